From an optimization exercise on the open Yosys and OpenROAD flow, aimed at small area, a short achievable clock period and few clock cycles; shortcuts taken in it are not production practice.
RTL that was checked went through simulation tests only; none was proved equivalent to the original.
The runs stand in the order in which they began. Some may have run side by side, so a run need not build on the results above it, and the first need not be the original design.
Some runs may be left out. An edit can pass the tests and still lose a function that they never use.
Function not checked in runs 3 and 4: the RTL went through the layout flow alone.

==> flow/design.v <==
package dds_pkg;
   localparam int NPROC_DEF = 8;
   localparam int NRES_DEF  = 4;
   localparam int ACTION_W  = 2;
   localparam int PIDX_W    = 3;
   localparam int RIDX_W    = 2;
   localparam int UNITS_W   = 16;
   localparam int WORK_W    = 20;
   localparam int MASK_W    = 8;
   localparam int COUNT_W   = 4;
   localparam int IDX_MAX_W = 4;
   localparam logic [WORK_W-1:0] WORK_MAX = {WORK_W{1'b1}};
   typedef enum logic [ACTION_W-1:0] {
      ACT_LOAD_ENTRY = 2'd0,
      ACT_LOAD_FREE  = 2'd1,
      ACT_RUN        = 2'd2
   } action_type;
   typedef enum logic [2:0] {
      ST_IDLE,
      ST_PICK,
      ST_CHECK,
      ST_RELEASE,
      ST_ADVANCE,
      ST_REPORT
   } state_type;
   typedef struct packed {
      logic                 copy;
      logic                 free_we;
      logic [IDX_MAX_W-1:0] free_idx;
      logic [UNITS_W-1:0]   free_data;
      logic                 rel;
      logic [IDX_MAX_W-1:0] idx;
   } work_cmd_type;
endpackage
module dds_ram #(
   parameter int WIDTH = 32,
   parameter int DEPTH = 32
) (
   input  logic                     clock,
   input  logic                     we,
   input  logic [$clog2(DEPTH)-1:0] waddr,
   input  logic [WIDTH-1:0]         wdata,
   input  logic                     re,
   input  logic [$clog2(DEPTH)-1:0] raddr,
   output logic [WIDTH-1:0]         rdata
);
   logic [WIDTH-1:0] mem_ff [DEPTH];
   logic [WIDTH-1:0] rdata_ff;
   always_ff @(posedge clock) begin
      if (we) begin
         mem_ff[waddr] <= wdata;
      end
      if (re) begin
         rdata_ff <= mem_ff[raddr];
      end
   end
   assign rdata = rdata_ff;
endmodule
module dds_work #(
   parameter int NRES = dds_pkg::NRES_DEF
) (
   input  logic                        clock,
   input  logic                        reset,
   input  dds_pkg::work_cmd_type       cmd,
   input  logic [dds_pkg::UNITS_W-1:0] held,
   input  logic [dds_pkg::UNITS_W-1:0] need,
   output logic                        fit
);
   localparam int RW = (NRES > 1) ? $clog2(NRES) : 1;
   logic [dds_pkg::UNITS_W-1:0] free_ff [NRES];
   logic [dds_pkg::WORK_W-1:0]  work_ff [NRES];
   logic [dds_pkg::WORK_W-1:0]  work_sel;
   logic [dds_pkg::WORK_W:0]    sum;
   logic [dds_pkg::WORK_W-1:0]  sum_sat;
   logic [RW-1:0]               idx;
   logic [RW-1:0]               free_idx;
   assign idx      = cmd.idx[RW-1:0];
   assign free_idx = cmd.free_idx[RW-1:0];
   assign work_sel = work_ff[idx];
   assign fit      = (dds_pkg::WORK_W'(need) <= work_sel);
   assign sum      = (dds_pkg::WORK_W+1)'(work_sel) + (dds_pkg::WORK_W+1)'(held);
   assign sum_sat  = sum[dds_pkg::WORK_W] ? dds_pkg::WORK_MAX : sum[dds_pkg::WORK_W-1:0];
   always_ff @(posedge clock) begin
      if (cmd.free_we) begin
         free_ff[free_idx] <= cmd.free_data;
      end
   end
   always_ff @(posedge clock) begin
      if (reset) begin
         for (int i = 0; i < NRES; i++) begin
            work_ff[i] <= '0;
         end
      end else if (cmd.copy) begin
         for (int i = 0; i < NRES; i++) begin
            work_ff[i] <= dds_pkg::WORK_W'(free_ff[i]);
         end
      end else if (cmd.rel) begin
         work_ff[idx] <= sum_sat;
      end
   end
endmodule
module deadlock_detection_safety_check #(
   parameter int NPROC = dds_pkg::NPROC_DEF,
   parameter int NRES  = dds_pkg::NRES_DEF
) (
   input  logic                         clock,
   input  logic                         reset,
   input  logic                         req_valid,
   output logic                         req_ready,
   input  logic [dds_pkg::ACTION_W-1:0] req_action,
   input  logic [dds_pkg::PIDX_W-1:0]   req_process_index,
   input  logic [dds_pkg::RIDX_W-1:0]   req_resource_index,
   input  logic [dds_pkg::UNITS_W-1:0]  req_held_units,
   input  logic [dds_pkg::UNITS_W-1:0]  req_max_units,
   input  logic [dds_pkg::UNITS_W-1:0]  req_free_units,
   output logic                         rsp_valid,
   input  logic                         rsp_ready,
   output logic                         rsp_deadlocked,
   output logic [dds_pkg::MASK_W-1:0]   rsp_blocked_mask,
   output logic [dds_pkg::COUNT_W-1:0]  rsp_finished_count
);
   localparam int PW    = (NPROC > 1) ? $clog2(NPROC) : 1;
   localparam int RW    = (NRES > 1) ? $clog2(NRES) : 1;
   localparam int CW    = $clog2(NRES + 1);
   localparam int NW    = $clog2(NPROC + 1);
   localparam int AW    = PW + RW;
   localparam int DEPTH = 1 << AW;
   localparam int DW    = 2 * dds_pkg::UNITS_W;
   dds_pkg::state_type state_ff, state_in;
   logic [PW-1:0]    proc_ff, proc_in;
   logic [PW-1:0]    pass_ff, pass_in;
   logic [CW-1:0]    iss_ff, iss_in;
   logic             rd_vld_ff, rd_vld_in;
   logic [RW-1:0]    rd_idx_ff, rd_idx_in;
   logic             fit_ff, fit_in;
   logic             progress_ff, progress_in;
   logic [NW-1:0]    done_ff, done_in;
   logic [NPROC-1:0] flags_ff, flags_in;
   logic                        rsp_valid_ff, rsp_valid_in;
   logic                        rsp_dead_ff, rsp_dead_in;
   logic [dds_pkg::MASK_W-1:0]  rsp_mask_ff, rsp_mask_in;
   logic [dds_pkg::COUNT_W-1:0] rsp_count_ff, rsp_count_in;
   logic [dds_pkg::MASK_W-1:0]  blocked;
   logic                        req_fire;
   logic                        issuing;
   logic                        rd_last;
   logic                        report_fire;
   logic                        entry_ok;
   logic                        free_ok;
   logic [dds_pkg::UNITS_W-1:0] load_need;
   logic          ram_we;
   logic [AW-1:0] ram_waddr;
   logic [DW-1:0] ram_wdata;
   logic          ram_re;
   logic [AW-1:0] ram_raddr;
   logic [DW-1:0] ram_rdata;
   dds_pkg::work_cmd_type cmd;
   logic                  chk_fit;
   assign req_ready   = (state_ff == dds_pkg::ST_IDLE);
   assign req_fire    = req_valid && req_ready;
   assign issuing     = (iss_ff != CW'(NRES));
   assign rd_last     = (rd_idx_ff == RW'(NRES - 1));
   assign report_fire = !rsp_valid_ff || rsp_ready;
   assign entry_ok    = (32'(req_process_index) < NPROC) && (32'(req_resource_index) < NRES);
   assign free_ok     = (32'(req_resource_index) < NRES);
   assign load_need   = (req_max_units > req_held_units) ? (req_max_units - req_held_units)
                                                          : '0;
   for (genvar g = 0; g < dds_pkg::MASK_W; g++) begin : g_mask
      if (g < NPROC) begin : g_live
         assign blocked[g] = !flags_ff[g];
      end else begin : g_none
         assign blocked[g] = 1'b0;
      end
   end
   dds_ram #(
      .WIDTH (DW),
      .DEPTH (DEPTH)
   ) u_table (
      .clock (clock),
      .we    (ram_we),
      .waddr (ram_waddr),
      .wdata (ram_wdata),
      .re    (ram_re),
      .raddr (ram_raddr),
      .rdata (ram_rdata)
   );
   dds_work #(
      .NRES (NRES)
   ) u_work (
      .clock (clock),
      .reset (reset),
      .cmd   (cmd),
      .held  (ram_rdata[DW-1:dds_pkg::UNITS_W]),
      .need  (ram_rdata[dds_pkg::UNITS_W-1:0]),
      .fit   (chk_fit)
   );
   always_comb begin
      state_in = state_ff;
      unique case (state_ff)
         dds_pkg::ST_IDLE: begin
            if (req_fire && (req_action == dds_pkg::ACT_RUN)) begin
               state_in = dds_pkg::ST_PICK;
            end
         end
         dds_pkg::ST_PICK: begin
            state_in = flags_ff[proc_ff] ? dds_pkg::ST_ADVANCE : dds_pkg::ST_CHECK;
         end
         dds_pkg::ST_CHECK: begin
            if (rd_vld_ff && rd_last) begin
               state_in = (fit_ff && chk_fit) ? dds_pkg::ST_RELEASE : dds_pkg::ST_ADVANCE;
            end
         end
         dds_pkg::ST_RELEASE: begin
            if (rd_vld_ff && rd_last) begin
               state_in = dds_pkg::ST_ADVANCE;
            end
         end
         dds_pkg::ST_ADVANCE: begin
            if (proc_ff != PW'(NPROC - 1)) begin
               state_in = dds_pkg::ST_PICK;
            end else if (progress_ff && (pass_ff != PW'(NPROC - 1))) begin
               state_in = dds_pkg::ST_PICK;
            end else begin
               state_in = dds_pkg::ST_REPORT;
            end
         end
         dds_pkg::ST_REPORT: begin
            if (report_fire) begin
               state_in = dds_pkg::ST_IDLE;
            end
         end
         default: state_in = dds_pkg::ST_IDLE;
      endcase
   end
   always_comb begin
      proc_in     = proc_ff;
      pass_in     = pass_ff;
      iss_in      = iss_ff;
      rd_vld_in   = 1'b0;
      rd_idx_in   = iss_ff[RW-1:0];
      fit_in      = fit_ff;
      progress_in = progress_ff;
      done_in     = done_ff;
      flags_in    = flags_ff;
      ram_we    = 1'b0;
      ram_waddr = {PW'(req_process_index), RW'(req_resource_index)};
      ram_wdata = {req_held_units, load_need};
      ram_re    = 1'b0;
      ram_raddr = {proc_ff, iss_ff[RW-1:0]};
      cmd           = '0;
      cmd.free_idx  = dds_pkg::IDX_MAX_W'(req_resource_index);
      cmd.free_data = req_free_units;
      cmd.idx       = dds_pkg::IDX_MAX_W'(rd_idx_ff);
      rsp_valid_in = rsp_valid_ff && !rsp_ready;
      rsp_dead_in  = rsp_dead_ff;
      rsp_mask_in  = rsp_mask_ff;
      rsp_count_in = rsp_count_ff;
      unique case (state_ff)
         dds_pkg::ST_IDLE: begin
            if (req_fire) begin
               case (req_action)
                  dds_pkg::ACT_LOAD_ENTRY: ram_we = entry_ok;
                  dds_pkg::ACT_LOAD_FREE:  cmd.free_we = free_ok;
                  dds_pkg::ACT_RUN: begin
                     cmd.copy    = 1'b1;
                     flags_in    = '0;
                     done_in     = '0;
                     proc_in     = '0;
                     pass_in     = '0;
                     progress_in = 1'b0;
                  end
                  default: ;
               endcase
            end
         end
         dds_pkg::ST_PICK: begin
            iss_in = '0;
            fit_in = 1'b1;
         end
         dds_pkg::ST_CHECK: begin
            if (issuing) begin
               ram_re    = 1'b1;
               rd_vld_in = 1'b1;
               iss_in    = iss_ff + CW'(1);
            end
            if (rd_vld_ff) begin
               fit_in = fit_ff && chk_fit;
               if (rd_last) begin
                  iss_in = '0;
               end
            end
         end
         dds_pkg::ST_RELEASE: begin
            if (issuing) begin
               ram_re    = 1'b1;
               rd_vld_in = 1'b1;
               iss_in    = iss_ff + CW'(1);
            end
            if (rd_vld_ff) begin
               cmd.rel = 1'b1;
               if (rd_last) begin
                  flags_in[proc_ff] = 1'b1;
                  done_in           = done_ff + NW'(1);
                  progress_in       = 1'b1;
               end
            end
         end
         dds_pkg::ST_ADVANCE: begin
            if (proc_ff != PW'(NPROC - 1)) begin
               proc_in = proc_ff + PW'(1);
            end else if (progress_ff && (pass_ff != PW'(NPROC - 1))) begin
               proc_in     = '0;
               pass_in     = pass_ff + PW'(1);
               progress_in = 1'b0;
            end
         end
         dds_pkg::ST_REPORT: begin
            if (report_fire) begin
               rsp_valid_in = 1'b1;
               rsp_dead_in  = (done_ff != NW'(NPROC));
               rsp_mask_in  = blocked;
               rsp_count_in = dds_pkg::COUNT_W'(done_ff);
            end
         end
         default: ;
      endcase
   end
   always_ff @(posedge clock) begin
      if (reset) begin
         state_ff     <= dds_pkg::ST_IDLE;
         proc_ff      <= '0;
         pass_ff      <= '0;
         iss_ff       <= '0;
         rd_vld_ff    <= 1'b0;
         fit_ff       <= 1'b0;
         progress_ff  <= 1'b0;
         done_ff      <= '0;
         flags_ff     <= '0;
         rsp_valid_ff <= 1'b0;
      end else begin
         state_ff     <= state_in;
         proc_ff      <= proc_in;
         pass_ff      <= pass_in;
         iss_ff       <= iss_in;
         rd_vld_ff    <= rd_vld_in;
         fit_ff       <= fit_in;
         progress_ff  <= progress_in;
         done_ff      <= done_in;
         flags_ff     <= flags_in;
         rsp_valid_ff <= rsp_valid_in;
      end
   end
   always_ff @(posedge clock) begin
      rd_idx_ff    <= rd_idx_in;
      rsp_dead_ff  <= rsp_dead_in;
      rsp_mask_ff  <= rsp_mask_in;
      rsp_count_ff <= rsp_count_in;
   end
   assign rsp_valid          = rsp_valid_ff;
   assign rsp_deadlocked     = rsp_dead_ff;
   assign rsp_blocked_mask   = rsp_mask_ff;
   assign rsp_finished_count = rsp_count_ff;
endmodule
==> flow/run.sh <==
#!/bin/bash
# synth_recipe.tcl (not shown) runs the flow's synth.tcl, then flattens the netlist and writes it again
# the make line also repeats each setting of config.mk as NAME=value (left out here)
make -C /OpenROAD-flow-scripts/flow DESIGN_CONFIG=/design/flow/config.mk WORK_HOME=/design/flow/orfs CLKGATE_MAP_FILE= SYNTH_SCRIPT=/design/flow/synth_recipe.tcl finish
==> flow/config.mk <==
export PLATFORM = sky130hd
export DESIGN_NAME = deadlock_detection_safety_check
export DESIGN_NICKNAME = deadlock_detection_safety_check
export VERILOG_FILES = /design/flow/design.v
export SDC_FILE = /design/flow/constraint.sdc
export NUM_CORES = 4
export LEC_CHECK = 0
export CAP_MARGIN = 20
export CORE_MARGIN = 2
export CORE_UTILIZATION = 40
export SLEW_MARGIN = 20
==> flow/constraint.sdc <==
create_clock -name core_clock -period 5.0 [get_ports {clock}]
set_input_delay 1.0000 -clock core_clock [delete_from_list [all_inputs] [get_ports {clock}]]
set_output_delay 1.0000 -clock core_clock [all_outputs]
set_load 0.01 [all_outputs]
==> results list, run 1 <==
- Result of the run: finished clean
* Number of ports placed on the die boundary: 74
- The clock passes through at most 3 buffers.
* Final core utilization: 0.468
- Residual antenna-violating net count after detailed routing: 0
- Die Width: 356 um
- Headroom to the max-slew limit: 0.257
* Count of maximum capacitance violations: 0
* Number of DRC markers after the initial detailed-route iteration: 2548
* Total of hold buffers inserted after clock tree synthesis: 0
- Number of distinct library cells after synthesis: 59
- Die area: 0.127 mm2
* RR Startpoint: rd_idx_ff[0]$_DFF_P_
* Worst min path class: reg -> reg
- Syn nets: 2539
- Setup TNS Final: 0 ns
* Clock tree from TritonCTS: done
* # resized after CTS: 0
* Arrival @ worst endpoint: 4.64 ns
* Wirelength per Cell: 29.1 um
* Hold EP: rsp_mask_ff[1]$_DFFE_PP_
- Number of max-slew violations in the final report: 0
- At the worst endpoint, the required time is 5.56 ns.
- Counting cells, the worst reg-to-reg path comes to 10.
* GRT Util Overall: 0.200
- Detailed-route via count: 25.1k
- STA classifies the critical path startpoint as a register.
- Largest fanout of any net on the critical path: 17
- During synthesis, Yosys emitted a total of 3 warnings.
* Cell total after placement: 4126
* Number of optimization iterations in the first detailed-route pass: 6
- For this run the aggregate overflow at the end of global routing stands at 0.
- Slowest cell on the critical path: a211oi_4
- The number of antenna violations at the first check in global routing was 3.
- Worst Tran Pin Value: 1.12 ns
* Worst min-delay path startpoint: flags_ff[1]$_SDFFE_PP0P_
- Setup violation total in the final timing report: 0
- Final Instance Count excl. Fillers: 4354
- After detailed routing, the total wire length is 127 mm.
- For this configuration, the core starts out at a cell density of 0.402.
* Clock skew: 0.0382 ns
- Flops & latches, synth: 1243
- The cell sitting at the root of the clock tree is a clkbuf_16.
- Area of the mapped netlist: 0.0497 mm2
- Asr flop ratio synth: 0
- Number of enable flip-flop cells after synthesis: 1213
- # DRC: 0
- Fill cells in the final layout number 10.0k.
- The via count of the first global-routing pass is 25.7k.
* Routability congestion estimate: 0.870
- Number of cell rows: 129
- Setup repair after global routing left no endpoint under its margin.
- After clock tree synthesis, the clock-pin slew on the worst setup and hold paths is 0.06 ns.
- Area growth from synthesis to layout: 16.4%
* Peak per-stage delay on the critical path: 0.77 ns
- Derived from the worst setup path, the maximum achievable clock frequency is 246 MHz.
* Most Used Layer, Global Route: met2
* Final Hold Violating Endpoints: 0
- Entering global routing, the biggest net connects 55 pins.
- Final Net Count: 2734
- After technology mapping, the gate count stands at 2418.
* H-tree depth reported by CTS: 3
- Traced cell by cell, the critical path runs through buf_4, mux4_2, ha_1, nor2b_1, o2111ai_1, a21oi_2, o21ai_1, a211oi_4, o21bai_1, a22o_1.
- The HPWL after detailed placement is 71.3 mm.
- In the global route stage, met3 resource usage came out at 0.0329.
- Number of cells traversed by the worst hold path: 1
* M2 GR Usage: 0.331
* Reg-to-Reg End: u_work.work_ff[0][15]$_DFFE_PP_
- Share of post-route cells with drive strength above 1: 0.266
- Clk sink count: 1243
- Port buffer count: 73
* Most used flip-flop cell after synthesis: edfxtp_1
* Detailed-route vias per instance: 5.76
- Met1 demand-to-capacity share in global routing: 0.278
- Clock insertion delay at the later pin of the skew report: 0.73 ns
- Global-route wire length before repair: 182 mm
- Die Y: 356 um
- The worst setup path is captured at a register.
- R2R setup slack: 0.93 ns
* Post-route fraction of the period consumed by the critical path: 0.814
- Core Area: 0.123 mm2
* Average instance area after synthesis: 20.5 um2
- Number of buffers created by CTS: 121
* Start-to-end type of the worst setup path: reg -> reg
- Sequential-to-total area share from yosys stat: 0.746
* Minimum period implied by the final worst setup slack: 4.07 ns
- Postcts setup bufs: 0
-- layout make-up --
type	count	area (um2)	area share
repair buffers	181	2100	0.0363
diodes	1	2.50	0.0000433
clock buffers	143	3180	0.0551
well taps	1637	2050	0.0354
flip-flops and latches	1243	37000	0.641
multi-input cells	999	12200	0.211
inverters	67	254	0.00439
clock inverters	83	997	0.0172
-- cells in the mapped netlist, types with 7 or more instances --
cell         n  area (um2)
a21oi_1     45         225
dfxtp_1     30         601
ha_1        60         751
nand3_1     19        95.1
and3_1       7        43.8
buf_2       36         180
nand4_1      7        43.8
o21ai_0     61         305
a21o_1      17         128
o21bai_1     8        60.1
o21a_1       7        52.6
nor2b_1      7        43.8
mux4_2     342        7700
xor2_1       7        61.3
nand2b_1    17         106
nand2_1    103         387
inv_1       67         251
buf_1       13        48.8
nor3_1       9        45.0
xnor2_1     20         175
o21ai_1      8        40.0
edfxtp_1  1213       36400
mux2_2      32         360
a22o_1      16         140
nor2_1     125         469
clkbuf_1    53         199
-- sequential cells by signal, indices dropped and copies added (netlist names) --
name / count
u_table.mem_ff: 1024
u_work.work_ff: 80
u_work.free_ff: 64
u_table.rdata_ff: 32
flags_ff: 8
rsp_mask_ff: 8
done_ff: 4
rsp_count_ff: 4
iss_ff: 3
pass_ff: 3
proc_ff: 3
state_ff: 3
rd_idx_ff: 2
fit_ff: 1
progress_ff: 1
rd_vld_ff: 1
rsp_dead_ff: 1
rsp_valid_ff: 1
-- cells by family (layout without fill, tap and decap cells) --
group,count (synthesis),after routing,synth area share
adders and majority gates,62,62,0.0159
AOI/OAI and AO/OA,204,204,0.0260
other,0,1,0
and+or+nand+nor,329,329,0.0298
buffers and inverters,176,474,0.0150
xor gates and xnor gates,27,27,0.00476
muxes,377,377,0.163
DFF,1243,1243,0.746
-- metal layers --
metal  routed length, um  share of wire
met4                3280          0.026
met5                  11       0.000087
met1               52800           0.42
met3                8600          0.068
met2               62200           0.49
-- worst max path at each step --
stage	from	end	cells past startpoint
4_1_cts	rd_idx_ff[0]$_DFF_P_	u_work.work_ff[0][15]$_DFFE_PP_	10
2_1_floorplan	req_max_units[0]	u_table.mem_ff[0][3]$_DFFE_PP_	12
6_report	rd_idx_ff[0]$_DFF_P_	u_work.work_ff[0][15]$_DFFE_PP_	10
3_3_place_gp	req_held_units[2]	u_table.mem_ff[20][15]$_DFFE_PP_	10
5_1_grt	rd_idx_ff[0]$_DFF_P_	u_work.work_ff[3][4]$_DFFE_PP_	10
3_5_place_dp	req_held_units[6]	u_table.mem_ff[1][15]$_DFFE_PP_	9
-- cells in the final DEF, fill, tap and decap left out, types with 8 or more instances in the layout --
| master | n |
|---|---|
| a21o_1 | 17 |
| a21oi_1 | 44 |
| a22o_1 | 16 |
| buf_12 | 43 |
| buf_4 | 64 |
| bufinv_16 | 19 |
| clkbuf_1 | 17 |
| clkbuf_16 | 123 |
| clkdlybuf4s50_1 | 73 |
| clkinv_1 | 22 |
| clkinv_2 | 23 |
| dfxtp_1 | 26 |
| edfxtp_1 | 1213 |
| ha_1 | 60 |
| inv_1 | 66 |
| mux2_2 | 32 |
| mux4_2 | 342 |
| nand2_1 | 103 |
| nand2b_1 | 17 |
| nand3_1 | 19 |
| nor2_1 | 90 |
| nor2_4 | 35 |
| nor3_1 | 8 |
| o21ai_0 | 61 |
| o21ai_1 | 8 |
| o21bai_1 | 8 |
| xnor2_1 | 20 |
-- critical path: cells and delay by family (launching register included) --
| kind | cells | cell delay (ns) |
|---|---|---|
| compound gates | 6 | 2.05 |
| buf+inv | 1 | 0.22 |
| simple gates | 1 | 0.22 |
| mux | 1 | 0.56 |
| fa+ha+maj | 1 | 0.37 |
| flops | 1 | 0.49 |
-- through the flow --
stage | instance area (um2) | hold WS [ns] | worst slack, ns
detailed placement | 53600 | 0.464 | 0.283
global placement | 53600 | 0.454 | 0.430
CTS | 57800 | 0.481 | 0.973
global route | 57800 | 0.494 | 0.813
floorplan | 49700 | 0.353 | 0.522
finish | 57800 | 0.474 | 0.929
Testbench counts, summed over its fixed seeds: cycles 73,336.
Power of run 1 is not shown: the default activity estimate is doubtful for this run.
==> inputs of run 2 (changes only) <==
==> flow/design.v (replaced) <==
package dds_pkg;
   localparam int NPROC_DEF = 8;
   localparam int NRES_DEF  = 4;
   localparam int ACTION_W  = 2;
   localparam int PIDX_W    = 3;
   localparam int RIDX_W    = 2;
   localparam int UNITS_W   = 16;
   localparam int WORK_W    = 20;
   localparam int MASK_W    = 8;
   localparam int COUNT_W   = 4;
   localparam int IDX_MAX_W = 4;
   localparam logic [WORK_W-1:0] WORK_MAX = {WORK_W{1'b1}};
   typedef enum logic [ACTION_W-1:0] {
      ACT_LOAD_ENTRY = 2'd0,
      ACT_LOAD_FREE  = 2'd1,
      ACT_RUN        = 2'd2
   } action_type;
   typedef enum logic [2:0] {
      ST_IDLE,
      ST_PICK,
      ST_CHECK,
      ST_RELEASE,
      ST_ADVANCE,
      ST_REPORT
   } state_type;
   typedef struct packed {
      logic                 copy;
      logic                 free_we;
      logic [IDX_MAX_W-1:0] free_idx;
      logic [UNITS_W-1:0]   free_data;
      logic                 rel;
      logic [IDX_MAX_W-1:0] idx;
   } work_cmd_type;
endpackage
module dds_ram #(
   parameter int WIDTH = 32,
   parameter int DEPTH = 32
) (
   input  logic                     clock,
   input  logic                     we,
   input  logic [$clog2(DEPTH)-1:0] waddr,
   input  logic [WIDTH-1:0]         wdata,
   input  logic                     re,
   input  logic [$clog2(DEPTH)-1:0] raddr,
   output logic [WIDTH-1:0]         rdata
);
   logic [WIDTH-1:0] mem_ff [DEPTH];
   logic [WIDTH-1:0] rdata_ff;
   always_ff @(posedge clock) begin
      if (we) begin
         mem_ff[waddr] <= wdata;
      end
      if (re) begin
         rdata_ff <= mem_ff[raddr];
      end
   end
   assign rdata = rdata_ff;
endmodule
module dds_work #(
   parameter int NRES = dds_pkg::NRES_DEF
) (
   input  logic                        clock,
   input  logic                        reset,
   input  dds_pkg::work_cmd_type       cmd,
   input  logic [dds_pkg::UNITS_W-1:0] held,
   input  logic [dds_pkg::UNITS_W-1:0] need,
   output logic                        fit
);
   localparam int RW = (NRES > 1) ? $clog2(NRES) : 1;
   logic [dds_pkg::UNITS_W-1:0] free_ff [NRES];
   logic [dds_pkg::WORK_W-1:0]  work_ff [NRES];
   logic [dds_pkg::WORK_W-1:0]  work_sel;
   logic [dds_pkg::WORK_W:0]    sum;
   logic [dds_pkg::WORK_W-1:0]  sum_sat;
   logic [RW-1:0]               idx;
   logic [RW-1:0]               free_idx;
   assign idx      = cmd.idx[RW-1:0];
   assign free_idx = cmd.free_idx[RW-1:0];
   assign work_sel = work_ff[idx];
   assign fit      = (dds_pkg::WORK_W'(need) <= work_sel);
   assign sum      = (dds_pkg::WORK_W+1)'(work_sel) + (dds_pkg::WORK_W+1)'(held);
   assign sum_sat  = sum[dds_pkg::WORK_W] ? dds_pkg::WORK_MAX : sum[dds_pkg::WORK_W-1:0];
   always_ff @(posedge clock) begin
      if (cmd.free_we) begin
         free_ff[free_idx] <= cmd.free_data;
      end
   end
   always_ff @(posedge clock) begin
      if (reset) begin
         for (int i = 0; i < NRES; i++) begin
            work_ff[i] <= '0;
         end
      end else if (cmd.copy) begin
         for (int i = 0; i < NRES; i++) begin
            work_ff[i] <= dds_pkg::WORK_W'(free_ff[i]);
         end
      end else if (cmd.rel) begin
         work_ff[idx] <= sum_sat;
      end
   end
endmodule
module deadlock_detection_safety_check #(
   parameter int NPROC = dds_pkg::NPROC_DEF,
   parameter int NRES  = dds_pkg::NRES_DEF
) (
   input  logic                         clock,
   input  logic                         reset,
   input  logic                         req_valid,
   output logic                         req_ready,
   input  logic [dds_pkg::ACTION_W-1:0] req_action,
   input  logic [dds_pkg::PIDX_W-1:0]   req_process_index,
   input  logic [dds_pkg::RIDX_W-1:0]   req_resource_index,
   input  logic [dds_pkg::UNITS_W-1:0]  req_held_units,
   input  logic [dds_pkg::UNITS_W-1:0]  req_max_units,
   input  logic [dds_pkg::UNITS_W-1:0]  req_free_units,
   output logic                         rsp_valid,
   input  logic                         rsp_ready,
   output logic                         rsp_deadlocked,
   output logic [dds_pkg::MASK_W-1:0]   rsp_blocked_mask,
   output logic [dds_pkg::COUNT_W-1:0]  rsp_finished_count
);
   localparam int UW = dds_pkg::UNITS_W;
   logic                         in_v_ff;
   logic [dds_pkg::ACTION_W-1:0] in_act_ff;
   logic [dds_pkg::PIDX_W-1:0]   in_p_ff;
   logic [dds_pkg::RIDX_W-1:0]   in_r_ff;
   logic [UW-1:0]                in_a_ff;    
   logic [UW-1:0]                in_b_ff;    
   logic [UW-1:0] held_ff [NPROC][NRES];
   logic [UW-1:0] need_ff [NPROC][NRES];
   logic [UW-1:0] free_ff [NRES];
   logic [UW-1:0] work_ff [NRES];
   logic          ovf_ff  [NRES];
   logic             ready_ff;
   logic             running_ff;
   logic             relprev_ff;
   logic [NPROC-1:0] sel_ff;
   logic [NPROC-1:0] fin_ff;
   logic                        rsp_valid_ff;
   logic                        rsp_dead_ff;
   logic [dds_pkg::MASK_W-1:0]  rsp_mask_ff;
   logic [dds_pkg::COUNT_W-1:0] rsp_count_ff;
   logic             req_fire;
   logic             ld_entry, ld_free, start;
   logic             active, done, report_fire;
   logic [UW-1:0]    load_need;
   logic [NPROC-1:0] fits, cand, pick;
   logic [UW-1:0]    hsel [NRES];
   logic [UW:0]      sum  [NRES];
   logic [3:0]       popc;
   assign req_ready   = ready_ff;
   assign req_fire    = req_valid && ready_ff;
   assign ld_entry    = in_v_ff && (in_act_ff == 2'd0);
   assign ld_free     = in_v_ff && (in_act_ff == 2'd1);
   assign start       = in_v_ff && (in_act_ff == 2'd2);
   assign active      = running_ff || start;
   assign done        = running_ff && (sel_ff == '0) && !relprev_ff;
   assign report_fire = !rsp_valid_ff || rsp_ready;
   assign load_need   = (in_b_ff > in_a_ff) ? (in_b_ff - in_a_ff) : '0;
   always_comb begin
      for (int p = 0; p < NPROC; p++) begin
         fits[p] = 1'b1;
         for (int r = 0; r < NRES; r++) begin
            if (!ovf_ff[r] && (need_ff[p][r] > work_ff[r])) fits[p] = 1'b0;
         end
      end
   end
   assign cand = fits & ~fin_ff & ~sel_ff;
   assign pick = cand & (~cand + NPROC'(1));    
   always_comb begin
      for (int r = 0; r < NRES; r++) begin
         hsel[r] = '0;
         for (int p = 0; p < NPROC; p++) begin
            hsel[r] = hsel[r] | (held_ff[p][r] & {UW{sel_ff[p]}});
         end
         sum[r] = (UW+1)'(work_ff[r]) + (UW+1)'(hsel[r]);
      end
   end
   always_comb begin
      popc = '0;
      for (int p = 0; p < NPROC; p++) popc = popc + 4'(fin_ff[p]);
   end
   always_ff @(posedge clock) begin
      in_act_ff <= req_action;
      in_p_ff   <= req_process_index;
      in_r_ff   <= req_resource_index;
      in_a_ff   <= (req_action == 2'd1) ? req_free_units : req_held_units;
      in_b_ff   <= req_max_units;
   end
   always_ff @(posedge clock) begin
      for (int p = 0; p < NPROC; p++) begin
         for (int r = 0; r < NRES; r++) begin
            if (ld_entry && (in_p_ff == p) && (in_r_ff == r)) begin
               held_ff[p][r] <= in_a_ff;
               need_ff[p][r] <= load_need;
            end
         end
      end
      for (int r = 0; r < NRES; r++) begin
         if (ld_free && (in_r_ff == r)) begin
            free_ff[r] <= in_a_ff;
         end
      end
   end
   always_ff @(posedge clock) begin
      for (int r = 0; r < NRES; r++) begin
         if (done) begin
            work_ff[r] <= free_ff[r];
            ovf_ff[r]  <= 1'b0;
         end else if (ld_free && (in_r_ff == r)) begin
            work_ff[r] <= in_a_ff;
            ovf_ff[r]  <= 1'b0;
         end else if (running_ff && (sel_ff != '0)) begin
            work_ff[r] <= sum[r][UW-1:0];
            ovf_ff[r]  <= ovf_ff[r] | sum[r][UW];
         end
      end
   end
   always_ff @(posedge clock) begin
      if (reset) begin
         in_v_ff      <= 1'b0;
         ready_ff     <= 1'b1;
         running_ff   <= 1'b0;
         relprev_ff   <= 1'b0;
         sel_ff       <= '0;
         fin_ff       <= '0;
         rsp_valid_ff <= 1'b0;
      end else begin
         in_v_ff    <= req_fire;
         relprev_ff <= (sel_ff != '0);
         if (done) begin
            if (report_fire) begin
               running_ff <= 1'b0;
               fin_ff     <= '0;
            end
            sel_ff <= '0;
         end else if (active) begin
            running_ff <= 1'b1;
            fin_ff     <= fin_ff | sel_ff;
            sel_ff     <= pick;
         end
         if (req_fire && (req_action == 2'd2)) begin
            ready_ff <= 1'b0;
         end else if (active && !done) begin
            ready_ff <= (sel_ff == '0) && (cand == '0) && !(rsp_valid_ff && !rsp_ready);
         end else if (done && !report_fire) begin
            ready_ff <= rsp_ready;
         end else begin
            ready_ff <= 1'b1;
         end
         if (report_fire) begin
            rsp_valid_ff <= done;
         end
      end
   end
   always_ff @(posedge clock) begin
      if (done && report_fire) begin
         rsp_dead_ff  <= (fin_ff != '1);
         rsp_mask_ff  <= ~fin_ff;
         rsp_count_ff <= popc;
      end
   end
   assign rsp_valid          = rsp_valid_ff;
   assign rsp_deadlocked     = rsp_dead_ff;
   assign rsp_blocked_mask   = rsp_mask_ff;
   assign rsp_finished_count = rsp_count_ff;
endmodule
==> results list, run 2 <==
- The flow ran to the end and the layout has no timing, DRC or antenna violations.
* Crit path launch type: register
- Leaving out fill and tap cells, the most frequent cell in the layout is edfxtp_1.
- GRT Util Overall: 0.227 (+0.0270)
- The post-synthesis instance area came to 0.0561 mm2 (+13%).
* Number of buffers created by CTS: 137 (+13%)
* # resized after CTS: 0 (unchanged)
- The fraction of the mapped netlist area in adder cells is 0.136 (+0.120).
- The global-route wire length before repair is 236 mm (+30%).
- Slowest cell on the critical path: dfxtp_4
- The max-slew violation count was 0 (unchanged).
* Wirelength per Cell: 26.4 um (-9.3%)
* Asr flop ratio synth: 0 (unchanged)
- The largest total area in the synthesized netlist belongs to edfxtp_1.
- Flops & latches, synth: 1229 (-1.1%)
* Clock root buffer: clkbuf_16
- Arrival @ worst endpoint: 4.82 ns (+0.18 ns)
* Area growth from synthesis to layout: 15.3%
- The share of cell area taken by muxes after synthesis is 0.00357 (-0.159).
- The worst register-to-register path ends at ovf_ff[1]$_SDFFE_PP0P_.
* Combinational family with the most area after synthesis: adder cells
- The average cell area after synthesis was 14.2 um2 (-31%).
- The count of cells along the worst hold path is 2 (+1).
- The number of nets in the synthesized netlist was 4619 (+82%).
* Grt total ovfl: 0 (unchanged)
- The post-route fraction of the period consumed by the critical path was 0.833 (+0.0191).
* Post-detailed-placement half-perimeter wirelength: 106 mm (+49%)
- Number of DRC markers after the initial detailed-route iteration: 4039 (+59%)
- Achievable Freq: 240 MHz (-2.3%)
* Synth Instances: 3955 (+64%)
- Cell-by-cell trace of the critical path: buf_4, a22oi_1, nand4_1, ha_1, a211oi_1, o21bai_1, a31oi_1, o21ai_0, o41ai_1, o21ai_0, a2111oi_0, nor4_1
- Setup violation total in the final timing report: 0 (unchanged)
- The largest registers in the layout are held_ff x512, need_ff x512.
* R2R setup slack: 0.83 ns (-0.10 ns)
- The net count of the finished layout is 4842 (+77%).
- Number of ports placed on the die boundary: 74 (unchanged)
- Number of enable flip-flop cells after synthesis: 1165 (-4.0%)
- The maximum number of pins on one net before global-route repair was 63 (+15%).
* Worst min path class: reg -> reg
- Unrepaired setup endpoints after global routing: false
- # DRC: 0 (unchanged)
* Number of global-route vias before repair: 35.2k (+37%)
* Routability congestion estimate: 0.875 (+0.53%)
- Worst Tran Pin Value: 1.15 ns (+0.0337 ns)
- RR Startpoint: sel_ff[0]$_SDFFE_PP0P_
- The height of the chip is 379 um (+6.2%).
- The maximum single-stage delay on the critical path came to 0.72 ns (-0.05 ns).
- Sequential-to-total area share from yosys stat: 0.646 (-0.0992)
* Maximum buffer depth of the clock tree: 3 (unchanged)
* Leading cell types in the layout, fill and taps excluded: edfxtp_1, ha_1, a21oi_1, a22oi_1, nor2_1
- The synthesized-area fraction occupied by xor and xnor cells was 0.00858 (+0.00382).
* Start-to-end type of the worst setup path: reg -> reg
- The number of violations of the max-capacitance limit was 0 (unchanged).
- The count of port buffers added during placement came to 73 (unchanged).
- The per-cell via count in the routed design came to 5.84 (+1.4%).
- The post-synthesis compound-gate area fraction is 0.113 (+0.0872).
- The total number of placement rows came to 137 (+6.2%).
* Number of optimization iterations in the first detailed-route pass: 6 (unchanged)
* Initial antenna violation count: 5 (+2)
- Clock tree from TritonCTS: done
* Clk pin slew, worst setup/hold paths: 0.06 ns (about the same)
* Cell with the most instances after synthesis: edfxtp_1
* Fraction of post-synthesis cell area in the top cell type by area: 0.623 (-0.110)
* Data required time at the worst endpoint: 5.65 ns (+0.09 ns)
* Share of post-route cells with drive strength above 1: 0.0982 (-0.168)
- Worst R2R Path Depth: 12 (+2)
- The count of H-tree levels built during CTS came to 4 (+1).
* Most Frequent Cell on Critical Path: o21ai_0
- Buf/Inv on CP: 1 (unchanged)
- The number of sinks handled by clock tree synthesis was 1229 (-1.1%).
* Minimum period implied by the final worst setup slack: 4.17 ns (+0.0954 ns)
* Endpoint kind of the worst setup timing path: register
* Hold EP: work_ff[2][2]$_DFFE_PP_
- The count of synthesis-stage warnings from yosys is 8 (+5).
- Residual antenna-violating net count after detailed routing: 0 (unchanged)
- CP delay by family, top: compound AO/OA/AOI/OAI gates
- The latest clock arrival within the worst-skew pair is 0.77 ns (+0.04 ns).
* Number of distinct library cells after synthesis: 86 (+46%)
* Simple-gate share of the synthesized area: 0.0744 (+0.0446)
- The worst-case clock skew is 0.0265 ns (-0.0117 ns).
- Most used flip-flop cell after synthesis: edfxtp_1
- Core Area: 0.139 mm2 (+13%)
- Die Width: 379 um (+6.2%)
- Die area: 0.143 mm2 (+13%)
* Final Hold Violating Endpoints: 0 (unchanged)
* Most frequent cells after synthesis: edfxtp_1, ha_1, a21oi_1
- Total of hold buffers inserted after clock tree synthesis: 0 (unchanged)
- Detailed-route via count: 36.0k (+44%)
- The maximum fanout count along the critical path came to 35 (+18).
* Cells taking the most area after synthesis: edfxtp_1, ha_1, a22oi_1
* Starting utilization of the core area: 0.403 (+0.000427)
- The number of post-CTS setup repair buffers came to 0 (unchanged).
- Worst min-delay path startpoint: free_ff[2][2]$_DFFE_PP_
- The worst slew slack as a fraction of its limit was 0.232 (-0.0243).
* Setup TNS Final: 0 ns (unchanged)
- Total wire length: 163 mm (+28%)
## run 2: changes by cell type after synthesis, moves of 48 or more
cell      change
ha_1        +536
mux4_2      -342
a22oi_1     +262
a21oi_1     +235
nand4_1     +140
nor2_1       +94
inv_1        +87
nand2_1      +67
o21ai_0      +63
nor3_1       +50
edfxtp_1     -48
## run 2: worst reg2reg max path: stages, from the launching register on
cell and delay [ns]:
dfxtp_4 0.72, buf_4 0.47, a22oi_1 0.15, nand4_1 0.12
ha_1 0.30, a211oi_1 0.30, o21bai_1 0.16, a31oi_1 0.28
o21ai_0 0.22, o41ai_1 0.53, o21ai_0 0.27, a2111oi_0 0.45
nor4_1 0.08
## run 2: stage by stage
stage                     cell area [um2]  std cells  hold WS [ns]  setup WS [ns]  utilization
after global placement              59900       5906         0.508          0.988        0.430
after detailed placement            60100       5911         0.513           1.01        0.431
after global routing                64700       6163         0.557          0.562        0.464
after floorplan                     56100       3955         0.477          0.337            -
final                               64700       6164         0.527          0.834        0.464
after CTS                           64600       6159         0.526          0.974        0.464
## run 2: area by class of cell
type	instances	area, um2
multi-input combinational	2469	19200
fill	12074	74600
clock buffer	190	3850
timing repair buffer	187	1720
clock inverter	58	708
antenna	1	2.50
tap	1876	2350
sequential	1229	36300
inverter	154	578
## run 2: layer usage
| metal | GRT usage | up-vias | routed length, um |
|---|---|---|---|
| li1 | - | 16163 | - |
| met2 | 0.352 | 1489 | 73400 |
| met4 | 0.0684 | 0 | 4150 |
| met1 | 0.327 | 18116 | 72800 |
| met3 | 0.0381 | 226 | 12600 |
| met5 | 0 | - | 0 |
## run 2: logic make-up after synthesis
| kind of cell | after synthesis |
|---|---|
| flip-flops | 1229 |
| AO/OA/AOI/OAI | 963 |
| AND/OR/NAND/NOR | 828 |
| adder cells (fa/ha/maj) | 605 |
| buffers and inverters | 257 |
| XOR/XNOR | 55 |
| multiplexers | 18 |
## run 2: worst max-delay path by stage
stage,startpoint,end,slack [ns],cells after the start
after global routing,sel_ff[7]$_SDFFE_PP0P_,ovf_ff[3]$_SDFFE_PP0P_,0.56,12
after floorplan,in_a_ff[0]$_DFF_P_,need_ff[0][14]$_DFFE_PP_,0.34,12
final,sel_ff[0]$_SDFFE_PP0P_,ovf_ff[1]$_SDFFE_PP0P_,0.83,12
after global placement,work_ff[0][1]$_DFFE_PP_,sel_ff[7]$_SDFFE_PP0P_,0.99,11
after CTS,work_ff[0][1]$_DFFE_PP_,sel_ff[7]$_SDFFE_PP0P_,0.97,11
after detailed placement,sel_ff[0]$_SDFFE_PP0P_,ovf_ff[1]$_SDFFE_PP0P_,1.01,12
Testbench counts for the RTL of run 2, summed over its fixed seeds: cycles 11,725.
Power of run 2 is not shown: the default activity estimate is doubtful for this run.
==> inputs of run 3 (changes only) <==
--- a/flow/design.v
+++ b/flow/design.v
@@ -135,2 +135,3 @@
    logic             running_ff;
+   logic             ending_ff;     
    logic             relprev_ff;
@@ -143,4 +144,9 @@
    logic             req_fire;
-   logic             ld_entry, ld_free, start;
-   logic             active, done, report_fire;
+   logic             apply, ld_entry, ld_free, start;
+   logic             done, report_fire, report_ok_next;
+   logic             running_next, ending_next;
+   logic [NPROC-1:0] fin_next;
+   logic             nb_v;
+   logic [1:0]       nb_act;
+   logic [2:0]       nb_p;
    logic [UW-1:0]    load_need;
@@ -152,9 +158,36 @@
    assign req_fire    = req_valid && ready_ff;
-   assign ld_entry    = in_v_ff && (in_act_ff == 2'd0);
-   assign ld_free     = in_v_ff && (in_act_ff == 2'd1);
-   assign start       = in_v_ff && (in_act_ff == 2'd2);
-   assign active      = running_ff || start;
    assign done        = running_ff && (sel_ff == '0) && !relprev_ff;
    assign report_fire = !rsp_valid_ff || rsp_ready;
-   assign load_need   = (in_b_ff > in_a_ff) ? (in_b_ff - in_a_ff) : '0;
+   assign apply = in_v_ff && ready_ff;
+   assign ld_entry  = apply && (in_act_ff == 2'd0);
+   assign ld_free   = apply && (in_act_ff == 2'd1);
+   assign start     = apply && (in_act_ff == 2'd2);
+   assign load_need = (req_max_units > req_held_units) ? (req_max_units - req_held_units) : '0;
+   function automatic logic gt_tree(input logic [UW-1:0] a, input logic [UW-1:0] b);
+      logic [UW-1:0] g, ge;
+      g  = a & ~b;
+      ge = a | ~b;
+      for (int w = 1; w < UW; w = w * 2) begin
+         for (int i = 0; i + w < UW; i = i + 2 * w) begin
+            g[i]  = g[i + w] | (ge[i + w] & g[i]);
+            ge[i] = g[i + w] | (ge[i + w] & ge[i]);
+         end
+      end
+      gt_tree = g[0];
+   endfunction
+   function automatic logic [UW:0] add_tree(input logic [UW-1:0] a, input logic [UW-1:0] b);
+      logic [UW-1:0] g, t, c;
+      g = a & b;
+      t = a | b;
+      for (int w = 1; w < UW; w = w * 2) begin
+         for (int i = 0; i < UW; i++) begin
+            if ((i / w) % 2 == 1) begin
+               g[i] = g[i] | (t[i] & g[(i / w) * w - 1]);
+               t[i] = t[i] & t[(i / w) * w - 1];
+            end
+         end
+      end
+      c = {g[UW-2:0], 1'b0};
+      add_tree = {g[UW-1], a ^ b ^ c};
+   endfunction
    always_comb begin
@@ -163,3 +196,3 @@
          for (int r = 0; r < NRES; r++) begin
-            if (!ovf_ff[r] && (need_ff[p][r] > work_ff[r])) fits[p] = 1'b0;
+            if (!ovf_ff[r] && gt_tree(need_ff[p][r], work_ff[r])) fits[p] = 1'b0;
          end
@@ -175,3 +208,3 @@
          end
-         sum[r] = (UW+1)'(work_ff[r]) + (UW+1)'(hsel[r]);
+         sum[r] = add_tree(work_ff[r], hsel[r]);
       end
@@ -182,8 +215,39 @@
    end
-   always_ff @(posedge clock) begin
-      in_act_ff <= req_action;
-      in_p_ff   <= req_process_index;
-      in_r_ff   <= req_resource_index;
-      in_a_ff   <= (req_action == 2'd1) ? req_free_units : req_held_units;
-      in_b_ff   <= req_max_units;
+   assign report_ok_next = !(rsp_valid_ff && !rsp_ready);
+   always_comb begin
+      running_next = running_ff;
+      ending_next  = 1'b0;
+      fin_next     = fin_ff;
+      if (done) begin
+         if (report_fire) begin
+            running_next = 1'b0;
+            fin_next     = '0;
+         end else begin
+            ending_next = report_ok_next;
+         end
+      end else if (running_ff || start) begin
+         running_next = 1'b1;
+         fin_next     = fin_ff | sel_ff;
+         ending_next  = (sel_ff == '0) && (cand == '0) && report_ok_next;
+      end
+   end
+   always_comb begin
+      if (in_v_ff && !apply) begin
+         nb_v   = 1'b1;
+         nb_act = in_act_ff;
+         nb_p   = in_p_ff;
+      end else begin
+         nb_v   = req_fire;
+         nb_act = req_action;
+         nb_p   = req_process_index;
+      end
+   end
+   always_ff @(posedge clock) begin
+      if (ready_ff) begin
+         in_act_ff <= req_action;
+         in_p_ff   <= req_process_index;
+         in_r_ff   <= req_resource_index;
+         in_a_ff   <= (req_action == 2'd1) ? req_free_units : req_held_units;
+         in_b_ff   <= load_need;
+      end
    end
@@ -194,3 +258,3 @@
                held_ff[p][r] <= in_a_ff;
-               need_ff[p][r] <= load_need;
+               need_ff[p][r] <= in_b_ff;
             end
@@ -206,7 +270,7 @@
       for (int r = 0; r < NRES; r++) begin
-         if (done) begin
+         if (ld_free && (in_r_ff == r) && (!running_ff || done)) begin
+            work_ff[r] <= in_a_ff;
+            ovf_ff[r]  <= 1'b0;
+         end else if (done) begin
             work_ff[r] <= free_ff[r];
-            ovf_ff[r]  <= 1'b0;
-         end else if (ld_free && (in_r_ff == r)) begin
-            work_ff[r] <= in_a_ff;
             ovf_ff[r]  <= 1'b0;
@@ -223,2 +287,3 @@
          running_ff   <= 1'b0;
+         ending_ff    <= 1'b0;
          relprev_ff   <= 1'b0;
@@ -228,24 +293,13 @@
       end else begin
-         in_v_ff    <= req_fire;
+         in_v_ff    <= nb_v;
+         running_ff <= running_next;
+         ending_ff  <= ending_next;
+         fin_ff     <= fin_next;
          relprev_ff <= (sel_ff != '0);
-         if (done) begin
-            if (report_fire) begin
-               running_ff <= 1'b0;
-               fin_ff     <= '0;
-            end
-            sel_ff <= '0;
-         end else if (active) begin
-            running_ff <= 1'b1;
-            fin_ff     <= fin_ff | sel_ff;
-            sel_ff     <= pick;
-         end
-         if (req_fire && (req_action == 2'd2)) begin
-            ready_ff <= 1'b0;
-         end else if (active && !done) begin
-            ready_ff <= (sel_ff == '0) && (cand == '0) && !(rsp_valid_ff && !rsp_ready);
-         end else if (done && !report_fire) begin
-            ready_ff <= rsp_ready;
-         end else begin
-            ready_ff <= 1'b1;
-         end
+         sel_ff     <= (!done && (running_ff || start)) ? pick : '0;
+         unique case (nb_act)
+            2'd0:    ready_ff <= !nb_v || !running_next || ending_next || fin_next[nb_p];
+            2'd2:    ready_ff <= !nb_v || !running_next;
+            default: ready_ff <= 1'b1;
+         endcase
          if (report_fire) begin
==> results list, run 3 <==
- Result of the run: finished clean
* H-tree depth reported by CTS: 4 (unchanged)
- The post-synthesis instance area is 0.0549 mm2 (-2.1%).
- Ys Warns: 8 (unchanged)
- Initial antenna violation count: 9 (+4)
- Footprint of the flip-flops and latches: 0.0367 mm2 (+1.0%)
- The global-route wire length before repair is 231 mm (-2.0%).
- Number of global-route vias before repair: 34.1k (-3.1%)
- Number of enable flip-flop cells after synthesis: 1204 (+3.3%)
- The worst setup path is launched from a register.
- The minimum clock period is 4.22 ns (+0.0584 ns).
- TritonCTS built the clock tree.
- The horizontal die dimension was 375 um (-1.1%).
- The number of top-level design ports is 74 (unchanged).
- The maximum number of pins on one net before global-route repair came to 92 (+46%).
- The core occupancy in the finished layout was 0.464 (about the same).
* Average instance area after synthesis: 13.6 um2 (-4.0%)
- Sequential-to-total area share from yosys stat: 0.668 (+0.0212)
- The global routing usage summed across all routing layers came to 0.225 (-0.00258).
- Fill cell total of the finished layout: 11.9k (-1.4%)
- Clock insertion delay at the later pin of the skew report: 0.75 ns (-0.02 ns)
- The length of the first detailed-routing pass in iterations was 6 (unchanged).
* Clk sink count: 1229 (unchanged)
- The cts-stage hold buffer count came to 0 (unchanged).
- CTS placed an instance of clkbuf_16 at the clock tree root.
- The largest registers in the layout are held_ff x512, need_ff x512.
* Fraction of post-synthesis cell area in the top cell type by area: 0.658 (+0.0349)
* Synth Instances: 4033 (+2.0%)
- The number of vias after detailed routing came to 35.4k (-1.8%).
- Setup violation total in the final timing report: 0 (unchanged)
* Clk pin slew, worst setup/hold paths: 0.06 ns (about the same)
- The final antenna-violating net count is 0 (unchanged).
- The per-cell via count in the routed design came to 5.79 (-0.81%).
- In this run the worst hold path is classified as reg -> reg.
* Postcts setup bufs: 0 (unchanged)
- Number of distinct library cells after synthesis: 89 (+3.5%)
* Most frequent cells after synthesis: edfxtp_1, a22oi_1, nor2_1
- The number of nets in the synthesized netlist is 4249 (-8.0%).
* Leading cell types in the layout, fill and taps excluded: edfxtp_1, a22oi_1, inv_1, maj3_1, nor2_1
- The net count of the finished layout is 4432 (-8.5%).
- # resized after CTS: 0 (unchanged)
- Grt total ovfl: 0 (unchanged)
* Number of buffers created by CTS: 135 (-1.5%)
- Wirelength per Cell: 26.1 um (-1.2%)
- Starting utilization of the core area: 0.404 (+0.00171)
- Arrival @ worst endpoint: 4.87 ns (+0.05 ns)
- Traced cell by cell, the critical path runs through clkinv_1, maj3_1, o221ai_1, a21oi_1, a2111oi_0, nand2_1, a311oi_1, nand4_1, nand4b_1, o21ai_1.
- In the post-synthesis netlist, the biggest area contributors are edfxtp_1, maj3_1, a22oi_1.
- Count of maximum capacitance violations: 0 (unchanged)
- Area growth from synthesis to layout: 14.8%
- The number of remaining DRC errors is 0 (unchanged).
- The detailed router's first-iteration violation count is 4106 (+1.7%).
- Setup TNS Final: 0 ns (unchanged)
* Core Area: 0.136 mm2 (-2.6%)
- Peak per-stage delay on the critical path: 0.85 ns (+0.13 ns)
- Data required time at the worst endpoint: 5.64 ns (about the same)
- The max-slew violation count was 0 (unchanged).
- The total number of placement rows came to 135 (-1.5%).
- Worst Tran Pin Value: 1.07 ns (-0.0833 ns)
* Multi-input logic area: 0.0169 mm2 (-12%)
- Share of post-route cells with drive strength above 1: 0.0967 (-0.00151)
* Port buffer count: 73 (unchanged)
- The worst-case clock skew came to 0.0258 ns (-0.000775 ns).
- The library cell used most frequently in the layout, excluding fill and tap cells, is edfxtp_1.
- Final Hold Violating Endpoints: 0 (unchanged)
- Unrepaired setup endpoints after global routing: false
- Largest area contributor in the netlist: edfxtp_1
- Die Y: 375 um (-1.1%)
* Largest fanout of any net on the critical path: 9 (-74%)
* Flops & latches, synth: 1229 (unchanged)
- The total half-perimeter wirelength after legalization and detailed placement came to 100 mm (-5.5%).
- Total wire length: 159 mm (-2.2%)
* Most used flip-flop cell after synthesis: edfxtp_1
- The slowest stage of the critical path belongs to the cell a311oi_1.
- Routability congestion estimate: 0.839 (-4.1%)
- Achievable Freq: 237 MHz (-1.4%)
- edfxtp_1 is the most common cell in the netlist.
- Post-route fraction of the period consumed by the critical path: 0.845 (+0.0117)
* Headroom to the max-slew limit: 0.290 (+0.0574)
- The critical path is of the reg -> reg type.
* Asr flop ratio synth: 0 (unchanged)
- STA classifies the critical path endpoint as a register.
* Maximum buffer depth of the clock tree: 3 (unchanged)
- The die footprint was 0.140 mm2 (-2.1%).
[run 3: metal layers]
layer	share of wire	up-vias	GRT usage	wire length, um
li1	-	15776	-	-
met1	0.43	17965	0.315	68400
met2	0.46	1379	0.357	73900
met3	0.079	235	0.0376	12700
met4	0.028	6	0.0714	4500
met5	0.00027	-	0	43
[run 3: area by class of cell]
cell class	count	share of cell area
sequential	1229	0.582
timing repair buffer	209	0.0308
inverter	268	0.0160
tap	1781	0.0353
antenna	1	0.0000397
multi-input combinational	2373	0.268
clock buffer	167	0.0575
clock inverter	77	0.0107
[run 3: per-stage QoR]
stage	instances	cell area, um2	setup WS, ns	hold WS [ns]
floorplan	4033	54900	1.16	0.479
global placement	5851	58500	0.549	0.588
detailed placement	5855	58600	0.626	0.605
CTS	6099	62900	0.762	0.617
global route	6104	63100	0.483	0.647
finish	6105	63100	0.775	0.620
[run 3: final timing paths]
path	from	end	slack (ns)	depth (start not counted)
max	work_ff[2][13]$_DFFE_PP_	ready_ff$_SDFF_PP1_	0.78	10
min	free_ff[0][14]$_DFFE_PP_	work_ff[0][14]$_DFFE_PP_	0.62	2
max reg2reg	work_ff[2][13]$_DFFE_PP_	ready_ff$_SDFF_PP1_	0.78	10
min reg2reg	free_ff[0][14]$_DFFE_PP_	work_ff[0][14]$_DFFE_PP_	0.62	2
[run 3: kinds of logic (layout without fill, tap and decap cells)]
kind of cell | Yosys count | in the layout | share of synthesized area
buffers and inverters | 431 | 721 | 0.0297
adders and majority gates | 412 | 412 | 0.0856
muxes | 8 | 8 | 0.00198
AOI/OAI and AO/OA | 960 | 960 | 0.119
DFF | 1229 | 1229 | 0.668
other | 0 | 1 | 0
xor gates and xnor gates | 52 | 52 | 0.00829
and+or+nand+nor | 941 | 941 | 0.0881
[run 3: worst max-delay path, delay by kind of cell, from the launching register on]
kind,cells,cell delay (ns)
AOI/OAI and AO/OA,5,2.09
buffers and inverters,1,0.35
adders and majority gates,1,0.45
and+or+nand+nor,3,0.75
DFF,1,0.48
Power of run 3 is not shown: the default activity estimate is doubtful for this run.
==> inputs of run 4 (changes only) <==
--- a/flow/config.mk
+++ b/flow/config.mk
@@ -10,2 +10,3 @@
 export CORE_UTILIZATION = 40
+export SETUP_SLACK_MARGIN = 1.5
 export SLEW_MARGIN = 20
==> results list, run 4 <==
* Post-route fraction of the period consumed by the critical path: 0.705 (-0.140)
- Clk pin slew, worst setup/hold paths: 0.06 ns (about the same)
- The height of the chip was 375 um (unchanged).
* Detailed-route vias per instance: 5.82 (+0.52%)
- The post-layout instance count excluding filler cells is 6270 (+2.7%).
- TritonCTS built the clock tree.
- The worst slew slack as a fraction of its limit came to 0.241 (-0.0488).
- The share of flip-flops with an asynchronous set or reset is 0 (unchanged).
- The count of port buffers added during placement came to 73 (unchanged).
- Core Area: 0.136 mm2 (unchanged)
- H-tree depth reported by CTS: 4 (unchanged)
- Worst min path class: reg -> reg
* Number of buffers created by CTS: 133 (-1.5%)
- Largest area contributor in the netlist: edfxtp_1
- Count of maximum capacitance violations: 0 (unchanged)
- Average instance area after synthesis: 13.6 um2 (unchanged)
* Origin of the worst setup path: sel_ff[0]$_SDFF_PP0_
* Grt total ovfl: 0 (unchanged)
- Largest fanout of any net on the critical path: 5 (-4)
- Top flop regs: held_ff x512, need_ff x512
- The ratio of cells with drive above 1 in the final layout was 0.159 (+0.0625).
* Worst min-delay path startpoint: fin_ff[6]$_SDFF_PP0_
* RR Startpoint: sel_ff[0]$_SDFF_PP0_
- The total negative slack for setup checks is 0 ns (unchanged).
* Flops & latches, synth: 1229 (unchanged)
- The horizontal die dimension is 375 um (unchanged).
- Post-detailed-placement half-perimeter wirelength: 99.7 mm (-0.34%)
- The cts-stage hold buffer count was 0 (unchanged).
- The number of top-level design ports was 74 (unchanged).
- The register-to-register setup slack was 1.48 ns (+0.70 ns).
* Area of the mapped netlist: 0.0549 mm2 (unchanged)
- Post-Layout Inst Area: 0.0655 mm2 (+3.8%)
- The worst endpoint required time is 5.48 ns (-0.16 ns).
* Total wire length: 168 mm (+5.5%)
- The starting utilization of the core area came to 0.404 (unchanged).
- Minimum period implied by the final worst setup slack: 3.52 ns (-0.702 ns)
- STA classifies the critical path endpoint as a register.
* Sequential-to-total area share from yosys stat: 0.668 (unchanged)
- Crit path launch type: register
- Die area: 0.140 mm2 (unchanged)
- The distinct cell type count after synthesis was 89 (unchanged).
* # DRC: 0 (unchanged)
- The total number of placement rows was 135 (unchanged).
- The library cell used most frequently in the layout, excluding fill and tap cells, is edfxtp_1.
- Initial antenna violation count: 18 (+9)
* Arrival @ worst endpoint: 4.01 ns (-0.86 ns)
- The via count of the first global-routing pass is 34.8k (+1.9%).
* Number of enable flip-flop cells after synthesis: 1204 (unchanged)
* Cell with the most instances after synthesis: edfxtp_1
- The latest clock arrival within the worst-skew pair was 0.77 ns (+0.02 ns).
- The detailed-route wire length per cell is 26.8 um (+2.7%).
- Syn nets: 4249 (unchanged)
* Most used flip-flop cell after synthesis: edfxtp_1
- Yosys attributes the largest share of cell area to edfxtp_1, maj3_1, a22oi_1.
* Number of max-slew violations in the final report: 0 (unchanged)
- The number of vias after detailed routing is 36.5k (+3.2%).
- The achievable clock frequency is 284 MHz (+20%).
- The count of synthesis-stage warnings from yosys came to 8 (unchanged).
- The area after detailed placement is 0.0586 mm2 (about the same).
- The net count of the finished layout is 4593 (+3.6%).
- Setup violation total in the final timing report: 0 (unchanged)
- The worst setup path is of the reg -> reg kind.
- Most frequent cells after synthesis: edfxtp_1, a22oi_1, nor2_1
- The maximum clock path buffer count was 3 (unchanged).
* Unrepaired setup endpoints after global routing: true
- Result of the run: finished clean
* Clk sink count: 1229 (unchanged)
- Reg-to-Reg End: work_ff[0][15]$_DFFE_PP_
* Synth Instances: 4033 (unchanged)
- Cell total after placement: 5848 (-0.12%)
* Residual antenna-violating net count after detailed routing: 0 (unchanged)
- The length of the first detailed-routing pass in iterations was 6 (unchanged).
* Worst R2R Path Depth: 16 (+6)
- Relative to the synthesized area, the layout overhead comes to 19.2%.
* Fraction of post-synthesis cell area in the top cell type by area: 0.658 (unchanged)
- Worst Tran Pin Value: 1.14 ns (+0.0704 ns)
- The global-route wire length before repair is 239 mm (+3.5%).
- Clock skew: 0.0326 ns (+0.00682 ns)
* Final Hold Violating Endpoints: 0 (unchanged)
- The detailed router's first-iteration violation count is 4391 (+6.9%).
- Largest net degree at the start of global routing: 92 (unchanged)
* Routability congestion estimate: 0.883 (+5.3%)
* Clock root buffer: clkbuf_16
* End point of the critical path: work_ff[0][15]$_DFFE_PP_
* GRT Util Overall: 0.234 (+0.00954)
- Leading cell types in the layout, fill and taps excluded: edfxtp_1, a22oi_1, maj3_1, buf_4, inv_1
## run 4: cell counts after synthesis
Identical to the previous run, type by type.
## run 4: cells by family (layout without fill, tap and decap cells)
family                     Yosys count  count (layout)  share of synthesized area
AOI/OAI and AO/OA                  960             960                      0.119
adders and majority gates          412             412                     0.0856
DFF                               1229            1229                      0.668
muxes                                8               8                    0.00198
and+or+nand+nor                    941             941                     0.0881
xor gates and xnor gates            52              52                    0.00829
other                                0               5                          0
buffers and inverters              431             882                     0.0297
## run 4: how the worst min path moves through the flow
| stage | endpoint | slack [ns] | cells past startpoint |
|---|---|---|---|
| 2_1_floorplan | rsp_mask_ff[2]$_DFFE_PP_ | 0.48 | 1 |
| 3_3_place_gp | fin_ff[6]$_SDFF_PP0_ | 0.56 | 2 |
| 3_5_place_dp | fin_ff[6]$_SDFF_PP0_ | 0.56 | 2 |
| 4_1_cts | fin_ff[6]$_SDFF_PP0_ | 0.57 | 2 |
| 5_1_grt | work_ff[1][10]$_DFFE_PP_ | 0.65 | 2 |
| 6_report | fin_ff[6]$_SDFF_PP0_ | 0.57 | 2 |
## run 4: stage by stage
step	setup slack (ns)	hold WS, ns	utilization
final	1.48	0.571	0.482
after global routing	1.34	0.645	0.482
after CTS	1.38	0.574	0.474
after detailed placement	0.748	0.560	0.431
after global placement	0.692	0.556	0.430
after floorplan	1.16	0.479	-
## run 4: layer usage
| layer | vias up | routed length, um | track usage |
|---|---|---|---|
| met5 | - | 0 | 0 |
| met1 | 18436 | 68900 | 0.321 |
| met2 | 1625 | 77900 | 0.373 |
| met4 | 0 | 5960 | 0.0822 |
| met3 | 290 | 15500 | 0.0449 |
| li1 | 16154 | - | - |
## run 4: worst max-delay path, cell delays in order, from the launching register on
cell and delay [ns]:
dfxtp_4 0.36, buf_8 0.15, buf_12 0.16, buf_16 0.16, a22oi_2 0.15, nand4_1 0.20
ha_2 0.24, o21bai_4 0.17, a21oi_4 0.18, o211ai_1 0.18, a2111oi_4 0.39, nor2_2 0.10
a221oi_2 0.33, o21bai_1 0.14, xor2_1 0.17, nand2_1 0.07, a31oi_1 0.09
## run 4: cell type report
class / instances / area (um2)
fill: 11683 / 70300
sequential: 1229 / 36700
multi-input combinational: 2373 / 17500
timing repair buffer: 372 / 3830
clock buffer: 172 / 3600
tap: 1781 / 2230
inverter: 268 / 1070
clock inverter: 70 / 591
antenna: 5 / 12.5
## run 4: what timing repair did
item,in CTS,in global routing
resized for setup,80,128
cloned,4,1
setup endpoints to repair,97,116
setup buffers,96,70
pin swaps,46,97
Power of run 4 is not shown: the default activity estimate is doubtful for this run.
==> inputs of run 5 (changes only) <==
--- a/flow/design.v
+++ b/flow/design.v
@@ -139,2 +139,3 @@
    logic [NPROC-1:0] fin_ff;
+   logic [3:0]       cnt_ff;
    logic                        rsp_valid_ff;
@@ -147,3 +148,3 @@
    logic             running_next, ending_next;
-   logic [NPROC-1:0] fin_next;
+   logic [NPROC-1:0] fin_next, fin_all;
    logic             nb_v;
@@ -158,3 +159,4 @@
    assign req_fire    = req_valid && ready_ff;
-   assign done        = running_ff && (sel_ff == '0) && !relprev_ff;
+   assign fin_all     = fin_ff | sel_ff;
+   assign done        = running_ff && (((sel_ff == '0) && !relprev_ff) || (fin_all == '1));
    assign report_fire = !rsp_valid_ff || rsp_ready;
@@ -178,3 +180,3 @@
    function automatic logic [UW:0] add_tree(input logic [UW-1:0] a, input logic [UW-1:0] b);
-      logic [UW-1:0] g, t, c;
+      logic [UW-1:0] g, t, gn, tn, c;
       g = a & b;
@@ -182,8 +184,10 @@
       for (int w = 1; w < UW; w = w * 2) begin
-         for (int i = 0; i < UW; i++) begin
-            if ((i / w) % 2 == 1) begin
-               g[i] = g[i] | (t[i] & g[(i / w) * w - 1]);
-               t[i] = t[i] & t[(i / w) * w - 1];
-            end
+         gn = g;
+         tn = t;
+         for (int i = w; i < UW; i++) begin
+            gn[i] = g[i] | (t[i] & g[i - w]);
+            tn[i] = t[i] & t[i - w];
          end
+         g = gn;
+         t = tn;
       end
@@ -201,3 +205,10 @@
    assign cand = fits & ~fin_ff & ~sel_ff;
-   assign pick = cand & (~cand + NPROC'(1));    
+   always_comb begin
+      logic lower;
+      lower = 1'b0;
+      for (int p = 0; p < NPROC; p++) begin
+         pick[p] = cand[p] && !lower;
+         lower   = lower || cand[p];
+      end
+   end
    always_comb begin
@@ -211,6 +222,3 @@
    end
-   always_comb begin
-      popc = '0;
-      for (int p = 0; p < NPROC; p++) popc = popc + 4'(fin_ff[p]);
-   end
+   assign popc = cnt_ff + 4'(sel_ff != '0);
    assign report_ok_next = !(rsp_valid_ff && !rsp_ready);
@@ -226,2 +234,3 @@
             ending_next = report_ok_next;
+            fin_next    = fin_all;
          end
@@ -230,3 +239,3 @@
          fin_next     = fin_ff | sel_ff;
-         ending_next  = (sel_ff == '0) && (cand == '0) && report_ok_next;
+         ending_next  = (((sel_ff == '0) && (cand == '0)) || (fin_all == '1)) && report_ok_next;
       end
@@ -270,11 +279,11 @@
       for (int r = 0; r < NRES; r++) begin
-         if (ld_free && (in_r_ff == r) && (!running_ff || done)) begin
+         if (running_ff && !done) begin
+            work_ff[r] <= sum[r][UW-1:0];
+            ovf_ff[r]  <= ovf_ff[r] | sum[r][UW];
+         end else if (ld_free && (in_r_ff == r)) begin
             work_ff[r] <= in_a_ff;
             ovf_ff[r]  <= 1'b0;
-         end else if (done) begin
+         end else begin
             work_ff[r] <= free_ff[r];
             ovf_ff[r]  <= 1'b0;
-         end else if (running_ff && (sel_ff != '0)) begin
-            work_ff[r] <= sum[r][UW-1:0];
-            ovf_ff[r]  <= ovf_ff[r] | sum[r][UW];
          end
@@ -310,5 +319,12 @@
    always_ff @(posedge clock) begin
+      if (!running_ff) begin
+         cnt_ff <= '0;
+      end else if (sel_ff != '0) begin
+         cnt_ff <= cnt_ff + 4'd1;
+      end
+   end
+   always_ff @(posedge clock) begin
       if (done && report_fire) begin
-         rsp_dead_ff  <= (fin_ff != '1);
-         rsp_mask_ff  <= ~fin_ff;
+         rsp_dead_ff  <= (fin_all != '1);
+         rsp_mask_ff  <= ~fin_all;
          rsp_count_ff <= popc;
--- a/flow/config.mk
+++ b/flow/config.mk
@@ -10,3 +10,3 @@
 export CORE_UTILIZATION = 40
-export SETUP_SLACK_MARGIN = 1.5
+export SETUP_SLACK_MARGIN = 2.2
 export SLEW_MARGIN = 20
==> results list, run 5 <==
- Total wire length: 181 mm (+7.5%)
- The total of flip-flops plus latches after synthesis came to 1233 (+0.33%).
- The cell count along the critical path was 18 (+2).
- The ratio of cells with drive above 1 in the final layout is 0.252 (+0.0924).
- The horizontal die dimension is 371 um (-0.97%).
- Port buffer count: 73 (unchanged)
- The number of sinks handled by clock tree synthesis came to 1233 (+0.33%).
* Slowest cell on the critical path: o41a_1
- The per-cell via count in the routed design was 5.86 (+0.69%).
- On the critical path the largest part of the delay comes from compound AO/OA/AOI/OAI gates.
* Worst Tran Pin Value: 1.08 ns (-0.0540 ns)
- The worst setup path is launched from a register.
- Largest area contributor in the netlist: edfxtp_1
- Core Area: 0.133 mm2 (-1.7%)
* Met1 demand-to-capacity share in global routing: 0.336 (+0.0153)
- The leftover overflow at the end of global routing came to 0 (unchanged).
* Most used flip-flop cell after synthesis: edfxtp_1
* Met3 layer usage reported by global route: 0.0590 (+0.0141)
* Headroom to the max-slew limit: 0.277 (+0.0361)
- GRT Util Overall: 0.254 (+0.0200)
- The min-delay analysis places its worst path in the category reg -> reg.
- Setup repair after global routing could not meet its margin everywhere.
* Top flop regs: held_ff x512, need_ff x512
- The number of violations of the max-capacitance limit came to 0 (unchanged).
- The number of standard cells after synthesis was 4013 (-0.50%).
- Starting utilization of the core area: 0.403 (-0.000885)
- The arrival time at the worst endpoint came to 3.89 ns (-0.12 ns).
- Clock skew: 0.0390 ns (+0.00642 ns)
- Data required time at the worst endpoint: 5.61 ns (+0.13 ns)
* Post-route fraction of the period consumed by the critical path: 0.656 (-0.0489)
* Number of buffers created by CTS: 134 (+0.75%)
- The global routing usage on met2 is 0.399 (+0.0260).
* Buf/Inv on CP: 6 (+3)
- The sequential cell area fraction in the yosys report is 0.658 (-0.00908).
* Number of cell rows: 134 (-0.74%)
- The global-route wire length before repair came to 251 mm (+5.0%).
- The placer congestion estimate came to 0.873 (-1.1%).
- Leading cell types in the layout, fill and taps excluded: edfxtp_1, buf_4, a22oi_1, nor2_1, maj3_1
* Ys Warns: 8 (unchanged)
- The number of placed instances with taps included came to 5823 (-0.43%).
* Syn nets: 4220 (-0.68%)
* # DRC: 0 (unchanged)
- Achievable Freq: 305 MHz (+7.5%)
- Initial antenna violation count: 13 (-5)
* Most frequent standard cell in the layout excluding fill and tap cells: edfxtp_1
- Area of the mapped netlist: 0.0538 mm2 (-1.9%)
- Clk pin slew, worst setup/hold paths: 0.06 ns (about the same)
* RR Startpoint: sel_ff[3]$_SDFF_PP0_
- In this run the critical register-to-register path is captured at work_ff[0][12]$_DFF_P_.
- Maximum buffer depth of the clock tree: 3 (unchanged)
- R2R setup slack: 1.72 ns (+0.24 ns)
- Fraction of post-synthesis cell area in the top cell type by area: 0.600 (-0.0583)
- Area growth from synthesis to layout: 25.4%
- Setup violation total in the final timing report: 0 (unchanged)
* Largest fanout of any net on the critical path: 7 (+2)
- Result of the run: finished clean
- Most frequent cells after synthesis: edfxtp_1, a22oi_1, nor2_1
* Largest net degree at the start of global routing: 42 (-54%)
- The distinct cell type count after synthesis was 79 (-11%).
- Number of max-slew violations in the final report: 0 (unchanged)
- Final Hold Violating Endpoints: 0 (unchanged)
* H-tree depth reported by CTS: 4 (unchanged)
- By area the synthesized netlist is led by edfxtp_1, dfxtp_1, maj3_1.
- Average instance area after synthesis: 13.4 um2 (-1.5%)
* Peak per-stage delay on the critical path: 0.44 ns (+0.05 ns)
* End point of the critical path: work_ff[0][12]$_DFF_P_
* Number of optimization iterations in the first detailed-route pass: 7 (+1)
- The number of vias after detailed routing is 37.6k (+3.0%).
- The die footprint is 0.138 mm2 (-1.9%).
- The number of synthesized flops with an enable pin is 1076 (-11%).
* Final Net Count: 4735 (+3.1%)
* Clock tree from TritonCTS: done
- Final core utilization: 0.506 (+0.0237)
* Number of global-route vias before repair: 35.6k (+2.4%)
* Worst R2R Path Depth: 18 (+2)
- edfxtp_1 is the most common cell in the netlist.
- Minimum period implied by the final worst setup slack: 3.28 ns (-0.245 ns)
- Most Used Layer, Global Route: met2
* Origin of the worst setup path: sel_ff[3]$_SDFF_PP0_
- The total half-perimeter wirelength after legalization and detailed placement is 102 mm (+2.7%).
- Wirelength per Cell: 28.2 um (+5.1%)
- The latest clock arrival within the worst-skew pair came to 0.76 ns (about the same).
- The critical path goes through buf_4, buf_12, buf_16, a22oi_1, nand4_1, inv_1, ha_1, nand2b_1, a21oi_2, o21bai_1, a21oi_2, nor4_4, o41a_1, buf_4, buf_6, o31ai_4, xnor2_1, a21oi_1.
- Die Y: 371 um (-0.97%)
- The critical path is of the reg -> reg type.
* Endpoint kind of the worst setup timing path: register
- Asr flop ratio synth: 0 (unchanged)
* Setup TNS Final: 0 ns (unchanged)
- The post-layout instance count excluding filler cells was 6411 (+2.2%).
- The root buffer cell chosen for the clock tree is clkbuf_16.
* Residual antenna-violating net count after detailed routing: 0 (unchanged)
- Number of DRC markers after the initial detailed-route iteration: 4427 (+0.82%)
* Number of ports placed on the die boundary: 74 (unchanged)
==> run 5: cell count changes after synthesis, moves of 16 or more <==
cell      before   now
edfxtp_1    1204  1076
nand2_1      187   114
mux2_2         3    65
fa_1          21     5
dfxtp_1       25   157
a21oi_1      186   202
o21ai_0      160   129
inv_1        246   228
xnor2_1        7    30
a211oi_1      35    19
==> run 5: cells by family after synthesis <==
| family | synth area share |
|---|---|
| compound gates | 0.117 |
| xor+xnor | 0.0111 |
| fa+ha+maj | 0.0811 |
| buf+inv | 0.0275 |
| flops | 0.658 |
| mux | 0.0160 |
| simple gates | 0.0889 |
==> run 5: what timing repair did <==
action                                  CTS  global route
hold buffers                              0             0
setup buffers                           217           105
gates resized for setup                 328           218
pin swaps                               130           146
cloned                                   11             4
endpoints found under the setup margin  240           352
==> run 5: worst register-to-register path, cell delays in order (launching register included) <==
cell and delay [ns]:
dfxtp_4 0.36, buf_4 0.12, buf_12 0.13, buf_16 0.14
a22oi_1 0.10, nand4_1 0.17, inv_1 0.07, ha_1 0.20
nand2b_1 0.16, a21oi_2 0.19, o21bai_1 0.10, a21oi_2 0.22
nor4_4 0.07, o41a_1 0.44, buf_4 0.16, buf_6 0.11
o31ai_4 0.17, xnor2_1 0.14, a21oi_1 0.07
==> run 5: per-layer routing <==
layer | wire (um) | up-vias
met1 | 72000 | 18832
met3 | 18500 | 412
met2 | 81800 | 1930
met5 | 29 | -
met4 | 8470 | 4
li1 | - | 16404
==> run 5: cell type report <==
class | instances | area, um2
fill | 11215 | 65900
timing repair buffer | 515 | 5260
antenna | 5 | 12.5
multi-input combinational | 2394 | 19000
clock inverter | 44 | 404
inverter | 249 | 1100
sequential | 1233 | 35600
tap | 1768 | 2210
timing repair inverter | 1 | 7.51
clock buffer | 202 | 3900
==> run 5: worst min path at each step <==
stage                                start                endpoint  slack (ns)  cells past startpoint
detailed placement   free_ff[3][3]$_DFF_P_   free_ff[3][3]$_DFF_P_        0.46                      1
global placement     free_ff[1][2]$_DFF_P_   free_ff[1][2]$_DFF_P_        0.46                      1
floorplan           free_ff[1][15]$_DFF_P_  free_ff[1][15]$_DFF_P_        0.45                      1
finish               free_ff[2][5]$_DFF_P_   free_ff[2][5]$_DFF_P_        0.47                      1
CTS                  free_ff[3][8]$_DFF_P_   free_ff[3][8]$_DFF_P_        0.47                      1
global route         free_ff[2][1]$_DFF_P_   free_ff[2][1]$_DFF_P_        0.48                      1
==> run 5: stage by stage <==
stage / area, um2 / hold slack, ns / worst slack, ns
final: 67500 / 0.473 / 1.72
after global routing: 67500 / 0.483 / 1.56
after CTS: 65600 / 0.475 / 1.73
after detailed placement: 57700 / 0.462 / 0.777
after global placement: 57500 / 0.456 / 0.818
after floorplan: 54400 / 0.447 / 1.94
Testbench counts for the RTL of run 5, summed over its fixed seeds: cycles 10,301.
Power of run 5 is not shown: the default activity estimate is doubtful for this run.
==> inputs of run 6 (changes only) <==
--- a/flow/config.mk
+++ b/flow/config.mk
@@ -9,3 +9,3 @@
 export CORE_MARGIN = 2
-export CORE_UTILIZATION = 40
+export CORE_UTILIZATION = 60
 export SETUP_SLACK_MARGIN = 2.2
==> results list, run 6 <==
* Result of the run: finished clean
- Of all cell types, the one taking the most synthesized area is edfxtp_1.
- Setup TNS Final: 0 ns (unchanged)
* Leading cell types in the layout, fill and taps excluded: edfxtp_1, buf_4, a22oi_1, maj3_1, nor2_1
- Residual antenna-violating net count after detailed routing: 0 (unchanged)
- The leftover overflow at the end of global routing came to 0 (unchanged).
- Detailed-route vias per instance: 6.65 (+13%)
- Number of DRC markers after the initial detailed-route iteration: 4967 (+12%)
* Data required time at the worst endpoint: 5.63 ns (+0.02 ns)
* Most frequent standard cell in the layout excluding fill and tap cells: edfxtp_1
- The number of synthesized flops with an enable pin was 1076 (unchanged).
- The number of placed instances with taps included came to 5209 (-11%).
* Starting utilization of the core area: 0.607 (+0.204)
- Largest fanout of any net on the critical path: 7 (unchanged)
* Post-route fraction of the period consumed by the critical path: 0.682 (+0.0265)
* GRT Util Overall: 0.370 (+0.116)
* H-tree depth reported by CTS: 4 (unchanged)
* Number of cell rows: 109 (-19%)
* Average instance area after synthesis: 13.4 um2 (unchanged)
* Initial antenna violation count: 15 (+2)
- The height of the chip was 304 um (-18%).
- Sequential-to-total area share from yosys stat: 0.658 (unchanged)
- Unrepaired setup endpoints after global routing: true
- Port buffer count: 73 (unchanged)
- Compared with the post-synthesis result, the final layout area differs by 23.4%.
- Achievable Freq: 293 MHz (-3.9%)
* Share of post-route cells with drive strength above 1: 0.243 (-0.00830)
- Fraction of post-synthesis cell area in the top cell type by area: 0.600 (unchanged)
- The max-slew violation count came to 0 (unchanged).
- The arrival time at the worst endpoint was 4.04 ns (+0.15 ns).
- Top flop regs: held_ff x512, need_ff x512
- Clock root buffer: clkbuf_16
- The met2 layer wire length in the routed design came to 80.3 mm (-1.8%).
* Setup violation total in the final timing report: 0 (unchanged)
- The worst setup path is captured at a register.
* Maximum buffer depth of the clock tree: 3 (unchanged)
- Clk pin slew, worst setup/hold paths: 0.06 ns (about the same)
- Global-route wire length before repair: 244 mm (-3.1%)
* Ys Warns: 8 (unchanged)
- Most frequent cells after synthesis: edfxtp_1, a22oi_1, nor2_1
- Post-detailed-placement half-perimeter wirelength: 103 mm (+0.76%)
- The number of sinks handled by clock tree synthesis was 1233 (unchanged).
- The cts-stage hold buffer count was 0 (unchanged).
- Final Hold Violating Endpoints: 0 (unchanged)
- Wirelength per Cell: 30.3 um (+7.3%)
- The number of vias after detailed routing was 38.6k (+2.8%).
* Highest routing layer actually used: met5
* Area of the mapped netlist: 0.0538 mm2 (unchanged)
- Cells taking the most area after synthesis: edfxtp_1, dfxtp_1, maj3_1
- The slew at the pin with the worst max-slew slack is 1.21 ns (+0.128 ns).
- Met3 Wirelength: 20.0 mm (+8.0%)
* Count of maximum capacitance violations: 0 (unchanged)
* Crit path launch type: register
- Clock insertion delay at the later pin of the skew report: 0.76 ns (about the same)
* Largest net degree at the start of global routing: 55 (+31%)
- # DRC: 0 (unchanged)
- Number of buffers created by CTS: 131 (-2.2%)
- The number of top-level design ports is 74 (unchanged).
- Number of distinct library cells after synthesis: 79 (unchanged)
- Headroom to the max-slew limit: 0.193 (-0.0837)
- Final Instance Count excl. Fillers: 5810 (-9.4%)
- The sum of routed wire segments on met1 came to 66.3 mm (-7.8%).
* Clock skew: 0.0412 ns (+0.00220 ns)
- Minimum period implied by the final worst setup slack: 3.41 ns (+0.132 ns)
- Worst min path class: reg -> reg
- Asr flop ratio synth: 0 (unchanged)
- TritonCTS built the clock tree.
- Cell with the most instances after synthesis: edfxtp_1
* Synth Instances: 4013 (unchanged)
* Flops & latches, synth: 1233 (unchanged)
* Routability congestion estimate: 0.912 (+4.4%)
- The register-to-register setup slack came to 1.59 ns (-0.13 ns).
* Core Area: 0.0886 mm2 (-34%)
- The fill cell total of the finished layout was 5481 (-51%).
* Total wire length: 176 mm (-2.8%)
- Die area: 0.0922 mm2 (-33%)
- Number of optimization iterations in the first detailed-route pass: 8 (+1)
* Syn nets: 4220 (unchanged)
- Start-to-end type of the worst setup path: reg -> reg
* Die Width: 304 um (-18%)
- Final Net Count: 4741 (+0.13%)
- Among all flip-flop cells after synthesis, the most frequent one is edfxtp_1.
- Number of global-route vias before repair: 36.5k (+2.5%)
-- run 6: path summary, 6_finish.rpt --
check,cells past startpoint,endpoint,start
worst min-delay path,1,free_ff[1][5]$_DFF_P_,free_ff[1][5]$_DFF_P_
worst min register to register,1,free_ff[1][5]$_DFF_P_,free_ff[1][5]$_DFF_P_
worst max-delay path,14,work_ff[3][14]$_DFF_P_,sel_ff[0]$_SDFF_PP0_
worst max register to register,14,work_ff[3][14]$_DFF_P_,sel_ff[0]$_SDFF_PP0_
-- run 6: worst max-delay path, stage by stage (launching register included) --
cell       delay, ns
dfxtp_4         0.39
buf_6           0.15
buf_12          0.14
buf_4           0.15
buf_4           0.18
a22oi_1         0.19
nand4_1         0.34
ha_1            0.38
nor3_1          0.29
a21oi_2         0.12
a221oi_2        0.34
o2111ai_2       0.15
a21oi_2         0.20
xor2_1          0.16
a21oi_1         0.08
-- run 6: metal layers --
metal	GRT usage	vias up
met2	0.578	2450
met5	0	-
li1	-	16416
met1	0.498	19278
met3	0.0839	475
met4	0.169	10
-- run 6: stage by stage --
step / setup slack [ns] / util / area, um2 / hold WS [ns]
6_report: 1.59 / 0.750 / 66500 / 0.475
5_1_grt: 1.45 / 0.750 / 66500 / 0.483
4_1_cts: 1.62 / 0.721 / 63900 / 0.476
3_5_place_dp: 0.686 / 0.642 / 56900 / 0.463
3_3_place_gp: 0.772 / 0.640 / 56700 / 0.457
2_1_floorplan: 1.94 / - / 54400 / 0.447
-- run 6: layout make-up --
class                      count  area (um2)  share of cell area
sequential                  1233       35600               0.535
multi-input combinational   2394       18900               0.284
timing repair buffer         525        5260              0.0791
clock buffer                 172        3600              0.0541
tap                         1165        1460              0.0219
inverter                     249        1080              0.0163
clock inverter                67         589             0.00887
antenna                        5        12.5            0.000188
-- run 6: timing repair --
item	CTS	global route
pin swaps	78	147
setup buffers	189	146
gates resized for setup	228	318
gates cloned	13	2
endpoints found under the setup margin	458	115
-- run 6: logic make-up (layout without fill, tap and decap cells) --
logic type / Yosys count / count (layout) / share of synthesized area
multiplexers: 78 / 78 / 0.0160
buffers and inverters: 394 / 1013 / 0.0275
adder cells (fa/ha/maj): 394 / 394 / 0.0811
other: 0 / 5 / 0
XOR/XNOR: 68 / 68 / 0.0111
AND/OR/NAND/NOR: 919 / 927 / 0.0889
AO/OA/AOI/OAI: 927 / 927 / 0.117
flip-flops: 1233 / 1233 / 0.658
Power of run 6 is not shown: the default activity estimate is doubtful for this run.
==> inputs of run 7 (changes only) <==
--- a/flow/design.v
+++ b/flow/design.v
@@ -131,4 +131,6 @@
    logic [UW-1:0] free_ff [NRES];
-   logic [UW-1:0] work_ff [NRES];
-   logic          ovf_ff  [NRES];
+   logic [UW-1:0]    work_ff [NRES];
+   logic             ovf_ff  [NRES];
+   logic [NPROC-1:0] fit_ff;
+   logic [UW-1:0]    hsel_ff [NRES];
    logic             ready_ff;
@@ -136,5 +138,6 @@
    logic             ending_ff;     
-   logic             relprev_ff;
-   logic [NPROC-1:0] sel_ff;
+   logic             pk1_ff;        
+   logic             pk2_ff;        
    logic [NPROC-1:0] fin_ff;
+   logic [NRES-1:0]  free_we_ff;
    logic [3:0]       cnt_ff;
@@ -148,3 +151,3 @@
    logic             running_next, ending_next;
-   logic [NPROC-1:0] fin_next, fin_all;
+   logic [NPROC-1:0] fin_next;
    logic             nb_v;
@@ -152,11 +155,10 @@
    logic [2:0]       nb_p;
+   logic [1:0]       nb_r;
    logic [UW-1:0]    load_need;
    logic [NPROC-1:0] fits, cand, pick;
+   logic             picking;
    logic [UW-1:0]    hsel [NRES];
    logic [UW:0]      sum  [NRES];
-   logic [3:0]       popc;
    assign req_ready   = ready_ff;
    assign req_fire    = req_valid && ready_ff;
-   assign fin_all     = fin_ff | sel_ff;
-   assign done        = running_ff && (((sel_ff == '0) && !relprev_ff) || (fin_all == '1));
    assign report_fire = !rsp_valid_ff || rsp_ready;
@@ -164,3 +166,3 @@
    assign ld_entry  = apply && (in_act_ff == 2'd0);
-   assign ld_free   = apply && (in_act_ff == 2'd1);
+   assign ld_free   = in_v_ff && (in_act_ff == 2'd1);
    assign start     = apply && (in_act_ff == 2'd2);
@@ -204,3 +206,3 @@
    end
-   assign cand = fits & ~fin_ff & ~sel_ff;
+   assign cand = running_ff ? (fit_ff & ~fin_ff) : '0;
    always_comb begin
@@ -213,2 +215,3 @@
    end
+   assign picking = (cand != '0);
    always_comb begin
@@ -217,8 +220,12 @@
          for (int p = 0; p < NPROC; p++) begin
-            hsel[r] = hsel[r] | (held_ff[p][r] & {UW{sel_ff[p]}});
+            hsel[r] = hsel[r] | (held_ff[p][r] & {UW{pick[p]}});
          end
-         sum[r] = add_tree(work_ff[r], hsel[r]);
       end
    end
-   assign popc = cnt_ff + 4'(sel_ff != '0);
+   always_comb begin
+      for (int r = 0; r < NRES; r++) begin
+         sum[r] = add_tree(work_ff[r], hsel_ff[r]);
+      end
+   end
+   assign done = running_ff && !picking && ((!pk1_ff && !pk2_ff) || (fin_ff == '1));
    assign report_ok_next = !(rsp_valid_ff && !rsp_ready);
@@ -234,3 +241,2 @@
             ending_next = report_ok_next;
-            fin_next    = fin_all;
          end
@@ -238,4 +244,4 @@
          running_next = 1'b1;
-         fin_next     = fin_ff | sel_ff;
-         ending_next  = (((sel_ff == '0) && (cand == '0)) || (fin_all == '1)) && report_ok_next;
+         fin_next     = fin_ff | pick;
+         ending_next  = (fin_next == '1) && report_ok_next;
       end
@@ -247,2 +253,3 @@
          nb_p   = in_p_ff;
+         nb_r   = in_r_ff;
       end else begin
@@ -251,2 +258,3 @@
          nb_p   = req_process_index;
+         nb_r   = req_resource_index;
       end
@@ -272,3 +280,3 @@
       for (int r = 0; r < NRES; r++) begin
-         if (ld_free && (in_r_ff == r)) begin
+         if (free_we_ff[r]) begin
             free_ff[r] <= in_a_ff;
@@ -278,3 +286,5 @@
    always_ff @(posedge clock) begin
+      fit_ff <= fits;
       for (int r = 0; r < NRES; r++) begin
+         hsel_ff[r] <= hsel[r];
          if (running_ff && !done) begin
@@ -282,3 +292,3 @@
             ovf_ff[r]  <= ovf_ff[r] | sum[r][UW];
-         end else if (ld_free && (in_r_ff == r)) begin
+         end else if (free_we_ff[r]) begin
             work_ff[r] <= in_a_ff;
@@ -294,2 +304,3 @@
          in_v_ff      <= 1'b0;
+         free_we_ff   <= '0;
          ready_ff     <= 1'b1;
@@ -297,4 +308,4 @@
          ending_ff    <= 1'b0;
-         relprev_ff   <= 1'b0;
-         sel_ff       <= '0;
+         pk1_ff       <= 1'b0;
+         pk2_ff       <= 1'b0;
          fin_ff       <= '0;
@@ -303,2 +314,5 @@
          in_v_ff    <= nb_v;
+         for (int r = 0; r < NRES; r++) begin
+            free_we_ff[r] <= nb_v && (nb_act == 2'd1) && (nb_r == r);
+         end
          running_ff <= running_next;
@@ -306,4 +320,4 @@
          fin_ff     <= fin_next;
-         relprev_ff <= (sel_ff != '0);
-         sel_ff     <= (!done && (running_ff || start)) ? pick : '0;
+         pk1_ff     <= picking;
+         pk2_ff     <= pk1_ff;
          unique case (nb_act)
@@ -321,3 +335,3 @@
          cnt_ff <= '0;
-      end else if (sel_ff != '0) begin
+      end else if (picking) begin
          cnt_ff <= cnt_ff + 4'd1;
@@ -327,5 +341,5 @@
       if (done && report_fire) begin
-         rsp_dead_ff  <= (fin_all != '1);
-         rsp_mask_ff  <= ~fin_all;
-         rsp_count_ff <= popc;
+         rsp_dead_ff  <= (fin_ff != '1);
+         rsp_mask_ff  <= ~fin_ff;
+         rsp_count_ff <= cnt_ff;
       end
--- a/flow/config.mk
+++ b/flow/config.mk
@@ -7,6 +7,7 @@
 export LEC_CHECK = 0
+export ABC_AREA = 1
 export CAP_MARGIN = 20
 export CORE_MARGIN = 2
-export CORE_UTILIZATION = 60
-export SETUP_SLACK_MARGIN = 2.2
+export CORE_UTILIZATION = 40
+export SETUP_SLACK_MARGIN = 2.7
 export SLEW_MARGIN = 20
==> results list, run 7 <==
- The share of the synthesized area in the top cell type is 0.560 (-0.0399).
- The height of the chip came to 384 um (+26%).
- Minimum period implied by the final worst setup slack: 2.37 ns (-1.04 ns)
* Final Net Count: 6029 (+27%)
- Crit path launch type: register
* GRT Util Overall: 0.216 (-0.154)
* Average instance area after synthesis: 10.6 um2 (-21%)
- Fraction of the mapped netlist area in adder cells: 0.0323 (-0.0487)
- The number of hold-slack violations in the final timing report is 0 (unchanged).
* Final Instance Count excl. Fillers: 7844 (+35%)
* Core Area: 0.143 mm2 (+62%)
- The final wirelength came to 162 mm (-7.9%).
- The count of cells along the worst hold path is 2 (+1).
- The count of H-tree levels built during CTS was 4 (unchanged).
- Number of optimization iterations in the first detailed-route pass: 6 (-2)
- Routability congestion estimate: 0.824 (-9.6%)
* Worst min path class: reg -> reg
- The die footprint is 0.147 mm2 (+60%).
* Fill cell total of the finished layout: 12.7k (+130%)
* End point of the critical path: req_ready
- Largest area contributor in the netlist: edfxtp_1
* Residual antenna-violating net count after detailed routing: 0 (unchanged)
- The detailed-route wire length per cell was 20.6 um (-32%).
- The post-synthesis instance area is 0.0577 mm2 (+7.1%).
- The worst-case clock skew was 0.0277 ns (-0.0135 ns).
- Post-synthesis mux area share: 0.000195 (-0.0158)
- Starting utilization of the core area: 0.403 (-0.205)
* Headroom to the max-slew limit: 0.470 (+0.277)
- Count of maximum capacitance violations: 0 (unchanged)
- Simple-gate share of the synthesized area: 0.156 (+0.0669)
- The number of standard cells after synthesis came to 5445 (+36%).
- The cts-stage hold buffer count was 0 (unchanged).
- Share of post-route cells with drive strength above 1: 0.160 (-0.0832)
- Number of buffers created by CTS: 137 (+4.6%)
- The total negative slack for setup checks came to 0 ns (unchanged).
- Origin of the worst setup path: ready_ff$_SDFF_PP1_
* Number of cell rows: 139 (+28%)
- The latest clock arrival within the worst-skew pair was 0.77 ns (about the same).
- The synthesized-area fraction occupied by xor and xnor cells was 0.00623 (-0.00484).
- Result of the run: finished clean
- RR Startpoint: ready_ff$_SDFF_PP1_
* Clock root buffer: clkbuf_16
- Number of max-slew violations in the final report: 0 (unchanged)
- The post-place setup slack was 1.21 ns (+0.521 ns).
- The number of vias after detailed routing came to 41.2k (+6.7%).
- The leftover overflow at the end of global routing was 0 (unchanged).
* Number of global-route vias before repair: 39.0k (+7.0%)
- The largest registers in the layout are held_ff x512, need_ff x512.
- The post-route fraction of the period consumed by the critical path was 0.474 (-0.208).
- Number of enable flip-flop cells after synthesis: 1076 (unchanged)
- The library cell used most frequently in the layout, excluding fill and tap cells, is nand2_1.
- Clk pin slew, worst setup/hold paths: 0.06 ns (about the same)
- The global-route wire length before repair was 238 mm (-2.3%).
* Endpoint kind of the worst setup timing path: output pin
- By instance count, the leading cell after synthesis is nand2_1.
- Most used flip-flop cell after synthesis: edfxtp_1
* Sequential-to-total area share from yosys stat: 0.639 (-0.0199)
- Initial antenna violation count: 9 (-6)
- Leading cell types in the layout, fill and taps excluded: nand2_1, edfxtp_1, inv_1, o21ai_0, nor2_1
* Maximum buffer depth of the clock tree: 3 (unchanged)
- The count of synthesis-stage warnings from yosys is 9 (+1).
- Flops & latches, synth: 1302 (+5.6%)
* Asr flop ratio synth: 0 (unchanged)
- R2R setup slack: 2.74 ns (+1.15 ns)
- Detailed-route vias per instance: 5.25 (-21%)
- The number of top-level design ports was 74 (unchanged).
- Number of DRC markers after the initial detailed-route iteration: 3678 (-26%)
* Clk sink count: 1302 (+5.6%)
- The horizontal die dimension is 384 um (+26%).
- Largest net degree at the start of global routing: 117 (+110%)
- The setup path with the least slack is of type reg -> out.
- The number of remaining DRC errors was 0 (unchanged).
* Most frequent cells after synthesis: nand2_1, edfxtp_1, inv_1
- Final setup slack of the worst path: 2.63 ns (+1.04 ns)
- Combinational family with the most area after synthesis: simple AND/OR/NAND/NOR gates
* Area growth from synthesis to layout: 19.1%
* Setup violation total in the final timing report: 0 (unchanged)
- The number of placed instances with taps included is 7346 (+41%).
- Fraction of the mapped netlist area in compound gates: 0.120 (+0.00301)
- The depth of the worst register-to-register path was 8 (-6).
* Arrival @ worst endpoint: 1.37 ns (-2.67 ns)
* Data required time at the worst endpoint: 4.00 ns (-1.63 ns)
* Syn nets: 5650 (+34%)
* Cells taking the most area after synthesis: edfxtp_1, nand2_1, dfxtp_1
* Largest fanout of any net on the critical path: 4 (-3)
- Setup repair after global routing could not meet its margin everywhere.
- Port buffer count: 73 (unchanged)
* Worst Tran Pin Value: 0.793 ns (-0.417 ns)
- Clock tree from TritonCTS: done
- The distinct cell type count after synthesis came to 55 (-30%).
- The achievable clock frequency is 422 MHz (+44%).
* Reg-to-Reg End: free_we_ff[2]$_SDFF_PP0_
* Post-detailed-placement half-perimeter wirelength: 96.9 mm (-6.1%)
==> run 7: cell types whose count changed in the layout (fill, tap and decap cells not counted), moves of 135 or more <==
cell      previous run  this run
nand2_1            107      1510
a22oi_1            243        77
nor2b_1            150         0
inv_1              193       435
o21ai_0            110       429
nand2b_1           135         0
nand3_1             34       241
maj3_1             219         0
==> run 7: area by class of cell <==
cell class | instances | area, um2 | area share
repair inverters | 7 | 45.0 | 0.000656
multi-input cells | 3489 | 19000 | 0.276
repair buffers | 384 | 3710 | 0.0541
diodes | 3 | 7.51 | 0.000109
clock buffers | 191 | 3830 | 0.0558
inverters | 503 | 2190 | 0.0319
clock inverters | 62 | 653 | 0.00951
well taps | 1903 | 2380 | 0.0347
flip-flops and latches | 1302 | 36900 | 0.537
==> run 7: layer usage <==
layer | vias up | wire length [um] | GRT usage | share of wire
met4 | 6 | 5970 | 0.0851 | 0.037
li1 | 19651 | - | - | -
met5 | - | 47 | 0 | 0.00029
met1 | 19975 | 68400 | 0.283 | 0.42
met3 | 292 | 10700 | 0.0360 | 0.066
met2 | 1291 | 76800 | 0.359 | 0.47
==> run 7: worst min-delay path by stage <==
stage | endpoint | startpoint
after global placement | pk2_ff$_SDFF_PP0_ | pk1_ff$_SDFF_PP0_
final | pk2_ff$_SDFF_PP0_ | pk1_ff$_SDFF_PP0_
after floorplan | pk2_ff$_SDFF_PP0_ | pk1_ff$_SDFF_PP0_
after CTS | pk2_ff$_SDFF_PP0_ | pk1_ff$_SDFF_PP0_
after detailed placement | pk2_ff$_SDFF_PP0_ | pk1_ff$_SDFF_PP0_
after global routing | pk2_ff$_SDFF_PP0_ | pk1_ff$_SDFF_PP0_
==> run 7: logic make-up after synthesis <==
group,Yosys count
XOR/XNOR,41
adder cells (fa/ha/maj),146
multiplexers,1
AND/OR/NAND/NOR,2227
buffers and inverters,661
flip-flops,1302
AO/OA/AOI/OAI,1067
==> run 7: what timing repair did <==
action,in CTS,in global routing
setup buffers,125,96
endpoints found under the setup margin,1109,1096
resized for setup,257,132
cloned,11,6
pin swaps,55,32
==> run 7: worst max-delay path, cell delays in order (launching register included) <==
cell     delay (ns)
dfxtp_4        0.36
buf_16         0.13
buf_6          0.11
==> run 7: through the flow <==
| step | utilization | instance area (um2) | hold WS, ns |
|---|---|---|---|
| 2_1_floorplan | - | 58000 | 0.398 |
| 3_3_place_gp | 0.425 | 60900 | 0.405 |
| 3_5_place_dp | 0.426 | 61100 | 0.411 |
| 4_1_cts | 0.470 | 67300 | 0.422 |
| 5_1_grt | 0.479 | 68700 | 0.444 |
| 6_report | 0.479 | 68700 | 0.424 |
Testbench counts for the RTL of run 7, summed over its fixed seeds: cycles 11,342.
Power of run 7 is not shown: the default activity estimate is doubtful for this run.
==> inputs of run 8 (changes only) <==
--- a/flow/design.v
+++ b/flow/design.v
@@ -135,3 +135,4 @@
    logic [UW-1:0]    hsel_ff [NRES];
-   logic             ready_ff;
+   logic             ready_ff;      
+   logic             busy_ff;       
    logic             running_ff;
@@ -142,4 +143,6 @@
    logic [NRES-1:0]  free_we_ff;
+   logic [NPROC-1:0] stale_ff;      
    logic [3:0]       cnt_ff;
-   logic                        rsp_valid_ff;
+   logic                        rsp_valid_ff;    
+   logic                        rsp_free_ff;     
    logic                        rsp_dead_ff;
@@ -150,3 +153,3 @@
    logic             done, report_fire, report_ok_next;
-   logic             running_next, ending_next;
+   logic             running_next, ending_next, ready_next;
    logic [NPROC-1:0] fin_next;
@@ -162,5 +165,5 @@
    assign req_ready   = ready_ff;
-   assign req_fire    = req_valid && ready_ff;
-   assign report_fire = !rsp_valid_ff || rsp_ready;
-   assign apply = in_v_ff && ready_ff;
+   assign req_fire    = req_valid && !busy_ff;
+   assign report_fire = rsp_free_ff || rsp_ready;
+   assign apply = in_v_ff && !busy_ff;
    assign ld_entry  = apply && (in_act_ff == 2'd0);
@@ -206,3 +209,11 @@
    end
-   assign cand = running_ff ? (fit_ff & ~fin_ff) : '0;
+   always_comb begin
+      if (running_ff) begin
+         cand = fit_ff & ~fin_ff;
+      end else if (start) begin
+         cand = fit_ff & ~stale_ff;
+      end else begin
+         cand = '0;
+      end
+   end
    always_comb begin
@@ -230,3 +241,3 @@
    assign done = running_ff && !picking && ((!pk1_ff && !pk2_ff) || (fin_ff == '1));
-   assign report_ok_next = !(rsp_valid_ff && !rsp_ready);
+   assign report_ok_next = rsp_free_ff || rsp_ready;
    always_comb begin
@@ -249,2 +260,9 @@
    always_comb begin
+      unique case (nb_act)
+         2'd0:    ready_next = !nb_v || !running_next || ending_next || fin_next[nb_p];
+         2'd2:    ready_next = !nb_v || !running_next;
+         default: ready_next = 1'b1;
+      endcase
+   end
+   always_comb begin
       if (in_v_ff && !apply) begin
@@ -262,3 +280,3 @@
    always_ff @(posedge clock) begin
-      if (ready_ff) begin
+      if (!busy_ff) begin
          in_act_ff <= req_action;
@@ -304,4 +322,6 @@
          in_v_ff      <= 1'b0;
+         stale_ff     <= '1;
          free_we_ff   <= '0;
          ready_ff     <= 1'b1;
+         busy_ff      <= 1'b0;
          running_ff   <= 1'b0;
@@ -312,4 +332,8 @@
          rsp_valid_ff <= 1'b0;
+         rsp_free_ff  <= 1'b1;
       end else begin
          in_v_ff    <= nb_v;
+         for (int p = 0; p < NPROC; p++) begin
+            stale_ff[p] <= running_ff || ld_free || (ld_entry && (in_p_ff == p));
+         end
          for (int r = 0; r < NRES; r++) begin
@@ -322,9 +346,7 @@
          pk2_ff     <= pk1_ff;
-         unique case (nb_act)
-            2'd0:    ready_ff <= !nb_v || !running_next || ending_next || fin_next[nb_p];
-            2'd2:    ready_ff <= !nb_v || !running_next;
-            default: ready_ff <= 1'b1;
-         endcase
+         ready_ff    <= ready_next;
+         busy_ff     <= !ready_next;
          if (report_fire) begin
             rsp_valid_ff <= done;
+            rsp_free_ff  <= !done;
          end
@@ -333,4 +355,6 @@
    always_ff @(posedge clock) begin
-      if (!running_ff) begin
+      if (!running_ff && !start) begin
          cnt_ff <= '0;
+      end else if (start) begin
+         cnt_ff <= 4'(picking);
       end else if (picking) begin
--- a/flow/config.mk
+++ b/flow/config.mk
@@ -11,2 +11,4 @@
 export CORE_UTILIZATION = 40
+export CTS_CLUSTER_DIAMETER = 60
+export CTS_CLUSTER_SIZE = 30
 export SETUP_SLACK_MARGIN = 2.7
==> results list, run 8 <==
- The tree is rooted in a clkbuf_16.
* Area of the mapped netlist: 0.0574 mm2 (-0.53%)
- The number of standard cells after synthesis was 5499 (+0.99%).
* Largest net degree at the start of global routing: 72 (-38%)
- Area growth from synthesis to layout: 19.9%
- Wirelength per Cell: 22.0 um (+6.6%)
* Core Area: 0.142 mm2 (-0.96%)
- The worst endpoint required time is 5.41 ns (+1.41 ns).
* Headroom to the max-slew limit: 0.357 (-0.112)
* H-tree depth reported by CTS: 3 (-1)
- The worst-case clock skew was 0.0362 ns (+0.00852 ns).
* Global-route wire length before repair: 246 mm (+3.2%)
- GRT Util Overall: 0.224 (+0.00799)
- Setup violation total in the final timing report: 0 (unchanged)
- The max-slew violation count was 0 (unchanged).
- Total wire length: 172 mm (+6.4%)
- Number of enable flip-flop cells after synthesis: 1076 (unchanged)
- Number of buffers created by CTS: 102 (-26%)
* Initial antenna violation count: 11 (+2)
- Asr flop ratio synth: 0 (unchanged)
* Top flop regs: held_ff x512, need_ff x512
* Result of the run: finished clean
- Buf/Inv on CP: 4 (+2)
- Largest fanout of any net on the critical path: 18 (+14)
- Clk sink count: 1312 (+0.77%)
- Worst Tran Pin Value: 0.962 ns (+0.168 ns)
- The total half-perimeter wirelength after legalization and detailed placement came to 98.4 mm (+1.5%).
- Largest area contributor in the netlist: edfxtp_1
- Grt total ovfl: 0 (unchanged)
- The number of top-level design ports is 74 (unchanged).
- In this design, the largest share of critical-path delay is due to simple AND/OR/NAND/NOR gates.
- The ratio of cells with drive above 1 in the final layout was 0.154 (-0.00576).
- Leading cell types in the layout, fill and taps excluded: nand2_1, edfxtp_1, inv_1, nor2_1, o21ai_0
* Syn nets: 5704 (+0.96%)
- The number of vias after detailed routing is 42.4k (+3.0%).
- Most frequent cells after synthesis: nand2_1, edfxtp_1, inv_1
- Clock insertion delay at the later pin of the skew report: 0.77 ns (about the same)
- The height of the chip came to 383 um (-0.26%).
- In the synthesized netlist the dominant register cell turns out to be edfxtp_1.
* Residual antenna-violating net count after detailed routing: 0 (unchanged)
* Ys Warns: 9 (unchanged)
- Die Width: 383 um (-0.26%)
- The total number of placement rows came to 138 (-0.72%).
- The register-to-register setup slack came to 2.66 ns (-0.08 ns).
* Slowest cell on the critical path: edfxtp_1
- The share of the synthesized area in the top cell type is 0.563 (+0.00299).
* Unrepaired setup endpoints after global routing: true
- Cell-by-cell trace of the critical path: inv_2, buf_4, nand3_1, nor2_4, buf_12, nand2_4, nor2_4, buf_4
- Start-to-end type of the worst setup path: reg -> reg
* Number of global-route vias before repair: 39.3k (+0.56%)
- The path class of the tightest hold or removal check is reg -> reg.
* Number of distinct library cells after synthesis: 50 (-9.1%)
* Number of DRC markers after the initial detailed-route iteration: 4312 (+17%)
- The number of remaining DRC errors was 0 (unchanged).
- The clock transition time at the flip-flop clock pins of the worst setup and hold paths is 0.09 ns (+0.03 ns).
* Number of optimization iterations in the first detailed-route pass: 6 (unchanged)
- The total of flip-flops plus latches after synthesis came to 1312 (+0.77%).
* Average instance area after synthesis: 10.4 um2 (-1.5%)
* Port buffer count: 73 (unchanged)
- The sequential cell area fraction in the yosys report came to 0.645 (+0.00690).
* Cell with the most instances after synthesis: nand2_1
- The cts-stage hold buffer count was 0 (unchanged).
- The post-route fraction of the period consumed by the critical path was 0.467 (-0.00699).
- The total negative slack for setup checks was 0 ns (unchanged).
- Achievable Freq: 428 MHz (+1.5%)
* Final Net Count: 6048 (+0.32%)
- Arrival @ worst endpoint: 2.75 ns (+1.38 ns)
- The starting utilization of the core area came to 0.404 (+0.00174).
- Most frequent standard cell in the layout excluding fill and tap cells: nand2_1
- STA classifies the critical path startpoint as a register.
- The per-cell via count in the routed design was 5.42 (+3.2%).
- Routability congestion estimate: 0.858 (+4.1%)
* Endpoint kind of the worst setup timing path: register
* Final Hold Violating Endpoints: 0 (unchanged)
- TritonCTS built the clock tree.
- The maximum clock path buffer count was 3 (unchanged).
* Peak per-stage delay on the critical path: 0.41 ns (+0.05 ns)
* Cells taking the most area after synthesis: edfxtp_1, nand2_1, dfxtp_1
- The number of violations of the max-capacitance limit is 0 (unchanged).
- The die footprint is 0.146 mm2 (-0.53%).
* Minimum period implied by the final worst setup slack: 2.34 ns (-0.0350 ns)
==> run 8: cells by family (layout without fill, tap and decap cells) <==
logic type                 Yosys count  in the layout  share of synthesized area
DFF                               1312           1312                      0.645
adders and majority gates          146            146                     0.0325
buffers and inverters              747           1167                     0.0512
muxes                                1              1                   0.000196
other                                0              3                          0
AOI/OAI and AO/OA                 1003           1003                      0.103
and+or+nand+nor                   2230           2244                      0.158
xor gates and xnor gates            60             60                    0.00916
==> run 8: final timing paths <==
path,startpoint,to,depth (start not counted)
setup / recovery,in_act_ff[1]$_DFFE_PN_,need_ff[17][9]$_DFFE_PP_,8
hold reg to reg,pk1_ff$_SDFF_PP0_,pk2_ff$_SDFF_PP0_,2
hold / removal,pk1_ff$_SDFF_PP0_,pk2_ff$_SDFF_PP0_,2
setup reg to reg,in_act_ff[1]$_DFFE_PN_,need_ff[17][9]$_DFFE_PP_,8
==> run 8: cell type report <==
type	instances	area [um2]
clock inverter	86	1160
multi-input combinational	3454	18900
clock buffer	108	2600
inverter	562	2410
timing repair inverter	16	110
timing repair buffer	395	4120
fill	12478	73100
sequential	1312	37100
tap	1890	2360
antenna	3	7.51
==> run 8: routing by layer <==
metal | part of all wire | vias to the layer above | GRT usage
met2 | 0.47 | 1662 | 0.369
met3 | 0.079 | 301 | 0.0256
met5 | 0 | - | 0
met4 | 0.041 | 0 | 0.0899
met1 | 0.41 | 20615 | 0.303
li1 | - | 19865 | -
==> run 8: through the flow <==
| stage | util | hold WS [ns] | std cells | cell area (um2) | setup slack, ns |
|---|---|---|---|---|---|
| 5_1_grt | 0.485 | 0.461 | 7825 | 68800 | 2.63 |
| 2_1_floorplan | - | 0.398 | 5499 | 57500 | 2.33 |
| 6_report | 0.485 | 0.430 | 7826 | 68800 | 2.66 |
| 3_5_place_dp | 0.427 | 0.422 | 7350 | 60600 | 1.15 |
| 4_1_cts | 0.468 | 0.439 | 7687 | 66500 | 2.27 |
| 3_3_place_gp | 0.426 | 0.404 | 7342 | 60500 | 1.21 |
==> run 8: worst min-delay path, stage by stage (launching register included) <==
cell and delay, ns:
dfxtp_1 0.32, inv_1 0.05, nor2_1 0.03
==> run 8: what timing repair did <==
item                                    CTS  global route
endpoints found under the setup margin  871          1146
hold endpoints to repair                  0             0
pin swaps                                50            76
gates resized for setup                 299           278
gates cloned                             21            15
setup buffers                           122           116
Testbench counts for the RTL of run 8, summed over its fixed seeds: cycles 11,124.
Power of run 8 is not shown: the default activity estimate is doubtful for this run.
==> inputs of run 9 (changes only) <==
--- a/flow/config.mk
+++ b/flow/config.mk
@@ -13,3 +13,3 @@
 export CTS_CLUSTER_SIZE = 30
-export SETUP_SLACK_MARGIN = 2.7
+export SETUP_SLACK_MARGIN = 2.9
 export SLEW_MARGIN = 20
==> results list, run 9 <==
- Among the stages of the critical path, the cell type that occurs most often is nand2_4.
- In the final layout, the registers with the most flip-flops are held_ff x512, need_ff x512.
- Residual antenna-violating net count after detailed routing: 0 (unchanged)
- The cts-stage hold buffer count came to 0 (unchanged).
- Number of ports placed on the die boundary: 74 (unchanged)
- Clk sink count: 1312 (unchanged)
- The post-synthesis compound-gate area fraction is 0.103 (unchanged).
* Average instance area after synthesis: 10.4 um2 (unchanged)
- The worst endpoint required time was 5.64 ns (+0.23 ns).
* Sequential-to-total area share from yosys stat: 0.645 (unchanged)
- Ys Warns: 9 (unchanged)
- GRT Util Overall: 0.223 (-0.000945)
- Fraction of post-synthesis cell area in the top cell type by area: 0.563 (unchanged)
* Minimum period implied by the final worst setup slack: 2.38 ns (+0.0470 ns)
- # DRC: 0 (unchanged)
* Area growth from synthesis to layout: 26.0%
* Most used flip-flop cell after synthesis: edfxtp_1
* Simple-gate share of the synthesized area: 0.158 (unchanged)
- RR Startpoint: in_act_ff[1]$_DFFE_PN_
- The worst setup path is captured at a register.
- Origin of the worst setup path: in_act_ff[1]$_DFFE_PN_
- The number of antenna violations at the first check in global routing was 7 (-4).
* Clock root buffer: clkbuf_16
- Achievable Freq: 420 MHz (-2.0%)
- Total wire length: 183 mm (+6.0%)
- After synthesis, the cell types taking the most area are edfxtp_1, nand2_1, dfxtp_1.
- Count of maximum capacitance violations: 0 (unchanged)
* Number of optimization iterations in the first detailed-route pass: 7 (+1)
- By startpoint and endpoint, the worst setup path is classified as reg -> reg.
- The cell count along the critical path is 17 (+9).
* Detailed-route via count: 43.8k (+3.3%)
* Unrepaired setup endpoints after global routing: true
- Wirelength per Cell: 22.9 um (+4.3%)
- Clock insertion delay at the later pin of the skew report: 0.74 ns (-0.03 ns)
* Setup violation total in the final timing report: 0 (unchanged)
- The slew at the pin with the worst max-slew slack came to 0.797 ns (-0.164 ns).
- The detailed router's first-iteration violation count is 4682 (+8.6%).
* Die Width: 383 um (unchanged)
* Combinational family with the most area after synthesis: simple AND/OR/NAND/NOR gates
* Final Instance Count excl. Fillers: 7954 (+1.6%)
* Result of the run: finished clean
- Slowest cell on the critical path: edfxtp_1
* Most frequent standard cell in the layout excluding fill and tap cells: nand2_1
* R2R setup slack: 2.62 ns (-0.05 ns)
- Worst min-delay path startpoint: pk1_ff$_SDFF_PP0_
* Number of cell rows: 138 (unchanged)
- The leftover overflow at the end of global routing was 0 (unchanged).
* Number of buffers created by CTS: 94 (-7.8%)
- Cell-by-cell trace of the critical path: inv_2, nor2_4, nand2_4, nand2_8, nand2_8, nand2_4, nor2_4, nand4_1, buf_6, nand2_4, nand3_1, nand3_1, nand2_1, nand2_1, nand3_2, nand2_2, inv_2
* Post-route fraction of the period consumed by the critical path: 0.476 (+0.00940)
* Setup TNS Final: 0 ns (unchanged)
* Largest fanout of any net on the critical path: 6 (-12)
- The worst-case clock skew came to 0.0542 ns (+0.0180 ns).
- Worst R2R Path Depth: 17 (+9)
- Arrival @ worst endpoint: 3.03 ns (+0.28 ns)
- Flops & latches, synth: 1312 (unchanged)
- The maximum single-stage delay on the critical path is 0.41 ns (about the same).
- edfxtp_1 takes more of the synthesized area than any other cell.
* Cell total after placement: 7358 (+0.11%)
- Xor/xnor share of the synthesized area: 0.00916 (unchanged)
* Clk pin slew, worst setup/hold paths: 0.10 ns (about the same)
- The share of flip-flops with an asynchronous set or reset is 0 (unchanged).
* Largest net degree at the start of global routing: 65 (-9.7%)
* End point of the critical path: busy_ff$_SDFF_PP0_
- The number of standard cells after synthesis was 5499 (unchanged).
* Crit path launch type: register
- Fraction of the mapped netlist area in adder cells: 0.0325 (unchanged)
* Core Area: 0.142 mm2 (unchanged)
- Detailed-route vias per instance: 5.51 (+1.6%)
- Leading cell types in the layout, fill and taps excluded: nand2_1, edfxtp_1, inv_1, nor2_1, o21ai_0
- Post-synthesis mux area share: 0.000196 (unchanged)
- Maximum buffer depth of the clock tree: 3 (unchanged)
- The max-slew violation count came to 0 (unchanged).
- Final Hold Violating Endpoints: 0 (unchanged)
- The tightest min-delay check is of the reg -> reg type.
- The distinct cell type count after synthesis was 50 (unchanged).
* Buf/Inv on CP: 3 (-1)
- The count of port buffers added during placement was 73 (unchanged).
* Share of post-route cells with drive strength above 1: 0.220 (+0.0652)
- Headroom to the max-slew limit: 0.468 (+0.110)
* Routability congestion estimate: 0.832 (-3.0%)
* H-tree depth reported by CTS: 3 (unchanged)
- Global-route wire length before repair: 246 mm (+0.29%)
- Die Y: 383 um (unchanged)
- The post-synthesis instance area was 0.0574 mm2 (unchanged).
* Syn nets: 5704 (unchanged)
* Final Net Count: 6186 (+2.3%)
- In the synthesized netlist, the cells that appear most often are nand2_1, edfxtp_1, inv_1.
- Number of global-route vias before repair: 39.7k (+1.1%)
- Among all cell types in the netlist, the one instantiated most often is nand2_1.
- The starting utilization of the core area is 0.404 (unchanged).
- The die footprint came to 0.146 mm2 (unchanged).
* Number of enable flip-flop cells after synthesis: 1076 (unchanged)
* Reg-to-Reg End: busy_ff$_SDFF_PP0_
* Post-detailed-placement half-perimeter wirelength: 96.7 mm (-1.7%)
* Clock tree from TritonCTS: done
* CP delay by family, top: simple AND/OR/NAND/NOR gates
## run 9: cell counts after synthesis
No cell type changed its count.
## run 9: cell families (layout without fill, tap and decap cells)
logic type	Yosys count	count (layout)
AND/OR/NAND/NOR	2230	2237
flip-flops	1312	1312
AO/OA/AOI/OAI	1003	1003
buffers and inverters	747	1303
adder cells (fa/ha/maj)	146	146
XOR/XNOR	60	60
multiplexers	1	1
other	0	2
## run 9: how the worst min path moves through the flow
| stage | cells after the start | to | slack (ns) |
|---|---|---|---|
| 2_1_floorplan | 2 | pk2_ff$_SDFF_PP0_ | 0.40 |
| 3_3_place_gp | 2 | pk2_ff$_SDFF_PP0_ | 0.41 |
| 3_5_place_dp | 2 | pk2_ff$_SDFF_PP0_ | 0.41 |
| 4_1_cts | 2 | pk2_ff$_SDFF_PP0_ | 0.42 |
| 5_1_grt | 2 | free_ff[3][7]$_DFF_P_ | 0.47 |
| 6_report | 2 | pk2_ff$_SDFF_PP0_ | 0.42 |
## run 9: metrics by stage
stage                     instance area [um2]   util  setup slack (ns)  hold slack (ns)
final                                   72300  0.509              2.62            0.424
after global placement                  60600  0.427              1.20            0.407
after global routing                    72300  0.509              2.53            0.467
after floorplan                         57800      -              2.42            0.398
after CTS                               67400  0.475              2.53            0.424
after detailed placement                60800  0.429              1.19            0.406
## run 9: timing repair
| item | CTS | global route |
|---|---|---|
| setup buffers | 182 | 159 |
| gates cloned | 24 | 52 |
| pin swaps | 86 | 240 |
| setup endpoints to repair | 1218 | 954 |
| gates resized for setup | 463 | 700 |
## run 9: cell type report
type	count	area (um2)
clock inverter	75	987
multi-input combinational	3447	20400
timing repair inverter	18	164
timing repair buffer	546	6360
fill	12072	69600
tap	1890	2360
clock buffer	102	2430
sequential	1312	37200
antenna	2	5.00
inverter	562	2420
## run 9: metal layers
layer  track usage  part of all wire  up-vias
met5             0                 0        -
met4        0.0799             0.041        0
met3        0.0266             0.094      317
met2         0.367              0.46     2001
met1         0.305              0.40    21365
li1              -                 -    20155
## run 9: worst min-delay path, delay by kind of cell (launching register included)
kind | cells | cell delay [ns]
buffers and inverters | 1 | 0.04
flip-flops | 1 | 0.32
AND/OR/NAND/NOR | 1 | 0.03
Power of run 9 is not shown: the default activity estimate is doubtful for this run.
==> inputs of run 10 (changes only) <==
--- a/flow/design.v
+++ b/flow/design.v
@@ -220,5 +220,9 @@
       logic lower;
+      logic [NPROC-1:0] pref;
+      for (int p = 0; p < NPROC; p++) begin
+         pref[p] = cand[p] && in_v_ff && (in_act_ff == 2'd0) && (in_p_ff == p);
+      end
       lower = 1'b0;
       for (int p = 0; p < NPROC; p++) begin
-         pick[p] = cand[p] && !lower;
+         pick[p] = (pref != '0) ? pref[p] : (cand[p] && !lower);
          lower   = lower || cand[p];
--- a/flow/config.mk
+++ b/flow/config.mk
@@ -13,3 +13,3 @@
 export CTS_CLUSTER_SIZE = 30
-export SETUP_SLACK_MARGIN = 2.9
+export SETUP_SLACK_MARGIN = 2.7
 export SLEW_MARGIN = 20
==> results list, run 10 <==
- The run finished with no timing, DRC or antenna violations.
- The average cell area after synthesis came to 10.4 um2 (-0.73%).
- The clock transition time at the flip-flop clock pins of the worst setup and hold paths came to 0.08 ns (-0.02 ns).
* Minimum period implied by the final worst setup slack: 2.73 ns (+0.347 ns)
- Syn nets: 5761 (+1.0%)
- The number of violations of the max-capacitance limit is 0 (unchanged).
* Buf/Inv on CP: 8 (+5)
- Achievable Freq: 366 MHz (-13%)
- The core box area was 0.143 mm2 (+0.85%).
* Number of buffers created by CTS: 104 (+11%)
- The net count of the finished layout is 6282 (+1.6%).
- The total half-perimeter wirelength after legalization and detailed placement is 101 mm (+4.3%).
* Number of cells traversed by the worst hold path: 2 (unchanged)
- Unrepaired setup endpoints after global routing: true
* Cell with the most instances after synthesis: nand2_1
- Crit path launch type: register
- Reg-to-Reg End: hsel_ff[1][8]$_DFF_P_
* Total of hold buffers inserted after clock tree synthesis: 0 (unchanged)
- Worst Tran Pin Value: 1.17 ns (+0.371 ns)
* RR Startpoint: in_act_ff[1]$_DFFE_PN_
* Leading cell types in the layout, fill and taps excluded: nand2_1, edfxtp_1, inv_1, o21ai_0, nor2_1
- Counting stages on the worst path, the most repeated cell is buf_6.
- The maximum single-stage delay on the critical path is 0.41 ns (about the same).
* Routability congestion estimate: 0.867 (+4.2%)
* Top flop regs: held_ff x512, need_ff x512
- Worst R2R Path Depth: 20 (+3)
* Port buffer count: 73 (unchanged)
- The total of flip-flops plus latches after synthesis came to 1312 (unchanged).
- The count of H-tree levels built during CTS was 3 (unchanged).
* Initial antenna violation count: 6 (-1)
- The final wirelength came to 192 mm (+5.0%).
* Ys Warns: 9 (unchanged)
* Synth Instances: 5556 (+1.0%)
* Die Width: 383 um (+0.15%)
- Maximum buffer depth of the clock tree: 3 (unchanged)
* Worst min-delay path startpoint: pk1_ff$_SDFF_PP0_
- The per-cell via count in the routed design was 5.51 (about the same).
- CP delay by family, top: simple AND/OR/NAND/NOR gates
- The max-slew violation count is 0 (unchanged).
* Clock root buffer: clkbuf_16
- Number of ports placed on the die boundary: 74 (unchanged)
* Headroom to the max-slew limit: 0.221 (-0.247)
- Share of post-route cells with drive strength above 1: 0.226 (+0.00612)
- # DRC: 0 (unchanged)
- The number of vias after detailed routing came to 44.5k (+1.6%).
- Fraction of the mapped netlist area in adder cells: 0.0324 (-0.0000954)
- Leaving out fill and tap cells, the most frequent cell in the layout is nand2_1.
- R2R setup slack: 2.27 ns (-0.35 ns)
- Residual antenna-violating net count after detailed routing: 0 (unchanged)
- The detailed router's first-iteration violation count is 5216 (+11%).
- Fraction of post-synthesis cell area in the top cell type by area: 0.561 (-0.00165)
* Xor/xnor share of the synthesized area: 0.00791 (-0.00124)
- Of all cell types, the one taking the most synthesized area is edfxtp_1.
- Clock insertion delay at the later pin of the skew report: 0.76 ns (+0.02 ns)
* Final Hold Violating Endpoints: 0 (unchanged)
- Slowest cell on the critical path: edfxtp_1
* Wirelength per Cell: 23.7 um (+3.5%)
- Number of cell rows: 139 (+0.72%)
- The number of sinks handled by clock tree synthesis is 1312 (unchanged).
- Most frequent cells after synthesis: nand2_1, edfxtp_1, inv_1
- Setup TNS Final: 0 ns (unchanged)
* Largest net degree at the start of global routing: 41 (-37%)
- For hold timing, the worst endpoint is pk2_ff$_SDFF_PP0_.
- The post-synthesis compound-gate area fraction came to 0.108 (+0.00431).
- The arrival time at the worst endpoint was 3.36 ns (+0.33 ns).
- The starting utilization of the core area was 0.402 (-0.00222).
- Global-route wire length before repair: 267 mm (+8.3%)
- Number of global-route vias before repair: 41.5k (+4.6%)
- Clock skew: 0.0470 ns (-0.00721 ns)
- Die Y: 383 um (+0.15%)
- Area of the mapped netlist: 0.0575 mm2 (+0.29%)
- The count of endpoints failing setup in the final report is 0 (unchanged).
* Asr flop ratio synth: 0 (unchanged)
* GRT Util Overall: 0.246 (+0.0230)
- The share of cell area taken by muxes after synthesis is 0.000370 (+0.000173).
* Cell-by-cell trace of the critical path: buf_6, nor2_4, buf_6, buf_6, nand2_8, nor2_4, nand3_2, nand2_2, nor2_4, nand2_2, nor2_4, buf_6, buf_6, nand2_4, nand2_8, buf_12, inv_16, buf_16, a211oi_2, nand2_1
- Most used flip-flop cell after synthesis: edfxtp_1
- The simple-gate portion of the synthesized area came to 0.158 (-0.000182).
- The distinct cell type count after synthesis is 59 (+18%).
* Number of optimization iterations in the first detailed-route pass: 6 (-1)
- The die footprint came to 0.147 mm2 (+0.29%).
* Start-to-end type of the worst setup path: reg -> reg
- Area growth from synthesis to layout: 28.1%
* Sequential-to-total area share from yosys stat: 0.644 (-0.00189)
* Number of enable flip-flop cells after synthesis: 1076 (unchanged)
- The min-delay analysis places its worst path in the category reg -> reg.
* Post-route fraction of the period consumed by the critical path: 0.546 (+0.0694)
- Grt total ovfl: 0 (unchanged)
- Endpoint kind of the worst setup timing path: register
- The maximum fanout count along the critical path came to 5 (-1).
- Cells taking the most area after synthesis: edfxtp_1, nand2_1, dfxtp_1
- After synthesis, the largest family of logic cells by area is simple AND/OR/NAND/NOR gates.
- Clock tree from TritonCTS: done
* Data required time at the worst endpoint: 5.63 ns (about the same)
[run 10: worst max-delay path by stage]
stage	from	to	slack, ns	cells after the start
after floorplan	req_max_units[0]	in_b_ff[3]$_SDFFCE_PP0N_	2.42	13
after global placement	running_ff$_SDFF_PP0_	busy_ff$_SDFF_PP0_	1.11	14
after CTS	in_act_ff[1]$_DFFE_PN_	busy_ff$_SDFF_PP0_	2.37	22
after global routing	in_act_ff[1]$_DFFE_PN_	hsel_ff[1][14]$_DFF_P_	2.18	19
after detailed placement	running_ff$_SDFF_PP0_	busy_ff$_SDFF_PP0_	1.12	14
final	in_act_ff[1]$_DFFE_PN_	hsel_ff[1][8]$_DFF_P_	2.27	20
[run 10: logic make-up (layout without fill, tap and decap cells)]
group,count (synthesis),in the layout
AND/OR/NAND/NOR,2240,2255
flip-flops,1312,1312
AO/OA/AOI/OAI,1070,1070
buffers and inverters,734,1331
adder cells (fa/ha/maj),146,146
XOR/XNOR,52,52
multiplexers,2,2
other,0,2
[run 10: worst min-delay path, delay by kind of cell (launching register included)]
kind          cells  cell delay [ns]
simple gates      1             0.03
buf+inv           1             0.05
flops             1             0.31
[run 10: layer usage]
metal,track usage,wire [um],up-vias
li1,-,-,20288
met1,0.314,73400,21662
met2,0.411,89300,2055
met3,0.0394,17500,510
met4,0.115,11500,4
met5,0,26,-
[run 10: cell type report]
class | count | area [um2]
repair buffers | 559 | 7340
clock buffers | 114 | 2680
fillers | 11963 | 69400
clock inverters | 83 | 1070
well taps | 1903 | 2380
repair inverters | 14 | 165
diodes | 2 | 5.00
inverters | 561 | 2410
multi-input cells | 3525 | 20500
flip-flops and latches | 1312 | 37200
[run 10: stage by stage]
| stage | instances | hold WS, ns | worst slack [ns] | util | cell area, um2 |
|---|---|---|---|---|---|
| 3_5_place_dp | 7450 | 0.410 | 1.12 | 0.427 | 61200 |
| 6_report | 8073 | 0.421 | 2.27 | 0.515 | 73700 |
| 4_1_cts | 7957 | 0.422 | 2.37 | 0.494 | 70700 |
| 5_1_grt | 8071 | 0.448 | 2.18 | 0.515 | 73700 |
| 3_3_place_gp | 7447 | 0.404 | 1.11 | 0.427 | 61100 |
| 2_1_floorplan | 5556 | 0.398 | 2.42 | - | 58100 |
[run 10: timing repair]
action,CTS,global route
pin swaps,157,149
resized for setup,722,427
setup buffers,240,86
cloned,70,28
endpoints found under the setup margin,1220,908
Testbench counts for the RTL of run 10, summed over its fixed seeds: cycles 10,902.
Power of run 10 is not shown: the default activity estimate is doubtful for this run.
==> inputs of run 11 (changes only) <==
--- a/flow/design.v
+++ b/flow/design.v
@@ -128,2 +128,7 @@
    logic [UW-1:0]                in_b_ff;    
+   logic                         pv_ff;
+   logic [dds_pkg::PIDX_W-1:0]   pp_ff;
+   logic [dds_pkg::RIDX_W-1:0]   pr_ff;
+   logic [UW-1:0]                pa_ff;
+   logic [UW-1:0]                pb_ff;
    logic [UW-1:0] held_ff [NPROC][NRES];
@@ -142,3 +147,10 @@
    logic [NPROC-1:0] fin_ff;
-   logic [NRES-1:0]  free_we_ff;
+   logic [NRES-1:0]  free_we_ff;    
+   logic             wpark_ff;      
+   logic             wn_ff;         
+   logic             n2park_ff;     
+   logic             start_ff;      
+   logic [NPROC-1:0] wrow_ff;       
+   logic [NRES-1:0]  wcol_ff;       
+   logic [NPROC-1:0] pref_ff;       
    logic [NPROC-1:0] stale_ff;      
@@ -151,3 +163,6 @@
    logic             req_fire;
-   logic             apply, ld_entry, ld_free, start;
+   logic             ld_free, start;
+   logic             pv_n, wpark_n, wn_n, n2park_n, start_n;
+   logic [2:0]       pp_n;
+   logic [1:0]       pr_n;
    logic             done, report_fire, report_ok_next;
@@ -167,6 +182,4 @@
    assign report_fire = rsp_free_ff || rsp_ready;
-   assign apply = in_v_ff && !busy_ff;
-   assign ld_entry  = apply && (in_act_ff == 2'd0);
-   assign ld_free   = in_v_ff && (in_act_ff == 2'd1);
-   assign start     = apply && (in_act_ff == 2'd2);
+   assign ld_free   = (free_we_ff != '0);
+   assign start     = start_ff;
    assign load_need = (req_max_units > req_held_units) ? (req_max_units - req_held_units) : '0;
@@ -221,5 +234,3 @@
       logic [NPROC-1:0] pref;
-      for (int p = 0; p < NPROC; p++) begin
-         pref[p] = cand[p] && in_v_ff && (in_act_ff == 2'd0) && (in_p_ff == p);
-      end
+      pref  = cand & pref_ff;
       lower = 1'b0;
@@ -263,6 +274,14 @@
    end
+   assign pv_n = n2park_ff || (pv_ff && !wpark_ff);
+   assign pp_n = n2park_ff ? in_p_ff : pp_ff;
+   assign pr_n = n2park_ff ? in_r_ff : pr_ff;
    always_comb begin
+      wpark_n  = pv_n && (!running_next || ending_next || fin_ff[pp_n]);
+      wn_n     = nb_v && (nb_act == 2'd0) && !wpark_n &&
+                 (!running_next || ending_next || fin_ff[nb_p]);
+      n2park_n = nb_v && (nb_act == 2'd0) && !wn_n && (!pv_n || wpark_n);
+      start_n  = nb_v && (nb_act == 2'd2) && !running_next && !pv_n;
       unique case (nb_act)
-         2'd0:    ready_next = !nb_v || !running_next || ending_next || fin_next[nb_p];
-         2'd2:    ready_next = !nb_v || !running_next;
+         2'd0:    ready_next = !nb_v || wn_n || n2park_n;
+         2'd2:    ready_next = !nb_v || start_n;
          default: ready_next = 1'b1;
@@ -271,3 +290,3 @@
    always_comb begin
-      if (in_v_ff && !apply) begin
+      if (in_v_ff && busy_ff) begin
          nb_v   = 1'b1;
@@ -295,5 +314,5 @@
          for (int r = 0; r < NRES; r++) begin
-            if (ld_entry && (in_p_ff == p) && (in_r_ff == r)) begin
-               held_ff[p][r] <= in_a_ff;
-               need_ff[p][r] <= in_b_ff;
+            if (wrow_ff[p] && wcol_ff[r]) begin
+               held_ff[p][r] <= wpark_ff ? pa_ff : in_a_ff;
+               need_ff[p][r] <= wpark_ff ? pb_ff : in_b_ff;
             end
@@ -308,2 +327,10 @@
    always_ff @(posedge clock) begin
+      if (n2park_ff) begin
+         pp_ff <= in_p_ff;
+         pr_ff <= in_r_ff;
+         pa_ff <= in_a_ff;
+         pb_ff <= in_b_ff;
+      end
+   end
+   always_ff @(posedge clock) begin
       fit_ff <= fits;
@@ -326,2 +353,10 @@
          in_v_ff      <= 1'b0;
+         pv_ff        <= 1'b0;
+         wpark_ff     <= 1'b0;
+         wn_ff        <= 1'b0;
+         n2park_ff    <= 1'b0;
+         start_ff     <= 1'b0;
+         wrow_ff      <= '0;
+         wcol_ff      <= '0;
+         pref_ff      <= '0;
          stale_ff     <= '1;
@@ -339,4 +374,16 @@
          in_v_ff    <= nb_v;
+         pv_ff      <= pv_n;
+         wpark_ff   <= wpark_n;
+         wn_ff      <= wn_n;
+         n2park_ff  <= n2park_n;
+         start_ff   <= start_n;
+         for (int p = 0; p < NPROC; p++) begin
+            wrow_ff[p]  <= (wpark_n && (pp_n == p)) || (wn_n && (nb_p == p));
+            stale_ff[p] <= running_ff || ld_free || wrow_ff[p];
+         end
+         for (int r = 0; r < NRES; r++) begin
+            wcol_ff[r] <= (wpark_n && (pr_n == r)) || (wn_n && (nb_r == r));
+         end
          for (int p = 0; p < NPROC; p++) begin
-            stale_ff[p] <= running_ff || ld_free || (ld_entry && (in_p_ff == p));
+            pref_ff[p] <= pv_n ? (pp_n == p) : (nb_v && (nb_act == 2'd0) && (nb_p == p));
          end
==> results list, run 11 <==
* Peak per-stage delay on the critical path: 0.41 ns (about the same)
- Detailed-route vias per instance: 5.34 (-3.2%)
- Slowest cell on the critical path: dfxtp_4
- The post-route cell area was 0.0699 mm2 (-5.2%).
- Top flop regs: held_ff x512, need_ff x512
- Worst min path class: reg -> reg
- Largest area contributor in the netlist: edfxtp_1
- Arrival @ worst endpoint: 3.12 ns (-0.24 ns)
- Worst Tran Pin Value: 1.06 ns (-0.113 ns)
- Most frequent standard cell in the layout excluding fill and tap cells: nand2_1
- The count of cells along the worst hold path came to 2 (unchanged).
* Total wire length: 169 mm (-12%)
- Area growth from synthesis to layout: 18.8%
* H-tree depth reported by CTS: 3 (unchanged)
- Number of enable flip-flop cells after synthesis: 1108 (+3.0%)
* Met1 demand-to-capacity share in global routing: 0.282 (-0.0323)
- The maximum fanout count along the critical path was 7 (+2).
- The count of synthesis-stage warnings from yosys is 9 (unchanged).
- Achievable Freq: 406 MHz (+11%)
- By count the netlist is led by nand2_1, edfxtp_1, inv_1.
- Clk sink count: 1373 (+4.6%)
- Routability congestion estimate: 0.879 (+1.3%)
- The horizontal die dimension was 387 um (+1.1%).
* Core Area: 0.146 mm2 (+1.8%)
* Reg-to-Reg End: wcol_ff[2]$_SDFF_PP0_
* Most Used Layer, Global Route: met2
- The number of remaining DRC errors is 0 (unchanged).
- The global-route wire length before repair was 243 mm (-8.9%).
* Flops & latches, synth: 1373 (+4.6%)
- The signal on the critical path passes through buf_6, a21oi_4, nand3_2, nand2_2, nor2_4, nand2_4, nand2_2, nand2_4, nand2_2, nand4_1, nor2_2, nand2_2, nand3_4, nand2_8, nand2_8, o21ai_4.
- Leading cell types in the layout, fill and taps excluded: nand2_1, edfxtp_1, inv_1, o21ai_0, nor2_1
- Largest net degree at the start of global routing: 65 (+59%)
- The area after detailed placement was 0.0621 mm2 (+1.6%).
- The final antenna-violating net count came to 0 (unchanged).
- Among all flip-flop cells after synthesis, the most frequent one is edfxtp_1.
* Syn nets: 5712 (-0.85%)
- In this run the clock root is driven by a clkbuf_16.
* Unrepaired setup endpoints after global routing: true
- The total negative slack for setup checks is 0 ns (unchanged).
- The global routing usage summed across all routing layers came to 0.216 (-0.0302).
* Number of buffers created by CTS: 104 (unchanged)
* Sequential-to-total area share from yosys stat: 0.656 (+0.0125)
- Synth Instances: 5507 (-0.88%)
* Detailed-route via count: 41.7k (-6.4%)
- The worst endpoint required time was 5.65 ns (+0.02 ns).
- The detailed-route wire length per cell was 21.6 um (-9.1%).
- Port buffer count: 73 (unchanged)
- Average instance area after synthesis: 10.7 um2 (+3.1%)
- Minimum period implied by the final worst setup slack: 2.47 ns (-0.263 ns)
* Fraction of post-synthesis cell area in the top cell type by area: 0.566 (+0.00441)
- After synthesis, the cell types taking the most area are edfxtp_1, nand2_1, dfxtp_1.
- TritonCTS built the clock tree.
* Worst R2R Path Depth: 16 (-20%)
- The length of the first detailed-routing pass in iterations came to 6 (unchanged).
- The register-to-register setup slack is 2.53 ns (+0.26 ns).
- Number of global-route vias before repair: 39.3k (-5.3%)
- Most Frequent Cell on Critical Path: nand2_2
* Post-detailed-placement half-perimeter wirelength: 102 mm (+1.0%)
- The max-slew violation count is 0 (unchanged).
- Number of ports placed on the die boundary: 74 (unchanged)
- STA classifies the critical path startpoint as a register.
- Final Net Count: 6002 (-4.5%)
* Clk pin slew, worst setup/hold paths: 0.09 ns (about the same)
- Maximum buffer depth of the clock tree: 3 (unchanged)
* Initial antenna violation count: 18 (+12)
- Result of the run: finished clean
- The latest clock arrival within the worst-skew pair came to 0.75 ns (about the same).
- Worst min-delay path startpoint: pk1_ff$_SDFF_PP0_
* Area of the mapped netlist: 0.0588 mm2 (+2.2%)
* Starting utilization of the core area: 0.403 (+0.00139)
- The worst-case clock skew came to 0.0305 ns (-0.0165 ns).
- Die area: 0.150 mm2 (+2.2%)
- Number of distinct library cells after synthesis: 62 (+5.1%)
- Among all cell types in the netlist, the one instantiated most often is nand2_1.
* Headroom to the max-slew limit: 0.296 (+0.0746)
- The global routing usage on met2 was 0.367 (-0.0440).
- The leftover overflow at the end of global routing came to 0 (unchanged).
- Number of DRC markers after the initial detailed-route iteration: 3862 (-26%)
* Count of maximum capacitance violations: 0 (unchanged)
* Share of post-route cells with drive strength above 1: 0.163 (-0.0630)
- Met3 layer usage reported by global route: 0.0308 (-0.00861)
- Endpoint kind of the worst setup timing path: register
- Hold EP: pk2_ff$_SDFF_PP0_
- The share of flip-flops with an asynchronous set or reset came to 0 (unchanged).
* Die Y: 387 um (+1.1%)
- The critical path is of the reg -> reg type.
- Post-route fraction of the period consumed by the critical path: 0.493 (-0.0527)
- Final Hold Violating Endpoints: 0 (unchanged)
* Setup violation total in the final timing report: 0 (unchanged)
* Total of hold buffers inserted after clock tree synthesis: 0 (unchanged)
- The startpoint identified for the worst register-to-register timing path is running_ff$_SDFF_PP0_.
- The total number of placement rows is 140 (+0.72%).
-- run 11: changes by cell type in the layout (fill, tap and decap cells not counted), moves of 42 or more --
cell / change
nand3_1: -44
buf_12: -71
nor2_1: -60
o21ai_0: +56
dfxtp_1: +42
nor2_4: -56
buf_4: -46
-- run 11: critical path: cells and delay by family (launching register included) --
kind / cells / cell delay [ns]
AND/OR/NAND/NOR: 13 / 1.37
AO/OA/AOI/OAI: 2 / 0.40
buffers and inverters: 1 / 0.15
flip-flops: 1 / 0.41
-- run 11: cells by family (layout without fill, tap and decap cells) --
kind of cell	after synthesis	in the layout	share of synthesized area
and+or+nand+nor	2053	2055	0.142
DFF	1373	1373	0.656
AOI/OAI and AO/OA	1122	1123	0.112
buffers and inverters	750	1129	0.0486
adders and majority gates	146	146	0.0317
xor gates and xnor gates	61	61	0.00909
muxes	2	2	0.000383
other	0	5	0
-- run 11: stage by stage --
stage / setup WS [ns] / instances / util / hold WS (ns)
after floorplan: 2.03 / 5507 / - / 0.399
after global placement: 1.01 / 7404 / 0.426 / 0.410
after detailed placement: 1.08 / 7406 / 0.426 / 0.407
after CTS: 2.56 / 7728 / 0.469 / 0.421
after global routing: 2.45 / 7807 / 0.479 / 0.437
final: 2.53 / 7811 / 0.479 / 0.420
-- run 11: how the worst max path moves through the flow --
stage | cells past startpoint | slack [ns] | end | from
6_report | 16 | 2.53 | wcol_ff[2]$_SDFF_PP0_ | running_ff$_SDFF_PP0_
5_1_grt | 18 | 2.45 | wcol_ff[2]$_SDFF_PP0_ | running_ff$_SDFF_PP0_
4_1_cts | 10 | 2.56 | fit_ff[2]$_SDFF_PP0_ | work_ff[2][4]$_DFF_P_
3_5_place_dp | 17 | 1.08 | in_b_ff[13]$_SDFFCE_PP0N_ | req_max_units[0]
3_3_place_gp | 17 | 1.01 | in_b_ff[14]$_SDFFCE_PP0N_ | req_max_units[0]
2_1_floorplan | 16 | 2.03 | in_b_ff[10]$_SDFFCE_PP0N_ | req_max_units[0]
-- run 11: layout make-up --
| class | count | area, um2 |
|---|---|---|
| fillers | 12858 | 75900 |
| flip-flops and latches | 1373 | 38700 |
| clock buffers | 115 | 2770 |
| multi-input cells | 3387 | 19000 |
| clock inverters | 83 | 1030 |
| inverters | 580 | 2430 |
| repair inverters | 4 | 36.3 |
| well taps | 1917 | 2400 |
| diodes | 5 | 12.5 |
| repair buffers | 347 | 3490 |
-- run 11: layer usage --
| metal | up-vias | share of wire |
|---|---|---|
| met5 | - | 0.000059 |
| met4 | 2 | 0.043 |
| met3 | 307 | 0.074 |
| met2 | 1406 | 0.48 |
| met1 | 20281 | 0.41 |
| li1 | 19694 | - |
-- run 11: what timing repair did --
item / in CTS / in global routing
setup endpoints to repair: 769 / 233
setup buffers: 114 / 60
gates resized for setup: 437 / 246
pin swaps: 97 / 119
cloned: 10 / 18
Testbench counts for the RTL of run 11, summed over its fixed seeds: cycles 10,637.
Power of run 11 is not shown: the default activity estimate is doubtful for this run.
==> inputs of run 12 (changes only) <==
--- a/flow/design.v
+++ b/flow/design.v
@@ -128,7 +128,2 @@
    logic [UW-1:0]                in_b_ff;    
-   logic                         pv_ff;
-   logic [dds_pkg::PIDX_W-1:0]   pp_ff;
-   logic [dds_pkg::RIDX_W-1:0]   pr_ff;
-   logic [UW-1:0]                pa_ff;
-   logic [UW-1:0]                pb_ff;
    logic [UW-1:0] held_ff [NPROC][NRES];
@@ -147,11 +142,5 @@
    logic [NPROC-1:0] fin_ff;
-   logic [NRES-1:0]  free_we_ff;    
-   logic             wpark_ff;      
-   logic             wn_ff;         
-   logic             n2park_ff;     
-   logic             start_ff;      
-   logic [NPROC-1:0] wrow_ff;       
-   logic [NRES-1:0]  wcol_ff;       
-   logic [NPROC-1:0] pref_ff;       
+   logic [NRES-1:0]  free_we_ff;
    logic [NPROC-1:0] stale_ff;      
+   logic [NPROC-1:0] pref_ff;       
    logic [3:0]       cnt_ff;
@@ -163,6 +152,3 @@
    logic             req_fire;
-   logic             ld_free, start;
-   logic             pv_n, wpark_n, wn_n, n2park_n, start_n;
-   logic [2:0]       pp_n;
-   logic [1:0]       pr_n;
+   logic             apply, ld_entry, ld_free, start;
    logic             done, report_fire, report_ok_next;
@@ -182,4 +168,6 @@
    assign report_fire = rsp_free_ff || rsp_ready;
-   assign ld_free   = (free_we_ff != '0);
-   assign start     = start_ff;
+   assign apply = in_v_ff && !busy_ff;
+   assign ld_entry  = apply && (in_act_ff == 2'd0);
+   assign ld_free   = in_v_ff && (in_act_ff == 2'd1);
+   assign start     = apply && (in_act_ff == 2'd2);
    assign load_need = (req_max_units > req_held_units) ? (req_max_units - req_held_units) : '0;
@@ -274,14 +262,6 @@
    end
-   assign pv_n = n2park_ff || (pv_ff && !wpark_ff);
-   assign pp_n = n2park_ff ? in_p_ff : pp_ff;
-   assign pr_n = n2park_ff ? in_r_ff : pr_ff;
    always_comb begin
-      wpark_n  = pv_n && (!running_next || ending_next || fin_ff[pp_n]);
-      wn_n     = nb_v && (nb_act == 2'd0) && !wpark_n &&
-                 (!running_next || ending_next || fin_ff[nb_p]);
-      n2park_n = nb_v && (nb_act == 2'd0) && !wn_n && (!pv_n || wpark_n);
-      start_n  = nb_v && (nb_act == 2'd2) && !running_next && !pv_n;
       unique case (nb_act)
-         2'd0:    ready_next = !nb_v || wn_n || n2park_n;
-         2'd2:    ready_next = !nb_v || start_n;
+         2'd0:    ready_next = !nb_v || !running_next || ending_next || fin_next[nb_p];
+         2'd2:    ready_next = !nb_v || !running_next;
          default: ready_next = 1'b1;
@@ -290,3 +270,3 @@
    always_comb begin
-      if (in_v_ff && busy_ff) begin
+      if (in_v_ff && !apply) begin
          nb_v   = 1'b1;
@@ -314,5 +294,5 @@
          for (int r = 0; r < NRES; r++) begin
-            if (wrow_ff[p] && wcol_ff[r]) begin
-               held_ff[p][r] <= wpark_ff ? pa_ff : in_a_ff;
-               need_ff[p][r] <= wpark_ff ? pb_ff : in_b_ff;
+            if (ld_entry && (in_p_ff == p) && (in_r_ff == r)) begin
+               held_ff[p][r] <= in_a_ff;
+               need_ff[p][r] <= in_b_ff;
             end
@@ -327,10 +307,2 @@
    always_ff @(posedge clock) begin
-      if (n2park_ff) begin
-         pp_ff <= in_p_ff;
-         pr_ff <= in_r_ff;
-         pa_ff <= in_a_ff;
-         pb_ff <= in_b_ff;
-      end
-   end
-   always_ff @(posedge clock) begin
       fit_ff <= fits;
@@ -353,11 +325,4 @@
          in_v_ff      <= 1'b0;
-         pv_ff        <= 1'b0;
-         wpark_ff     <= 1'b0;
-         wn_ff        <= 1'b0;
-         n2park_ff    <= 1'b0;
-         start_ff     <= 1'b0;
-         wrow_ff      <= '0;
-         wcol_ff      <= '0;
-         pref_ff      <= '0;
          stale_ff     <= '1;
+         pref_ff      <= '0;
          free_we_ff   <= '0;
@@ -374,19 +339,10 @@
          in_v_ff    <= nb_v;
-         pv_ff      <= pv_n;
-         wpark_ff   <= wpark_n;
-         wn_ff      <= wn_n;
-         n2park_ff  <= n2park_n;
-         start_ff   <= start_n;
          for (int p = 0; p < NPROC; p++) begin
-            wrow_ff[p]  <= (wpark_n && (pp_n == p)) || (wn_n && (nb_p == p));
-            stale_ff[p] <= running_ff || ld_free || wrow_ff[p];
+            stale_ff[p] <= running_ff || ld_free || (ld_entry && (in_p_ff == p));
          end
          for (int r = 0; r < NRES; r++) begin
-            wcol_ff[r] <= (wpark_n && (pr_n == r)) || (wn_n && (nb_r == r));
+            free_we_ff[r] <= nb_v && (nb_act == 2'd1) && (nb_r == r);
          end
          for (int p = 0; p < NPROC; p++) begin
-            pref_ff[p] <= pv_n ? (pp_n == p) : (nb_v && (nb_act == 2'd0) && (nb_p == p));
-         end
-         for (int r = 0; r < NRES; r++) begin
-            free_we_ff[r] <= nb_v && (nb_act == 2'd1) && (nb_r == r);
+            pref_ff[p] <= nb_v && (nb_act == 2'd0) && (nb_p == p);
          end
==> results list, run 12 <==
- Number of DRC markers after the initial detailed-route iteration: 4870 (+26%)
- The area growth from synthesis to layout is 20.7%.
* Data required time at the worst endpoint: 5.63 ns (-0.02 ns)
- The net count of the finished layout is 6190 (+3.1%).
* Worst slack on hold paths: 0.427 ns (+0.00637 ns)
- Top flop regs: held_ff x512, need_ff x512
- Largest area contributor in the netlist: edfxtp_1
- The post-place setup slack was 1.42 ns (+0.337 ns).
- Clk pin slew, worst setup/hold paths: 0.09 ns (about the same)
- Post-detailed-placement half-perimeter wirelength: 103 mm (+1.2%)
- The critical path is of the reg -> reg type.
- The fill cell total of the finished layout came to 12.7k (-1.4%).
* Minimum period implied by the final worst setup slack: 2.44 ns (-0.0235 ns)
* Detailed-route vias per instance: 5.42 (+1.6%)
* Routability congestion estimate: 0.875 (-0.47%)
- Clock tree synthesis selected as its root buffer the cell clkbuf_16.
- The cts-stage hold buffer count is 0 (unchanged).
- The number of hold-slack violations in the final timing report is 0 (unchanged).
* Number of ports placed on the die boundary: 74 (unchanged)
- Clock tree from TritonCTS: done
- The CTS buffer count was 103 (-0.96%).
- The sequential cell area fraction in the yosys report came to 0.645 (-0.0111).
- Crit path launch type: register
- Grt total ovfl: 0 (unchanged)
- Initial antenna violation count: 13 (-5)
* Most frequent standard cell in the layout excluding fill and tap cells: nand2_1
- The worst-case clock skew came to 0.0560 ns (+0.0255 ns).
* Number of enable flip-flop cells after synthesis: 1076 (-2.9%)
- The post-route fraction of the period consumed by the critical path was 0.488 (-0.00469).
- The core box area came to 0.143 mm2 (-1.7%).
* Syn nets: 5794 (+1.4%)
- Number of optimization iterations in the first detailed-route pass: 6 (unchanged)
* Wirelength per Cell: 22.7 um (+5.2%)
- In the post-synthesis netlist, the cell with the most instances is nand2_1.
- The max-slew violation count came to 0 (unchanged).
* Share of post-route cells with drive strength above 1: 0.164 (+0.00166)
- Most used flip-flop cell after synthesis: edfxtp_1
- The met3 layer wire length in the routed design is 15.4 mm (+23%).
* Final setup slack of the worst path: 2.56 ns (+0.0235 ns)
* Result of the run: finished clean
- Number of distinct library cells after synthesis: 57 (-8.1%)
* Asr flop ratio synth: 0 (unchanged)
* Fraction of post-synthesis cell area in the top cell type by area: 0.560 (-0.00561)
- The global-route wire length before repair came to 256 mm (+5.3%).
- The number of sinks handled by clock tree synthesis came to 1320 (-3.9%).
- The worst slew slack as a fraction of its limit is 0.393 (+0.0973).
* Starting utilization of the core area: 0.402 (-0.00101)
* Detailed-route via count: 43.3k (+3.8%)
- Maximum buffer depth of the clock tree: 3 (unchanged)
- Setup repair after global routing could not meet its margin everywhere.
* Number of cell rows: 139 (-0.71%)
* Number of global-route vias before repair: 40.5k (+2.9%)
- Flops & latches, synth: 1320 (-3.9%)
- Port buffer count: 73 (unchanged)
- Ys Warns: 9 (unchanged)
* Clock insertion delay at the later pin of the skew report: 0.73 ns (-0.02 ns)
- Die Y: 384 um (-0.95%)
* Arrival @ worst endpoint: 3.07 ns (-0.05 ns)
- Most frequent cells after synthesis: nand2_1, edfxtp_1, inv_1
- Setup TNS Final: 0 ns (unchanged)
- Achievable Freq: 409 MHz (+0.96%)
- Yosys attributes the largest share of cell area to edfxtp_1, nand2_1, dfxtp_1.
- # DRC: 0 (unchanged)
- The global routing usage summed across all routing layers was 0.235 (+0.0188).
- The worst setup path is captured at a register.
* Highest routing layer actually used: met5
* Die area: 0.147 mm2 (-1.9%)
- Area of the mapped netlist: 0.0577 mm2 (-1.9%)
* Die Width: 384 um (-0.95%)
- Residual antenna-violating net count after detailed routing: 0 (unchanged)
- Worst Tran Pin Value: 0.911 ns (-0.145 ns)
* Met1 WL: 74.0 mm (+7.7%)
- Count of maximum capacitance violations: 0 (unchanged)
* Average instance area after synthesis: 10.3 um2 (-3.4%)
* Setup violation total in the final timing report: 0 (unchanged)
- The maximum fanout count along the critical path was 21 (+14).
* Total wire length: 181 mm (+7.4%)
* Leading cell types in the layout, fill and taps excluded: nand2_1, edfxtp_1, inv_1, nor2_1, o21ai_0
- Met2 WL post-DR: 84.5 mm (+5.4%)
- Synth Instances: 5589 (+1.5%)
- The tightest min-delay check is of the reg -> reg type.
- Largest net degree at the start of global routing: 65 (unchanged)
* H-tree depth reported by CTS: 3 (unchanged)
==> run 12: per-stage QoR <==
step,cells,util,area (um2)
after floorplan,5589,-,57800
after global placement,7466,0.425,60900
after detailed placement,7476,0.427,61100
after CTS,7860,0.472,67600
after global routing,7977,0.486,69600
final,7977,0.486,69600
==> run 12: what timing repair did <==
| item | in CTS | in global routing |
|---|---|---|
| setup buffers | 157 | 95 |
| pin swaps | 77 | 83 |
| endpoints found under the setup margin | 982 | 721 |
| cloned | 34 | 21 |
| resized for setup | 370 | 277 |
==> run 12: worst paths after layout <==
kind / from / end / slack, ns / depth (start not counted)
max: in_act_ff[1]$_DFFE_PN_ / hsel_ff[0][13]$_DFF_P_ / 2.56 / 16
min: pk1_ff$_SDFF_PP0_ / pk2_ff$_SDFF_PP0_ / 0.43 / 2
max reg2reg: in_act_ff[1]$_DFFE_PN_ / hsel_ff[0][13]$_DFF_P_ / 2.56 / 16
min reg2reg: pk1_ff$_SDFF_PP0_ / pk2_ff$_SDFF_PP0_ / 0.43 / 2
==> run 12: cells by family (layout without fill, tap and decap cells) <==
family,after synthesis,after routing,synth area share
XOR/XNOR,59,59,0.00896
multiplexers,2,2,0.000369
buffers and inverters,721,1188,0.0499
flip-flops,1320,1320,0.645
AO/OA/AOI/OAI,1012,1012,0.0995
other,0,1,0
adder cells (fa/ha/maj),146,146,0.0323
AND/OR/NAND/NOR,2329,2346,0.164
==> run 12: cell type report <==
class                      count  area, um2  share of cell area
clock buffer                 120       2730              0.0393
sequential                  1320      37300               0.536
inverter                     547       2310              0.0333
tap                         1903       2380              0.0342
multi-input combinational   3565      19400               0.279
clock inverter                73        936              0.0134
antenna                        1       2.50           0.0000360
timing repair inverter        17        148             0.00212
timing repair buffer         431       4360              0.0627
==> run 12: critical path, cell delays in order (launching register included) <==
cell and delay (ns):
edfxtp_1 0.44, inv_2 0.11, nor2_4 0.05, nand2_4 0.12, nand2_8 0.09, buf_6 0.14
nand3_2 0.07, nand2_2 0.07, nor2_4 0.18, nand2_4 0.14, nand2_4 0.12, nand2_8 0.08
buf_8 0.16, inv_8 0.19, nand2_1 0.11, and3_1 0.18, nand4_1 0.07
==> run 12: routing by layer <==
layer	track usage	vias to the layer above
met4	0.0845	6
met5	0	-
met3	0.0277	299
met1	0.320	21047
met2	0.388	1806
li1	-	20097
Testbench counts for the RTL of run 12, summed over its fixed seeds: cycles 10,902.
Power of run 12 is not shown: the default activity estimate is doubtful for this run.
==> inputs of run 13 (changes only) <==
--- a/flow/design.v
+++ b/flow/design.v
@@ -128,2 +128,7 @@
    logic [UW-1:0]                in_b_ff;    
+   logic                         pv_ff;
+   logic [dds_pkg::PIDX_W-1:0]   pp_ff;
+   logic [dds_pkg::RIDX_W-1:0]   pr_ff;
+   logic [UW-1:0]                pa_ff;
+   logic [UW-1:0]                pb_ff;
    logic [UW-1:0] held_ff [NPROC][NRES];
@@ -142,5 +147,11 @@
    logic [NPROC-1:0] fin_ff;
-   logic [NRES-1:0]  free_we_ff;
-   logic [NPROC-1:0] stale_ff;      
+   logic [NRES-1:0]  free_we_ff;    
+   logic             wpark_ff;      
+   logic             wn_ff;         
+   logic             n2park_ff;     
+   logic             start_ff;      
+   logic [NPROC-1:0] wrow_ff;       
+   logic [NRES-1:0]  wcol_ff;       
    logic [NPROC-1:0] pref_ff;       
+   logic [NPROC-1:0] stale_ff;      
    logic [3:0]       cnt_ff;
@@ -152,3 +163,6 @@
    logic             req_fire;
-   logic             apply, ld_entry, ld_free, start;
+   logic             ld_free, start;
+   logic             pv_n, wpark_n, wn_n, n2park_n, start_n;
+   logic [2:0]       pp_n;
+   logic [1:0]       pr_n;
    logic             done, report_fire, report_ok_next;
@@ -162,3 +176,3 @@
    logic [NPROC-1:0] fits, cand, pick;
-   logic             picking;
+   logic             picking, last_one;
    logic [UW-1:0]    hsel [NRES];
@@ -168,6 +182,4 @@
    assign report_fire = rsp_free_ff || rsp_ready;
-   assign apply = in_v_ff && !busy_ff;
-   assign ld_entry  = apply && (in_act_ff == 2'd0);
-   assign ld_free   = in_v_ff && (in_act_ff == 2'd1);
-   assign start     = apply && (in_act_ff == 2'd2);
+   assign ld_free   = (free_we_ff != '0);
+   assign start     = start_ff;
    assign load_need = (req_max_units > req_held_units) ? (req_max_units - req_held_units) : '0;
@@ -231,2 +243,12 @@
    always_comb begin
+      logic one, more;
+      one  = 1'b0;
+      more = 1'b0;
+      for (int p = 0; p < NPROC; p++) begin
+         more = more || (one && !fin_ff[p]);
+         one  = one || !fin_ff[p];
+      end
+      last_one = one && !more;
+   end
+   always_comb begin
       for (int r = 0; r < NRES; r++) begin
@@ -259,9 +281,17 @@
          fin_next     = fin_ff | pick;
-         ending_next  = (fin_next == '1) && report_ok_next;
+         ending_next  = last_one && picking && report_ok_next;
       end
    end
+   assign pv_n = n2park_ff || (pv_ff && !wpark_ff);
+   assign pp_n = n2park_ff ? in_p_ff : pp_ff;
+   assign pr_n = n2park_ff ? in_r_ff : pr_ff;
    always_comb begin
+      wpark_n  = pv_n && (!running_next || ending_next || fin_ff[pp_n]);
+      wn_n     = nb_v && (nb_act == 2'd0) && !wpark_n &&
+                 (!running_next || ending_next || fin_ff[nb_p]);
+      n2park_n = nb_v && (nb_act == 2'd0) && !wn_n && (!pv_n || wpark_n);
+      start_n  = nb_v && (nb_act == 2'd2) && !running_next && !pv_n;
       unique case (nb_act)
-         2'd0:    ready_next = !nb_v || !running_next || ending_next || fin_next[nb_p];
-         2'd2:    ready_next = !nb_v || !running_next;
+         2'd0:    ready_next = !nb_v || wn_n || n2park_n;
+         2'd2:    ready_next = !nb_v || start_n;
          default: ready_next = 1'b1;
@@ -270,3 +300,3 @@
    always_comb begin
-      if (in_v_ff && !apply) begin
+      if (in_v_ff && busy_ff) begin
          nb_v   = 1'b1;
@@ -294,5 +324,5 @@
          for (int r = 0; r < NRES; r++) begin
-            if (ld_entry && (in_p_ff == p) && (in_r_ff == r)) begin
-               held_ff[p][r] <= in_a_ff;
-               need_ff[p][r] <= in_b_ff;
+            if (wrow_ff[p] && wcol_ff[r]) begin
+               held_ff[p][r] <= wpark_ff ? pa_ff : in_a_ff;
+               need_ff[p][r] <= wpark_ff ? pb_ff : in_b_ff;
             end
@@ -307,2 +337,10 @@
    always_ff @(posedge clock) begin
+      if (n2park_ff) begin
+         pp_ff <= in_p_ff;
+         pr_ff <= in_r_ff;
+         pa_ff <= in_a_ff;
+         pb_ff <= in_b_ff;
+      end
+   end
+   always_ff @(posedge clock) begin
       fit_ff <= fits;
@@ -325,4 +363,11 @@
          in_v_ff      <= 1'b0;
-         stale_ff     <= '1;
+         pv_ff        <= 1'b0;
+         wpark_ff     <= 1'b0;
+         wn_ff        <= 1'b0;
+         n2park_ff    <= 1'b0;
+         start_ff     <= 1'b0;
+         wrow_ff      <= '0;
+         wcol_ff      <= '0;
          pref_ff      <= '0;
+         stale_ff     <= '1;
          free_we_ff   <= '0;
@@ -339,10 +384,19 @@
          in_v_ff    <= nb_v;
+         pv_ff      <= pv_n;
+         wpark_ff   <= wpark_n;
+         wn_ff      <= wn_n;
+         n2park_ff  <= n2park_n;
+         start_ff   <= start_n;
          for (int p = 0; p < NPROC; p++) begin
-            stale_ff[p] <= running_ff || ld_free || (ld_entry && (in_p_ff == p));
+            wrow_ff[p]  <= (wpark_n && (pp_n == p)) || (wn_n && (nb_p == p));
+            stale_ff[p] <= running_ff || ld_free || wrow_ff[p];
          end
          for (int r = 0; r < NRES; r++) begin
-            free_we_ff[r] <= nb_v && (nb_act == 2'd1) && (nb_r == r);
+            wcol_ff[r] <= (wpark_n && (pr_n == r)) || (wn_n && (nb_r == r));
          end
          for (int p = 0; p < NPROC; p++) begin
-            pref_ff[p] <= nb_v && (nb_act == 2'd0) && (nb_p == p);
+            pref_ff[p] <= pv_n ? (pp_n == p) : (nb_v && (nb_act == 2'd0) && (nb_p == p));
+         end
+         for (int r = 0; r < NRES; r++) begin
+            free_we_ff[r] <= nb_v && (nb_act == 2'd1) && (nb_r == r);
          end
==> results list, run 13 <==
- The flow ran to the end and the layout has no timing, DRC or antenna violations.
- Most frequent standard cell in the layout excluding fill and tap cells: nand2_1
* Unrepaired setup endpoints after global routing: true
* Starting utilization of the core area: 0.403 (about the same)
- Worst min path class: reg -> reg
* Simple-gate share of the synthesized area: 0.187 (+0.0234)
- Maximum buffer depth of the clock tree: 3 (unchanged)
* Detailed-route via count: 46.6k (+7.6%)
- The horizontal die dimension is 395 um (+2.9%).
- Worst Tran Pin Value: 1.11 ns (+0.198 ns)
* Clk pin slew, worst setup/hold paths: 0.08 ns (about the same)
- The tree is rooted in a clkbuf_16.
- Setup violation total in the final timing report: 0 (unchanged)
- The core box area was 0.152 mm2 (+6.0%).
* Number of DRC markers after the initial detailed-route iteration: 4976 (+2.2%)
- Most frequent cells after synthesis: nand2_1, edfxtp_1, o21ai_0
* Cell-by-cell trace of the critical path: buf_6, a21boi_2, nand2_1, inv_2, nand2_4, nand2_4, nor2_4, buf_12, o211ai_1, buf_4, and2_4, buf_12, buf_16, nand2_2, nand2_2, a21oi_2, nand2_1
- Fraction of the mapped netlist area in adder cells: 0.0305 (-0.00184)
- Share of post-route cells with drive strength above 1: 0.145 (-0.0196)
- Fill cell total of the finished layout: 13.4k (+5.7%)
* Leading cell types in the layout, fill and taps excluded: nand2_1, edfxtp_1, o21ai_0, inv_1, nand3_1
* Top flop regs: held_ff x512, need_ff x512
* Flops & latches, synth: 1373 (+4.0%)
- The final wirelength was 192 mm (+6.0%).
- Final Net Count: 6624 (+7.0%)
- The total negative slack for setup checks came to 0 ns (unchanged).
- The most used flip-flop cell after synthesis is edfxtp_1.
- The latest clock arrival within the worst-skew pair was 0.79 ns (+0.06 ns).
- The via count of the first global-routing pass is 43.0k (+6.2%).
- The share of cell area taken by muxes after synthesis came to 0.000184 (-0.000185).
- The global-route wire length before repair came to 273 mm (+6.7%).
- Syn nets: 6368 (+9.9%)
- The worst-case clock skew was 0.0709 ns (+0.0148 ns).
* Cell with the most instances after synthesis: nand2_1
- The post-synthesis instance area was 0.0612 mm2 (+6.0%).
- Number of optimization iterations in the first detailed-route pass: 7 (+1)
* Endpoint kind of the worst setup timing path: register
- Post-route fraction of the period consumed by the critical path: 0.492 (+0.00339)
* Number of enable flip-flop cells after synthesis: 1108 (+3.0%)
- The maximum single-stage delay on the critical path was 0.43 ns (about the same).
- The number of sinks handled by clock tree synthesis was 1373 (+4.0%).
* Synth Instances: 6163 (+10%)
- The count of H-tree levels built during CTS came to 3 (unchanged).
* Largest fanout of any net on the critical path: 7 (-67%)
- The arrival time at the worst endpoint came to 3.12 ns (+0.05 ns).
- Fraction of the mapped netlist area in compound gates: 0.0926 (-0.00695)
* Combinational family with the most area after synthesis: simple AND/OR/NAND/NOR gates
- Grt total ovfl: 0 (unchanged)
- The global routing usage summed across all routing layers was 0.234 (-0.000928).
- The final antenna-violating net count came to 0 (unchanged).
- Number of cell rows: 143 (+2.9%)
* Number of max-slew violations in the final report: 0 (unchanged)
- Number of ports placed on the die boundary: 74 (unchanged)
- Achievable Freq: 407 MHz (-0.69%)
- Largest net degree at the start of global routing: 66 (+1.5%)
- STA classifies the critical path startpoint as a register.
- Final Hold Violating Endpoints: 0 (unchanged)
* Number of buffers created by CTS: 108 (+4.9%)
- Asr flop ratio synth: 0 (unchanged)
* Post-detailed-placement half-perimeter wirelength: 106 mm (+3.2%)
- The count of port buffers added during placement was 73 (unchanged).
- Minimum period implied by the final worst setup slack: 2.46 ns (+0.0170 ns)
* Die area: 0.156 mm2 (+6.0%)
* Detailed-route vias per instance: 5.44 (+0.40%)
- The largest individual stage delay along the critical path comes from the cell dfxtp_4.
* Clock tree from TritonCTS: done
- Sequential-to-total area share from yosys stat: 0.631 (-0.0141)
- Data required time at the worst endpoint: 5.66 ns (+0.03 ns)
* Average instance area after synthesis: 9.92 um2 (-3.8%)
- Fraction of post-synthesis cell area in the top cell type by area: 0.544 (-0.0162)
- Area growth from synthesis to layout: 19.4%
* Number of distinct library cells after synthesis: 50 (-12%)
* Wirelength per Cell: 22.5 um (-1.1%)
- Routability congestion estimate: 0.860 (-1.7%)
- The number of antenna violations at the first check in global routing came to 6 (-7).
- Start-to-end type of the worst setup path: reg -> reg
- The synthesized design spends more area on one cell type than any other, namely edfxtp_1.
- Xor/xnor share of the synthesized area: 0.00874 (-0.000224)
- Count of maximum capacitance violations: 0 (unchanged)
- The number of remaining DRC errors is 0 (unchanged).
- Die Y: 395 um (+2.9%)
- The count of synthesis-stage warnings from yosys came to 9 (unchanged).
* Cells taking the most area after synthesis: edfxtp_1, nand2_1, dfxtp_1
- Headroom to the max-slew limit: 0.258 (-0.135)
* Total of hold buffers inserted after clock tree synthesis: 0 (unchanged)
run 13: repair_timing:
action                                  CTS  global route
cloned                                   37            23
endpoints found under the setup margin  356           254
gates resized for setup                 319           352
setup buffers                            84            69
pin swaps                                41           133
run 13: logic make-up (layout without fill, tap and decap cells):
group                    count (synthesis)  count (layout)
AO/OA/AOI/OAI                         1013            1016
XOR/XNOR                                61              61
adder cells (fa/ha/maj)                146             146
buffers and inverters                  747            1083
flip-flops                            1373            1373
multiplexers                             1               1
other                                    0               6
AND/OR/NAND/NOR                       2822            2835
run 13: final timing paths:
kind / from / endpoint / slack, ns / cells after the start
min: held_ff[8][8]$_DFFE_PP_ / hsel_ff[0][8]$_DFF_P_ / 0.42 / 2
max reg2reg: running_ff$_SDFF_PP0_ / hsel_ff[0][13]$_DFF_P_ / 2.54 / 17
max: running_ff$_SDFF_PP0_ / hsel_ff[0][13]$_DFF_P_ / 2.54 / 17
min reg2reg: held_ff[8][8]$_DFFE_PP_ / hsel_ff[0][8]$_DFF_P_ / 0.42 / 2
run 13: critical path: cells and delay by family, from the launching register on:
family                 cells  cell delay [ns]
flip-flops                 1             0.43
AND/OR/NAND/NOR            8             0.77
buffers and inverters      6             0.86
AO/OA/AOI/OAI              3             0.25
run 13: area by class of cell:
cell class / count / area (um2) / share of cell area
Clock buffer: 111 / 2740 / 0.0375
Tap cell: 2030 / 2540 / 0.0348
Clock inverter: 95 / 1330 / 0.0182
Sequential cell: 1373 / 38700 / 0.529
Antenna cell: 6 / 15.0 / 0.000206
Multi-Input combinational cell: 4059 / 21400 / 0.293
Inverter: 530 / 2160 / 0.0296
Timing Repair inverter: 8 / 55.1 / 0.000754
Timing Repair Buffer: 339 / 4120 / 0.0565
run 13: metal layers:
layer / GRT usage / routed length [um]
met1: 0.317 / 77700
met2: 0.378 / 87900
met4: 0.0994 / 8780
met5: 0 / 0
met3: 0.0318 / 17600
run 13: through the flow:
| stage | util | cells | area (um2) | setup WS [ns] | hold WS (ns) |
|---|---|---|---|---|---|
| CTS | 0.466 | 8453 | 70800 | 2.57 | 0.426 |
| floorplan | - | 6163 | 61200 | 2.29 | 0.398 |
| global route | 0.481 | 8545 | 73000 | 2.49 | 0.450 |
| global placement | 0.423 | 8126 | 64200 | 1.37 | 0.409 |
| detailed placement | 0.423 | 8126 | 64200 | 1.36 | 0.416 |
| finish | 0.481 | 8551 | 73000 | 2.54 | 0.419 |
Testbench counts for the RTL of run 13, summed over its fixed seeds: cycles 10,637.
Power of run 13 is not shown: the default activity estimate is doubtful for this run.
==> inputs of run 14 (changes only) <==
--- a/flow/design.v
+++ b/flow/design.v
@@ -154,3 +154,2 @@
    logic [NRES-1:0]  wcol_ff;       
-   logic [NPROC-1:0] pref_ff;       
    logic [NPROC-1:0] stale_ff;      
@@ -233,7 +232,5 @@
       logic lower;
-      logic [NPROC-1:0] pref;
-      pref  = cand & pref_ff;
       lower = 1'b0;
       for (int p = 0; p < NPROC; p++) begin
-         pick[p] = (pref != '0) ? pref[p] : (cand[p] && !lower);
+         pick[p] = cand[p] && !lower;
          lower   = lower || cand[p];
@@ -370,3 +367,2 @@
          wcol_ff      <= '0;
-         pref_ff      <= '0;
          stale_ff     <= '1;
@@ -396,5 +392,2 @@
          end
-         for (int p = 0; p < NPROC; p++) begin
-            pref_ff[p] <= pv_n ? (pp_n == p) : (nb_v && (nb_act == 2'd0) && (nb_p == p));
-         end
          for (int r = 0; r < NRES; r++) begin
==> results list, run 14 <==
* Post-detailed-placement half-perimeter wirelength: 98.5 mm (-7.3%)
* Clock root buffer: clkbuf_16
- The critical path in this run is classified as reg -> out.
* Number of max-slew violations in the final report: 0 (unchanged)
- The total of flip-flops plus latches after synthesis is 1365 (-0.58%).
* Number of cell rows: 141 (-1.4%)
* Count of maximum capacitance violations: 0 (unchanged)
- Die Y: 389 um (-1.4%)
- Clock insertion delay at the later pin of the skew report: 0.75 ns (-0.04 ns)
- Data required time at the worst endpoint: 4.00 ns (-1.66 ns)
- The fill cell total of the finished layout is 13.1k (-1.9%).
- The via count of the first global-routing pass is 39.3k (-8.7%).
- The core box area came to 0.148 mm2 (-2.8%).
* Final Net Count: 6080 (-8.2%)
* Syn nets: 5932 (-6.8%)
- Final Hold Violating Endpoints: 0 (unchanged)
* Residual antenna-violating net count after detailed routing: 0 (unchanged)
- The global-route wire length before repair came to 238 mm (-13%).
- Port buffer count: 73 (unchanged)
- The run finished with no timing, DRC or antenna violations.
* Setup violation total in the final timing report: 0 (unchanged)
- Ys Warns: 9 (unchanged)
- The number of synthesized flops with an enable pin came to 1108 (unchanged).
- The number of vias after detailed routing came to 42.2k (-9.3%).
- Number of buffers created by CTS: 100 (-7.4%)
- TritonCTS built the clock tree.
- The synthesized design spends more area on one cell type than any other, namely edfxtp_1.
- Peak per-stage delay on the critical path: 0.44 ns (about the same)
- Starting utilization of the core area: 0.403 (about the same)
- Crit path launch type: register
* Number of DRC markers after the initial detailed-route iteration: 3885 (-22%)
- The number of antenna violations at the first check in global routing came to 15 (+9).
* R2R setup slack: 2.76 ns (+0.22 ns)
- The post-synthesis instance area came to 0.0594 mm2 (-2.8%).
* Most frequent standard cell in the layout excluding fill and tap cells: nand2_1
- Buf/Inv on CP: 1 (-5)
- Share of post-route cells with drive strength above 1: 0.105 (-0.0397)
* Die area: 0.152 mm2 (-2.8%)
- Number of cells traversed by the worst hold path: 2 (unchanged)
- Leading cell types in the layout, fill and taps excluded: nand2_1, edfxtp_1, o21ai_0, inv_1, nor2_1
* Largest fanout of any net on the critical path: 1 (-6)
- The largest registers in the layout are held_ff x512, need_ff x512.
* GRT Util Overall: 0.208 (-0.0261)
* Minimum period implied by the final worst setup slack: 2.35 ns (-0.107 ns)
- The cts-stage hold buffer count is 0 (unchanged).
- Headroom to the max-slew limit: 0.240 (-0.0183)
- The placer congestion estimate was 0.835 (-3.0%).
- Asr flop ratio synth: 0 (unchanged)
* Post-route fraction of the period consumed by the critical path: 0.470 (-0.0214)
- Grt total ovfl: 0 (unchanged)
* H-tree depth reported by CTS: 3 (unchanged)
* CP delay by family, top: flip-flops
- The length of the first detailed-routing pass in iterations is 6 (-1).
- The worst-case clock skew came to 0.0302 ns (-0.0407 ns).
- Worst min path class: reg -> reg
- Sequential-to-total area share from yosys stat: 0.646 (+0.0155)
* Unrepaired setup endpoints after global routing: true
* Cells taking the most area after synthesis: edfxtp_1, nand2_1, dfxtp_1
- Achievable Freq: 425 MHz (+4.6%)
* Most used flip-flop cell after synthesis: edfxtp_1
* Arrival @ worst endpoint: 1.35 ns (-1.77 ns)
* RR Startpoint: work_ff[1][11]$_DFF_P_
- Compared with the post-synthesis result, the final layout area differs by 14.7%.
* Number of ports placed on the die boundary: 74 (unchanged)
- Number of distinct library cells after synthesis: 49 (-2.0%)
- Worst Tran Pin Value: 1.14 ns (+0.0274 ns)
* Fraction of post-synthesis cell area in the top cell type by area: 0.560 (+0.0157)
* Most frequent cells after synthesis: nand2_1, edfxtp_1, o21ai_0
* Cell with the most instances after synthesis: nand2_1
- The maximum number of pins on one net before global-route repair came to 83 (+26%).
* # DRC: 0 (unchanged)
- The number of standard cells after synthesis came to 5727 (-7.1%).
- Slowest cell on the critical path: edfxtp_1
- The number of sinks handled by clock tree synthesis is 1365 (-0.58%).
- The final wirelength is 162 mm (-16%).
- Cell-by-cell trace of the critical path: buf_2
- The per-cell via count in the routed design was 5.35 (-1.8%).
- Worst R2R Path Depth: 10 (-7)
- The clock transition time at the flip-flop clock pins of the worst setup and hold paths came to 0.09 ns (about the same).
- The detailed-route wire length per cell was 20.5 um (-8.6%).
- Worst min-delay path startpoint: pk1_ff$_SDFF_PP0_
* Hold EP: pk2_ff$_SDFF_PP0_
- Setup TNS Final: 0 ns (unchanged)
* Endpoint kind of the worst setup timing path: output pin
- The horizontal die dimension is 389 um (-1.4%).
- The average cell area after synthesis came to 10.4 um2 (+4.6%).
- In this run the critical register-to-register path is captured at fit_ff[5]$_SDFF_PP0_.
* Maximum buffer depth of the clock tree: 3 (unchanged)
-- run 14: per-layer routing --
layer	global-route usage	vias up	wire length, um
li1	-	20154	-
met3	0.0231	194	11000
met1	0.282	20496	68900
met5	0	-	10
met2	0.349	1391	77700
met4	0.0674	2	4440
-- run 14: cell families after synthesis --
group | count (synthesis) | synth area share
simple gates | 2305 | 0.154
xor+xnor | 58 | 0.00855
mux | 1 | 0.000189
buf+inv | 709 | 0.0460
flops | 1365 | 0.646
compound gates | 1143 | 0.113
fa+ha+maj | 146 | 0.0314
-- run 14: worst max path at each step --
stage,startpoint,to,slack (ns),cells after the start
6_report,rsp_mask_ff[0]$_DFFE_PP_,rsp_blocked_mask[0],2.65,1
5_1_grt,work_ff[1][11]$_DFF_P_,fit_ff[5]$_SDFF_PP0_,2.59,10
4_1_cts,req_held_units[0],in_b_ff[5]$_SDFFCE_PP0N_,2.57,16
3_5_place_dp,req_max_units[0],in_b_ff[9]$_SDFFCE_PP0N_,1.13,15
3_3_place_gp,req_max_units[0],in_b_ff[11]$_SDFFCE_PP0N_,1.11,15
2_1_floorplan,req_max_units[0],in_b_ff[10]$_SDFFCE_PP0N_,2.29,15
-- run 14: area by class of cell --
class                           count  area (um2)  area share
Antenna cell                        8        20.0    0.000294
Timing Repair inverter              9        62.6    0.000918
Clock buffer                      103        2540      0.0373
Timing Repair Buffer              221        2150      0.0316
Inverter                          525        2230      0.0327
Tap cell                         1930        2410      0.0354
Clock inverter                     86        1240      0.0183
Sequential cell                  1365       38500       0.565
Multi-Input combinational cell   3653       19000       0.279
-- run 14: per-stage QoR --
step	instances	hold WS (ns)	setup slack, ns	util	area, um2
after floorplan	5727	0.398	2.29	-	59500
after global placement	7619	0.409	1.11	0.424	62600
after detailed placement	7621	0.414	1.13	0.424	62600
after CTS	7848	0.444	2.57	0.454	67100
after global routing	7892	0.443	2.59	0.462	68100
final	7900	0.437	2.65	0.462	68200
-- run 14: timing repair --
action / 4_1_cts / 5_1_grt
setup buffers: 31 / 38
gates cloned: 7 / 4
gates resized for setup: 204 / 196
setup endpoints to repair: 215 / 245
pin swaps: 9 / 36
Testbench counts for the RTL of run 14, summed over its fixed seeds: cycles 10,747.
Power of run 14 is not shown: the default activity estimate is doubtful for this run.
==> inputs of run 15 (changes only) <==
--- a/flow/config.mk
+++ b/flow/config.mk
@@ -13,3 +13,3 @@
 export CTS_CLUSTER_SIZE = 30
-export SETUP_SLACK_MARGIN = 2.7
+export SETUP_SLACK_MARGIN = 2.5
 export SLEW_MARGIN = 20
==> results list, run 15 <==
- nand2_1 is the most common cell in the netlist.
- The worst endpoint required time is 5.49 ns (+1.49 ns).
- The slew at the pin with the worst max-slew slack is 1.13 ns (-0.0103 ns).
* Die Width: 389 um (unchanged)
- Synth Instances: 5727 (unchanged)
- GRT Util Overall: 0.213 (+0.00496)
- Maximum buffer depth of the clock tree: 3 (unchanged)
- The number of nets in the synthesized netlist is 5932 (unchanged).
* Clk sink count: 1365 (unchanged)
- Fill cell total of the finished layout: 13.4k (+1.6%)
- Result of the run: finished clean
* Detailed-route via count: 42.2k (-0.085%)
* Endpoint kind of the worst setup timing path: register
* Die area: 0.152 mm2 (unchanged)
- The distinct cell type count after synthesis is 49 (unchanged).
- The worst-case clock skew is 0.0454 ns (+0.0153 ns).
- The post-synthesis instance area was 0.0594 mm2 (unchanged).
- The post-layout instance count excluding filler cells was 7866 (-0.43%).
* Detailed-route vias per instance: 5.36 (+0.35%)
* Met1 WL: 69.8 mm (+1.3%)
- The cell sitting at the root of the clock tree is a clkbuf_16.
* Total of hold buffers inserted after clock tree synthesis: 0 (unchanged)
- Cell total after placement: 7622 (+0.013%)
- Simple-gate share of the synthesized area: 0.154 (unchanged)
- Cells taking the most area after synthesis: edfxtp_1, nand2_1, dfxtp_1
* Worst min path class: reg -> reg
* Most used flip-flop cell after synthesis: edfxtp_1
- The net count of the finished layout came to 6047 (-0.54%).
- The ratio of cells with drive above 1 in the final layout was 0.0858 (-0.0192).
- Combinational family with the most area after synthesis: simple AND/OR/NAND/NOR gates
* Number of max-slew violations in the final report: 0 (unchanged)
- The share of flip-flops with an asynchronous set or reset is 0 (unchanged).
* Average instance area after synthesis: 10.4 um2 (unchanged)
* Wirelength per Cell: 21.1 um (+2.9%)
- The arrival time at the worst endpoint came to 2.93 ns (+1.58 ns).
- Number of ports placed on the die boundary: 74 (unchanged)
- The maximum fanout count along the critical path came to 5 (+4).
- Number of buffers created by CTS: 106 (+6.0%)
* Total wire length: 166 mm (+2.5%)
- Setup repair after global routing could not meet its margin everywhere.
- The worst slew slack as a fraction of its limit was 0.248 (+0.00793).
- The placer congestion estimate was 0.887 (+6.2%).
* Starting utilization of the core area: 0.403 (unchanged)
- The met2 layer wire length in the routed design is 78.3 mm (+0.78%).
* Sequential-to-total area share from yosys stat: 0.646 (unchanged)
- Fraction of the mapped netlist area in adder cells: 0.0314 (unchanged)
- Final core utilization: 0.456 (-0.00535)
- The met3 layer wire length in the routed design is 12.1 mm (+10%).
- The number of violations of the max-capacitance limit was 0 (unchanged).
* Ys Warns: 9 (unchanged)
- The library cell used most frequently in the layout, excluding fill and tap cells, is nand2_1.
- Number of DRC markers after the initial detailed-route iteration: 4007 (+3.1%)
- Minimum period implied by the final worst setup slack: 2.44 ns (+0.0864 ns)
- TritonCTS built the clock tree.
- Die Y: 389 um (unchanged)
* Leading cell types in the layout, fill and taps excluded: nand2_1, edfxtp_1, o21ai_0, inv_1, nor2_1
- Post-detailed-placement half-perimeter wirelength: 104 mm (+5.3%)
- H-tree depth reported by CTS: 3 (unchanged)
* Setup TNS Final: 0 ns (unchanged)
- Achievable Freq: 410 MHz (-3.5%)
* Fraction of post-synthesis cell area in the top cell type by area: 0.560 (unchanged)
- The final antenna-violating net count came to 0 (unchanged).
- Most frequent cells after synthesis: nand2_1, edfxtp_1, o21ai_0
* Fraction of the mapped netlist area in compound gates: 0.113 (unchanged)
* Highest routing layer actually used: met5
- Flops & latches, synth: 1365 (unchanged)
- Grt total ovfl: 0 (unchanged)
- The largest registers in the layout are held_ff x512, need_ff x512.
* Initial antenna violation count: 7 (-8)
- Port buffer count: 73 (unchanged)
- The maximum number of pins on one net before global-route repair is 85 (+2.4%).
* # DRC: 0 (unchanged)
* Global-route wire length before repair: 242 mm (+1.8%)
* Clock insertion delay at the later pin of the skew report: 0.75 ns (about the same)
* Number of enable flip-flop cells after synthesis: 1108 (unchanged)
- Largest area contributor in the netlist: edfxtp_1
* Core Area: 0.148 mm2 (unchanged)
- The count of endpoints failing setup in the final report is 0 (unchanged).
- The number of hold-slack violations in the final timing report is 0 (unchanged).
- From synthesis to final layout, the design area changed by 13.4%.
- The total number of placement rows is 141 (unchanged).
- Number of optimization iterations in the first detailed-route pass: 8 (+2)
- The share of cell area taken by muxes after synthesis is 0.000189 (unchanged).
- Clk pin slew, worst setup/hold paths: 0.07 ns (-0.02 ns)
- The post-route fraction of the period consumed by the critical path is 0.488 (+0.0173).
- The via count of the first global-routing pass came to 39.1k (-0.29%).
* Xor/xnor share of the synthesized area: 0.00855 (unchanged)
- Start-to-end type of the worst setup path: in -> reg
- The worst setup path is launched from an input port.
run 15: cell count changes in the layout (fill, tap and decap cells not counted), moves of 14 or more:
cell	before	now
clkdlybuf4s50_1	40	54
inv_1	444	466
dfxtp_4	17	2
nand2_1	1564	1578
buf_4	118	95
run 15: worst paths after layout:
kind                                                  to  cells after the start  slack (ns)                     start
worst max-delay path            in_b_ff[4]$_SDFFCE_PP0N_                     14        2.56         req_held_units[3]
worst min-delay path                   pk2_ff$_SDFF_PP0_                      2        0.43         pk1_ff$_SDFF_PP0_
worst max register to register     work_ff[1][0]$_DFF_P_                      4        2.56  free_we_ff[1]$_SDFF_PP0_
worst min register to register         pk2_ff$_SDFF_PP0_                      2        0.43         pk1_ff$_SDFF_PP0_
run 15: metal layers:
layer | track usage | vias to the layer above
met2 | 0.358 | 1385
met5 | 0 | -
met4 | 0.0653 | 2
met3 | 0.0314 | 283
li1 | - | 20071
met1 | 0.285 | 20460
run 15: through the flow:
stage | cell area, um2 | hold WS [ns] | worst slack (ns)
2_1_floorplan | 59500 | 0.398 | 2.29
3_3_place_gp | 62500 | 0.406 | 0.898
3_5_place_dp | 62500 | 0.413 | 0.828
4_1_cts | 66900 | 0.426 | 2.47
5_1_grt | 67400 | 0.446 | 2.34
6_report | 67400 | 0.427 | 2.56
run 15: critical path, cell delays in order:
cell and delay, ns:
clkdlybuf4s50_1 0.45, inv_1 0.07, ha_4 0.27, a21oi_4 0.15
nand2_4 0.10, nand2_2 0.08, nand3_2 0.08, nand2_1 0.10
nand2_2 0.07, nand2_2 0.08, o311ai_4 0.11, nand2_4 0.17
buf_12 0.14, nor2_1 0.04
run 15: area by class of cell:
cell class / count / area [um2] / area share
well taps: 1930 / 2410 / 0.0358
flip-flops and latches: 1365 / 38400 / 0.571
clock buffers: 115 / 2740 / 0.0406
clock inverters: 86 / 1260 / 0.0187
multi-input cells: 3655 / 18700 / 0.277
diodes: 1 / 2.50 / 0.0000371
inverters: 525 / 2150 / 0.0319
repair buffers: 181 / 1640 / 0.0243
repair inverters: 8 / 50.0 / 0.000743
run 15: logic make-up after synthesis:
logic type / count (synthesis)
buffers and inverters: 709
xor gates and xnor gates: 58
adders and majority gates: 146
muxes: 1
AOI/OAI and AO/OA: 1143
and+or+nand+nor: 2305
DFF: 1365
run 15: timing repair:
action,in CTS,in global routing
pin swaps,6,10
gates resized for setup,102,83
cloned,5,5
setup buffers,9,22
setup endpoints to repair,223,159
Power of run 15 is not shown: the default activity estimate is doubtful for this run.
==> inputs of run 16 (changes only) <==
--- a/flow/config.mk
+++ b/flow/config.mk
@@ -10,6 +10,6 @@
 export CORE_MARGIN = 2
-export CORE_UTILIZATION = 40
+export CORE_UTILIZATION = 48
 export CTS_CLUSTER_DIAMETER = 60
 export CTS_CLUSTER_SIZE = 30
-export SETUP_SLACK_MARGIN = 2.5
+export SETUP_SLACK_MARGIN = 2.7
 export SLEW_MARGIN = 20
==> results list, run 16 <==
- The run finished with no timing, DRC or antenna violations.
* Crit path launch type: input port
- Yosys attributes the largest share of cell area to edfxtp_1, nand2_1, dfxtp_1.
* Global-route wire length before repair: 248 mm (+2.2%)
- The number of synthesized flops with an enable pin was 1108 (unchanged).
- The slew at the pin with the worst max-slew slack came to 0.861 ns (-0.265 ns).
- Die area: 0.127 mm2 (-17%)
- The global routing usage summed across all routing layers is 0.265 (+0.0519).
- The via count of the first global-routing pass was 39.6k (+1.2%).
- The ratio of cells with drive above 1 in the final layout is 0.116 (+0.0305).
- Detailed-route via count: 42.8k (+1.3%)
* Number of buffers created by CTS: 108 (+1.9%)
- The placer congestion estimate came to 0.923 (+4.1%).
* Starting utilization of the core area: 0.482 (+0.0795)
- Number of distinct library cells after synthesis: 49 (unchanged)
- The number of standard cells after synthesis is 5727 (unchanged).
* Top flop regs: held_ff x512, need_ff x512
- The sequential cell area fraction in the yosys report came to 0.646 (unchanged).
* Total of hold buffers inserted after clock tree synthesis: 0 (unchanged)
* Start-to-end type of the worst setup path: in -> reg
* # DRC: 0 (unchanged)
* Number of ports placed on the die boundary: 74 (unchanged)
- The length of the first detailed-routing pass in iterations came to 6 (-2).
- The minimum clock period came to 2.30 ns (-0.139 ns).
- The number of nets in the synthesized netlist is 5932 (unchanged).
* Total wire length: 171 mm (+3.0%)
* Clock insertion delay at the later pin of the skew report: 0.72 ns (-0.03 ns)
- Port buffer count: 73 (unchanged)
- Flops & latches, synth: 1365 (unchanged)
- Among cell families on the critical path, the largest total delay comes from simple AND/OR/NAND/NOR gates.
- The total half-perimeter wirelength after legalization and detailed placement came to 104 mm (-0.16%).
* Setup violation total in the final timing report: 0 (unchanged)
* Endpoint kind of the worst setup timing path: register
- Highest routing layer actually used: met5
- Met3 Wirelength: 12.5 mm (+3.7%)
- The total negative slack for setup checks came to 0 ns (unchanged).
- TritonCTS built the clock tree.
- The share of the synthesized area in the top cell type is 0.560 (unchanged).
- Die Y: 356 um (-8.6%)
- The achievable clock frequency was 435 MHz (+6.1%).
- Met2 WL post-DR: 82.7 mm (+5.5%)
* Final core utilization: 0.554 (+0.0975)
* H-tree depth reported by CTS: 3 (unchanged)
* Largest area contributor in the netlist: edfxtp_1
- Cell with the most instances after synthesis: nand2_1
- Among all stages on the critical path, the largest delay is contributed by fa_2.
* Average instance area after synthesis: 10.4 um2 (unchanged)
- Ys Warns: 9 (unchanged)
- Headroom to the max-slew limit: 0.426 (+0.178)
* Most used flip-flop cell after synthesis: edfxtp_1
- The maximum single-stage delay on the critical path was 0.40 ns (-0.05 ns).
* Most Frequent Cell on Critical Path: nand2_2
- The number of hold-slack violations in the final timing report was 0 (unchanged).
- Initial antenna violation count: 14 (+7)
- The post-route fraction of the period consumed by the critical path was 0.460 (-0.0279).
- Die Width: 356 um (-8.6%)
- The library cell used most frequently in the layout, excluding fill and tap cells, is nand2_1.
- Count of maximum capacitance violations: 0 (unchanged)
* Number of DRC markers after the initial detailed-route iteration: 4161 (+3.8%)
- Area of the mapped netlist: 0.0594 mm2 (unchanged)
* Clock skew: 0.0315 ns (-0.0139 ns)
- The total number of placement rows is 129 (-8.5%).
- Unrepaired setup endpoints after global routing: true
- By count the netlist is led by nand2_1, edfxtp_1, o21ai_0.
* Largest net degree at the start of global routing: 41 (-52%)
* Residual antenna-violating net count after detailed routing: 0 (unchanged)
* Asr flop ratio synth: 0 (unchanged)
- The maximum clock path buffer count was 3 (unchanged).
- The sum of routed wire segments on met1 is 69.5 mm (-0.50%).
- The root buffer cell chosen for the clock tree is clkbuf_16.
- The worst endpoint required time came to 5.58 ns (+0.09 ns).
* Leading cell types in the layout, fill and taps excluded: nand2_1, edfxtp_1, o21ai_0, inv_1, nor2_1
- The arrival time at the worst endpoint came to 2.88 ns (-0.05 ns).
- The per-cell via count in the routed design was 5.59 (+4.1%).
- The leftover overflow at the end of global routing is 0 (unchanged).
- The path class of the tightest hold or removal check is reg -> reg.
* Core Area: 0.123 mm2 (-16%)
- The clock transition time at the flip-flop clock pins of the worst setup and hold paths is 0.07 ns (about the same).
- The max-slew violation count came to 0 (unchanged).
* Buf/Inv on CP: 5 (+2)
- Final Net Count: 6122 (+1.2%)
- Cell-by-cell trace of the critical path: buf_8, inv_12, ha_4, fa_2, inv_2, nand3_4, nand2_4, nand2_4, nand3_4, nand2_2, nand2_2, nand2_2, o311ai_4, nand2_2, buf_12, buf_16, a21oi_2
- The number of sinks handled by clock tree synthesis came to 1365 (unchanged).
* Area growth from synthesis to layout: 14.9%
- The maximum fanout count along the critical path was 5 (unchanged).
- Wirelength per Cell: 22.3 um (+5.8%)
-- run 16: worst min-delay path, cell delays in order, from the launching register on --
cell	delay (ns)
dfxtp_1	0.31
inv_1	0.05
nor2_1	0.03
-- run 16: worst paths after layout --
path,end,cells after the start,slack [ns],startpoint
setup / recovery,in_b_ff[10]$_SDFFCE_PP0N_,17,2.70,req_max_units[0]
hold / removal,pk2_ff$_SDFF_PP0_,2,0.42,pk1_ff$_SDFF_PP0_
setup reg to reg,hsel_ff[3][9]$_DFF_P_,9,2.76,fin_ff[0]$_SDFFE_PP0P_
hold reg to reg,pk2_ff$_SDFF_PP0_,2,0.42,pk1_ff$_SDFF_PP0_
-- run 16: kinds of logic (layout without fill, tap and decap cells) --
group                    Yosys count  in the layout  share of synthesized area
flip-flops                      1365           1365                      0.646
adder cells (fa/ha/maj)          146            146                     0.0314
buffers and inverters            709            992                     0.0460
other                              0              8                          0
multiplexers                       1              1                   0.000189
AND/OR/NAND/NOR                 2305           2307                      0.154
AO/OA/AOI/OAI                   1143           1143                      0.113
XOR/XNOR                          58             58                    0.00855
-- run 16: layout make-up --
cell class	instances	area (um2)
Clock inverter	87	1140
Multi-Input combinational cell	3655	19100
Sequential cell	1365	38500
Antenna cell	8	20.0
Timing Repair inverter	10	72.6
Fill cell	10432	55000
Clock buffer	118	2820
Inverter	525	2230
Timing Repair Buffer	252	2340
Tap cell	1637	2050
-- run 16: metrics by stage --
stage / hold WS, ns / cell area (um2) / cells / setup slack [ns]
3_5_place_dp: 0.409 / 62300 / 7334 / 0.956
2_1_floorplan: 0.398 / 59500 / 5727 / 2.29
5_1_grt: 0.453 / 68300 / 7649 / 2.63
4_1_cts: 0.421 / 67300 / 7602 / 2.63
6_report: 0.421 / 68300 / 7657 / 2.70
3_3_place_gp: 0.409 / 62200 / 7331 / 0.995
-- run 16: routing by layer --
metal	track usage	up-vias
met5	0	-
met4	0.0944	2
met3	0.0342	287
met2	0.447	1504
met1	0.352	20749
li1	-	20225
-- run 16: what timing repair did --
action | in CTS | in global routing
pin swaps | 33 | 35
gates resized for setup | 255 | 150
endpoints found under the setup margin | 208 | 189
setup buffers | 52 | 45
cloned | 11 | 2
Power of run 16 is not shown: the default activity estimate is doubtful for this run.

re-timing with driven ports:
The flow's constraints put no driver on any port. The routed layouts listed below were extracted and timed again, unchanged, in two steps. Step 1 sets driving cells, clkbuf_16 on the clock port and buf_2 on the other inputs (assumed; they add their load-dependent delay and slew). Step 2 also shifts input and output timing later by t, the mid clock arrival at the registers, as if the neighbouring blocks saw the same clock. Three values: ideal, step 1, step 2; two values: the first two.
| run | t, ns | slack for setup (ns) | worst setup path after step 2 | slew at the worst register clock pin (ns) | cell pins on the clock port's net |
|---|---|---|---|---|---|
| run 1 | 0.775 | 0.929 / 0.929 / 0.409 | input to register | 0.07 / 0.07 | 1 |
| run 2 | 0.837 | 0.834 / 0.834 / 0.834 | register to register | 0.06 / 0.06 | 1 |
| run 3 | 0.812 | 0.775 / 0.775 / 0.628 | input to register | 0.06 / 0.06 | 1 |
| run 4 | 0.828 | 1.477 / 1.477 / 0.977 | input to register | 0.07 / 0.07 | 1 |
| run 5 | 0.822 | 1.722 / 1.722 / 1.203 | input to register | 0.06 / 0.06 | 1 |
| run 6 | 0.819 | 1.589 / 1.589 / 1.079 | input to register | 0.07 / 0.07 | 1 |
| run 7 | 0.827 | 2.630 / 2.560 / 1.892 | input to register | 0.07 / 0.07 | 1 |
| run 8 | 0.817 | 2.665 / 2.601 / 1.952 | input to register | 0.10 / 0.10 | 1 |
| run 9 | 0.786 | 2.618 / 2.618 / 1.998 | input to register | 0.10 / 0.10 | 1 |
| run 10 | 0.823 | 2.271 / 2.271 / 1.906 | input to register | 0.10 / 0.10 | 1 |
| run 11 | 0.808 | 2.534 / 2.534 / 1.772 | input to register | 0.11 / 0.11 | 1 |
| run 12 | 0.780 | 2.558 / 2.558 / 1.983 | input to register | 0.10 / 0.10 | 1 |
| run 13 | 0.835 | 2.541 / 2.541 / 1.953 | input to register | 0.11 / 0.11 | 1 |
| run 14 | 0.801 | 2.648 / 2.582 / 1.920 | input to register | 0.11 / 0.11 | 1 |
| run 15 | 0.801 | 2.561 / 2.491 / 1.808 | input to register | 0.10 / 0.10 | 1 |
| run 16 | 0.788 | 2.701 / 2.674 / 1.943 | input to register | 0.10 / 0.10 | 1 |
After both steps every run listed still meets setup and hold. For run 11, which loses most, drivers alone change the setup slack by 0.000 ns; drivers and shift together by -0.762 ns.
